This design comes from an exercise in tuning for small area on the open sky130 flow, not from production work. Only simulation tests tie the RTL to the original design; equivalence was not proved. The runs stand in the order in which they began. Some may have run side by side, so a run need not build on the results above it, and the first need not be the original design. The series may have gaps, and a smaller design here may also do less where the tests do not look. Power is estimated from default activity; no workload was simulated.

`config.mk`:
```
export PLATFORM = sky130hd
export DESIGN_NAME = cciChannel
export DESIGN_NICKNAME = cciChannel
export VERILOG_FILES = /design/flow/design.v
export SDC_FILE = /design/flow/constraint.sdc
export NUM_CORES = 4
export LEC_CHECK = 0
export CAP_MARGIN = 20
export CORE_MARGIN = 2
export CORE_UTILIZATION = 40
export PLACE_DENSITY = 0.6
export SLEW_MARGIN = 20
```
`constraint.sdc`:
```
create_clock -name core_clock -period 10.0 [get_ports {clk}]
set_input_delay 2.0000 -clock core_clock [delete_from_list [all_inputs] [get_ports {clk}]]
set_output_delay 2.0000 -clock core_clock [all_outputs]
set_load 0.01 [all_outputs]
```
`design.v`:
```
`timescale 1ns/10ps
package ccPkg;
	parameter int CellCount = 16;
	parameter int WordWidth = 32;
	parameter int VoltWidth = WordWidth / 2;
	parameter int CouplingY = 8;
	parameter int CouplingXY = 3;
	parameter int CouplingShift = 6;
	parameter int SinkCredits = 2;
endpackage
`timescale 1ns/10ps
module wordLineLoader #(
	parameter int WordLinesPerBlock = 8192
) (
	input logic clk,
	input logic reset,
	input logic inValid,
	input logic [ccPkg::CellCount*ccPkg::WordWidth-1:0] inWords,
	output logic laneValid,
	output logic [ccPkg::CellCount*ccPkg::VoltWidth-1:0] laneVictim,
	output logic [ccPkg::CellCount*ccPkg::VoltWidth-1:0] laneStepSelf,
	output logic [ccPkg::CellCount*ccPkg::VoltWidth-1:0] laneStepLeft,
	output logic [ccPkg::CellCount*ccPkg::VoltWidth-1:0] laneStepRight
);
	localparam int CellCount = ccPkg::CellCount;
	localparam int WordWidth = ccPkg::WordWidth;
	localparam int VoltWidth = ccPkg::VoltWidth;
	localparam int CountWidth = $clog2(WordLinesPerBlock);
	logic [CountWidth-1:0] wordCount;
	logic lastWordLine;
	logic laneValidQ;
	logic [VoltWidth-1:0] presentVolt [CellCount];
	logic [VoltWidth-1:0] previousVolt [CellCount];
	logic [VoltWidth-1:0] clampedStep [CellCount];
	logic [VoltWidth-1:0] step [CellCount];
	logic [VoltWidth-1:0] inProgrammed [CellCount];
	logic [VoltWidth-1:0] inInitVolt [CellCount];
	assign lastWordLine = (wordCount == CountWidth'(WordLinesPerBlock - 1));
	always_comb
	begin
		for (int c = 0; c < CellCount; c++)
		begin
			inProgrammed[c] = inWords[c*WordWidth+VoltWidth +: VoltWidth];
			inInitVolt[c] = inWords[c*WordWidth +: VoltWidth];
			if (inProgrammed[c] > inInitVolt[c])
				clampedStep[c] = inProgrammed[c] - inInitVolt[c];
			else
				clampedStep[c] = '0;
		end
	end
	always_ff @(posedge clk or posedge reset)
	begin
		if (reset)
		begin
			wordCount <= '0;
			laneValidQ <= 1'b0;
			for (int c = 0; c < CellCount; c++)
				presentVolt[c] <= '0;
		end
		else
		begin
			laneValidQ <= inValid;
			if (inValid)
			begin
				for (int c = 0; c < CellCount; c++)
					presentVolt[c] <= inProgrammed[c];
				wordCount <= lastWordLine ? '0 : wordCount + 1'b1;
			end
		end
	end
	always_ff @(posedge clk)
	begin
		if (inValid)
		begin
			for (int c = 0; c < CellCount; c++)
			begin
				previousVolt[c] <= presentVolt[c];
				step[c] <= (wordCount == '0) ? '0 : clampedStep[c];
			end
		end
	end
	assign laneValid = laneValidQ;
	for (genvar c = 0; c < CellCount; c++)
	begin : gLane
		assign laneVictim[c*VoltWidth +: VoltWidth] = previousVolt[c];
		assign laneStepSelf[c*VoltWidth +: VoltWidth] = step[c];
		if (c == 0)
		begin : gLeftEdge
			assign laneStepLeft[c*VoltWidth +: VoltWidth] = '0;
		end
		else
		begin : gLeft
			assign laneStepLeft[c*VoltWidth +: VoltWidth] = step[c-1];
		end
		if (c == CellCount - 1)
		begin : gRightEdge
			assign laneStepRight[c*VoltWidth +: VoltWidth] = '0;
		end
		else
		begin : gRight
			assign laneStepRight[c*VoltWidth +: VoltWidth] = step[c+1];
		end
	end
endmodule
`timescale 1ns/10ps
module couplingCell (
	input logic clk,
	input logic reset,
	input logic laneValid,
	input logic [ccPkg::VoltWidth-1:0] victim,
	input logic [ccPkg::VoltWidth-1:0] stepSelf,
	input logic [ccPkg::VoltWidth-1:0] stepLeft,
	input logic [ccPkg::VoltWidth-1:0] stepRight,
	output logic cellValid,
	output logic [ccPkg::VoltWidth-1:0] cellVth
);
	localparam int VoltWidth = ccPkg::VoltWidth;
	localparam int CouplingY = ccPkg::CouplingY;
	localparam int CouplingXY = ccPkg::CouplingXY;
	localparam int CouplingShift = ccPkg::CouplingShift;
	localparam int SumWidth = VoltWidth + 4;
	localparam int TotalWidth = VoltWidth + 1;
	logic [SumWidth-1:0] weighted;
	logic [SumWidth-1:0] shifted;
	logic [TotalWidth-1:0] total;
	always_comb
	begin
		weighted = SumWidth'(stepSelf) * SumWidth'(CouplingY)
			+ (SumWidth'(stepLeft) + SumWidth'(stepRight)) * SumWidth'(CouplingXY);
		shifted = weighted >> CouplingShift;
		total = {1'b0, victim} + TotalWidth'(shifted);
	end
	always_ff @(posedge clk or posedge reset)
	begin
		if (reset)
			cellValid <= 1'b0;
		else
			cellValid <= laneValid;
	end
	always_ff @(posedge clk)
	begin
		if (laneValid)
		begin
			if (total[VoltWidth])
				cellVth <= '1;
			else
				cellVth <= total[VoltWidth-1:0];
		end
	end
endmodule
`timescale 1ns/10ps
module vthCollector #(
	parameter int FifoDepth = 4
) (
	input logic clk,
	input logic reset,
	input logic [ccPkg::CellCount-1:0] cellValid,
	input logic [ccPkg::CellCount*ccPkg::VoltWidth-1:0] cellVth,
	output logic outValid,
	output logic [ccPkg::CellCount*ccPkg::VoltWidth-1:0] outVth,
	input logic outCredit,
	output logic inCredit
);
	localparam int CellCount = ccPkg::CellCount;
	localparam int VoltWidth = ccPkg::VoltWidth;
	localparam int SinkCredits = ccPkg::SinkCredits;
	localparam int LineBits = CellCount * VoltWidth;
	localparam int PtrWidth = (FifoDepth > 1) ? $clog2(FifoDepth) : 1;
	localparam int FillWidth = $clog2(FifoDepth + 1);
	localparam int CreditWidth = $clog2(SinkCredits + 1);
	logic [LineBits-1:0] fifoMem [FifoDepth];
	logic [PtrWidth-1:0] wrPtr;
	logic [PtrWidth-1:0] rdPtr;
	logic [FillWidth-1:0] fill;
	logic [CreditWidth-1:0] credits;
	logic push;
	logic pop;
	logic fifoEmpty;
	logic fifoFull;
	logic [PtrWidth-1:0] wrPtrNext;
	logic [PtrWidth-1:0] rdPtrNext;
	assign wrPtrNext = (wrPtr == PtrWidth'(FifoDepth - 1)) ? '0 : wrPtr + 1'b1;
	assign rdPtrNext = (rdPtr == PtrWidth'(FifoDepth - 1)) ? '0 : rdPtr + 1'b1;
	assign push = &cellValid;
	assign fifoEmpty = (fill == '0);
	assign fifoFull = (fill == FillWidth'(FifoDepth));
	assign pop = !fifoEmpty && (credits != '0);
	assign outValid = pop;
	assign inCredit = pop;
	assign outVth = fifoMem[rdPtr];
	always_ff @(posedge clk)
	begin
		if (push)
			fifoMem[wrPtr] <= cellVth;
	end
	always_ff @(posedge clk or posedge reset)
	begin
		if (reset)
		begin
			wrPtr <= '0;
			rdPtr <= '0;
			fill <= '0;
			credits <= CreditWidth'(SinkCredits);
		end
		else
		begin
			if (push)
				wrPtr <= wrPtrNext;
			if (pop)
				rdPtr <= rdPtrNext;
			case ({push, pop})
				2'b10: fill <= fill + 1'b1;
				2'b01: fill <= fill - 1'b1;
				default: fill <= fill;
			endcase
			case ({pop, outCredit})
				2'b10: credits <= credits - 1'b1;
				2'b01: credits <= credits + 1'b1;
				default: credits <= credits;
			endcase
		end
	end
endmodule
`timescale 1ns/10ps
module cciChannel #(
	parameter int WordLinesPerBlock = 8192,
	parameter int FifoDepth = 4
) (
	input logic clk,
	input logic reset,
	input logic inValid,
	input logic [ccPkg::CellCount*ccPkg::WordWidth-1:0] inWords,
	output logic inCredit,
	output logic outValid,
	output logic [ccPkg::CellCount*ccPkg::VoltWidth-1:0] outVth,
	input logic outCredit
);
	localparam int CellCount = ccPkg::CellCount;
	localparam int VoltWidth = ccPkg::VoltWidth;
	localparam int LineBits = CellCount * VoltWidth;
	logic laneValid;
	logic [LineBits-1:0] laneVictim;
	logic [LineBits-1:0] laneStepSelf;
	logic [LineBits-1:0] laneStepLeft;
	logic [LineBits-1:0] laneStepRight;
	logic [CellCount-1:0] cellValid;
	logic [LineBits-1:0] cellVth;
	wordLineLoader #(
		.WordLinesPerBlock(WordLinesPerBlock)
	) i_loader (
		.clk(clk),
		.reset(reset),
		.inValid(inValid),
		.inWords(inWords),
		.laneValid(laneValid),
		.laneVictim(laneVictim),
		.laneStepSelf(laneStepSelf),
		.laneStepLeft(laneStepLeft),
		.laneStepRight(laneStepRight)
	);
	for (genvar c = 0; c < CellCount; c++)
	begin : gCell
		couplingCell i_cell (
			.clk(clk),
			.reset(reset),
			.laneValid(laneValid),
			.victim(laneVictim[c*VoltWidth +: VoltWidth]),
			.stepSelf(laneStepSelf[c*VoltWidth +: VoltWidth]),
			.stepLeft(laneStepLeft[c*VoltWidth +: VoltWidth]),
			.stepRight(laneStepRight[c*VoltWidth +: VoltWidth]),
			.cellValid(cellValid[c]),
			.cellVth(cellVth[c*VoltWidth +: VoltWidth])
		);
	end
	vthCollector #(
		.FifoDepth(FifoDepth)
	) i_collector (
		.clk(clk),
		.reset(reset),
		.cellValid(cellValid),
		.cellVth(cellVth),
		.outValid(outValid),
		.outVth(outVth),
		.outCredit(outCredit),
		.inCredit(inCredit)
	);
endmodule
```
`run.sh`:
```
#!/bin/bash
# synth_recipe.tcl (not shown) runs the flow's synth.tcl, then flattens the netlist and writes it again
# the make line also repeats each setting of config.mk as NAME=value (left out here)
make -C /OpenROAD-flow-scripts/flow DESIGN_CONFIG=/design/flow/config.mk WORK_HOME=/design/flow/orfs CLKGATE_MAP_FILE= SYNTH_SCRIPT=/design/flow/synth_recipe.tcl finish
```
==> summary.md, run 1 <==
| Metric | Value |
|---|---|
| Outcome | `complete, no violations` |
| Io pins | `just under 800` |
| Clock slew at reported path FFs | `70 ps` |
| PortBufs | `773` |
| First-pass GRT wire length | `488000 µm` |
| CP Capture Type | `flop` |
| Slew margin rel. | `roughly a fifth` |
| Seq/Total Area, Yosys | `51.1%` |
| Total negative slack | `0 ps` |
| Type of the worst setup path | `flop to flop` |
| # fillers | `26307` |
| Worst Tran Pin Value | `1180 ps` |
| Worst EP arrival | `8090 ps` |
| Hold-fix buffers at CTS | `0` |
| Placed cell area | `0.132 mm²` |
| Final Skew | `62.2 ps` |
| Setup bufs post-CTS | `0` |
| Lkg Pwr | `approximately 57 nW` |
| Max Slew Vio Count | `0` |
| Clock latency (worst-skew pair) | `about 900 ps` |
| Vias in the first global route | `78591` |
| Syn_area_per_cell | `about 12 µm²` |
| RR Startpoint | `i_loader.step[11][1]` |
| DRC Markers | `0` |
| Critical path startpoint | `i_loader.step[11][1]` |
| Layout net count | `12281` |
| Syn. warnings | `9` |
| Layout cell share with drive strength beyond 1 | `9.26%` |
| Fmax | `~0.13 GHz` |
| WL final | `about 330000 µm` |
| CTS buffer count | `230` |
| Most frequent cells in the layout | `edfxtp_1 (1792), ha_1 (1065), inv_1 (938)` |
| Initial Util | `40.1%` |
| H-tree depth | `4` |
| Mapped Area | `between 0.1 and 0.15 mm²` |
| Vias | `78174` |
| RSZ-0062 raised after global routing | `no` |
| Initial antenna violation count | `51` |
| Reg2reg path depth | `25` |
| Synth unique cells | `73` |
| Storage cell area | `0.0608 mm²` |
| Vias per cell | `5.34` |
| Commonest non-fill, non-tap cell in the layout | `edfxtp_1` |
| Peak VDD IR | `about 0.00032 V` |
| Die area | `0.302 mm²` |
| Die Y | `549 µm` |
| Post_cts resized | `0` |
| Critical Path RT | `10630 ps` |
| Top FF cell, synth | `edfxtp_1` |
| Min-delay src | `i_loader.presentVolt[15][4]` |
| FFs w/ async S/R, synth | `13.5%` |
| Pwr dens | `398 mW/mm²` |
| Drt first pass iters | `6` |
| Routed Antenna Nets | `0` |
| Final Instance Area | `0.140 mm²` |
| Period utilisation layout | `74.5%` |
| CTS Sinks | `2072` |
| Hold Path Class | `flop to flop` |
| EDFF count, synth | `1792` |
| Die Wd | `549 µm` |
| Final Hold Viols | `0` |
| GR Util All Layers | `21.4%` |
| Max cap viols | `0` |
| Crit-path max FO | `16` |
| Final min period | `7450 ps` |
| Largest net degree at the start of global routing | `173` |
| CTS Buffer Depth | `4` |
| Detailed placement HPWL | `252000 µm` |
| Drt first-iter violations | `5825` |
| Num rows | `200` |
| DR WL/cell | `22.5 µm` |
| Hold Path Stages | `0` |
| Startpoint types | `flop` |
| GR Overflow Total | `0` |
| Synth-to-Final Area Change | `17.4%` |
| Multi-input logic area | `0.0542 mm²` |
| Core ar. | `0.297 mm²` |
| Clock root cell | `clkbuf_16` |
| Final setup vio count | `0` |
| TritonCTS clock tree | `built` |
| Placer Congestion | `0.903` |
| Seq cells post-synth | `2072` |
| Cells after Synth | `approximately 9600` |
[through the flow]
stage	utilization, %	setup WS [ps]	power (W)	std cells	hold slack (ps)
2_1_floorplan	-	279	0.0373	9561	421
3_3_place_gp	44.4	2690	0.0464	14192	426
3_5_place_dp	44.4	2640	0.0470	14192	428
4_1_cts	47.1	2590	0.0561	14621	431
5_1_grt	47.1	1890	0.0603	14645	435
6_report	47.1	2550	0.0556	14647	426
[worst max-delay path: stages, from the launching register on]
cell,delay [ps]
edfxtp_1,590
inv_1,330
fa_1,530
nor2b_1,110
o21ai_0,130
a21boi_0,250
o21ai_0,160
a21oi_1,240
a31oi_1,180
o21ai_0,420
mux2i_1,140
a2111oi_0,840
fa_1,550
inv_1,70
ha_1,260
nor3_1,210
nor2_1,70
o41a_1,150
a311oi_1,400
ha_1,350
a21oi_1,190
o211ai_1,150
nand3_1,120
a21o_1,390
nand2_1,90
mux2_2,270
[path summary, 6_finish.rpt]
kind                                           endpoint  slack [ps]
max in group asynchronous   i_loader.presentVolt[6][10]        6730
hold reg to reg            i_loader.previousVolt[15][4]         430
setup / recovery           gCell[12].i_cell.cellVth[15]        2550
min in group asynchronous   i_loader.presentVolt[13][1]        1720
hold / removal             i_loader.previousVolt[15][4]         430
setup reg to reg           gCell[12].i_cell.cellVth[15]        2550
[registers in the layout, summed over array words and instances (netlist names)]
name and count:
i_collector.rdPtr 2, gCell.i_cell.cellValid 1, i_loader.step 256, i_collector.credits 2, i_loader.wordCount 13, i_loader.presentVolt 256, i_collector.fill 3, i_collector.wrPtr 2
i_loader.previousVolt 256, i_loader.laneValidQ 1, i_collector.fifoMem 1024, gCell.i_cell.cellVth 256
[final cells by class]
class                      instances  share of cell area, %
sequential                      2072                   43.6
multi-input combinational       6425                   38.8
timing repair buffer             817                   5.91
clock buffer                     290                   4.40
tap                             3939                   3.53
inverter                         939                   2.53
clock inverter                   139                   1.20
antenna                           26                 0.0466
[synth_stat cells (all sizes together), types with 88 or more instances]
| cell | instances | area share [%] |
|---|---|---|
| a21o | 325 | 2.0 |
| a21oi | 423 | 1.8 |
| dfrtp | 279 | 5.9 |
| edfxtp | 1792 | 45 |
| fa | 215 | 3.6 |
| ha | 1065 | 11 |
| inv | 939 | 3.0 |
| mux2 | 273 | 2.6 |
| mux4 | 256 | 4.8 |
| nand2 | 542 | 1.7 |
| nand2b | 150 | 0.79 |
| nand3 | 128 | 0.54 |
| nor2 | 660 | 2.1 |
| nor2b | 149 | 0.78 |
| nor3 | 244 | 1.0 |
| o21a | 88 | 0.56 |
| o21ai | 377 | 1.6 |
| xnor2 | 363 | 2.7 |
| xor2 | 346 | 2.5 |
[kinds of logic (layout without fill, tap and decap cells)]
family | count (synthesis) | after routing | share of synthesized area, %
and+or+nand+nor | 2213 | 2213 | 8.85
DFF | 2072 | 2072 | 51.1
AOI/OAI and AO/OA | 1686 | 1686 | 9.17
adders and majority gates | 1280 | 1280 | 14.8
buffers and inverters | 1064 | 2185 | 3.36
xor gates and xnor gates | 709 | 709 | 5.22
muxes | 537 | 537 | 7.49
other | 0 | 26 | 0
[per-layer routing]
layer	routed length (µm)	track usage [%]	vias up
li1	-	-	36920
met1	145000	29.3	38727
met2	156000	35.0	2057
met3	18100	2.96	468
met4	10700	7.57	2
met5	13	0	-
[where the power goes]
group,internal [W],leakage (nW),total (W),switching (W)
Clock,0.00514,3.79,0.00875,0.00361
Combinational,0.0138,33.0,0.0322,0.0185
Sequential,0.0134,20.3,0.0147,0.00127
==> run 2: changes to the inputs <==
==> design.v (replaced) <==
`timescale 1ns/10ps
package ccPkg;
	parameter int CellCount = 16;
	parameter int WordWidth = 32;
	parameter int VoltWidth = WordWidth / 2;
	parameter int CouplingY = 8;
	parameter int CouplingXY = 3;
	parameter int CouplingShift = 6;
	parameter int SinkCredits = 2;
	parameter int UpCredits = 4;
endpackage
module ccFa (input logic a, input logic b, input logic c, output logic s, output logic co);
	assign s = a ^ b ^ c;
	assign co = (a & b) | (c & (a ^ b));
endmodule
module ccHa (input logic a, input logic b, output logic s, output logic co);
	assign s = a ^ b;
	assign co = a & b;
endmodule
module ccMaj (input logic a, input logic b, input logic c, output logic y);
	assign y = (a & b) | (c & (a | b));
endmodule
module ccAoi21 (input logic a1, input logic a2, input logic b1, output logic y);
	assign y = ~((a1 & a2) | b1);
endmodule
module ccOai21 (input logic a1, input logic a2, input logic b1, output logic y);
	assign y = ~((a1 | a2) & b1);
endmodule
module ccXor2 (input logic a, input logic b, output logic y);
	assign y = a ^ b;
endmodule
module ccXnor2 (input logic a, input logic b, output logic y);
	assign y = ~(a ^ b);
endmodule
module ccAnd2 (input logic a, input logic b, output logic y);
	assign y = a & b;
endmodule
module ccNand2 (input logic a, input logic b, output logic y);
	assign y = ~(a & b);
endmodule
module ccOr2 (input logic a, input logic b, output logic y);
	assign y = a | b;
endmodule
module ccNor2 (input logic a, input logic b, output logic y);
	assign y = ~(a | b);
endmodule
module ccAndN (input logic a, input logic b, output logic y);
	assign y = ~a & b;
endmodule
module ccOrN (input logic a, input logic b, output logic y);
	assign y = a | ~b;
endmodule
module ccInv (input logic a, output logic y);
	assign y = ~a;
endmodule
`timescale 1ns/10ps
module stepUnit (
	input logic [15:0] prog,
	input logic [15:0] init,
	input logic blockStart,
	output logic [15:0] step
);
	logic n1, n2, n3, n4, n5, n6, n7, n8, n9, n10, n11, n12, n13, n14, n15, n16;
	logic n17, n18, n19, n20, n21, n22, n23, n24, n25, n26, n27, n28, n29, n30, n31, n32;
	logic n33, n34, n35, n36, n37, n38, n39, n40, n41, n42, n43, n44, n45, n46, n47, n48;
	logic n49, n50, n51, n52, n53, n54, n55, n56, n57, n58, n59, n60, n61, n62, n63, n64;
	logic n65, n66, n67, n68, n69, n70, n71, n72, n73, n74, n75, n76, n77, n78, n79, n80;
	logic n81, n82, n83, n84, n85, n86, n87, n88, n89, n90, n91, n92;
	ccAndN g0 (.a(prog[0]), .b(init[0]), .y(n1));
	ccXor2 g1 (.a(prog[1]), .b(init[1]), .y(n2));
	ccOrN g2 (.a(init[1]), .b(prog[1]), .y(n3));
	ccOai21 g3 (.a1(n2), .a2(n1), .b1(n3), .y(n4));
	ccXnor2 g4 (.a(prog[2]), .b(init[2]), .y(n5));
	ccInv g5 (.a(n3), .y(n6));
	ccAndN g6 (.a(init[2]), .b(prog[2]), .y(n7));
	ccAoi21 g7 (.a1(n5), .a2(n6), .b1(n7), .y(n8));
	ccInv g8 (.a(n2), .y(n9));
	ccNand2 g9 (.a(n5), .b(n9), .y(n10));
	ccOai21 g10 (.a1(n10), .a2(n1), .b1(n8), .y(n11));
	ccXnor2 g11 (.a(prog[3]), .b(init[3]), .y(n12));
	ccAndN g12 (.a(init[3]), .b(prog[3]), .y(n13));
	ccAoi21 g13 (.a1(n12), .a2(n11), .b1(n13), .y(n14));
	ccXor2 g14 (.a(prog[4]), .b(init[4]), .y(n15));
	ccInv g15 (.a(n13), .y(n16));
	ccOrN g16 (.a(init[4]), .b(prog[4]), .y(n17));
	ccOai21 g17 (.a1(n15), .a2(n16), .b1(n17), .y(n18));
	ccInv g18 (.a(n12), .y(n19));
	ccNor2 g19 (.a(n15), .b(n19), .y(n20));
	ccAoi21 g20 (.a1(n20), .a2(n11), .b1(n18), .y(n21));
	ccXor2 g21 (.a(prog[5]), .b(init[5]), .y(n22));
	ccOrN g22 (.a(init[5]), .b(prog[5]), .y(n23));
	ccOai21 g23 (.a1(n22), .a2(n21), .b1(n23), .y(n24));
	ccXnor2 g24 (.a(prog[6]), .b(init[6]), .y(n25));
	ccInv g25 (.a(n23), .y(n26));
	ccAndN g26 (.a(init[6]), .b(prog[6]), .y(n27));
	ccAoi21 g27 (.a1(n25), .a2(n26), .b1(n27), .y(n28));
	ccInv g28 (.a(n22), .y(n29));
	ccNand2 g29 (.a(n25), .b(n29), .y(n30));
	ccOai21 g30 (.a1(n30), .a2(n21), .b1(n28), .y(n31));
	ccXnor2 g31 (.a(prog[7]), .b(init[7]), .y(n32));
	ccAndN g32 (.a(init[7]), .b(prog[7]), .y(n33));
	ccAoi21 g33 (.a1(n32), .a2(n31), .b1(n33), .y(n34));
	ccXor2 g34 (.a(prog[8]), .b(init[8]), .y(n35));
	ccInv g35 (.a(n33), .y(n36));
	ccOrN g36 (.a(init[8]), .b(prog[8]), .y(n37));
	ccOai21 g37 (.a1(n35), .a2(n36), .b1(n37), .y(n38));
	ccInv g38 (.a(n32), .y(n39));
	ccNor2 g39 (.a(n35), .b(n39), .y(n40));
	ccAoi21 g40 (.a1(n40), .a2(n31), .b1(n38), .y(n41));
	ccXor2 g41 (.a(prog[9]), .b(init[9]), .y(n42));
	ccOrN g42 (.a(init[9]), .b(prog[9]), .y(n43));
	ccOai21 g43 (.a1(n42), .a2(n41), .b1(n43), .y(n44));
	ccXnor2 g44 (.a(prog[10]), .b(init[10]), .y(n45));
	ccInv g45 (.a(n43), .y(n46));
	ccAndN g46 (.a(init[10]), .b(prog[10]), .y(n47));
	ccAoi21 g47 (.a1(n45), .a2(n46), .b1(n47), .y(n48));
	ccInv g48 (.a(n42), .y(n49));
	ccNand2 g49 (.a(n45), .b(n49), .y(n50));
	ccOai21 g50 (.a1(n50), .a2(n41), .b1(n48), .y(n51));
	ccXnor2 g51 (.a(prog[11]), .b(init[11]), .y(n52));
	ccAndN g52 (.a(init[11]), .b(prog[11]), .y(n53));
	ccAoi21 g53 (.a1(n52), .a2(n51), .b1(n53), .y(n54));
	ccXor2 g54 (.a(prog[12]), .b(init[12]), .y(n55));
	ccInv g55 (.a(n53), .y(n56));
	ccOrN g56 (.a(init[12]), .b(prog[12]), .y(n57));
	ccOai21 g57 (.a1(n55), .a2(n56), .b1(n57), .y(n58));
	ccInv g58 (.a(n52), .y(n59));
	ccNor2 g59 (.a(n55), .b(n59), .y(n60));
	ccAoi21 g60 (.a1(n60), .a2(n51), .b1(n58), .y(n61));
	ccXor2 g61 (.a(prog[13]), .b(init[13]), .y(n62));
	ccOrN g62 (.a(init[13]), .b(prog[13]), .y(n63));
	ccOai21 g63 (.a1(n62), .a2(n61), .b1(n63), .y(n64));
	ccXnor2 g64 (.a(prog[14]), .b(init[14]), .y(n65));
	ccInv g65 (.a(n63), .y(n66));
	ccAndN g66 (.a(init[14]), .b(prog[14]), .y(n67));
	ccAoi21 g67 (.a1(n65), .a2(n66), .b1(n67), .y(n68));
	ccInv g68 (.a(n62), .y(n69));
	ccNand2 g69 (.a(n65), .b(n69), .y(n70));
	ccOai21 g70 (.a1(n70), .a2(n61), .b1(n68), .y(n71));
	ccXnor2 g71 (.a(prog[15]), .b(init[15]), .y(n72));
	ccAndN g72 (.a(init[15]), .b(prog[15]), .y(n73));
	ccAoi21 g73 (.a1(n72), .a2(n71), .b1(n73), .y(n74));
	ccXor2 g74 (.a(prog[0]), .b(init[0]), .y(n75));
	ccInv g75 (.a(n75), .y(n76));
	ccXnor2 g76 (.a(n2), .b(n1), .y(n77));
	ccXnor2 g77 (.a(n5), .b(n4), .y(n78));
	ccXnor2 g78 (.a(n12), .b(n11), .y(n79));
	ccXnor2 g79 (.a(n15), .b(n14), .y(n80));
	ccXnor2 g80 (.a(n22), .b(n21), .y(n81));
	ccXnor2 g81 (.a(n25), .b(n24), .y(n82));
	ccXnor2 g82 (.a(n32), .b(n31), .y(n83));
	ccXnor2 g83 (.a(n35), .b(n34), .y(n84));
	ccXnor2 g84 (.a(n42), .b(n41), .y(n85));
	ccXnor2 g85 (.a(n45), .b(n44), .y(n86));
	ccXnor2 g86 (.a(n52), .b(n51), .y(n87));
	ccXnor2 g87 (.a(n55), .b(n54), .y(n88));
	ccXnor2 g88 (.a(n62), .b(n61), .y(n89));
	ccXnor2 g89 (.a(n65), .b(n64), .y(n90));
	ccXnor2 g90 (.a(n72), .b(n71), .y(n91));
	ccOr2 g91 (.a(n74), .b(blockStart), .y(n92));
	ccNor2 g92 (.a(n76), .b(n92), .y(step[0]));
	ccNor2 g93 (.a(n77), .b(n92), .y(step[1]));
	ccNor2 g94 (.a(n78), .b(n92), .y(step[2]));
	ccNor2 g95 (.a(n79), .b(n92), .y(step[3]));
	ccNor2 g96 (.a(n80), .b(n92), .y(step[4]));
	ccNor2 g97 (.a(n81), .b(n92), .y(step[5]));
	ccNor2 g98 (.a(n82), .b(n92), .y(step[6]));
	ccNor2 g99 (.a(n83), .b(n92), .y(step[7]));
	ccNor2 g100 (.a(n84), .b(n92), .y(step[8]));
	ccNor2 g101 (.a(n85), .b(n92), .y(step[9]));
	ccNor2 g102 (.a(n86), .b(n92), .y(step[10]));
	ccNor2 g103 (.a(n87), .b(n92), .y(step[11]));
	ccNor2 g104 (.a(n88), .b(n92), .y(step[12]));
	ccNor2 g105 (.a(n89), .b(n92), .y(step[13]));
	ccNor2 g106 (.a(n90), .b(n92), .y(step[14]));
	ccNor2 g107 (.a(n91), .b(n92), .y(step[15]));
endmodule
module wordLineLoader (
	input logic [ccPkg::CellCount*ccPkg::WordWidth-1:0] inWords,
	input logic blockStart,
	output logic [ccPkg::CellCount*ccPkg::VoltWidth-1:0] step
);
	localparam int CellCount = ccPkg::CellCount;
	localparam int WordWidth = ccPkg::WordWidth;
	localparam int VoltWidth = ccPkg::VoltWidth;
	for (genvar g = 0; g < CellCount; g++)
	begin : gCell
		stepUnit i_step (
			.prog(inWords[g*WordWidth+VoltWidth +: VoltWidth]),
			.init(inWords[g*WordWidth +: VoltWidth]),
			.blockStart(blockStart),
			.step(step[g*VoltWidth +: VoltWidth])
		);
	end
endmodule
`timescale 1ns/10ps
module couplingMid (
	input logic [15:0] victim,
	input logic [15:0] stepSelf,
	input logic [15:0] stepLeft,
	input logic [15:0] stepRight,
	input logic nFirst,
	output logic [15:0] vthN
);
	logic n1, n2, n3, n4, n5, n6, n7, n8, n9, n10, n11, n12, n13, n14, n15, n16;
	logic n17, n18, n19, n20, n21, n22, n23, n24, n25, n26, n27, n28, n29, n30, n31, n32;
	logic n33, n34, n35, n36, n37, n38, n39, n40, n41, n42, n43, n44, n45, n46, n47, n48;
	logic n49, n50, n51, n52, n53, n54, n55, n56, n57, n58, n59, n60, n61, n62, n63, n64;
	logic n65, n66, n67, n68, n69, n70, n71, n72, n73, n74, n75, n76, n77, n78, n79, n80;
	logic n81, n82, n83, n84, n85, n86, n87, n88, n89, n90, n91, n92, n93, n94, n95, n96;
	logic n97, n98, n99, n100, n101, n102, n103, n104, n105, n106, n107, n108, n109, n110, n111, n112;
	logic n113, n114, n115, n116, n117, n118, n119, n120, n121, n122, n123, n124, n125, n126, n127, n128;
	logic n129, n130, n131, n132, n133, n134, n135, n136, n137, n138, n139, n140, n141, n142, n143, n144;
	logic n145, n146, n147, n148, n149, n150, n151, n152, n153, n154, n155, n156, n157, n158, n159, n160;
	logic n161, n162, n163, n164, n165, n166, n167, n168, n169, n170, n171, n172, n173, n174, n175, n176;
	logic n177, n178, n179, n180, n181, n182, n183, n184, n185, n186, n187, n188, n189, n190, n191, n192;
	logic n193, n194, n195, n196, n197, n198, n199, n200, n201, n202, n203, n204, n205, n206, n207, n208;
	logic n209, n210, n211, n212, n213, n214, n215, n216, n217, n218, n219, n220, n221, n222, n223, n224;
	logic n225, n226, n227, n228, n229, n230, n231, n232, n233, n234, n235, n236, n237, n238, n239, n240;
	logic n241, n242;
	ccNand2 g0 (.a(stepLeft[0]), .b(stepRight[0]), .y(n1));
	ccXnor2 g1 (.a(stepLeft[1]), .b(stepRight[1]), .y(n2));
	ccNand2 g2 (.a(stepLeft[1]), .b(stepRight[1]), .y(n3));
	ccOai21 g3 (.a1(n2), .a2(n1), .b1(n3), .y(n4));
	ccXor2 g4 (.a(stepLeft[2]), .b(stepRight[2]), .y(n5));
	ccInv g5 (.a(n3), .y(n6));
	ccAnd2 g6 (.a(stepLeft[2]), .b(stepRight[2]), .y(n7));
	ccAoi21 g7 (.a1(n5), .a2(n6), .b1(n7), .y(n8));
	ccInv g8 (.a(n2), .y(n9));
	ccNand2 g9 (.a(n5), .b(n9), .y(n10));
	ccOai21 g10 (.a1(n10), .a2(n1), .b1(n8), .y(n11));
	ccXor2 g11 (.a(stepLeft[3]), .b(stepRight[3]), .y(n12));
	ccAnd2 g12 (.a(stepLeft[3]), .b(stepRight[3]), .y(n13));
	ccAoi21 g13 (.a1(n12), .a2(n11), .b1(n13), .y(n14));
	ccXnor2 g14 (.a(stepLeft[4]), .b(stepRight[4]), .y(n15));
	ccInv g15 (.a(n13), .y(n16));
	ccNand2 g16 (.a(stepLeft[4]), .b(stepRight[4]), .y(n17));
	ccOai21 g17 (.a1(n15), .a2(n16), .b1(n17), .y(n18));
	ccInv g18 (.a(n12), .y(n19));
	ccNor2 g19 (.a(n15), .b(n19), .y(n20));
	ccAoi21 g20 (.a1(n20), .a2(n11), .b1(n18), .y(n21));
	ccXnor2 g21 (.a(stepLeft[5]), .b(stepRight[5]), .y(n22));
	ccNand2 g22 (.a(stepLeft[5]), .b(stepRight[5]), .y(n23));
	ccOai21 g23 (.a1(n22), .a2(n21), .b1(n23), .y(n24));
	ccXor2 g24 (.a(stepLeft[6]), .b(stepRight[6]), .y(n25));
	ccInv g25 (.a(n23), .y(n26));
	ccAnd2 g26 (.a(stepLeft[6]), .b(stepRight[6]), .y(n27));
	ccAoi21 g27 (.a1(n25), .a2(n26), .b1(n27), .y(n28));
	ccInv g28 (.a(n22), .y(n29));
	ccNand2 g29 (.a(n25), .b(n29), .y(n30));
	ccOai21 g30 (.a1(n30), .a2(n21), .b1(n28), .y(n31));
	ccXor2 g31 (.a(stepLeft[7]), .b(stepRight[7]), .y(n32));
	ccAnd2 g32 (.a(stepLeft[7]), .b(stepRight[7]), .y(n33));
	ccAoi21 g33 (.a1(n32), .a2(n31), .b1(n33), .y(n34));
	ccXnor2 g34 (.a(stepLeft[8]), .b(stepRight[8]), .y(n35));
	ccInv g35 (.a(n33), .y(n36));
	ccNand2 g36 (.a(stepLeft[8]), .b(stepRight[8]), .y(n37));
	ccOai21 g37 (.a1(n35), .a2(n36), .b1(n37), .y(n38));
	ccInv g38 (.a(n32), .y(n39));
	ccNor2 g39 (.a(n35), .b(n39), .y(n40));
	ccAoi21 g40 (.a1(n40), .a2(n31), .b1(n38), .y(n41));
	ccXnor2 g41 (.a(stepLeft[9]), .b(stepRight[9]), .y(n42));
	ccNand2 g42 (.a(stepLeft[9]), .b(stepRight[9]), .y(n43));
	ccOai21 g43 (.a1(n42), .a2(n41), .b1(n43), .y(n44));
	ccXor2 g44 (.a(stepLeft[10]), .b(stepRight[10]), .y(n45));
	ccInv g45 (.a(n43), .y(n46));
	ccAnd2 g46 (.a(stepLeft[10]), .b(stepRight[10]), .y(n47));
	ccAoi21 g47 (.a1(n45), .a2(n46), .b1(n47), .y(n48));
	ccInv g48 (.a(n42), .y(n49));
	ccNand2 g49 (.a(n45), .b(n49), .y(n50));
	ccOai21 g50 (.a1(n50), .a2(n41), .b1(n48), .y(n51));
	ccXor2 g51 (.a(stepLeft[11]), .b(stepRight[11]), .y(n52));
	ccAnd2 g52 (.a(stepLeft[11]), .b(stepRight[11]), .y(n53));
	ccAoi21 g53 (.a1(n52), .a2(n51), .b1(n53), .y(n54));
	ccXnor2 g54 (.a(stepLeft[12]), .b(stepRight[12]), .y(n55));
	ccInv g55 (.a(n53), .y(n56));
	ccNand2 g56 (.a(stepLeft[12]), .b(stepRight[12]), .y(n57));
	ccOai21 g57 (.a1(n55), .a2(n56), .b1(n57), .y(n58));
	ccInv g58 (.a(n52), .y(n59));
	ccNor2 g59 (.a(n55), .b(n59), .y(n60));
	ccAoi21 g60 (.a1(n60), .a2(n51), .b1(n58), .y(n61));
	ccXnor2 g61 (.a(stepLeft[13]), .b(stepRight[13]), .y(n62));
	ccNand2 g62 (.a(stepLeft[13]), .b(stepRight[13]), .y(n63));
	ccOai21 g63 (.a1(n62), .a2(n61), .b1(n63), .y(n64));
	ccXor2 g64 (.a(stepLeft[14]), .b(stepRight[14]), .y(n65));
	ccInv g65 (.a(n63), .y(n66));
	ccAnd2 g66 (.a(stepLeft[14]), .b(stepRight[14]), .y(n67));
	ccAoi21 g67 (.a1(n65), .a2(n66), .b1(n67), .y(n68));
	ccInv g68 (.a(n62), .y(n69));
	ccNand2 g69 (.a(n65), .b(n69), .y(n70));
	ccOai21 g70 (.a1(n70), .a2(n61), .b1(n68), .y(n71));
	ccXor2 g71 (.a(stepLeft[15]), .b(stepRight[15]), .y(n72));
	ccAnd2 g72 (.a(stepLeft[15]), .b(stepRight[15]), .y(n73));
	ccAoi21 g73 (.a1(n72), .a2(n71), .b1(n73), .y(n74));
	ccXor2 g74 (.a(stepLeft[0]), .b(stepRight[0]), .y(n75));
	ccXor2 g75 (.a(n2), .b(n1), .y(n76));
	ccXor2 g76 (.a(n5), .b(n4), .y(n77));
	ccXor2 g77 (.a(n12), .b(n11), .y(n78));
	ccXor2 g78 (.a(n15), .b(n14), .y(n79));
	ccXor2 g79 (.a(n22), .b(n21), .y(n80));
	ccXor2 g80 (.a(n25), .b(n24), .y(n81));
	ccXor2 g81 (.a(n32), .b(n31), .y(n82));
	ccXor2 g82 (.a(n35), .b(n34), .y(n83));
	ccXor2 g83 (.a(n42), .b(n41), .y(n84));
	ccXor2 g84 (.a(n45), .b(n44), .y(n85));
	ccXor2 g85 (.a(n52), .b(n51), .y(n86));
	ccXor2 g86 (.a(n55), .b(n54), .y(n87));
	ccXor2 g87 (.a(n62), .b(n61), .y(n88));
	ccXor2 g88 (.a(n65), .b(n64), .y(n89));
	ccXor2 g89 (.a(n72), .b(n71), .y(n90));
	ccInv g90 (.a(n74), .y(n91));
	ccFa g91 (.a(stepSelf[0]), .b(n77), .c(n78), .s(n92), .co(n93));
	ccFa g92 (.a(stepSelf[1]), .b(n78), .c(n79), .s(n94), .co(n95));
	ccFa g93 (.a(stepSelf[2]), .b(n79), .c(n80), .s(n96), .co(n97));
	ccFa g94 (.a(victim[0]), .b(stepSelf[3]), .c(n80), .s(n98), .co(n99));
	ccFa g95 (.a(n81), .b(n97), .c(n98), .s(n100), .co(n101));
	ccFa g96 (.a(victim[1]), .b(stepSelf[4]), .c(n81), .s(n102), .co(n103));
	ccFa g97 (.a(n82), .b(n99), .c(n102), .s(n104), .co(n105));
	ccFa g98 (.a(victim[2]), .b(stepSelf[5]), .c(n82), .s(n106), .co(n107));
	ccFa g99 (.a(n83), .b(n103), .c(n106), .s(n108), .co(n109));
	ccFa g100 (.a(victim[3]), .b(stepSelf[6]), .c(n83), .s(n110), .co(n111));
	ccFa g101 (.a(n84), .b(n107), .c(n110), .s(n112), .co(n113));
	ccFa g102 (.a(victim[4]), .b(stepSelf[7]), .c(n84), .s(n114), .co(n115));
	ccFa g103 (.a(n85), .b(n111), .c(n114), .s(n116), .co(n117));
	ccFa g104 (.a(victim[5]), .b(stepSelf[8]), .c(n85), .s(n118), .co(n119));
	ccFa g105 (.a(n86), .b(n115), .c(n118), .s(n120), .co(n121));
	ccFa g106 (.a(victim[6]), .b(stepSelf[9]), .c(n86), .s(n122), .co(n123));
	ccFa g107 (.a(n87), .b(n119), .c(n122), .s(n124), .co(n125));
	ccFa g108 (.a(victim[7]), .b(stepSelf[10]), .c(n87), .s(n126), .co(n127));
	ccFa g109 (.a(n88), .b(n123), .c(n126), .s(n128), .co(n129));
	ccFa g110 (.a(victim[8]), .b(stepSelf[11]), .c(n88), .s(n130), .co(n131));
	ccFa g111 (.a(n89), .b(n127), .c(n130), .s(n132), .co(n133));
	ccFa g112 (.a(victim[9]), .b(stepSelf[12]), .c(n89), .s(n134), .co(n135));
	ccFa g113 (.a(n90), .b(n131), .c(n134), .s(n136), .co(n137));
	ccFa g114 (.a(victim[10]), .b(stepSelf[13]), .c(n91), .s(n138), .co(n139));
	ccFa g115 (.a(n90), .b(n138), .c(n135), .s(n140), .co(n141));
	ccFa g116 (.a(victim[11]), .b(stepSelf[14]), .c(n91), .s(n142), .co(n143));
	ccFa g117 (.a(n139), .b(n142), .c(n141), .s(n144), .co(n145));
	ccFa g118 (.a(victim[12]), .b(stepSelf[15]), .c(n143), .s(n146), .co(n147));
	ccNand2 g119 (.a(n75), .b(n76), .y(n148));
	ccXnor2 g120 (.a(n76), .b(n77), .y(n149));
	ccNand2 g121 (.a(n76), .b(n77), .y(n150));
	ccOai21 g122 (.a1(n149), .a2(n148), .b1(n150), .y(n151));
	ccNand2 g123 (.a(n92), .b(n151), .y(n152));
	ccXnor2 g124 (.a(n93), .b(n94), .y(n153));
	ccNand2 g125 (.a(n93), .b(n94), .y(n154));
	ccOai21 g126 (.a1(n153), .a2(n152), .b1(n154), .y(n155));
	ccXor2 g127 (.a(n95), .b(n96), .y(n156));
	ccInv g128 (.a(n154), .y(n157));
	ccAnd2 g129 (.a(n95), .b(n96), .y(n158));
	ccAoi21 g130 (.a1(n156), .a2(n157), .b1(n158), .y(n159));
	ccInv g131 (.a(n153), .y(n160));
	ccNand2 g132 (.a(n156), .b(n160), .y(n161));
	ccOai21 g133 (.a1(n161), .a2(n152), .b1(n159), .y(n162));
	ccNand2 g134 (.a(n100), .b(n162), .y(n163));
	ccXnor2 g135 (.a(n101), .b(n104), .y(n164));
	ccNand2 g136 (.a(n101), .b(n104), .y(n165));
	ccOai21 g137 (.a1(n164), .a2(n163), .b1(n165), .y(n166));
	ccXor2 g138 (.a(n105), .b(n108), .y(n167));
	ccInv g139 (.a(n165), .y(n168));
	ccAnd2 g140 (.a(n105), .b(n108), .y(n169));
	ccAoi21 g141 (.a1(n167), .a2(n168), .b1(n169), .y(n170));
	ccInv g142 (.a(n164), .y(n171));
	ccNand2 g143 (.a(n167), .b(n171), .y(n172));
	ccOai21 g144 (.a1(n172), .a2(n163), .b1(n170), .y(n173));
	ccXor2 g145 (.a(n109), .b(n112), .y(n174));
	ccAnd2 g146 (.a(n109), .b(n112), .y(n175));
	ccAoi21 g147 (.a1(n174), .a2(n173), .b1(n175), .y(n176));
	ccXnor2 g148 (.a(n113), .b(n116), .y(n177));
	ccInv g149 (.a(n175), .y(n178));
	ccNand2 g150 (.a(n113), .b(n116), .y(n179));
	ccOai21 g151 (.a1(n177), .a2(n178), .b1(n179), .y(n180));
	ccInv g152 (.a(n174), .y(n181));
	ccNor2 g153 (.a(n177), .b(n181), .y(n182));
	ccAoi21 g154 (.a1(n182), .a2(n173), .b1(n180), .y(n183));
	ccXnor2 g155 (.a(n117), .b(n120), .y(n184));
	ccNand2 g156 (.a(n117), .b(n120), .y(n185));
	ccOai21 g157 (.a1(n184), .a2(n183), .b1(n185), .y(n186));
	ccXor2 g158 (.a(n121), .b(n124), .y(n187));
	ccInv g159 (.a(n185), .y(n188));
	ccAnd2 g160 (.a(n121), .b(n124), .y(n189));
	ccAoi21 g161 (.a1(n187), .a2(n188), .b1(n189), .y(n190));
	ccInv g162 (.a(n184), .y(n191));
	ccNand2 g163 (.a(n187), .b(n191), .y(n192));
	ccOai21 g164 (.a1(n192), .a2(n183), .b1(n190), .y(n193));
	ccXor2 g165 (.a(n125), .b(n128), .y(n194));
	ccAnd2 g166 (.a(n125), .b(n128), .y(n195));
	ccAoi21 g167 (.a1(n194), .a2(n193), .b1(n195), .y(n196));
	ccXnor2 g168 (.a(n129), .b(n132), .y(n197));
	ccInv g169 (.a(n195), .y(n198));
	ccNand2 g170 (.a(n129), .b(n132), .y(n199));
	ccOai21 g171 (.a1(n197), .a2(n198), .b1(n199), .y(n200));
	ccInv g172 (.a(n194), .y(n201));
	ccNor2 g173 (.a(n197), .b(n201), .y(n202));
	ccAoi21 g174 (.a1(n202), .a2(n193), .b1(n200), .y(n203));
	ccXnor2 g175 (.a(n133), .b(n136), .y(n204));
	ccNand2 g176 (.a(n133), .b(n136), .y(n205));
	ccOai21 g177 (.a1(n204), .a2(n203), .b1(n205), .y(n206));
	ccXor2 g178 (.a(n137), .b(n140), .y(n207));
	ccInv g179 (.a(n205), .y(n208));
	ccAnd2 g180 (.a(n137), .b(n140), .y(n209));
	ccAoi21 g181 (.a1(n207), .a2(n208), .b1(n209), .y(n210));
	ccInv g182 (.a(n204), .y(n211));
	ccNand2 g183 (.a(n207), .b(n211), .y(n212));
	ccOai21 g184 (.a1(n212), .a2(n203), .b1(n210), .y(n213));
	ccNand2 g185 (.a(n144), .b(n213), .y(n214));
	ccXnor2 g186 (.a(n145), .b(n146), .y(n215));
	ccNand2 g187 (.a(n145), .b(n146), .y(n216));
	ccOai21 g188 (.a1(n215), .a2(n214), .b1(n216), .y(n217));
	ccXor2 g189 (.a(victim[13]), .b(n147), .y(n218));
	ccInv g190 (.a(n216), .y(n219));
	ccAnd2 g191 (.a(victim[13]), .b(n147), .y(n220));
	ccAoi21 g192 (.a1(n218), .a2(n219), .b1(n220), .y(n221));
	ccInv g193 (.a(n215), .y(n222));
	ccNand2 g194 (.a(n218), .b(n222), .y(n223));
	ccOai21 g195 (.a1(n223), .a2(n214), .b1(n221), .y(n224));
	ccNand2 g196 (.a(victim[14]), .b(n224), .y(n225));
	ccAndN g197 (.a(n225), .b(victim[15]), .y(n226));
	ccXor2 g198 (.a(n100), .b(n162), .y(n227));
	ccXor2 g199 (.a(n164), .b(n163), .y(n228));
	ccXor2 g200 (.a(n167), .b(n166), .y(n229));
	ccXor2 g201 (.a(n174), .b(n173), .y(n230));
	ccXor2 g202 (.a(n177), .b(n176), .y(n231));
	ccXor2 g203 (.a(n184), .b(n183), .y(n232));
	ccXor2 g204 (.a(n187), .b(n186), .y(n233));
	ccXor2 g205 (.a(n194), .b(n193), .y(n234));
	ccXor2 g206 (.a(n197), .b(n196), .y(n235));
	ccXor2 g207 (.a(n204), .b(n203), .y(n236));
	ccXor2 g208 (.a(n207), .b(n206), .y(n237));
	ccXor2 g209 (.a(n144), .b(n213), .y(n238));
	ccXor2 g210 (.a(n215), .b(n214), .y(n239));
	ccXor2 g211 (.a(n218), .b(n217), .y(n240));
	ccXor2 g212 (.a(victim[14]), .b(n224), .y(n241));
	ccXnor2 g213 (.a(victim[15]), .b(n225), .y(n242));
	ccOai21 g214 (.a1(n227), .a2(n226), .b1(nFirst), .y(vthN[0]));
	ccOai21 g215 (.a1(n228), .a2(n226), .b1(nFirst), .y(vthN[1]));
	ccOai21 g216 (.a1(n229), .a2(n226), .b1(nFirst), .y(vthN[2]));
	ccOai21 g217 (.a1(n230), .a2(n226), .b1(nFirst), .y(vthN[3]));
	ccOai21 g218 (.a1(n231), .a2(n226), .b1(nFirst), .y(vthN[4]));
	ccOai21 g219 (.a1(n232), .a2(n226), .b1(nFirst), .y(vthN[5]));
	ccOai21 g220 (.a1(n233), .a2(n226), .b1(nFirst), .y(vthN[6]));
	ccOai21 g221 (.a1(n234), .a2(n226), .b1(nFirst), .y(vthN[7]));
	ccOai21 g222 (.a1(n235), .a2(n226), .b1(nFirst), .y(vthN[8]));
	ccOai21 g223 (.a1(n236), .a2(n226), .b1(nFirst), .y(vthN[9]));
	ccOai21 g224 (.a1(n237), .a2(n226), .b1(nFirst), .y(vthN[10]));
	ccOai21 g225 (.a1(n238), .a2(n226), .b1(nFirst), .y(vthN[11]));
	ccOai21 g226 (.a1(n239), .a2(n226), .b1(nFirst), .y(vthN[12]));
	ccOai21 g227 (.a1(n240), .a2(n226), .b1(nFirst), .y(vthN[13]));
	ccOai21 g228 (.a1(n241), .a2(n226), .b1(nFirst), .y(vthN[14]));
	ccOai21 g229 (.a1(n242), .a2(n226), .b1(nFirst), .y(vthN[15]));
endmodule
module couplingFirst (
	input logic [15:0] victim,
	input logic [15:0] stepSelf,
	input logic [15:0] stepRight,
	input logic nFirst,
	output logic [15:0] vthN
);
	logic n1, n2, n3, n4, n5, n6, n7, n8, n9, n10, n11, n12, n13, n14, n15, n16;
	logic n17, n18, n19, n20, n21, n22, n23, n24, n25, n26, n27, n28, n29, n30, n31, n32;
	logic n33, n34, n35, n36, n37, n38, n39, n40, n41, n42, n43, n44, n45, n46, n47, n48;
	logic n49, n50, n51, n52, n53, n54, n55, n56, n57, n58, n59, n60, n61, n62, n63, n64;
	logic n65, n66, n67, n68, n69, n70, n71, n72, n73, n74, n75, n76, n77, n78, n79, n80;
	logic n81, n82, n83, n84, n85, n86, n87, n88, n89, n90, n91, n92, n93, n94, n95, n96;
	logic n97, n98, n99, n100, n101, n102, n103, n104, n105, n106, n107, n108, n109, n110, n111, n112;
	logic n113, n114, n115, n116, n117, n118, n119, n120, n121, n122, n123, n124, n125, n126, n127, n128;
	logic n129, n130, n131, n132, n133, n134, n135, n136, n137, n138, n139;
	ccFa g0 (.a(stepRight[2]), .b(stepRight[3]), .c(stepSelf[0]), .s(n1), .co(n2));
	ccFa g1 (.a(stepRight[3]), .b(stepRight[4]), .c(stepSelf[1]), .s(n3), .co(n4));
	ccFa g2 (.a(stepRight[4]), .b(stepRight[5]), .c(stepSelf[2]), .s(n5), .co(n6));
	ccFa g3 (.a(victim[0]), .b(stepRight[5]), .c(stepRight[6]), .s(n7), .co(n8));
	ccFa g4 (.a(stepSelf[3]), .b(n6), .c(n7), .s(n9), .co(n10));
	ccFa g5 (.a(victim[1]), .b(stepRight[6]), .c(stepRight[7]), .s(n11), .co(n12));
	ccFa g6 (.a(stepSelf[4]), .b(n8), .c(n11), .s(n13), .co(n14));
	ccFa g7 (.a(victim[2]), .b(stepRight[7]), .c(stepRight[8]), .s(n15), .co(n16));
	ccFa g8 (.a(stepSelf[5]), .b(n12), .c(n15), .s(n17), .co(n18));
	ccFa g9 (.a(victim[3]), .b(stepRight[8]), .c(stepRight[9]), .s(n19), .co(n20));
	ccFa g10 (.a(stepSelf[6]), .b(n16), .c(n19), .s(n21), .co(n22));
	ccFa g11 (.a(victim[4]), .b(stepRight[9]), .c(stepRight[10]), .s(n23), .co(n24));
	ccFa g12 (.a(stepSelf[7]), .b(n20), .c(n23), .s(n25), .co(n26));
	ccFa g13 (.a(victim[5]), .b(stepRight[10]), .c(stepRight[11]), .s(n27), .co(n28));
	ccFa g14 (.a(stepSelf[8]), .b(n24), .c(n27), .s(n29), .co(n30));
	ccFa g15 (.a(victim[6]), .b(stepRight[11]), .c(stepRight[12]), .s(n31), .co(n32));
	ccFa g16 (.a(stepSelf[9]), .b(n28), .c(n31), .s(n33), .co(n34));
	ccFa g17 (.a(victim[7]), .b(stepRight[12]), .c(stepRight[13]), .s(n35), .co(n36));
	ccFa g18 (.a(stepSelf[10]), .b(n32), .c(n35), .s(n37), .co(n38));
	ccFa g19 (.a(victim[8]), .b(stepRight[13]), .c(stepRight[14]), .s(n39), .co(n40));
	ccFa g20 (.a(stepSelf[11]), .b(n36), .c(n39), .s(n41), .co(n42));
	ccFa g21 (.a(victim[9]), .b(stepRight[14]), .c(stepRight[15]), .s(n43), .co(n44));
	ccFa g22 (.a(stepSelf[12]), .b(n40), .c(n43), .s(n45), .co(n46));
	ccFa g23 (.a(victim[10]), .b(stepRight[15]), .c(stepSelf[13]), .s(n47), .co(n48));
	ccFa g24 (.a(n44), .b(n47), .c(n46), .s(n49), .co(n50));
	ccFa g25 (.a(victim[11]), .b(stepSelf[14]), .c(n48), .s(n51), .co(n52));
	ccFa g26 (.a(victim[12]), .b(stepSelf[15]), .c(n52), .s(n53), .co(n54));
	ccNand2 g27 (.a(stepRight[0]), .b(stepRight[1]), .y(n55));
	ccXnor2 g28 (.a(stepRight[1]), .b(stepRight[2]), .y(n56));
	ccNand2 g29 (.a(stepRight[1]), .b(stepRight[2]), .y(n57));
	ccOai21 g30 (.a1(n56), .a2(n55), .b1(n57), .y(n58));
	ccNand2 g31 (.a(n1), .b(n58), .y(n59));
	ccXnor2 g32 (.a(n2), .b(n3), .y(n60));
	ccNand2 g33 (.a(n2), .b(n3), .y(n61));
	ccOai21 g34 (.a1(n60), .a2(n59), .b1(n61), .y(n62));
	ccXor2 g35 (.a(n4), .b(n5), .y(n63));
	ccInv g36 (.a(n61), .y(n64));
	ccAnd2 g37 (.a(n4), .b(n5), .y(n65));
	ccAoi21 g38 (.a1(n63), .a2(n64), .b1(n65), .y(n66));
	ccInv g39 (.a(n60), .y(n67));
	ccNand2 g40 (.a(n63), .b(n67), .y(n68));
	ccOai21 g41 (.a1(n68), .a2(n59), .b1(n66), .y(n69));
	ccNand2 g42 (.a(n9), .b(n69), .y(n70));
	ccXnor2 g43 (.a(n10), .b(n13), .y(n71));
	ccNand2 g44 (.a(n10), .b(n13), .y(n72));
	ccOai21 g45 (.a1(n71), .a2(n70), .b1(n72), .y(n73));
	ccXor2 g46 (.a(n14), .b(n17), .y(n74));
	ccInv g47 (.a(n72), .y(n75));
	ccAnd2 g48 (.a(n14), .b(n17), .y(n76));
	ccAoi21 g49 (.a1(n74), .a2(n75), .b1(n76), .y(n77));
	ccInv g50 (.a(n71), .y(n78));
	ccNand2 g51 (.a(n74), .b(n78), .y(n79));
	ccOai21 g52 (.a1(n79), .a2(n70), .b1(n77), .y(n80));
	ccXor2 g53 (.a(n18), .b(n21), .y(n81));
	ccAnd2 g54 (.a(n18), .b(n21), .y(n82));
	ccAoi21 g55 (.a1(n81), .a2(n80), .b1(n82), .y(n83));
	ccXnor2 g56 (.a(n22), .b(n25), .y(n84));
	ccInv g57 (.a(n82), .y(n85));
	ccNand2 g58 (.a(n22), .b(n25), .y(n86));
	ccOai21 g59 (.a1(n84), .a2(n85), .b1(n86), .y(n87));
	ccInv g60 (.a(n81), .y(n88));
	ccNor2 g61 (.a(n84), .b(n88), .y(n89));
	ccAoi21 g62 (.a1(n89), .a2(n80), .b1(n87), .y(n90));
	ccXnor2 g63 (.a(n26), .b(n29), .y(n91));
	ccNand2 g64 (.a(n26), .b(n29), .y(n92));
	ccOai21 g65 (.a1(n91), .a2(n90), .b1(n92), .y(n93));
	ccXor2 g66 (.a(n30), .b(n33), .y(n94));
	ccInv g67 (.a(n92), .y(n95));
	ccAnd2 g68 (.a(n30), .b(n33), .y(n96));
	ccAoi21 g69 (.a1(n94), .a2(n95), .b1(n96), .y(n97));
	ccInv g70 (.a(n91), .y(n98));
	ccNand2 g71 (.a(n94), .b(n98), .y(n99));
	ccOai21 g72 (.a1(n99), .a2(n90), .b1(n97), .y(n100));
	ccXor2 g73 (.a(n34), .b(n37), .y(n101));
	ccAnd2 g74 (.a(n34), .b(n37), .y(n102));
	ccAoi21 g75 (.a1(n101), .a2(n100), .b1(n102), .y(n103));
	ccXnor2 g76 (.a(n38), .b(n41), .y(n104));
	ccInv g77 (.a(n102), .y(n105));
	ccNand2 g78 (.a(n38), .b(n41), .y(n106));
	ccOai21 g79 (.a1(n104), .a2(n105), .b1(n106), .y(n107));
	ccInv g80 (.a(n101), .y(n108));
	ccNor2 g81 (.a(n104), .b(n108), .y(n109));
	ccAoi21 g82 (.a1(n109), .a2(n100), .b1(n107), .y(n110));
	ccXnor2 g83 (.a(n42), .b(n45), .y(n111));
	ccNand2 g84 (.a(n42), .b(n45), .y(n112));
	ccOai21 g85 (.a1(n111), .a2(n110), .b1(n112), .y(n113));
	ccNand2 g86 (.a(n49), .b(n113), .y(n114));
	ccXnor2 g87 (.a(n50), .b(n51), .y(n115));
	ccNand2 g88 (.a(n50), .b(n51), .y(n116));
	ccOai21 g89 (.a1(n115), .a2(n114), .b1(n116), .y(n117));
	ccNand2 g90 (.a(n53), .b(n117), .y(n118));
	ccXnor2 g91 (.a(victim[13]), .b(n54), .y(n119));
	ccNand2 g92 (.a(victim[13]), .b(n54), .y(n120));
	ccOai21 g93 (.a1(n119), .a2(n118), .b1(n120), .y(n121));
	ccNand2 g94 (.a(victim[14]), .b(n121), .y(n122));
	ccAndN g95 (.a(n122), .b(victim[15]), .y(n123));
	ccXor2 g96 (.a(n9), .b(n69), .y(n124));
	ccXor2 g97 (.a(n71), .b(n70), .y(n125));
	ccXor2 g98 (.a(n74), .b(n73), .y(n126));
	ccXor2 g99 (.a(n81), .b(n80), .y(n127));
	ccXor2 g100 (.a(n84), .b(n83), .y(n128));
	ccXor2 g101 (.a(n91), .b(n90), .y(n129));
	ccXor2 g102 (.a(n94), .b(n93), .y(n130));
	ccXor2 g103 (.a(n101), .b(n100), .y(n131));
	ccXor2 g104 (.a(n104), .b(n103), .y(n132));
	ccXor2 g105 (.a(n111), .b(n110), .y(n133));
	ccXor2 g106 (.a(n49), .b(n113), .y(n134));
	ccXor2 g107 (.a(n115), .b(n114), .y(n135));
	ccXor2 g108 (.a(n53), .b(n117), .y(n136));
	ccXor2 g109 (.a(n119), .b(n118), .y(n137));
	ccXor2 g110 (.a(victim[14]), .b(n121), .y(n138));
	ccXnor2 g111 (.a(victim[15]), .b(n122), .y(n139));
	ccOai21 g112 (.a1(n124), .a2(n123), .b1(nFirst), .y(vthN[0]));
	ccOai21 g113 (.a1(n125), .a2(n123), .b1(nFirst), .y(vthN[1]));
	ccOai21 g114 (.a1(n126), .a2(n123), .b1(nFirst), .y(vthN[2]));
	ccOai21 g115 (.a1(n127), .a2(n123), .b1(nFirst), .y(vthN[3]));
	ccOai21 g116 (.a1(n128), .a2(n123), .b1(nFirst), .y(vthN[4]));
	ccOai21 g117 (.a1(n129), .a2(n123), .b1(nFirst), .y(vthN[5]));
	ccOai21 g118 (.a1(n130), .a2(n123), .b1(nFirst), .y(vthN[6]));
	ccOai21 g119 (.a1(n131), .a2(n123), .b1(nFirst), .y(vthN[7]));
	ccOai21 g120 (.a1(n132), .a2(n123), .b1(nFirst), .y(vthN[8]));
	ccOai21 g121 (.a1(n133), .a2(n123), .b1(nFirst), .y(vthN[9]));
	ccOai21 g122 (.a1(n134), .a2(n123), .b1(nFirst), .y(vthN[10]));
	ccOai21 g123 (.a1(n135), .a2(n123), .b1(nFirst), .y(vthN[11]));
	ccOai21 g124 (.a1(n136), .a2(n123), .b1(nFirst), .y(vthN[12]));
	ccOai21 g125 (.a1(n137), .a2(n123), .b1(nFirst), .y(vthN[13]));
	ccOai21 g126 (.a1(n138), .a2(n123), .b1(nFirst), .y(vthN[14]));
	ccOai21 g127 (.a1(n139), .a2(n123), .b1(nFirst), .y(vthN[15]));
endmodule
module couplingLast (
	input logic [15:0] victim,
	input logic [15:0] stepSelf,
	input logic [15:0] stepLeft,
	input logic nFirst,
	output logic [15:0] vthN
);
	logic n1, n2, n3, n4, n5, n6, n7, n8, n9, n10, n11, n12, n13, n14, n15, n16;
	logic n17, n18, n19, n20, n21, n22, n23, n24, n25, n26, n27, n28, n29, n30, n31, n32;
	logic n33, n34, n35, n36, n37, n38, n39, n40, n41, n42, n43, n44, n45, n46, n47, n48;
	logic n49, n50, n51, n52, n53, n54, n55, n56, n57, n58, n59, n60, n61, n62, n63, n64;
	logic n65, n66, n67, n68, n69, n70, n71, n72, n73, n74, n75, n76, n77, n78, n79, n80;
	logic n81, n82, n83, n84, n85, n86, n87, n88, n89, n90, n91, n92, n93, n94, n95, n96;
	logic n97, n98, n99, n100, n101, n102, n103, n104, n105, n106, n107, n108, n109, n110, n111, n112;
	logic n113, n114, n115, n116, n117, n118, n119, n120, n121, n122, n123, n124, n125, n126, n127, n128;
	logic n129, n130, n131, n132, n133, n134, n135, n136, n137, n138, n139;
	ccFa g0 (.a(stepLeft[2]), .b(stepLeft[3]), .c(stepSelf[0]), .s(n1), .co(n2));
	ccFa g1 (.a(stepLeft[3]), .b(stepLeft[4]), .c(stepSelf[1]), .s(n3), .co(n4));
	ccFa g2 (.a(stepLeft[4]), .b(stepLeft[5]), .c(stepSelf[2]), .s(n5), .co(n6));
	ccFa g3 (.a(victim[0]), .b(stepLeft[5]), .c(stepLeft[6]), .s(n7), .co(n8));
	ccFa g4 (.a(stepSelf[3]), .b(n6), .c(n7), .s(n9), .co(n10));
	ccFa g5 (.a(victim[1]), .b(stepLeft[6]), .c(stepLeft[7]), .s(n11), .co(n12));
	ccFa g6 (.a(stepSelf[4]), .b(n8), .c(n11), .s(n13), .co(n14));
	ccFa g7 (.a(victim[2]), .b(stepLeft[7]), .c(stepLeft[8]), .s(n15), .co(n16));
	ccFa g8 (.a(stepSelf[5]), .b(n12), .c(n15), .s(n17), .co(n18));
	ccFa g9 (.a(victim[3]), .b(stepLeft[8]), .c(stepLeft[9]), .s(n19), .co(n20));
	ccFa g10 (.a(stepSelf[6]), .b(n16), .c(n19), .s(n21), .co(n22));
	ccFa g11 (.a(victim[4]), .b(stepLeft[9]), .c(stepLeft[10]), .s(n23), .co(n24));
	ccFa g12 (.a(stepSelf[7]), .b(n20), .c(n23), .s(n25), .co(n26));
	ccFa g13 (.a(victim[5]), .b(stepLeft[10]), .c(stepLeft[11]), .s(n27), .co(n28));
	ccFa g14 (.a(stepSelf[8]), .b(n24), .c(n27), .s(n29), .co(n30));
	ccFa g15 (.a(victim[6]), .b(stepLeft[11]), .c(stepLeft[12]), .s(n31), .co(n32));
	ccFa g16 (.a(stepSelf[9]), .b(n28), .c(n31), .s(n33), .co(n34));
	ccFa g17 (.a(victim[7]), .b(stepLeft[12]), .c(stepLeft[13]), .s(n35), .co(n36));
	ccFa g18 (.a(stepSelf[10]), .b(n32), .c(n35), .s(n37), .co(n38));
	ccFa g19 (.a(victim[8]), .b(stepLeft[13]), .c(stepLeft[14]), .s(n39), .co(n40));
	ccFa g20 (.a(stepSelf[11]), .b(n36), .c(n39), .s(n41), .co(n42));
	ccFa g21 (.a(victim[9]), .b(stepLeft[14]), .c(stepLeft[15]), .s(n43), .co(n44));
	ccFa g22 (.a(stepSelf[12]), .b(n40), .c(n43), .s(n45), .co(n46));
	ccFa g23 (.a(victim[10]), .b(stepLeft[15]), .c(stepSelf[13]), .s(n47), .co(n48));
	ccFa g24 (.a(n44), .b(n47), .c(n46), .s(n49), .co(n50));
	ccFa g25 (.a(victim[11]), .b(stepSelf[14]), .c(n48), .s(n51), .co(n52));
	ccFa g26 (.a(victim[12]), .b(stepSelf[15]), .c(n52), .s(n53), .co(n54));
	ccNand2 g27 (.a(stepLeft[0]), .b(stepLeft[1]), .y(n55));
	ccXnor2 g28 (.a(stepLeft[1]), .b(stepLeft[2]), .y(n56));
	ccNand2 g29 (.a(stepLeft[1]), .b(stepLeft[2]), .y(n57));
	ccOai21 g30 (.a1(n56), .a2(n55), .b1(n57), .y(n58));
	ccNand2 g31 (.a(n1), .b(n58), .y(n59));
	ccXnor2 g32 (.a(n2), .b(n3), .y(n60));
	ccNand2 g33 (.a(n2), .b(n3), .y(n61));
	ccOai21 g34 (.a1(n60), .a2(n59), .b1(n61), .y(n62));
	ccXor2 g35 (.a(n4), .b(n5), .y(n63));
	ccInv g36 (.a(n61), .y(n64));
	ccAnd2 g37 (.a(n4), .b(n5), .y(n65));
	ccAoi21 g38 (.a1(n63), .a2(n64), .b1(n65), .y(n66));
	ccInv g39 (.a(n60), .y(n67));
	ccNand2 g40 (.a(n63), .b(n67), .y(n68));
	ccOai21 g41 (.a1(n68), .a2(n59), .b1(n66), .y(n69));
	ccNand2 g42 (.a(n9), .b(n69), .y(n70));
	ccXnor2 g43 (.a(n10), .b(n13), .y(n71));
	ccNand2 g44 (.a(n10), .b(n13), .y(n72));
	ccOai21 g45 (.a1(n71), .a2(n70), .b1(n72), .y(n73));
	ccXor2 g46 (.a(n14), .b(n17), .y(n74));
	ccInv g47 (.a(n72), .y(n75));
	ccAnd2 g48 (.a(n14), .b(n17), .y(n76));
	ccAoi21 g49 (.a1(n74), .a2(n75), .b1(n76), .y(n77));
	ccInv g50 (.a(n71), .y(n78));
	ccNand2 g51 (.a(n74), .b(n78), .y(n79));
	ccOai21 g52 (.a1(n79), .a2(n70), .b1(n77), .y(n80));
	ccXor2 g53 (.a(n18), .b(n21), .y(n81));
	ccAnd2 g54 (.a(n18), .b(n21), .y(n82));
	ccAoi21 g55 (.a1(n81), .a2(n80), .b1(n82), .y(n83));
	ccXnor2 g56 (.a(n22), .b(n25), .y(n84));
	ccInv g57 (.a(n82), .y(n85));
	ccNand2 g58 (.a(n22), .b(n25), .y(n86));
	ccOai21 g59 (.a1(n84), .a2(n85), .b1(n86), .y(n87));
	ccInv g60 (.a(n81), .y(n88));
	ccNor2 g61 (.a(n84), .b(n88), .y(n89));
	ccAoi21 g62 (.a1(n89), .a2(n80), .b1(n87), .y(n90));
	ccXnor2 g63 (.a(n26), .b(n29), .y(n91));
	ccNand2 g64 (.a(n26), .b(n29), .y(n92));
	ccOai21 g65 (.a1(n91), .a2(n90), .b1(n92), .y(n93));
	ccXor2 g66 (.a(n30), .b(n33), .y(n94));
	ccInv g67 (.a(n92), .y(n95));
	ccAnd2 g68 (.a(n30), .b(n33), .y(n96));
	ccAoi21 g69 (.a1(n94), .a2(n95), .b1(n96), .y(n97));
	ccInv g70 (.a(n91), .y(n98));
	ccNand2 g71 (.a(n94), .b(n98), .y(n99));
	ccOai21 g72 (.a1(n99), .a2(n90), .b1(n97), .y(n100));
	ccXor2 g73 (.a(n34), .b(n37), .y(n101));
	ccAnd2 g74 (.a(n34), .b(n37), .y(n102));
	ccAoi21 g75 (.a1(n101), .a2(n100), .b1(n102), .y(n103));
	ccXnor2 g76 (.a(n38), .b(n41), .y(n104));
	ccInv g77 (.a(n102), .y(n105));
	ccNand2 g78 (.a(n38), .b(n41), .y(n106));
	ccOai21 g79 (.a1(n104), .a2(n105), .b1(n106), .y(n107));
	ccInv g80 (.a(n101), .y(n108));
	ccNor2 g81 (.a(n104), .b(n108), .y(n109));
	ccAoi21 g82 (.a1(n109), .a2(n100), .b1(n107), .y(n110));
	ccXnor2 g83 (.a(n42), .b(n45), .y(n111));
	ccNand2 g84 (.a(n42), .b(n45), .y(n112));
	ccOai21 g85 (.a1(n111), .a2(n110), .b1(n112), .y(n113));
	ccNand2 g86 (.a(n49), .b(n113), .y(n114));
	ccXnor2 g87 (.a(n50), .b(n51), .y(n115));
	ccNand2 g88 (.a(n50), .b(n51), .y(n116));
	ccOai21 g89 (.a1(n115), .a2(n114), .b1(n116), .y(n117));
	ccNand2 g90 (.a(n53), .b(n117), .y(n118));
	ccXnor2 g91 (.a(victim[13]), .b(n54), .y(n119));
	ccNand2 g92 (.a(victim[13]), .b(n54), .y(n120));
	ccOai21 g93 (.a1(n119), .a2(n118), .b1(n120), .y(n121));
	ccNand2 g94 (.a(victim[14]), .b(n121), .y(n122));
	ccAndN g95 (.a(n122), .b(victim[15]), .y(n123));
	ccXor2 g96 (.a(n9), .b(n69), .y(n124));
	ccXor2 g97 (.a(n71), .b(n70), .y(n125));
	ccXor2 g98 (.a(n74), .b(n73), .y(n126));
	ccXor2 g99 (.a(n81), .b(n80), .y(n127));
	ccXor2 g100 (.a(n84), .b(n83), .y(n128));
	ccXor2 g101 (.a(n91), .b(n90), .y(n129));
	ccXor2 g102 (.a(n94), .b(n93), .y(n130));
	ccXor2 g103 (.a(n101), .b(n100), .y(n131));
	ccXor2 g104 (.a(n104), .b(n103), .y(n132));
	ccXor2 g105 (.a(n111), .b(n110), .y(n133));
	ccXor2 g106 (.a(n49), .b(n113), .y(n134));
	ccXor2 g107 (.a(n115), .b(n114), .y(n135));
	ccXor2 g108 (.a(n53), .b(n117), .y(n136));
	ccXor2 g109 (.a(n119), .b(n118), .y(n137));
	ccXor2 g110 (.a(victim[14]), .b(n121), .y(n138));
	ccXnor2 g111 (.a(victim[15]), .b(n122), .y(n139));
	ccOai21 g112 (.a1(n124), .a2(n123), .b1(nFirst), .y(vthN[0]));
	ccOai21 g113 (.a1(n125), .a2(n123), .b1(nFirst), .y(vthN[1]));
	ccOai21 g114 (.a1(n126), .a2(n123), .b1(nFirst), .y(vthN[2]));
	ccOai21 g115 (.a1(n127), .a2(n123), .b1(nFirst), .y(vthN[3]));
	ccOai21 g116 (.a1(n128), .a2(n123), .b1(nFirst), .y(vthN[4]));
	ccOai21 g117 (.a1(n129), .a2(n123), .b1(nFirst), .y(vthN[5]));
	ccOai21 g118 (.a1(n130), .a2(n123), .b1(nFirst), .y(vthN[6]));
	ccOai21 g119 (.a1(n131), .a2(n123), .b1(nFirst), .y(vthN[7]));
	ccOai21 g120 (.a1(n132), .a2(n123), .b1(nFirst), .y(vthN[8]));
	ccOai21 g121 (.a1(n133), .a2(n123), .b1(nFirst), .y(vthN[9]));
	ccOai21 g122 (.a1(n134), .a2(n123), .b1(nFirst), .y(vthN[10]));
	ccOai21 g123 (.a1(n135), .a2(n123), .b1(nFirst), .y(vthN[11]));
	ccOai21 g124 (.a1(n136), .a2(n123), .b1(nFirst), .y(vthN[12]));
	ccOai21 g125 (.a1(n137), .a2(n123), .b1(nFirst), .y(vthN[13]));
	ccOai21 g126 (.a1(n138), .a2(n123), .b1(nFirst), .y(vthN[14]));
	ccOai21 g127 (.a1(n139), .a2(n123), .b1(nFirst), .y(vthN[15]));
endmodule
module couplingCell (
	input logic [ccPkg::CellCount*ccPkg::VoltWidth-1:0] victim,
	input logic [ccPkg::CellCount*ccPkg::VoltWidth-1:0] step,
	input logic nFirst,
	output logic [ccPkg::CellCount*ccPkg::VoltWidth-1:0] vthN
);
	localparam int CellCount = ccPkg::CellCount;
	localparam int VoltWidth = ccPkg::VoltWidth;
	for (genvar g = 0; g < CellCount; g++)
	begin : gCell
		if (g == 0)
		begin : gFirst
			couplingFirst i_cell (
				.victim(victim[g*VoltWidth +: VoltWidth]),
				.stepSelf(step[g*VoltWidth +: VoltWidth]),
				.stepRight(step[(g+1)*VoltWidth +: VoltWidth]),
				.nFirst(nFirst),
				.vthN(vthN[g*VoltWidth +: VoltWidth])
			);
		end
		else if (g == CellCount - 1)
		begin : gLast
			couplingLast i_cell (
				.victim(victim[g*VoltWidth +: VoltWidth]),
				.stepSelf(step[g*VoltWidth +: VoltWidth]),
				.stepLeft(step[(g-1)*VoltWidth +: VoltWidth]),
				.nFirst(nFirst),
				.vthN(vthN[g*VoltWidth +: VoltWidth])
			);
		end
		else
		begin : gMid
			couplingMid i_cell (
				.victim(victim[g*VoltWidth +: VoltWidth]),
				.stepSelf(step[g*VoltWidth +: VoltWidth]),
				.stepLeft(step[(g-1)*VoltWidth +: VoltWidth]),
				.stepRight(step[(g+1)*VoltWidth +: VoltWidth]),
				.nFirst(nFirst),
				.vthN(vthN[g*VoltWidth +: VoltWidth])
			);
		end
	end
endmodule
`timescale 1ns/10ps
module vthCollector (
	input logic [ccPkg::CellCount*ccPkg::VoltWidth-1:0] entry0N,
	input logic [ccPkg::CellCount*ccPkg::VoltWidth-1:0] entry1N,
	input logic [ccPkg::CellCount*ccPkg::VoltWidth-1:0] entry2N,
	input logic [2:0] rdSel,
	output logic [ccPkg::CellCount*ccPkg::VoltWidth-1:0] outVth
);
	localparam int LineBits = ccPkg::CellCount * ccPkg::VoltWidth;
	assign outVth = ~((entry0N & {LineBits{rdSel[0]}})
		| (entry1N & {LineBits{rdSel[1]}})
		| (entry2N & {LineBits{rdSel[2]}}));
endmodule
`timescale 1ns/10ps
module cciChannel #(
	parameter int WordLinesPerBlock = 8192
) (
	input logic clk,
	input logic reset,
	input logic inValid,
	input logic [ccPkg::CellCount*ccPkg::WordWidth-1:0] inWords,
	output logic inCredit,
	output logic outValid,
	output logic [ccPkg::CellCount*ccPkg::VoltWidth-1:0] outVth,
	input logic outCredit
);
	localparam int CellCount = ccPkg::CellCount;
	localparam int WordWidth = ccPkg::WordWidth;
	localparam int VoltWidth = ccPkg::VoltWidth;
	localparam int LineBits = CellCount * VoltWidth;
	localparam int CountWidth = $clog2(WordLinesPerBlock);
	localparam int SinkCredits = ccPkg::SinkCredits;
	localparam int UpCredits = ccPkg::UpCredits;
	logic [CountWidth-1:0] wordCount;
	logic firstLine;
	logic [LineBits-1:0] victim;
	logic [LineBits-1:0] entry0N;
	logic [LineBits-1:0] entry1N;
	logic [LineBits-1:0] entry2N;
	logic [2:0] wrSel;
	logic [2:0] rdSel;
	logic [1:0] fill;
	logic [2:0] held;
	logic [1:0] credits;
	logic [LineBits-1:0] step;
	logic [LineBits-1:0] lineVthN;
	logic pop;
	logic giveCredit;
	wordLineLoader i_loader (
		.inWords(inWords),
		.blockStart(wordCount == '0),
		.step(step)
	);
	couplingCell i_cells (
		.victim(victim),
		.step(step),
		.nFirst(!firstLine),
		.vthN(lineVthN)
	);
	vthCollector i_collector (
		.entry0N(entry0N),
		.entry1N(entry1N),
		.entry2N(entry2N),
		.rdSel(rdSel),
		.outVth(outVth)
	);
	assign pop = (fill != 2'd0) && (credits != 2'd0);
	assign giveCredit = (held != 3'(UpCredits)) && (held <= 3'(credits) + 3'd2);
	assign outValid = pop;
	assign inCredit = giveCredit;
	always_ff @(posedge clk)
	begin
		if (inValid)
		begin
			for (int i = 0; i < CellCount; i++)
				victim[i*VoltWidth +: VoltWidth] <= inWords[i*WordWidth+VoltWidth +: VoltWidth];
			if (wrSel[0])
				entry0N <= lineVthN;
			if (wrSel[1])
				entry1N <= lineVthN;
			if (wrSel[2])
				entry2N <= lineVthN;
		end
	end
	always_ff @(posedge clk or posedge reset)
	begin
		if (reset)
		begin
			wordCount <= '0;
			firstLine <= 1'b1;
			wrSel <= 3'b001;
			rdSel <= 3'b001;
			fill <= '0;
			held <= 3'(UpCredits);
			credits <= 2'(SinkCredits);
		end
		else
		begin
			if (inValid)
			begin
				wordCount <= (wordCount == CountWidth'(WordLinesPerBlock - 1)) ? '0 : wordCount + 1'b1;
				firstLine <= 1'b0;
				wrSel <= {wrSel[1:0], wrSel[2]};
			end
			if (pop)
				rdSel <= {rdSel[1:0], rdSel[2]};
			fill <= fill + {1'b0, inValid} - {1'b0, pop};
			held <= held + {2'b0, giveCredit} - {2'b0, pop};
			credits <= credits + {1'b0, outCredit} - {1'b0, pop};
		end
	end
endmodule
--- a/config.mk
+++ b/config.mk
@@ -5,8 +5,11 @@
 export SDC_FILE = /design/flow/constraint.sdc
 export NUM_CORES = 4
 export LEC_CHECK = 0
+export ABC_CLOCK_PERIOD_IN_PS = 10000
 export CAP_MARGIN = 20
 export CORE_MARGIN = 2
 export CORE_UTILIZATION = 40
 export PLACE_DENSITY = 0.6
 export SLEW_MARGIN = 20
+export SYNTH_HIERARCHICAL = 1
+export SYNTH_MINIMUM_KEEP_SIZE = 0
==> run 2 against run 1 <==
  * First-iteration DRC count is 26% lower
  * Via count is 29% lower
  * Combinational power is 43% lower
  * Clock power is 48% lower
  * Worst hold slack better by 100 ps
  * Largest cell class is now multi-input gates
  * Count of clock-buffer cells in the layout is 153 lower
  * Still clean
  * Setup slack worse by 2100 ps
  * Critical path type is now input pin to flop
  * Utilization is 3.5 points higher
  * Synthesized area is 37% lower
  * Sequential share of layout area is 10 points lower
==> summary.md, run 2 <==
| Metric | Value |
|---|---|
| Type of the worst setup path | `input pin to flop` |
| Yosys top cell by area | `edfxtp_1` |
| Seq/Total Area, Yosys | `41.8% (-9.3 points)` |
| Io pins | `774 (unchanged)` |
| Fmax | `0.105 GHz (-22%)` |
| Period utilisation layout | `95.1% (+21 points)` |
| TritonCTS clock tree | `built` |
| Die area | `0.191 mm² (-37%)` |
| Routed Antenna Nets | `0 (unchanged)` |
| Clock latency (worst-skew pair) | `790 ps (-110 ps)` |
| Hold_ws | `529 ps (+103 ps)` |
| Max Slew Vio Count | `0 (unchanged)` |
| Final setup vio count | `0 (unchanged)` |
| Syn_area_per_cell | `11.2 µm² (-9.7%)` |
| Commonest non-fill, non-tap cell in the layout | `edfxtp_1` |
| Buf/Inv on CP | `7 (+5)` |
| Vias in the first global route | `55985 (-29%)` |
| Hold Path Class | `flop to flop` |
| Die Y | `437 µm (-20%)` |
| DRC Markers | `0 (unchanged)` |
| Placer Congestion | `0.898 (-0.63%)` |
| Commonest cells in the netlist | `edfxtp_1 (1024), xor2_1 (814), o21ai_1 (777), inv_1 (682), xnor2_1 (622)` |
| R2R setup slack | `2480 ps (-70 ps)` |
| Core ar. | `0.187 mm² (-37%)` |
| Detailed placement HPWL | `186000 µm (-26%)` |
| Clock slew at reported path FFs | `60 ps (about the same)` |
| Reg2reg path depth | `31 (+24%)` |
| Layout net count | `9148 (-26%)` |
| Critical Path RT | `10470 ps (-160 ps)` |
| Placed Cells | `10546 (-26%)` |
| CTS Buffer Depth | `3 (-1)` |
| Top FF cell, synth | `edfxtp_1` |
| Startpoint types | `input pin` |
| DR WL/cell | `22.0 µm (-2.5%)` |
| WL final | `237000 µm (-28%)` |
| PortBufs | `773 (unchanged)` |
| Cell repeated most along the worst path | `o21ai_1` |
| EDFF count, synth | `1024 (-43%)` |
| # fillers | `16541 (-37%)` |
| Slowest library cell on the worst path | `fa_1` |
| Drt first pass iters | `9 (+3)` |
| Ranking of synthesized cells by area | `edfxtp_1 (41%), fa_1 (12%), xor2_1 (9.5%), xnor2_1 (7.2%), a21oi_2 (5.5%)` |
| Dpl ws | `-504 ps (-3150 ps)` |
| Layout cell share with drive strength beyond 1 | `18.5% (+9.2 points)` |
| Seq cells post-synth | `1051 (-49%)` |
| Synth-to-Final Area Change | `26.1%` |
| Slew margin rel. | `18.8% (-2.4 points)` |
| Min-delay src | `wordCount[10]` |
| Share of the synthesized area in the top cell type | `40.9% (-4.3 points)` |
| Syn. warnings | `7 (-2)` |
| Outcome | `complete, no violations` |
| Critical path startpoint | `inWords[450]` |
| Initial antenna violation count | `44 (-14%)` |
| Hold Path Stages | `1 (+1)` |
| GR Overflow Total | `0 (unchanged)` |
| Final min period | `9510 ps (+2060 ps)` |
| Vias per cell | `5.14 (-3.7%)` |
| CP top delay family | `compound AO/OA/AOI/OAI gates` |
| Post-route setup slack | `489 ps (-2060 ps)` |
| Synth unique cells | `41 (-44%)` |
| Largest net degree at the start of global routing | `133 (-23%)` |
| Max cap viols | `0 (unchanged)` |
| Top-count cell post-synth | `edfxtp_1` |
| CP max stage delay | `550 ps (-290 ps)` |
| Worst EP arrival | `9980 ps (+1890 ps)` |
| Mapped Area | `0.0752 mm² (-37%)` |
| CP Capture Type | `flop` |
| Worst r2r dst | `entry0N[35]` |
| Cells after Synth | `6688 (-30%)` |
| Die Wd | `437 µm (-20%)` |
| Initial Util | `40.1% (about the same)` |
| Crit-path max FO | `16 (unchanged)` |
| First-pass GRT wire length | `349000 µm (-29%)` |
| GR Util All Layers | `24.4% (+2.9 points)` |
| Num rows | `159 (-21%)` |
| Clock root cell | `clkbuf_16` |
| CTS Sinks | `1051 (-49%)` |
| Non-Filler Instances | `10790 (-26%)` |
| CTS buffer count | `119 (-48%)` |
| H-tree depth | `3 (-1)` |
| Final Hold Viols | `0 (unchanged)` |
| RR Startpoint | `wordCount[0]` |
| Post-layout util | `50.6% (+3.5 points)` |
| Pwr dens | `323 mW/mm² (-19%)` |
| Lkg Pwr | `37.3 nW (-35%)` |
| Final Skew | `37.7 ps (-24.5 ps)` |
| Drt first-iter violations | `4318 (-26%)` |
| FFs w/ async S/R, synth | `2.57% (-11 points)` |
| Worst Hold End | `wordCount[10]` |
| Vias | `55466 (-29%)` |
| Peak VDD IR | `0.000184 V (-42%)` |
| Worst Tran Pin Value | `1220 ps (+36.6 ps)` |
| Most frequent cells in the layout | `edfxtp_1 (1024), xor2_1 (813), o21ai_1 (775)` |
| Pwr Total | `0.0306 W (-45%)` |
run 2: cell count changes in the layout (fill, tap and decap cells not counted), sizes merged, moves of 257 or more:
| cell | previous run | this run |
|---|---|---|
| ha | 1065 | 11 |
| edfxtp | 1792 | 1024 |
| buf | 45 | 680 |
| xor2 | 346 | 814 |
| o21ai | 377 | 781 |
| a21o | 325 | 2 |
| nor2 | 660 | 384 |
| inv | 953 | 687 |
| mux2 | 273 | 7 |
| xnor2 | 363 | 622 |
| dfrtp | 279 | 22 |
run 2: power breakdown:
group	internal, W	switching, W	leakage, nW
Sequential	0.00764	0.000104	9.74
Combinational	0.00767	0.0107	25.7
Clock	0.00260	0.00191	1.91
run 2: worst max path at each step:
stage               cells after the start           end
detailed placement                     33  entry1N[135]
global placement                       33  entry0N[141]
CTS                                    34  entry0N[135]
finish                                 39  entry0N[220]
global route                           36  entry1N[227]
floorplan                              32  entry0N[208]
run 2: per-layer routing:
metal / vias to the layer above / global-route usage, % / wire length (µm)
li1: 25985 / - / -
met1: 27542 / 30.5 / 96100
met2: 1560 / 41.9 / 117000
met3: 377 / 3.13 / 12900
met4: 2 / 11.0 / 11200
met5: - / 0 / 13
run 2: what timing repair did:
action / in CTS / in global routing
gates resized for setup: 0 / 10
setup buffers: 0 / 2
hold buffers: 0 / 0
setup endpoints to repair: 0 / 191
run 2: cells by family after synthesis:
group                    share of synthesized area, %
AO/OA/AOI/OAI                                    14.2
XOR/XNOR                                         16.7
adder cells (fa/ha/maj)                          12.1
buffers and inverters                            4.39
flip-flops                                       41.8
multiplexers                                    0.110
AND/OR/NAND/NOR                                  10.6
run 2: layout make-up:
class / instances / area [µm²] / area share, %
Clock buffer: 137 / 3090 / 3.26
Clock inverter: 81 / 883 / 0.932
Antenna cell: 24 / 60.1 / 0.0634
Inverter: 682 / 2570 / 2.71
Sequential cell: 1051 / 31400 / 33.2
Tap cell: 2495 / 3120 / 3.29
Timing Repair Buffer: 1452 / 13100 / 13.8
Multi-Input combinational cell: 4868 / 40500 / 42.7
run 2: through the flow:
stage	TNS (ps)	area (µm²)
global route	-24.6	94700
global placement	-42330	90600
finish	0	94700
detailed placement	-114380	90600
floorplan	0	75200
CTS	0	94600
run 2: per-module statistics from Yosys (local to each module, per instance), a selection:
module | area [µm²] | flops+latches | cells
ccOai21 | 5.00 | 0 | 1
ccXor2 | 8.76 | 0 | 1
ccAoi21 | 8.76 | 0 | 1
vthCollector | 3290 | 0 | 340
ccAnd2 | 6.26 | 0 | 1
ccFa | 20.0 | 0 | 1
cciChannel | 32200 | 1051 | 1160
ccNand2 | 3.75 | 0 | 1
==> run 3: changes to the inputs <==
==> design.v (replaced) <==
`timescale 1ns/10ps
package ccPkg;
	parameter int CellCount = 16;
	parameter int WordWidth = 32;
	parameter int VoltWidth = WordWidth / 2;
	parameter int CouplingY = 8;
	parameter int CouplingXY = 3;
	parameter int CouplingShift = 6;
	parameter int SinkCredits = 2;
	parameter int UpCredits = 4;
endpackage
module ccFa (input logic a, input logic b, input logic c, output logic s, output logic co);
	assign s = a ^ b ^ c;
	assign co = (a & b) | (c & (a ^ b));
endmodule
module ccHa (input logic a, input logic b, output logic s, output logic co);
	assign s = a ^ b;
	assign co = a & b;
endmodule
module ccMaj (input logic a, input logic b, input logic c, output logic y);
	assign y = (a & b) | (c & (a | b));
endmodule
module ccAoi21 (input logic a1, input logic a2, input logic b1, output logic y);
	assign y = ~((a1 & a2) | b1);
endmodule
module ccOai21 (input logic a1, input logic a2, input logic b1, output logic y);
	assign y = ~((a1 | a2) & b1);
endmodule
module ccXor2 (input logic a, input logic b, output logic y);
	assign y = a ^ b;
endmodule
module ccXnor2 (input logic a, input logic b, output logic y);
	assign y = ~(a ^ b);
endmodule
module ccAnd2 (input logic a, input logic b, output logic y);
	assign y = a & b;
endmodule
module ccNand2 (input logic a, input logic b, output logic y);
	assign y = ~(a & b);
endmodule
module ccOr2 (input logic a, input logic b, output logic y);
	assign y = a | b;
endmodule
module ccNor2 (input logic a, input logic b, output logic y);
	assign y = ~(a | b);
endmodule
module ccAndN (input logic a, input logic b, output logic y);
	assign y = ~a & b;
endmodule
module ccOrN (input logic a, input logic b, output logic y);
	assign y = a | ~b;
endmodule
module ccInv (input logic a, output logic y);
	assign y = ~a;
endmodule
module ccAo21 (input logic a1, input logic a2, input logic b1, output logic y);
	assign y = (a1 & a2) | b1;
endmodule
`timescale 1ns/10ps
module stepUnit (
	input logic [15:0] prog,
	input logic [15:0] init,
	input logic blockStart,
	output logic [15:0] step
);
	logic n1, n2, n3, n4, n5, n6, n7, n8, n9, n10, n11, n12, n13, n14, n15, n16;
	logic n17, n18, n19, n20, n21, n22, n23, n24, n25, n26, n27, n28, n29, n30, n31, n32;
	logic n33, n34, n35, n36, n37, n38, n39, n40, n41, n42, n43, n44, n45, n46, n47, n48;
	logic n49, n50, n51, n52, n53, n54, n55, n56, n57, n58, n59, n60, n61, n62, n63, n64;
	logic n65, n66, n67, n68, n69, n70, n71, n72, n73, n74, n75, n76, n77, n78, n79, n80;
	logic n81, n82, n83, n84, n85, n86, n87, n88, n89, n90, n91, n92, n93, n94, n95, n96;
	ccInv g0 (.a(init[0]), .y(n1));
	ccHa g1 (.a(prog[0]), .b(n1), .s(n2), .co(n3));
	ccInv g2 (.a(init[1]), .y(n4));
	ccHa g3 (.a(prog[1]), .b(n4), .s(n5), .co(n6));
	ccInv g4 (.a(init[2]), .y(n7));
	ccHa g5 (.a(prog[2]), .b(n7), .s(n8), .co(n9));
	ccInv g6 (.a(init[3]), .y(n10));
	ccHa g7 (.a(prog[3]), .b(n10), .s(n11), .co(n12));
	ccInv g8 (.a(init[4]), .y(n13));
	ccHa g9 (.a(prog[4]), .b(n13), .s(n14), .co(n15));
	ccInv g10 (.a(init[5]), .y(n16));
	ccHa g11 (.a(prog[5]), .b(n16), .s(n17), .co(n18));
	ccInv g12 (.a(init[6]), .y(n19));
	ccHa g13 (.a(prog[6]), .b(n19), .s(n20), .co(n21));
	ccInv g14 (.a(init[7]), .y(n22));
	ccHa g15 (.a(prog[7]), .b(n22), .s(n23), .co(n24));
	ccInv g16 (.a(init[8]), .y(n25));
	ccHa g17 (.a(prog[8]), .b(n25), .s(n26), .co(n27));
	ccInv g18 (.a(init[9]), .y(n28));
	ccHa g19 (.a(prog[9]), .b(n28), .s(n29), .co(n30));
	ccInv g20 (.a(init[10]), .y(n31));
	ccHa g21 (.a(prog[10]), .b(n31), .s(n32), .co(n33));
	ccInv g22 (.a(init[11]), .y(n34));
	ccHa g23 (.a(prog[11]), .b(n34), .s(n35), .co(n36));
	ccInv g24 (.a(init[12]), .y(n37));
	ccHa g25 (.a(prog[12]), .b(n37), .s(n38), .co(n39));
	ccInv g26 (.a(init[13]), .y(n40));
	ccHa g27 (.a(prog[13]), .b(n40), .s(n41), .co(n42));
	ccInv g28 (.a(init[14]), .y(n43));
	ccHa g29 (.a(prog[14]), .b(n43), .s(n44), .co(n45));
	ccInv g30 (.a(init[15]), .y(n46));
	ccHa g31 (.a(prog[15]), .b(n46), .s(n47), .co(n48));
	ccOr2 g32 (.a(n2), .b(n3), .y(n49));
	ccAo21 g33 (.a1(n5), .a2(n3), .b1(n6), .y(n50));
	ccAnd2 g34 (.a(n5), .b(n2), .y(n51));
	ccOr2 g35 (.a(n51), .b(n50), .y(n52));
	ccAo21 g36 (.a1(n8), .a2(n52), .b1(n9), .y(n53));
	ccAo21 g37 (.a1(n11), .a2(n9), .b1(n12), .y(n54));
	ccAnd2 g38 (.a(n11), .b(n8), .y(n55));
	ccAo21 g39 (.a1(n55), .a2(n52), .b1(n54), .y(n56));
	ccAo21 g40 (.a1(n14), .a2(n56), .b1(n15), .y(n57));
	ccAo21 g41 (.a1(n17), .a2(n15), .b1(n18), .y(n58));
	ccAnd2 g42 (.a(n17), .b(n14), .y(n59));
	ccAo21 g43 (.a1(n59), .a2(n56), .b1(n58), .y(n60));
	ccAo21 g44 (.a1(n20), .a2(n60), .b1(n21), .y(n61));
	ccAo21 g45 (.a1(n23), .a2(n21), .b1(n24), .y(n62));
	ccAnd2 g46 (.a(n23), .b(n20), .y(n63));
	ccAo21 g47 (.a1(n63), .a2(n60), .b1(n62), .y(n64));
	ccAo21 g48 (.a1(n26), .a2(n64), .b1(n27), .y(n65));
	ccAo21 g49 (.a1(n29), .a2(n27), .b1(n30), .y(n66));
	ccAnd2 g50 (.a(n29), .b(n26), .y(n67));
	ccAo21 g51 (.a1(n67), .a2(n64), .b1(n66), .y(n68));
	ccAo21 g52 (.a1(n32), .a2(n68), .b1(n33), .y(n69));
	ccAo21 g53 (.a1(n35), .a2(n33), .b1(n36), .y(n70));
	ccAnd2 g54 (.a(n35), .b(n32), .y(n71));
	ccAo21 g55 (.a1(n71), .a2(n68), .b1(n70), .y(n72));
	ccAo21 g56 (.a1(n38), .a2(n72), .b1(n39), .y(n73));
	ccAo21 g57 (.a1(n41), .a2(n39), .b1(n42), .y(n74));
	ccAnd2 g58 (.a(n41), .b(n38), .y(n75));
	ccAo21 g59 (.a1(n75), .a2(n72), .b1(n74), .y(n76));
	ccAo21 g60 (.a1(n44), .a2(n76), .b1(n45), .y(n77));
	ccAo21 g61 (.a1(n47), .a2(n45), .b1(n48), .y(n78));
	ccAnd2 g62 (.a(n47), .b(n44), .y(n79));
	ccAo21 g63 (.a1(n79), .a2(n76), .b1(n78), .y(n80));
	ccXnor2 g64 (.a(n5), .b(n49), .y(n81));
	ccXnor2 g65 (.a(n8), .b(n52), .y(n82));
	ccXnor2 g66 (.a(n11), .b(n53), .y(n83));
	ccXnor2 g67 (.a(n14), .b(n56), .y(n84));
	ccXnor2 g68 (.a(n17), .b(n57), .y(n85));
	ccXnor2 g69 (.a(n20), .b(n60), .y(n86));
	ccXnor2 g70 (.a(n23), .b(n61), .y(n87));
	ccXnor2 g71 (.a(n26), .b(n64), .y(n88));
	ccXnor2 g72 (.a(n29), .b(n65), .y(n89));
	ccXnor2 g73 (.a(n32), .b(n68), .y(n90));
	ccXnor2 g74 (.a(n35), .b(n69), .y(n91));
	ccXnor2 g75 (.a(n38), .b(n72), .y(n92));
	ccXnor2 g76 (.a(n41), .b(n73), .y(n93));
	ccXnor2 g77 (.a(n44), .b(n76), .y(n94));
	ccXnor2 g78 (.a(n47), .b(n77), .y(n95));
	ccOrN g79 (.a(blockStart), .b(n80), .y(n96));
	ccNor2 g80 (.a(n2), .b(n96), .y(step[0]));
	ccNor2 g81 (.a(n81), .b(n96), .y(step[1]));
	ccNor2 g82 (.a(n82), .b(n96), .y(step[2]));
	ccNor2 g83 (.a(n83), .b(n96), .y(step[3]));
	ccNor2 g84 (.a(n84), .b(n96), .y(step[4]));
	ccNor2 g85 (.a(n85), .b(n96), .y(step[5]));
	ccNor2 g86 (.a(n86), .b(n96), .y(step[6]));
	ccNor2 g87 (.a(n87), .b(n96), .y(step[7]));
	ccNor2 g88 (.a(n88), .b(n96), .y(step[8]));
	ccNor2 g89 (.a(n89), .b(n96), .y(step[9]));
	ccNor2 g90 (.a(n90), .b(n96), .y(step[10]));
	ccNor2 g91 (.a(n91), .b(n96), .y(step[11]));
	ccNor2 g92 (.a(n92), .b(n96), .y(step[12]));
	ccNor2 g93 (.a(n93), .b(n96), .y(step[13]));
	ccNor2 g94 (.a(n94), .b(n96), .y(step[14]));
	ccNor2 g95 (.a(n95), .b(n96), .y(step[15]));
endmodule
module wordLineLoader (
	input logic [ccPkg::CellCount*ccPkg::WordWidth-1:0] inWords,
	input logic blockStart,
	output logic [ccPkg::CellCount*ccPkg::VoltWidth-1:0] step
);
	localparam int CellCount = ccPkg::CellCount;
	localparam int WordWidth = ccPkg::WordWidth;
	localparam int VoltWidth = ccPkg::VoltWidth;
	for (genvar g = 0; g < CellCount; g++)
	begin : gCell
		stepUnit i_step (
			.prog(inWords[g*WordWidth+VoltWidth +: VoltWidth]),
			.init(inWords[g*WordWidth +: VoltWidth]),
			.blockStart(blockStart),
			.step(step[g*VoltWidth +: VoltWidth])
		);
	end
endmodule
`timescale 1ns/10ps
module couplingMid (
	input logic [15:0] victim,
	input logic [15:0] stepSelf,
	input logic [15:0] stepLeft,
	input logic [15:0] stepRight,
	input logic nFirst,
	output logic [15:0] vthN
);
	logic n1, n2, n3, n4, n5, n6, n7, n8, n9, n10, n11, n12, n13, n14, n15, n16;
	logic n17, n18, n19, n20, n21, n22, n23, n24, n25, n26, n27, n28, n29, n30, n31, n32;
	logic n33, n34, n35, n36, n37, n38, n39, n40, n41, n42, n43, n44, n45, n46, n47, n48;
	logic n49, n50, n51, n52, n53, n54, n55, n56, n57, n58, n59, n60, n61, n62, n63, n64;
	logic n65, n66, n67, n68, n69, n70, n71, n72, n73, n74, n75, n76, n77, n78, n79, n80;
	logic n81, n82, n83, n84, n85, n86, n87, n88, n89, n90, n91, n92, n93, n94, n95, n96;
	logic n97, n98, n99, n100, n101, n102, n103, n104, n105, n106, n107, n108, n109, n110, n111, n112;
	logic n113, n114, n115, n116, n117, n118, n119, n120, n121, n122, n123, n124, n125, n126, n127, n128;
	logic n129, n130, n131, n132, n133, n134, n135, n136, n137, n138, n139, n140, n141, n142, n143, n144;
	logic n145, n146, n147, n148, n149, n150, n151, n152, n153, n154, n155, n156, n157, n158, n159, n160;
	logic n161, n162, n163, n164, n165, n166, n167, n168, n169, n170, n171, n172, n173, n174, n175, n176;
	logic n177, n178, n179, n180, n181, n182, n183, n184, n185, n186, n187, n188, n189, n190, n191, n192;
	logic n193, n194, n195, n196, n197, n198, n199, n200, n201, n202, n203, n204, n205, n206, n207, n208;
	logic n209, n210, n211, n212, n213, n214, n215, n216, n217, n218, n219, n220;
	ccHa g0 (.a(stepLeft[0]), .b(stepRight[0]), .s(n1), .co(n2));
	ccHa g1 (.a(stepLeft[1]), .b(stepRight[1]), .s(n3), .co(n4));
	ccHa g2 (.a(stepLeft[2]), .b(stepRight[2]), .s(n5), .co(n6));
	ccHa g3 (.a(stepLeft[3]), .b(stepRight[3]), .s(n7), .co(n8));
	ccHa g4 (.a(stepLeft[4]), .b(stepRight[4]), .s(n9), .co(n10));
	ccHa g5 (.a(stepLeft[5]), .b(stepRight[5]), .s(n11), .co(n12));
	ccHa g6 (.a(stepLeft[6]), .b(stepRight[6]), .s(n13), .co(n14));
	ccHa g7 (.a(stepLeft[7]), .b(stepRight[7]), .s(n15), .co(n16));
	ccHa g8 (.a(stepLeft[8]), .b(stepRight[8]), .s(n17), .co(n18));
	ccHa g9 (.a(stepLeft[9]), .b(stepRight[9]), .s(n19), .co(n20));
	ccHa g10 (.a(stepLeft[10]), .b(stepRight[10]), .s(n21), .co(n22));
	ccHa g11 (.a(stepLeft[11]), .b(stepRight[11]), .s(n23), .co(n24));
	ccHa g12 (.a(stepLeft[12]), .b(stepRight[12]), .s(n25), .co(n26));
	ccHa g13 (.a(stepLeft[13]), .b(stepRight[13]), .s(n27), .co(n28));
	ccHa g14 (.a(stepLeft[14]), .b(stepRight[14]), .s(n29), .co(n30));
	ccHa g15 (.a(stepLeft[15]), .b(stepRight[15]), .s(n31), .co(n32));
	ccAo21 g16 (.a1(n3), .a2(n2), .b1(n4), .y(n33));
	ccAnd2 g17 (.a(n3), .b(n1), .y(n34));
	ccAo21 g18 (.a1(n5), .a2(n33), .b1(n6), .y(n35));
	ccAo21 g19 (.a1(n7), .a2(n6), .b1(n8), .y(n36));
	ccAnd2 g20 (.a(n7), .b(n5), .y(n37));
	ccAo21 g21 (.a1(n37), .a2(n33), .b1(n36), .y(n38));
	ccAo21 g22 (.a1(n9), .a2(n38), .b1(n10), .y(n39));
	ccAo21 g23 (.a1(n11), .a2(n10), .b1(n12), .y(n40));
	ccAnd2 g24 (.a(n11), .b(n9), .y(n41));
	ccAo21 g25 (.a1(n41), .a2(n38), .b1(n40), .y(n42));
	ccAo21 g26 (.a1(n13), .a2(n42), .b1(n14), .y(n43));
	ccAo21 g27 (.a1(n15), .a2(n14), .b1(n16), .y(n44));
	ccAnd2 g28 (.a(n15), .b(n13), .y(n45));
	ccAo21 g29 (.a1(n45), .a2(n42), .b1(n44), .y(n46));
	ccAo21 g30 (.a1(n17), .a2(n46), .b1(n18), .y(n47));
	ccAo21 g31 (.a1(n19), .a2(n18), .b1(n20), .y(n48));
	ccAnd2 g32 (.a(n19), .b(n17), .y(n49));
	ccAo21 g33 (.a1(n49), .a2(n46), .b1(n48), .y(n50));
	ccAo21 g34 (.a1(n21), .a2(n50), .b1(n22), .y(n51));
	ccAo21 g35 (.a1(n23), .a2(n22), .b1(n24), .y(n52));
	ccAnd2 g36 (.a(n23), .b(n21), .y(n53));
	ccAo21 g37 (.a1(n53), .a2(n50), .b1(n52), .y(n54));
	ccAo21 g38 (.a1(n25), .a2(n54), .b1(n26), .y(n55));
	ccAo21 g39 (.a1(n27), .a2(n26), .b1(n28), .y(n56));
	ccAnd2 g40 (.a(n27), .b(n25), .y(n57));
	ccAo21 g41 (.a1(n57), .a2(n54), .b1(n56), .y(n58));
	ccAo21 g42 (.a1(n29), .a2(n58), .b1(n30), .y(n59));
	ccAo21 g43 (.a1(n31), .a2(n30), .b1(n32), .y(n60));
	ccAnd2 g44 (.a(n31), .b(n29), .y(n61));
	ccAo21 g45 (.a1(n61), .a2(n58), .b1(n60), .y(n62));
	ccXor2 g46 (.a(n3), .b(n2), .y(n63));
	ccXor2 g47 (.a(n5), .b(n33), .y(n64));
	ccXor2 g48 (.a(n7), .b(n35), .y(n65));
	ccXor2 g49 (.a(n9), .b(n38), .y(n66));
	ccXor2 g50 (.a(n11), .b(n39), .y(n67));
	ccXor2 g51 (.a(n13), .b(n42), .y(n68));
	ccXor2 g52 (.a(n15), .b(n43), .y(n69));
	ccXor2 g53 (.a(n17), .b(n46), .y(n70));
	ccXor2 g54 (.a(n19), .b(n47), .y(n71));
	ccXor2 g55 (.a(n21), .b(n50), .y(n72));
	ccXor2 g56 (.a(n23), .b(n51), .y(n73));
	ccXor2 g57 (.a(n25), .b(n54), .y(n74));
	ccXor2 g58 (.a(n27), .b(n55), .y(n75));
	ccXor2 g59 (.a(n29), .b(n58), .y(n76));
	ccXor2 g60 (.a(n31), .b(n59), .y(n77));
	ccFa g61 (.a(stepSelf[0]), .b(n64), .c(n65), .s(n78), .co(n79));
	ccFa g62 (.a(stepSelf[1]), .b(n65), .c(n66), .s(n80), .co(n81));
	ccFa g63 (.a(stepSelf[2]), .b(n66), .c(n67), .s(n82), .co(n83));
	ccFa g64 (.a(victim[0]), .b(stepSelf[3]), .c(n67), .s(n84), .co(n85));
	ccFa g65 (.a(n68), .b(n83), .c(n84), .s(n86), .co(n87));
	ccFa g66 (.a(victim[1]), .b(stepSelf[4]), .c(n68), .s(n88), .co(n89));
	ccFa g67 (.a(n69), .b(n85), .c(n88), .s(n90), .co(n91));
	ccFa g68 (.a(victim[2]), .b(stepSelf[5]), .c(n69), .s(n92), .co(n93));
	ccFa g69 (.a(n70), .b(n89), .c(n92), .s(n94), .co(n95));
	ccFa g70 (.a(victim[3]), .b(stepSelf[6]), .c(n70), .s(n96), .co(n97));
	ccFa g71 (.a(n71), .b(n93), .c(n96), .s(n98), .co(n99));
	ccFa g72 (.a(victim[4]), .b(stepSelf[7]), .c(n71), .s(n100), .co(n101));
	ccFa g73 (.a(n72), .b(n97), .c(n100), .s(n102), .co(n103));
	ccFa g74 (.a(victim[5]), .b(stepSelf[8]), .c(n72), .s(n104), .co(n105));
	ccFa g75 (.a(n73), .b(n101), .c(n104), .s(n106), .co(n107));
	ccFa g76 (.a(victim[6]), .b(stepSelf[9]), .c(n73), .s(n108), .co(n109));
	ccFa g77 (.a(n74), .b(n105), .c(n108), .s(n110), .co(n111));
	ccFa g78 (.a(victim[7]), .b(stepSelf[10]), .c(n74), .s(n112), .co(n113));
	ccFa g79 (.a(n75), .b(n109), .c(n112), .s(n114), .co(n115));
	ccFa g80 (.a(victim[8]), .b(stepSelf[11]), .c(n75), .s(n116), .co(n117));
	ccFa g81 (.a(n76), .b(n113), .c(n116), .s(n118), .co(n119));
	ccFa g82 (.a(victim[9]), .b(stepSelf[12]), .c(n76), .s(n120), .co(n121));
	ccFa g83 (.a(n77), .b(n117), .c(n120), .s(n122), .co(n123));
	ccFa g84 (.a(victim[10]), .b(stepSelf[13]), .c(n62), .s(n124), .co(n125));
	ccFa g85 (.a(n77), .b(n124), .c(n121), .s(n126), .co(n127));
	ccFa g86 (.a(victim[11]), .b(stepSelf[14]), .c(n62), .s(n128), .co(n129));
	ccFa g87 (.a(n125), .b(n128), .c(n127), .s(n130), .co(n131));
	ccFa g88 (.a(victim[12]), .b(stepSelf[15]), .c(n129), .s(n132), .co(n133));
	ccHa g89 (.a(n1), .b(n63), .s(n134), .co(n135));
	ccHa g90 (.a(n63), .b(n64), .s(n136), .co(n137));
	ccHa g91 (.a(n79), .b(n80), .s(n138), .co(n139));
	ccHa g92 (.a(n81), .b(n82), .s(n140), .co(n141));
	ccHa g93 (.a(n87), .b(n90), .s(n142), .co(n143));
	ccHa g94 (.a(n91), .b(n94), .s(n144), .co(n145));
	ccHa g95 (.a(n95), .b(n98), .s(n146), .co(n147));
	ccHa g96 (.a(n99), .b(n102), .s(n148), .co(n149));
	ccHa g97 (.a(n103), .b(n106), .s(n150), .co(n151));
	ccHa g98 (.a(n107), .b(n110), .s(n152), .co(n153));
	ccHa g99 (.a(n111), .b(n114), .s(n154), .co(n155));
	ccHa g100 (.a(n115), .b(n118), .s(n156), .co(n157));
	ccHa g101 (.a(n119), .b(n122), .s(n158), .co(n159));
	ccHa g102 (.a(n123), .b(n126), .s(n160), .co(n161));
	ccHa g103 (.a(n131), .b(n132), .s(n162), .co(n163));
	ccHa g104 (.a(victim[13]), .b(n133), .s(n164), .co(n165));
	ccAnd2 g105 (.a(n134), .b(n1), .y(n166));
	ccAo21 g106 (.a1(n136), .a2(n135), .b1(n137), .y(n167));
	ccAnd2 g107 (.a(n78), .b(n137), .y(n168));
	ccAnd2 g108 (.a(n78), .b(n136), .y(n169));
	ccAo21 g109 (.a1(n169), .a2(n135), .b1(n168), .y(n170));
	ccAo21 g110 (.a1(n138), .a2(n170), .b1(n139), .y(n171));
	ccAo21 g111 (.a1(n140), .a2(n139), .b1(n141), .y(n172));
	ccAnd2 g112 (.a(n140), .b(n138), .y(n173));
	ccAo21 g113 (.a1(n173), .a2(n170), .b1(n172), .y(n174));
	ccAnd2 g114 (.a(n86), .b(n174), .y(n175));
	ccAnd2 g115 (.a(n142), .b(n86), .y(n176));
	ccAo21 g116 (.a1(n176), .a2(n174), .b1(n143), .y(n177));
	ccAo21 g117 (.a1(n144), .a2(n177), .b1(n145), .y(n178));
	ccAo21 g118 (.a1(n146), .a2(n145), .b1(n147), .y(n179));
	ccAnd2 g119 (.a(n146), .b(n144), .y(n180));
	ccAo21 g120 (.a1(n180), .a2(n177), .b1(n179), .y(n181));
	ccAo21 g121 (.a1(n148), .a2(n181), .b1(n149), .y(n182));
	ccAo21 g122 (.a1(n150), .a2(n149), .b1(n151), .y(n183));
	ccAnd2 g123 (.a(n150), .b(n148), .y(n184));
	ccAo21 g124 (.a1(n184), .a2(n181), .b1(n183), .y(n185));
	ccAo21 g125 (.a1(n152), .a2(n185), .b1(n153), .y(n186));
	ccAo21 g126 (.a1(n154), .a2(n153), .b1(n155), .y(n187));
	ccAnd2 g127 (.a(n154), .b(n152), .y(n188));
	ccAo21 g128 (.a1(n188), .a2(n185), .b1(n187), .y(n189));
	ccAo21 g129 (.a1(n156), .a2(n189), .b1(n157), .y(n190));
	ccAo21 g130 (.a1(n158), .a2(n157), .b1(n159), .y(n191));
	ccAnd2 g131 (.a(n158), .b(n156), .y(n192));
	ccAo21 g132 (.a1(n192), .a2(n189), .b1(n191), .y(n193));
	ccAo21 g133 (.a1(n160), .a2(n193), .b1(n161), .y(n194));
	ccAnd2 g134 (.a(n130), .b(n161), .y(n195));
	ccAnd2 g135 (.a(n130), .b(n160), .y(n196));
	ccAo21 g136 (.a1(n196), .a2(n193), .b1(n195), .y(n197));
	ccAo21 g137 (.a1(n162), .a2(n197), .b1(n163), .y(n198));
	ccAo21 g138 (.a1(n164), .a2(n163), .b1(n165), .y(n199));
	ccAnd2 g139 (.a(n164), .b(n162), .y(n200));
	ccAo21 g140 (.a1(n200), .a2(n197), .b1(n199), .y(n201));
	ccAnd2 g141 (.a(victim[14]), .b(n201), .y(n202));
	ccAnd2 g142 (.a(victim[15]), .b(victim[14]), .y(n203));
	ccAnd2 g143 (.a(n203), .b(n201), .y(n204));
	ccXor2 g144 (.a(n86), .b(n174), .y(n205));
	ccXor2 g145 (.a(n142), .b(n175), .y(n206));
	ccXor2 g146 (.a(n144), .b(n177), .y(n207));
	ccXor2 g147 (.a(n146), .b(n178), .y(n208));
	ccXor2 g148 (.a(n148), .b(n181), .y(n209));
	ccXor2 g149 (.a(n150), .b(n182), .y(n210));
	ccXor2 g150 (.a(n152), .b(n185), .y(n211));
	ccXor2 g151 (.a(n154), .b(n186), .y(n212));
	ccXor2 g152 (.a(n156), .b(n189), .y(n213));
	ccXor2 g153 (.a(n158), .b(n190), .y(n214));
	ccXor2 g154 (.a(n160), .b(n193), .y(n215));
	ccXor2 g155 (.a(n130), .b(n194), .y(n216));
	ccXor2 g156 (.a(n162), .b(n197), .y(n217));
	ccXor2 g157 (.a(n164), .b(n198), .y(n218));
	ccXor2 g158 (.a(victim[14]), .b(n201), .y(n219));
	ccXor2 g159 (.a(victim[15]), .b(n202), .y(n220));
	ccOai21 g160 (.a1(n205), .a2(n204), .b1(nFirst), .y(vthN[0]));
	ccOai21 g161 (.a1(n206), .a2(n204), .b1(nFirst), .y(vthN[1]));
	ccOai21 g162 (.a1(n207), .a2(n204), .b1(nFirst), .y(vthN[2]));
	ccOai21 g163 (.a1(n208), .a2(n204), .b1(nFirst), .y(vthN[3]));
	ccOai21 g164 (.a1(n209), .a2(n204), .b1(nFirst), .y(vthN[4]));
	ccOai21 g165 (.a1(n210), .a2(n204), .b1(nFirst), .y(vthN[5]));
	ccOai21 g166 (.a1(n211), .a2(n204), .b1(nFirst), .y(vthN[6]));
	ccOai21 g167 (.a1(n212), .a2(n204), .b1(nFirst), .y(vthN[7]));
	ccOai21 g168 (.a1(n213), .a2(n204), .b1(nFirst), .y(vthN[8]));
	ccOai21 g169 (.a1(n214), .a2(n204), .b1(nFirst), .y(vthN[9]));
	ccOai21 g170 (.a1(n215), .a2(n204), .b1(nFirst), .y(vthN[10]));
	ccOai21 g171 (.a1(n216), .a2(n204), .b1(nFirst), .y(vthN[11]));
	ccOai21 g172 (.a1(n217), .a2(n204), .b1(nFirst), .y(vthN[12]));
	ccOai21 g173 (.a1(n218), .a2(n204), .b1(nFirst), .y(vthN[13]));
	ccOai21 g174 (.a1(n219), .a2(n204), .b1(nFirst), .y(vthN[14]));
	ccOai21 g175 (.a1(n220), .a2(n204), .b1(nFirst), .y(vthN[15]));
endmodule
module couplingFirst (
	input logic [15:0] victim,
	input logic [15:0] stepSelf,
	input logic [15:0] stepRight,
	input logic nFirst,
	output logic [15:0] vthN
);
	logic n1, n2, n3, n4, n5, n6, n7, n8, n9, n10, n11, n12, n13, n14, n15, n16;
	logic n17, n18, n19, n20, n21, n22, n23, n24, n25, n26, n27, n28, n29, n30, n31, n32;
	logic n33, n34, n35, n36, n37, n38, n39, n40, n41, n42, n43, n44, n45, n46, n47, n48;
	logic n49, n50, n51, n52, n53, n54, n55, n56, n57, n58, n59, n60, n61, n62, n63, n64;
	logic n65, n66, n67, n68, n69, n70, n71, n72, n73, n74, n75, n76, n77, n78, n79, n80;
	logic n81, n82, n83, n84, n85, n86, n87, n88, n89, n90, n91, n92, n93, n94, n95, n96;
	logic n97, n98, n99, n100, n101, n102, n103, n104, n105, n106, n107, n108, n109, n110, n111, n112;
	logic n113, n114, n115, n116, n117, n118, n119, n120, n121, n122, n123, n124, n125, n126, n127, n128;
	logic n129, n130, n131, n132, n133, n134, n135, n136, n137;
	ccFa g0 (.a(stepRight[2]), .b(stepRight[3]), .c(stepSelf[0]), .s(n1), .co(n2));
	ccFa g1 (.a(stepRight[3]), .b(stepRight[4]), .c(stepSelf[1]), .s(n3), .co(n4));
	ccFa g2 (.a(stepRight[4]), .b(stepRight[5]), .c(stepSelf[2]), .s(n5), .co(n6));
	ccFa g3 (.a(victim[0]), .b(stepRight[5]), .c(stepRight[6]), .s(n7), .co(n8));
	ccFa g4 (.a(stepSelf[3]), .b(n6), .c(n7), .s(n9), .co(n10));
	ccFa g5 (.a(victim[1]), .b(stepRight[6]), .c(stepRight[7]), .s(n11), .co(n12));
	ccFa g6 (.a(stepSelf[4]), .b(n8), .c(n11), .s(n13), .co(n14));
	ccFa g7 (.a(victim[2]), .b(stepRight[7]), .c(stepRight[8]), .s(n15), .co(n16));
	ccFa g8 (.a(stepSelf[5]), .b(n12), .c(n15), .s(n17), .co(n18));
	ccFa g9 (.a(victim[3]), .b(stepRight[8]), .c(stepRight[9]), .s(n19), .co(n20));
	ccFa g10 (.a(stepSelf[6]), .b(n16), .c(n19), .s(n21), .co(n22));
	ccFa g11 (.a(victim[4]), .b(stepRight[9]), .c(stepRight[10]), .s(n23), .co(n24));
	ccFa g12 (.a(stepSelf[7]), .b(n20), .c(n23), .s(n25), .co(n26));
	ccFa g13 (.a(victim[5]), .b(stepRight[10]), .c(stepRight[11]), .s(n27), .co(n28));
	ccFa g14 (.a(stepSelf[8]), .b(n24), .c(n27), .s(n29), .co(n30));
	ccFa g15 (.a(victim[6]), .b(stepRight[11]), .c(stepRight[12]), .s(n31), .co(n32));
	ccFa g16 (.a(stepSelf[9]), .b(n28), .c(n31), .s(n33), .co(n34));
	ccFa g17 (.a(victim[7]), .b(stepRight[12]), .c(stepRight[13]), .s(n35), .co(n36));
	ccFa g18 (.a(stepSelf[10]), .b(n32), .c(n35), .s(n37), .co(n38));
	ccFa g19 (.a(victim[8]), .b(stepRight[13]), .c(stepRight[14]), .s(n39), .co(n40));
	ccFa g20 (.a(stepSelf[11]), .b(n36), .c(n39), .s(n41), .co(n42));
	ccFa g21 (.a(victim[9]), .b(stepRight[14]), .c(stepRight[15]), .s(n43), .co(n44));
	ccFa g22 (.a(stepSelf[12]), .b(n40), .c(n43), .s(n45), .co(n46));
	ccFa g23 (.a(victim[10]), .b(stepRight[15]), .c(stepSelf[13]), .s(n47), .co(n48));
	ccFa g24 (.a(n44), .b(n47), .c(n46), .s(n49), .co(n50));
	ccFa g25 (.a(victim[11]), .b(stepSelf[14]), .c(n48), .s(n51), .co(n52));
	ccFa g26 (.a(victim[12]), .b(stepSelf[15]), .c(n52), .s(n53), .co(n54));
	ccHa g27 (.a(stepRight[0]), .b(stepRight[1]), .s(n55), .co(n56));
	ccHa g28 (.a(stepRight[1]), .b(stepRight[2]), .s(n57), .co(n58));
	ccHa g29 (.a(n2), .b(n3), .s(n59), .co(n60));
	ccHa g30 (.a(n4), .b(n5), .s(n61), .co(n62));
	ccHa g31 (.a(n10), .b(n13), .s(n63), .co(n64));
	ccHa g32 (.a(n14), .b(n17), .s(n65), .co(n66));
	ccHa g33 (.a(n18), .b(n21), .s(n67), .co(n68));
	ccHa g34 (.a(n22), .b(n25), .s(n69), .co(n70));
	ccHa g35 (.a(n26), .b(n29), .s(n71), .co(n72));
	ccHa g36 (.a(n30), .b(n33), .s(n73), .co(n74));
	ccHa g37 (.a(n34), .b(n37), .s(n75), .co(n76));
	ccHa g38 (.a(n38), .b(n41), .s(n77), .co(n78));
	ccHa g39 (.a(n42), .b(n45), .s(n79), .co(n80));
	ccHa g40 (.a(n50), .b(n51), .s(n81), .co(n82));
	ccHa g41 (.a(victim[13]), .b(n54), .s(n83), .co(n84));
	ccAnd2 g42 (.a(n55), .b(stepRight[0]), .y(n85));
	ccAo21 g43 (.a1(n57), .a2(n56), .b1(n58), .y(n86));
	ccAnd2 g44 (.a(n1), .b(n58), .y(n87));
	ccAnd2 g45 (.a(n1), .b(n57), .y(n88));
	ccAo21 g46 (.a1(n88), .a2(n56), .b1(n87), .y(n89));
	ccAo21 g47 (.a1(n59), .a2(n89), .b1(n60), .y(n90));
	ccAo21 g48 (.a1(n61), .a2(n60), .b1(n62), .y(n91));
	ccAnd2 g49 (.a(n61), .b(n59), .y(n92));
	ccAo21 g50 (.a1(n92), .a2(n89), .b1(n91), .y(n93));
	ccAnd2 g51 (.a(n9), .b(n93), .y(n94));
	ccAnd2 g52 (.a(n63), .b(n9), .y(n95));
	ccAo21 g53 (.a1(n95), .a2(n93), .b1(n64), .y(n96));
	ccAo21 g54 (.a1(n65), .a2(n96), .b1(n66), .y(n97));
	ccAo21 g55 (.a1(n67), .a2(n66), .b1(n68), .y(n98));
	ccAnd2 g56 (.a(n67), .b(n65), .y(n99));
	ccAo21 g57 (.a1(n99), .a2(n96), .b1(n98), .y(n100));
	ccAo21 g58 (.a1(n69), .a2(n100), .b1(n70), .y(n101));
	ccAo21 g59 (.a1(n71), .a2(n70), .b1(n72), .y(n102));
	ccAnd2 g60 (.a(n71), .b(n69), .y(n103));
	ccAo21 g61 (.a1(n103), .a2(n100), .b1(n102), .y(n104));
	ccAo21 g62 (.a1(n73), .a2(n104), .b1(n74), .y(n105));
	ccAo21 g63 (.a1(n75), .a2(n74), .b1(n76), .y(n106));
	ccAnd2 g64 (.a(n75), .b(n73), .y(n107));
	ccAo21 g65 (.a1(n107), .a2(n104), .b1(n106), .y(n108));
	ccAo21 g66 (.a1(n77), .a2(n108), .b1(n78), .y(n109));
	ccAo21 g67 (.a1(n79), .a2(n78), .b1(n80), .y(n110));
	ccAnd2 g68 (.a(n79), .b(n77), .y(n111));
	ccAo21 g69 (.a1(n111), .a2(n108), .b1(n110), .y(n112));
	ccAnd2 g70 (.a(n49), .b(n112), .y(n113));
	ccAnd2 g71 (.a(n81), .b(n49), .y(n114));
	ccAo21 g72 (.a1(n114), .a2(n112), .b1(n82), .y(n115));
	ccAnd2 g73 (.a(n53), .b(n115), .y(n116));
	ccAnd2 g74 (.a(n83), .b(n53), .y(n117));
	ccAo21 g75 (.a1(n117), .a2(n115), .b1(n84), .y(n118));
	ccAnd2 g76 (.a(victim[14]), .b(n118), .y(n119));
	ccAnd2 g77 (.a(victim[15]), .b(victim[14]), .y(n120));
	ccAnd2 g78 (.a(n120), .b(n118), .y(n121));
	ccXor2 g79 (.a(n9), .b(n93), .y(n122));
	ccXor2 g80 (.a(n63), .b(n94), .y(n123));
	ccXor2 g81 (.a(n65), .b(n96), .y(n124));
	ccXor2 g82 (.a(n67), .b(n97), .y(n125));
	ccXor2 g83 (.a(n69), .b(n100), .y(n126));
	ccXor2 g84 (.a(n71), .b(n101), .y(n127));
	ccXor2 g85 (.a(n73), .b(n104), .y(n128));
	ccXor2 g86 (.a(n75), .b(n105), .y(n129));
	ccXor2 g87 (.a(n77), .b(n108), .y(n130));
	ccXor2 g88 (.a(n79), .b(n109), .y(n131));
	ccXor2 g89 (.a(n49), .b(n112), .y(n132));
	ccXor2 g90 (.a(n81), .b(n113), .y(n133));
	ccXor2 g91 (.a(n53), .b(n115), .y(n134));
	ccXor2 g92 (.a(n83), .b(n116), .y(n135));
	ccXor2 g93 (.a(victim[14]), .b(n118), .y(n136));
	ccXor2 g94 (.a(victim[15]), .b(n119), .y(n137));
	ccOai21 g95 (.a1(n122), .a2(n121), .b1(nFirst), .y(vthN[0]));
	ccOai21 g96 (.a1(n123), .a2(n121), .b1(nFirst), .y(vthN[1]));
	ccOai21 g97 (.a1(n124), .a2(n121), .b1(nFirst), .y(vthN[2]));
	ccOai21 g98 (.a1(n125), .a2(n121), .b1(nFirst), .y(vthN[3]));
	ccOai21 g99 (.a1(n126), .a2(n121), .b1(nFirst), .y(vthN[4]));
	ccOai21 g100 (.a1(n127), .a2(n121), .b1(nFirst), .y(vthN[5]));
	ccOai21 g101 (.a1(n128), .a2(n121), .b1(nFirst), .y(vthN[6]));
	ccOai21 g102 (.a1(n129), .a2(n121), .b1(nFirst), .y(vthN[7]));
	ccOai21 g103 (.a1(n130), .a2(n121), .b1(nFirst), .y(vthN[8]));
	ccOai21 g104 (.a1(n131), .a2(n121), .b1(nFirst), .y(vthN[9]));
	ccOai21 g105 (.a1(n132), .a2(n121), .b1(nFirst), .y(vthN[10]));
	ccOai21 g106 (.a1(n133), .a2(n121), .b1(nFirst), .y(vthN[11]));
	ccOai21 g107 (.a1(n134), .a2(n121), .b1(nFirst), .y(vthN[12]));
	ccOai21 g108 (.a1(n135), .a2(n121), .b1(nFirst), .y(vthN[13]));
	ccOai21 g109 (.a1(n136), .a2(n121), .b1(nFirst), .y(vthN[14]));
	ccOai21 g110 (.a1(n137), .a2(n121), .b1(nFirst), .y(vthN[15]));
endmodule
module couplingLast (
	input logic [15:0] victim,
	input logic [15:0] stepSelf,
	input logic [15:0] stepLeft,
	input logic nFirst,
	output logic [15:0] vthN
);
	logic n1, n2, n3, n4, n5, n6, n7, n8, n9, n10, n11, n12, n13, n14, n15, n16;
	logic n17, n18, n19, n20, n21, n22, n23, n24, n25, n26, n27, n28, n29, n30, n31, n32;
	logic n33, n34, n35, n36, n37, n38, n39, n40, n41, n42, n43, n44, n45, n46, n47, n48;
	logic n49, n50, n51, n52, n53, n54, n55, n56, n57, n58, n59, n60, n61, n62, n63, n64;
	logic n65, n66, n67, n68, n69, n70, n71, n72, n73, n74, n75, n76, n77, n78, n79, n80;
	logic n81, n82, n83, n84, n85, n86, n87, n88, n89, n90, n91, n92, n93, n94, n95, n96;
	logic n97, n98, n99, n100, n101, n102, n103, n104, n105, n106, n107, n108, n109, n110, n111, n112;
	logic n113, n114, n115, n116, n117, n118, n119, n120, n121, n122, n123, n124, n125, n126, n127, n128;
	logic n129, n130, n131, n132, n133, n134, n135, n136, n137;
	ccFa g0 (.a(stepLeft[2]), .b(stepLeft[3]), .c(stepSelf[0]), .s(n1), .co(n2));
	ccFa g1 (.a(stepLeft[3]), .b(stepLeft[4]), .c(stepSelf[1]), .s(n3), .co(n4));
	ccFa g2 (.a(stepLeft[4]), .b(stepLeft[5]), .c(stepSelf[2]), .s(n5), .co(n6));
	ccFa g3 (.a(victim[0]), .b(stepLeft[5]), .c(stepLeft[6]), .s(n7), .co(n8));
	ccFa g4 (.a(stepSelf[3]), .b(n6), .c(n7), .s(n9), .co(n10));
	ccFa g5 (.a(victim[1]), .b(stepLeft[6]), .c(stepLeft[7]), .s(n11), .co(n12));
	ccFa g6 (.a(stepSelf[4]), .b(n8), .c(n11), .s(n13), .co(n14));
	ccFa g7 (.a(victim[2]), .b(stepLeft[7]), .c(stepLeft[8]), .s(n15), .co(n16));
	ccFa g8 (.a(stepSelf[5]), .b(n12), .c(n15), .s(n17), .co(n18));
	ccFa g9 (.a(victim[3]), .b(stepLeft[8]), .c(stepLeft[9]), .s(n19), .co(n20));
	ccFa g10 (.a(stepSelf[6]), .b(n16), .c(n19), .s(n21), .co(n22));
	ccFa g11 (.a(victim[4]), .b(stepLeft[9]), .c(stepLeft[10]), .s(n23), .co(n24));
	ccFa g12 (.a(stepSelf[7]), .b(n20), .c(n23), .s(n25), .co(n26));
	ccFa g13 (.a(victim[5]), .b(stepLeft[10]), .c(stepLeft[11]), .s(n27), .co(n28));
	ccFa g14 (.a(stepSelf[8]), .b(n24), .c(n27), .s(n29), .co(n30));
	ccFa g15 (.a(victim[6]), .b(stepLeft[11]), .c(stepLeft[12]), .s(n31), .co(n32));
	ccFa g16 (.a(stepSelf[9]), .b(n28), .c(n31), .s(n33), .co(n34));
	ccFa g17 (.a(victim[7]), .b(stepLeft[12]), .c(stepLeft[13]), .s(n35), .co(n36));
	ccFa g18 (.a(stepSelf[10]), .b(n32), .c(n35), .s(n37), .co(n38));
	ccFa g19 (.a(victim[8]), .b(stepLeft[13]), .c(stepLeft[14]), .s(n39), .co(n40));
	ccFa g20 (.a(stepSelf[11]), .b(n36), .c(n39), .s(n41), .co(n42));
	ccFa g21 (.a(victim[9]), .b(stepLeft[14]), .c(stepLeft[15]), .s(n43), .co(n44));
	ccFa g22 (.a(stepSelf[12]), .b(n40), .c(n43), .s(n45), .co(n46));
	ccFa g23 (.a(victim[10]), .b(stepLeft[15]), .c(stepSelf[13]), .s(n47), .co(n48));
	ccFa g24 (.a(n44), .b(n47), .c(n46), .s(n49), .co(n50));
	ccFa g25 (.a(victim[11]), .b(stepSelf[14]), .c(n48), .s(n51), .co(n52));
	ccFa g26 (.a(victim[12]), .b(stepSelf[15]), .c(n52), .s(n53), .co(n54));
	ccHa g27 (.a(stepLeft[0]), .b(stepLeft[1]), .s(n55), .co(n56));
	ccHa g28 (.a(stepLeft[1]), .b(stepLeft[2]), .s(n57), .co(n58));
	ccHa g29 (.a(n2), .b(n3), .s(n59), .co(n60));
	ccHa g30 (.a(n4), .b(n5), .s(n61), .co(n62));
	ccHa g31 (.a(n10), .b(n13), .s(n63), .co(n64));
	ccHa g32 (.a(n14), .b(n17), .s(n65), .co(n66));
	ccHa g33 (.a(n18), .b(n21), .s(n67), .co(n68));
	ccHa g34 (.a(n22), .b(n25), .s(n69), .co(n70));
	ccHa g35 (.a(n26), .b(n29), .s(n71), .co(n72));
	ccHa g36 (.a(n30), .b(n33), .s(n73), .co(n74));
	ccHa g37 (.a(n34), .b(n37), .s(n75), .co(n76));
	ccHa g38 (.a(n38), .b(n41), .s(n77), .co(n78));
	ccHa g39 (.a(n42), .b(n45), .s(n79), .co(n80));
	ccHa g40 (.a(n50), .b(n51), .s(n81), .co(n82));
	ccHa g41 (.a(victim[13]), .b(n54), .s(n83), .co(n84));
	ccAnd2 g42 (.a(n55), .b(stepLeft[0]), .y(n85));
	ccAo21 g43 (.a1(n57), .a2(n56), .b1(n58), .y(n86));
	ccAnd2 g44 (.a(n1), .b(n58), .y(n87));
	ccAnd2 g45 (.a(n1), .b(n57), .y(n88));
	ccAo21 g46 (.a1(n88), .a2(n56), .b1(n87), .y(n89));
	ccAo21 g47 (.a1(n59), .a2(n89), .b1(n60), .y(n90));
	ccAo21 g48 (.a1(n61), .a2(n60), .b1(n62), .y(n91));
	ccAnd2 g49 (.a(n61), .b(n59), .y(n92));
	ccAo21 g50 (.a1(n92), .a2(n89), .b1(n91), .y(n93));
	ccAnd2 g51 (.a(n9), .b(n93), .y(n94));
	ccAnd2 g52 (.a(n63), .b(n9), .y(n95));
	ccAo21 g53 (.a1(n95), .a2(n93), .b1(n64), .y(n96));
	ccAo21 g54 (.a1(n65), .a2(n96), .b1(n66), .y(n97));
	ccAo21 g55 (.a1(n67), .a2(n66), .b1(n68), .y(n98));
	ccAnd2 g56 (.a(n67), .b(n65), .y(n99));
	ccAo21 g57 (.a1(n99), .a2(n96), .b1(n98), .y(n100));
	ccAo21 g58 (.a1(n69), .a2(n100), .b1(n70), .y(n101));
	ccAo21 g59 (.a1(n71), .a2(n70), .b1(n72), .y(n102));
	ccAnd2 g60 (.a(n71), .b(n69), .y(n103));
	ccAo21 g61 (.a1(n103), .a2(n100), .b1(n102), .y(n104));
	ccAo21 g62 (.a1(n73), .a2(n104), .b1(n74), .y(n105));
	ccAo21 g63 (.a1(n75), .a2(n74), .b1(n76), .y(n106));
	ccAnd2 g64 (.a(n75), .b(n73), .y(n107));
	ccAo21 g65 (.a1(n107), .a2(n104), .b1(n106), .y(n108));
	ccAo21 g66 (.a1(n77), .a2(n108), .b1(n78), .y(n109));
	ccAo21 g67 (.a1(n79), .a2(n78), .b1(n80), .y(n110));
	ccAnd2 g68 (.a(n79), .b(n77), .y(n111));
	ccAo21 g69 (.a1(n111), .a2(n108), .b1(n110), .y(n112));
	ccAnd2 g70 (.a(n49), .b(n112), .y(n113));
	ccAnd2 g71 (.a(n81), .b(n49), .y(n114));
	ccAo21 g72 (.a1(n114), .a2(n112), .b1(n82), .y(n115));
	ccAnd2 g73 (.a(n53), .b(n115), .y(n116));
	ccAnd2 g74 (.a(n83), .b(n53), .y(n117));
	ccAo21 g75 (.a1(n117), .a2(n115), .b1(n84), .y(n118));
	ccAnd2 g76 (.a(victim[14]), .b(n118), .y(n119));
	ccAnd2 g77 (.a(victim[15]), .b(victim[14]), .y(n120));
	ccAnd2 g78 (.a(n120), .b(n118), .y(n121));
	ccXor2 g79 (.a(n9), .b(n93), .y(n122));
	ccXor2 g80 (.a(n63), .b(n94), .y(n123));
	ccXor2 g81 (.a(n65), .b(n96), .y(n124));
	ccXor2 g82 (.a(n67), .b(n97), .y(n125));
	ccXor2 g83 (.a(n69), .b(n100), .y(n126));
	ccXor2 g84 (.a(n71), .b(n101), .y(n127));
	ccXor2 g85 (.a(n73), .b(n104), .y(n128));
	ccXor2 g86 (.a(n75), .b(n105), .y(n129));
	ccXor2 g87 (.a(n77), .b(n108), .y(n130));
	ccXor2 g88 (.a(n79), .b(n109), .y(n131));
	ccXor2 g89 (.a(n49), .b(n112), .y(n132));
	ccXor2 g90 (.a(n81), .b(n113), .y(n133));
	ccXor2 g91 (.a(n53), .b(n115), .y(n134));
	ccXor2 g92 (.a(n83), .b(n116), .y(n135));
	ccXor2 g93 (.a(victim[14]), .b(n118), .y(n136));
	ccXor2 g94 (.a(victim[15]), .b(n119), .y(n137));
	ccOai21 g95 (.a1(n122), .a2(n121), .b1(nFirst), .y(vthN[0]));
	ccOai21 g96 (.a1(n123), .a2(n121), .b1(nFirst), .y(vthN[1]));
	ccOai21 g97 (.a1(n124), .a2(n121), .b1(nFirst), .y(vthN[2]));
	ccOai21 g98 (.a1(n125), .a2(n121), .b1(nFirst), .y(vthN[3]));
	ccOai21 g99 (.a1(n126), .a2(n121), .b1(nFirst), .y(vthN[4]));
	ccOai21 g100 (.a1(n127), .a2(n121), .b1(nFirst), .y(vthN[5]));
	ccOai21 g101 (.a1(n128), .a2(n121), .b1(nFirst), .y(vthN[6]));
	ccOai21 g102 (.a1(n129), .a2(n121), .b1(nFirst), .y(vthN[7]));
	ccOai21 g103 (.a1(n130), .a2(n121), .b1(nFirst), .y(vthN[8]));
	ccOai21 g104 (.a1(n131), .a2(n121), .b1(nFirst), .y(vthN[9]));
	ccOai21 g105 (.a1(n132), .a2(n121), .b1(nFirst), .y(vthN[10]));
	ccOai21 g106 (.a1(n133), .a2(n121), .b1(nFirst), .y(vthN[11]));
	ccOai21 g107 (.a1(n134), .a2(n121), .b1(nFirst), .y(vthN[12]));
	ccOai21 g108 (.a1(n135), .a2(n121), .b1(nFirst), .y(vthN[13]));
	ccOai21 g109 (.a1(n136), .a2(n121), .b1(nFirst), .y(vthN[14]));
	ccOai21 g110 (.a1(n137), .a2(n121), .b1(nFirst), .y(vthN[15]));
endmodule
module couplingCell (
	input logic [ccPkg::CellCount*ccPkg::VoltWidth-1:0] victim,
	input logic [ccPkg::CellCount*ccPkg::VoltWidth-1:0] step,
	input logic nFirst,
	output logic [ccPkg::CellCount*ccPkg::VoltWidth-1:0] vthN
);
	localparam int CellCount = ccPkg::CellCount;
	localparam int VoltWidth = ccPkg::VoltWidth;
	for (genvar g = 0; g < CellCount; g++)
	begin : gCell
		if (g == 0)
		begin : gFirst
			couplingFirst i_cell (
				.victim(victim[g*VoltWidth +: VoltWidth]),
				.stepSelf(step[g*VoltWidth +: VoltWidth]),
				.stepRight(step[(g+1)*VoltWidth +: VoltWidth]),
				.nFirst(nFirst),
				.vthN(vthN[g*VoltWidth +: VoltWidth])
			);
		end
		else if (g == CellCount - 1)
		begin : gLast
			couplingLast i_cell (
				.victim(victim[g*VoltWidth +: VoltWidth]),
				.stepSelf(step[g*VoltWidth +: VoltWidth]),
				.stepLeft(step[(g-1)*VoltWidth +: VoltWidth]),
				.nFirst(nFirst),
				.vthN(vthN[g*VoltWidth +: VoltWidth])
			);
		end
		else
		begin : gMid
			couplingMid i_cell (
				.victim(victim[g*VoltWidth +: VoltWidth]),
				.stepSelf(step[g*VoltWidth +: VoltWidth]),
				.stepLeft(step[(g-1)*VoltWidth +: VoltWidth]),
				.stepRight(step[(g+1)*VoltWidth +: VoltWidth]),
				.nFirst(nFirst),
				.vthN(vthN[g*VoltWidth +: VoltWidth])
			);
		end
	end
endmodule
`timescale 1ns/10ps
module vthCollector (
	input logic [ccPkg::CellCount*ccPkg::VoltWidth-1:0] entry0N,
	input logic [ccPkg::CellCount*ccPkg::VoltWidth-1:0] entry1N,
	input logic [ccPkg::CellCount*ccPkg::VoltWidth-1:0] entry2N,
	input logic [2:0] rdSel,
	output logic [ccPkg::CellCount*ccPkg::VoltWidth-1:0] outVth
);
	localparam int LineBits = ccPkg::CellCount * ccPkg::VoltWidth;
	assign outVth = ~((entry0N & {LineBits{rdSel[0]}})
		| (entry1N & {LineBits{rdSel[1]}})
		| (entry2N & {LineBits{rdSel[2]}}));
endmodule
`timescale 1ns/10ps
module cciChannel #(
	parameter int WordLinesPerBlock = 8192
) (
	input logic clk,
	input logic reset,
	input logic inValid,
	input logic [ccPkg::CellCount*ccPkg::WordWidth-1:0] inWords,
	output logic inCredit,
	output logic outValid,
	output logic [ccPkg::CellCount*ccPkg::VoltWidth-1:0] outVth,
	input logic outCredit
);
	localparam int CellCount = ccPkg::CellCount;
	localparam int WordWidth = ccPkg::WordWidth;
	localparam int VoltWidth = ccPkg::VoltWidth;
	localparam int LineBits = CellCount * VoltWidth;
	localparam int CountWidth = $clog2(WordLinesPerBlock);
	localparam int SinkCredits = ccPkg::SinkCredits;
	localparam int UpCredits = ccPkg::UpCredits;
	logic [CountWidth-1:0] wordCount;
	logic firstLine;
	logic [LineBits-1:0] victim;
	logic [LineBits-1:0] entry0N;
	logic [LineBits-1:0] entry1N;
	logic [LineBits-1:0] entry2N;
	logic [2:0] wrSel;
	logic [2:0] rdSel;
	logic [1:0] fill;
	logic [2:0] held;
	logic [1:0] credits;
	logic [LineBits-1:0] step;
	logic [LineBits-1:0] lineVthN;
	logic pop;
	logic giveCredit;
	wordLineLoader i_loader (
		.inWords(inWords),
		.blockStart(wordCount == '0),
		.step(step)
	);
	couplingCell i_cells (
		.victim(victim),
		.step(step),
		.nFirst(!firstLine),
		.vthN(lineVthN)
	);
	vthCollector i_collector (
		.entry0N(entry0N),
		.entry1N(entry1N),
		.entry2N(entry2N),
		.rdSel(rdSel),
		.outVth(outVth)
	);
	assign pop = (fill != 2'd0) && (credits != 2'd0);
	assign giveCredit = (held != 3'(UpCredits)) && (held <= 3'(credits) + 3'd2);
	assign outValid = pop;
	assign inCredit = giveCredit;
	always_ff @(posedge clk)
	begin
		if (inValid)
		begin
			for (int i = 0; i < CellCount; i++)
				victim[i*VoltWidth +: VoltWidth] <= inWords[i*WordWidth+VoltWidth +: VoltWidth];
			if (wrSel[0])
				entry0N <= lineVthN;
			if (wrSel[1])
				entry1N <= lineVthN;
			if (wrSel[2])
				entry2N <= lineVthN;
		end
	end
	always_ff @(posedge clk or posedge reset)
	begin
		if (reset)
		begin
			wordCount <= '0;
			firstLine <= 1'b1;
			wrSel <= 3'b001;
			rdSel <= 3'b001;
			fill <= '0;
			held <= 3'(UpCredits);
			credits <= 2'(SinkCredits);
		end
		else
		begin
			if (inValid)
			begin
				wordCount <= (wordCount == CountWidth'(WordLinesPerBlock - 1)) ? '0 : wordCount + 1'b1;
				firstLine <= 1'b0;
				wrSel <= {wrSel[1:0], wrSel[2]};
			end
			if (pop)
				rdSel <= {rdSel[1:0], rdSel[2]};
			fill <= fill + {1'b0, inValid} - {1'b0, pop};
			held <= held + {2'b0, giveCredit} - {2'b0, pop};
			credits <= credits + {1'b0, outCredit} - {1'b0, pop};
		end
	end
endmodule
==> run 3 against run 2 <==
  * Still clean on timing, DRC and antenna
  * Via count decreased by 7.8%
  * Flip-flop and latch count did not move
  * Worst hold slack got worse by 8.1 ps
  * Count of clock-buffer cells in the layout fell by 10
  * Sequential power up 1%
  * Cell count fell by 12%
  * First-iteration DRC count shrank 4.4%
  * Clock skew shrank 9.4 ps
  * Synthesized area down 2.0%
  * Die area is 2.0% lower
  * Final area fell by 3.2%
  * Critical path depth down 6
  * Critical endpoint is now entry2N[67]
  * Highest routed layer unchanged
==> summary.md, run 3 <==
| Metric | Value |
|---|---|
| Ranking of synthesized cells by area | `edfxtp_1 (42%), ha_1 (13%), fa_1 (12%), a21o_1 (10%), xor2_1 (5.6%)` |
| Worst EP arrival | `10220 ps (+240 ps)` |
| Mapped Area | `0.0737 mm² (-2.0%)` |
| Yosys top cell by area | `edfxtp_1` |
| CTS Sinks | `1051 (unchanged)` |
| Drt first pass iters | `7 (-2)` |
| Final min period | `9640 ps (+134 ps)` |
| Vias | `51114 (-7.8%)` |
| Syn. warnings | `7 (unchanged)` |
| Top-count cell post-synth | `edfxtp_1` |
| Vias in the first global route | `52903 (-5.5%)` |
| Num rows | `157 (-1.3%)` |
| TritonCTS clock tree | `built` |
| Pwr Total | `0.0300 W (-2.0%)` |
| CTS buffer count | `120 (+0.84%)` |
| DR WL/cell | `25.0 µm (+14%)` |
| Vias per cell | `5.37 (+4.4%)` |
| Synth-to-Final Area Change | `24.5%` |
| RSZ-0062 raised after global routing | `no` |
| Layout net count | `8645 (-5.5%)` |
| Cell repeated most along the worst path | `a21o_1` |
| Routed Antenna Nets | `0 (unchanged)` |
| Drt first-iter violations | `4129 (-4.4%)` |
| Syn_area_per_cell | `13.0 µm² (+16%)` |
| Crit-path max FO | `16 (unchanged)` |
| Cells after Synth | `5660 (-15%)` |
| DRC Markers | `0 (unchanged)` |
| Clock slew at reported path FFs | `70 ps (about the same)` |
| GR Overflow Total | `0 (unchanged)` |
| EDFF count, synth | `1024 (unchanged)` |
| Io pins | `774 (unchanged)` |
| Hold Path Class | `flop to flop` |
| Total negative slack | `0 ps (unchanged)` |
| CTS Buffer Depth | `3 (unchanged)` |
| Max cap viols | `0 (unchanged)` |
| Final Instance Area | `0.0917 mm² (-3.2%)` |
| Clock root cell | `clkbuf_16` |
| Peak VDD IR | `0.000194 V (+5.6%)` |
| GR Util All Layers | `25.1% (+0.77 points)` |
| R2R setup slack | `2420 ps (-60 ps)` |
| First-pass GRT wire length | `346000 µm (-0.79%)` |
| Critical path startpoint | `inWords[97]` |
| Max Slew Vio Count | `0 (unchanged)` |
| CP Capture Type | `flop` |
| Critical path endpoint | `entry2N[67]` |
| Placer Congestion | `0.930 (+3.6%)` |
| RR Startpoint | `wordCount[0]` |
| Largest net degree at the start of global routing | `137 (+3.0%)` |
| WL final | `239000 µm (+0.61%)` |
| Initial Util | `40.2% (+0.089 points)` |
| Commonest non-fill, non-tap cell in the layout | `edfxtp_1` |
| Core ar. | `0.183 mm² (-2.2%)` |
| Die Y | `433 µm (-0.99%)` |
| Fmax | `0.104 GHz (-1.4%)` |
| Type of the worst setup path | `input pin to flop` |
| Seq/Total Area, Yosys | `42.7% (+0.85 points)` |
| Hold_ws | `521 ps (-8.14 ps)` |
| Reg2reg path depth | `26 (-16%)` |
| FFs w/ async S/R, synth | `2.57% (unchanged)` |
| # fillers | `16213 (-2.0%)` |
| Placed Cells | `9279 (-12%)` |
| Final Skew | `28.3 ps (-9.41 ps)` |
| Synth unique cells | `39 (-4.9%)` |
| Die area | `0.188 mm² (-2.0%)` |
| Startpoint types | `input pin` |
| Initial antenna violation count | `29 (-34%)` |
| Die Wd | `433 µm (-0.99%)` |
| Lkg Pwr | `44.5 nW (+19%)` |
| Layout cell share with drive strength beyond 1 | `9.98% (-8.5 points)` |
| Non-Filler Instances | `9523 (-12%)` |
| Commonest cells in the netlist | `edfxtp_1 (1024), a21o_1 (992), ha_1 (745), and2_1 (472), xor2_1 (468)` |
| Share of the synthesized area in the top cell type | `41.7% (+0.83 points)` |
| Final Hold Viols | `0 (unchanged)` |
| Detailed placement HPWL | `188000 µm (+1.2%)` |
| Outcome | `complete, no violations` |
| Most frequent cells in the layout | `edfxtp_1 (1024), a21o_1 (992), clkdlybuf4s50_1 (772)` |
| Slew margin rel. | `25.0% (+6.2 points)` |
| Clock latency (worst-skew pair) | `790 ps (about the same)` |
| H-tree depth | `3 (unchanged)` |
| Worst Tran Pin Value | `1130 ps (-92.6 ps)` |
| Final setup vio count | `0 (unchanged)` |
| Critical Path RT | `10580 ps (+110 ps)` |
| Top FF cell, synth | `edfxtp_1` |
| CP max stage delay | `630 ps (+80 ps)` |
| Seq cells post-synth | `1051 (unchanged)` |
| Period utilisation layout | `96.4% (+1.3 points)` |
| Worst r2r dst | `entry2N[112]` |
| Slowest library cell on the worst path | `clkdlybuf4s50_1` |
| Pwr dens | `327 mW/mm² (+1.3%)` |
| PortBufs | `773 (unchanged)` |
| Placed cell area | `0.0875 mm² (-3.4%)` |
-- run 3: changes by cell type in the layout (fill, tap and decap cells not counted), sizes merged, moves of 248 or more --
cell   previous run  this run
a21o              2       992
ha               11       745
nand2           528         8
o21ai           781       261
a21oi           474         4
inv             687       286
xnor2           622       250
xor2            814       468
and2            224       472
-- run 3: critical path: cells and delay by family --
family	cells	cell delay, ps
AO/OA/AOI/OAI	18	3600
XOR/XNOR	1	270
adder cells (fa/ha/maj)	5	2030
buffers and inverters	4	1090
AND/OR/NAND/NOR	5	1220
-- run 3: cell type report --
type                       instances  area (µm²)  share of cell area, %
multi-input combinational       4250       40500                   44.2
tap                             2464        3080                   3.36
clock inverter                   101        1080                   1.17
antenna                           16        40.0                 0.0437
timing repair buffer            1242       11500                   12.5
inverter                         272        1030                   1.12
sequential                      1051       31400                   34.3
clock buffer                     127        3030                   3.30
-- run 3: repair_timing --
action	4_1_cts	5_1_grt
resized for setup	0	6
setup endpoints to repair	0	170
setup buffers	0	0
hold buffers	0	0
-- run 3: power breakdown --
part / internal (W) / total [W] / leakage (nW) / switching, W
registers: 0.00774 / 0.00785 / 9.74 / 0.000109
logic: 0.00781 / 0.0176 / 32.8 / 0.00975
clock network: 0.00261 / 0.00458 / 1.98 / 0.00197
-- run 3: how the worst min path moves through the flow --
stage	start	slack [ps]	cells past startpoint	endpoint
final	wordCount[10]	520	1	wordCount[10]
after global routing	wordCount[10]	550	1	wordCount[10]
after CTS	wordCount[10]	520	1	wordCount[10]
after detailed placement	wordCount[10]	510	1	wordCount[10]
after global placement	wordCount[10]	510	1	wordCount[10]
after floorplan	wordCount[10]	480	1	wordCount[10]
-- run 3: kinds of logic after synthesis --
family | synth area share [%]
AO/OA/AOI/OAI | 15.5
adder cells (fa/ha/maj) | 24.8
flip-flops | 42.7
AND/OR/NAND/NOR | 6.02
XOR/XNOR | 8.54
buffers and inverters | 2.39
multiplexers | 0.112
-- run 3: metrics by stage --
step                      utilization [%]  setup WS (ps)
after floorplan                         -            812
after global placement               47.8           -424
after detailed placement             47.8           -475
after CTS                            50.0            318
after global routing                 50.1           81.2
final                                50.1            355
-- run 3: modules after synthesis (local to each module, per instance), a selection --
module,area (µm²),copies in the design,cells inside
ccOrN,6.26,16,1
ccHa,12.5,734,1
ccAnd2,6.26,468,1
ccInv,3.75,256,1
cciChannel,32200,1,1160
ccAo21,7.51,990,1
vthCollector,3290,1,340
ccNor2,3.75,256,1
ccFa,20.0,446,1
ccXnor2,8.76,240,1
ccOr2,6.26,32,1
ccOai21,5.00,256,1
ccXor2,8.76,466,1
-- run 3: per-layer routing --
layer	vias up	wire, µm	global-route usage (%)
met5	-	18	0
met4	2	12900	11.9
met3	401	11600	2.99
met2	1487	115000	42.2
met1	25623	98600	32.4
li1	23601	-	-
==> run 4: changes to the inputs <==
==> flow/run.sh (new file) <==
#!/bin/bash
# Layout flow: the standard flow, with the port buffers the standard
# flow inserts made from the smallest buffer cell (every input and output
# port still gets its own buffer).
set -uo pipefail
export BUFFER_PORTS_ARGS="-buffer_cell sky130_fd_sc_hd__buf_1"
bash standard.sh > standard_flow.log 2>&1
status=$?
exit $status
==> standard.sh (new file) <==
#!/bin/bash
# synth_recipe.tcl (not shown) runs the flow's synth.tcl, then flattens the netlist and writes it again
# the make line also repeats each setting of config.mk as NAME=value (left out here)
make -C /OpenROAD-flow-scripts/flow DESIGN_CONFIG=/design/flow/config.mk WORK_HOME=/design/flow/orfs CLKGATE_MAP_FILE= SYNTH_SCRIPT=/design/flow/synth_recipe.tcl "${@:-finish}"
--- a/config.mk
+++ b/config.mk
@@ -9,6 +9,7 @@
 export CAP_MARGIN = 20
 export CORE_MARGIN = 2
 export CORE_UTILIZATION = 40
+export CTS_BUF_LIST = sky130_fd_sc_hd__clkbuf_4 sky130_fd_sc_hd__clkbuf_8
 export PLACE_DENSITY = 0.6
 export SLEW_MARGIN = 20
 export SYNTH_HIERARCHICAL = 1
removed: run.sh
==> run 4 against run 3 <==
  * Flip-flop and latch count did not move
  * Critical path type unchanged
  * First-iteration DRC count up 0.97%
  * Highest routed layer unchanged
  * Via count fell by 0.46%
  * Count of clock-buffer cells in the layout grew 114
  * Sequential power about the same
==> summary.md, run 4 <==
| Metric | Value |
|---|---|
| Final setup vio count | `0 (unchanged)` |
| Type of the worst setup path | `input pin to flop` |
| Max cap viols | `0 (unchanged)` |
| Lkg Pwr | `41.1 nW (-7.6%)` |
| Slew margin rel. | `25.3% (+0.34 points)` |
| Routed Antenna Nets | `0 (unchanged)` |
| CP max stage delay | `500 ps (-130 ps)` |
| Hold-fix buffers at CTS | `0 (unchanged)` |
| Ranking of synthesized cells by area | `edfxtp_1 (42%), ha_1 (13%), fa_1 (12%), a21o_1 (10%), xor2_1 (5.6%)` |
| CP Capture Type | `flop` |
| DRC Markers | `0 (unchanged)` |
| Clock root cell | `clkbuf_8` |
| Placed cell area | `0.0809 mm² (-7.6%)` |
| Core ar. | `0.183 mm² (unchanged)` |
| Post-layout util | `46.4% (-3.7 points)` |
| FFs w/ async S/R, synth | `2.57% (unchanged)` |
| Outcome | `complete, no violations` |
| CTS buffer count | `191 (+59%)` |
| Num rows | `157 (unchanged)` |
| Vias in the first global route | `51907 (-1.9%)` |
| Drt first-iter violations | `4169 (+0.97%)` |
| R2R setup slack | `2150 ps (-270 ps)` |
| Hold Path Class | `flop to flop` |
| Max Slew Vio Count | `0 (unchanged)` |
| Synth unique cells | `39 (unchanged)` |
| Fmax | `0.107 GHz (+2.8%)` |
| Share of the synthesized area in the top cell type | `41.7% (unchanged)` |
| TritonCTS clock tree | `built` |
| WL final | `234000 µm (-2.1%)` |
| Seq cells post-synth | `1051 (unchanged)` |
| Detailed placement HPWL | `183000 µm (-2.7%)` |
| Cell repeated most along the worst path | `a21o_1` |
| Synth-to-Final Area Change | `15.2%` |
| EDFF count, synth | `1024 (unchanged)` |
| Placed Cells | `9048 (-2.5%)` |
| CTS Buffer Depth | `3 (unchanged)` |
| Seq/Total Area, Yosys | `42.7% (unchanged)` |
| Syn_area_per_cell | `13.0 µm² (unchanged)` |
| Hold_ws | `514 ps (-6.31 ps)` |
| Final Skew | `69.9 ps (+41.6 ps)` |
| Post_cts resized | `0 (unchanged)` |
| Layout net count | `8487 (-1.8%)` |
| Period utilisation layout | `93.8% (-2.6 points)` |
| Mapped Area | `0.0737 mm² (unchanged)` |
| RR Startpoint | `wordCount[0]` |
| Min-delay src | `wordCount[10]` |
| H-tree depth | `4 (+1)` |
| Die area | `0.188 mm² (unchanged)` |
| Initial Util | `40.2% (unchanged)` |
| Pwr dens | `337 mW/mm² (+3.0%)` |
| Hold Path Stages | `1 (unchanged)` |
| DR WL/cell | `24.8 µm (-0.89%)` |
| Top FF cell, synth | `edfxtp_1` |
| Syn. warnings | `7 (unchanged)` |
| Die Wd | `433 µm (unchanged)` |
| Slowest library cell on the worst path | `fa_1` |
| Final Instance Area | `0.0849 mm² (-7.4%)` |
| Reg2reg path depth | `26 (unchanged)` |
| First-pass GRT wire length | `337000 µm (-2.7%)` |
| Most frequent cells in the layout | `edfxtp_1 (1024), a21o_1 (992), buf_1 (772)` |
| Top-count cell post-synth | `edfxtp_1` |
| Initial antenna violation count | `21 (-28%)` |
| GR Util All Layers | `24.5% (-0.66 points)` |
| Vias | `50879 (-0.46%)` |
| Non-Filler Instances | `9408 (-1.2%)` |
| Clock slew at reported path FFs | `60 ps (about the same)` |
| Crit-path max FO | `12 (-4)` |
| PortBufs | `773 (unchanged)` |
| Setup bufs post-CTS | `0 (unchanged)` |
| Vias per cell | `5.41 (+0.76%)` |
| GR Overflow Total | `0 (unchanged)` |
| Worst Hold End | `wordCount[10]` |
| Yosys top cell by area | `edfxtp_1` |
| Worst EP arrival | `10100 ps (-120 ps)` |
| Io pins | `774 (unchanged)` |
| Commonest non-fill, non-tap cell in the layout | `edfxtp_1` |
| RSZ-0062 raised after global routing | `no` |
| Critical Path RT | `10720 ps (+140 ps)` |
| Startpoint types | `input pin` |
| Drt first pass iters | `9 (+2)` |
| Commonest cells in the netlist | `edfxtp_1 (1024), a21o_1 (992), ha_1 (745), and2_1 (472), xor2_1 (468)` |
| Worst Tran Pin Value | `1120 ps (-5.13 ps)` |
| Final min period | `9380 ps (-262 ps)` |
| Total negative slack | `0 ps (unchanged)` |
| Clock latency (worst-skew pair) | `980 ps (+190 ps)` |
| Layout cell share with drive strength beyond 1 | `8.12% (-1.9 points)` |
| Largest net degree at the start of global routing | `134 (-2.2%)` |
| Final Hold Viols | `0 (unchanged)` |
| Peak VDD IR | `0.000213 V (+9.6%)` |
| CTS Sinks | `1051 (unchanged)` |
| Placer Congestion | `0.915 (-1.6%)` |
| Worst r2r dst | `entry2N[177]` |
| Die Y | `433 µm (unchanged)` |
| Cells after Synth | `5660 (unchanged)` |
## run 4: worst max-delay path, delay by kind of cell
| family | cells | cell delay [ps] |
|---|---|---|
| adders and majority gates | 5 | 1890 |
| and+or+nand+nor | 5 | 1400 |
| buffers and inverters | 3 | 490 |
| xor gates and xnor gates | 1 | 290 |
| AOI/OAI and AO/OA | 19 | 3990 |
## run 4: cell families after synthesis
kind of cell             after synthesis  synth area share [%]
XOR/XNOR                             718                  8.54
AO/OA/AOI/OAI                       1520                  15.5
flip-flops                          1051                  42.7
AND/OR/NAND/NOR                      813                  6.02
multiplexers                           7                 0.112
buffers and inverters                359                  2.39
adder cells (fa/ha/maj)             1192                  24.8
## run 4: per-module statistics from Yosys, one instance, submodules excluded, excerpt
module | cells inside | copies in the design | cell area, µm²
ccFa | 1 | 446 | 20.0
ccXor2 | 1 | 466 | 8.76
cciChannel | 1160 | 1 | 32200
ccAo21 | 1 | 990 | 7.51
ccOai21 | 1 | 256 | 5.00
ccOr2 | 1 | 32 | 6.26
vthCollector | 340 | 1 | 3290
ccOrN | 1 | 16 | 6.26
ccXnor2 | 1 | 240 | 8.76
ccNor2 | 1 | 256 | 3.75
ccHa | 1 | 734 | 12.5
## run 4: layout make-up
type	instances	area (µm²)
fill	16693	98200
inverter	272	1030
tap	2464	3080
timing repair buffer	1013	4860
clock buffer	241	3010
sequential	1051	31400
antenna	14	35.0
multi-input combinational	4250	40500
clock inverter	103	927
## run 4: layer usage
layer / global-route usage (%) / up-vias / wire length [µm]
li1: - / 23277 / -
met1: 31.4 / 25697 / 97900
met2: 41.1 / 1517 / 114000
met3: 3.45 / 386 / 11400
met4: 10.7 / 2 / 10700
met5: 0 / - / 10
## run 4: how the worst max path moves through the flow
| stage | startpoint | endpoint | slack, ps | cells past startpoint |
|---|---|---|---|---|
| global placement | inWords[145] | entry0N[51] | -200 | 33 |
| finish | inWords[145] | entry1N[51] | 620 | 33 |
| floorplan | inWords[33] | entry0N[32] | 810 | 31 |
| global route | inWords[49] | entry0N[36] | 300 | 33 |
| CTS | inWords[145] | entry0N[51] | 730 | 33 |
| detailed placement | inWords[145] | entry2N[51] | -300 | 33 |
## run 4: where the power goes
| part | total (W) | internal [W] | switching, W |
|---|---|---|---|
| combinational | 0.0165 | 0.00679 | 0.00969 |
| sequential | 0.00785 | 0.00774 | 0.000108 |
| clock | 0.00426 | 0.00232 | 0.00195 |
## run 4: stage by stage
step / total power [W] / setup slack, ps
CTS: 0.0288 / 733
floorplan: 0.0195 / 812
global route: 0.0308 / 304
detailed placement: 0.0243 / -303
finish: 0.0286 / 617
global placement: 0.0238 / -195
==> run 5: changes to the inputs <==
==> run.sh (new file) <==
#!/bin/bash
# synth_recipe.tcl (not shown) runs the flow's synth.tcl, then flattens the netlist and writes it again
# the make line also repeats each setting of config.mk as NAME=value (left out here)
make -C /OpenROAD-flow-scripts/flow DESIGN_CONFIG=/design/flow/config.mk WORK_HOME=/design/flow/orfs CLKGATE_MAP_FILE= SYNTH_SCRIPT=/design/flow/synth_recipe.tcl finish
--- a/config.mk
+++ b/config.mk
@@ -9,7 +9,7 @@
 export CAP_MARGIN = 20
 export CORE_MARGIN = 2
 export CORE_UTILIZATION = 40
-export CTS_BUF_LIST = sky130_fd_sc_hd__clkbuf_4 sky130_fd_sc_hd__clkbuf_8
+export GPL_TIMING_DRIVEN = 0
 export PLACE_DENSITY = 0.6
 export SLEW_MARGIN = 20
 export SYNTH_HIERARCHICAL = 1
removed: flow/run.sh
removed: standard.sh
==> run 5 against run 4 <==
  * Critical path depth decreased by 3
  * Utilization increased by 2.6 points
  * Synthesized cell count unchanged
  * Flip-flop and latch count unchanged
  * Worst hold slack improved by 2.4 ps
  * Die area unchanged
  * Final area increased by 5.6%
  * Synthesized area unchanged
==> summary.md, run 5 <==
| Metric | Value |
|---|---|
| Outcome | `complete, no violations` |
| Layout net count | `8302 (-2.2%)` |
| Crit-path max FO | `16 (+4)` |
| Final setup vio count | `0 (unchanged)` |
| Vias in the first global route | `51105 (-1.5%)` |
| Layout cell share with drive strength beyond 1 | `6.05% (-2.1 points)` |
| CP top delay family | `compound AO/OA/AOI/OAI gates` |
| Ranking of synthesized cells by area | `edfxtp_1 (42%), ha_1 (13%), fa_1 (12%), a21o_1 (10%), xor2_1 (5.6%)` |
| CTS Buffer Depth | `3 (unchanged)` |
| CTS Sinks | `1051 (unchanged)` |
| Lkg Pwr | `42.9 nW (+4.4%)` |
| Core ar. | `0.183 mm² (unchanged)` |
| Pwr dens | `314 mW/mm² (-6.9%)` |
| H-tree depth | `4 (unchanged)` |
| Worst Tran Pin Value | `1150 ps (+33.8 ps)` |
| Drt first pass iters | `9 (unchanged)` |
| Vias | `49552 (-2.6%)` |
| Most frequent cells in the layout | `edfxtp_1 (1024), a21o_1 (992), clkdlybuf4s50_1 (772)` |
| First-pass GRT wire length | `334000 µm (-0.68%)` |
| Clock share of power | `16.7% (+1.8 points)` |
| DR WL/cell | `25.2 µm (+1.6%)` |
| Max Slew Vio Count | `0 (unchanged)` |
| Combinational share of power | `55.4% (-2.2 points)` |
| Net Switching | `0.0112 W (-4.6%)` |
| Seq/Total Area, Yosys | `42.7% (unchanged)` |
| Die area | `0.188 mm² (unchanged)` |
| Total negative slack | `0 ps (unchanged)` |
| Initial antenna violation count | `17 (-19%)` |
| Placer Congestion | `0.928 (+1.4%)` |
| Final Hold Viols | `0 (unchanged)` |
| Clock root cell | `clkbuf_16` |
| Mapped Area | `0.0737 mm² (unchanged)` |
| Syn_area_per_cell | `13.0 µm² (unchanged)` |
| Vias per cell | `5.40 (about the same)` |
| Num rows | `157 (unchanged)` |
| Cells after Synth | `5660 (unchanged)` |
| Sequential share of power | `27.9% (+0.4 points)` |
| TritonCTS clock tree | `built` |
| Seq cells post-synth | `1051 (unchanged)` |
| EDFF count, synth | `1024 (unchanged)` |
| WL final | `231000 µm (-0.94%)` |
| Worst EP arrival | `10290 ps (+190 ps)` |
| Post-layout util | `49.0% (+2.6 points)` |
| Top-count cell post-synth | `edfxtp_1` |
| Io pins | `774 (unchanged)` |
| Max cap viols | `0 (unchanged)` |
| Critical Path RT | `10550 ps (-170 ps)` |
| Die Y | `433 µm (unchanged)` |
| CP max stage delay | `670 ps (+170 ps)` |
| Hold_ws | `517 ps (+2.43 ps)` |
| Pwr Total | `0.0281 W (-1.7%)` |
| Fmax | `0.103 GHz (-3.7%)` |
| Period utilisation layout | `97.4% (+3.6 points)` |
| Type of the worst setup path | `input pin to flop` |
| Hold-fix buffers at CTS | `0 (unchanged)` |
| RSZ-0062 raised after global routing | `no` |
| Cell repeated most along the worst path | `a21o_1` |
| Hold Path Class | `flop to flop` |
| Commonest non-fill, non-tap cell in the layout | `edfxtp_1` |
| Largest net degree at the start of global routing | `122 (-9.0%)` |
| Syn. warnings | `7 (unchanged)` |
| Slew margin rel. | `23.1% (-2.3 points)` |
| Drt first-iter violations | `3983 (-4.5%)` |
| Final min period | `9740 ps (+357 ps)` |
| Top FF cell, synth | `edfxtp_1` |
| Routed Antenna Nets | `0 (unchanged)` |
| GR Util All Layers | `24.4% (-0.053 points)` |
| Slowest library cell on the worst path | `nor2_1` |
| Die Wd | `433 µm (unchanged)` |
| Synth unique cells | `39 (unchanged)` |
| CTS buffer count | `130 (-32%)` |
| Clock slew at reported path FFs | `50 ps (about the same)` |
| Buf/Inv on CP | `1 (-2)` |
| DRC Markers | `0 (unchanged)` |
| Yosys top cell by area | `edfxtp_1` |
| Clock latency (worst-skew pair) | `790 ps (-190 ps)` |
| Switching share of power | `39.9% (-1.2 points)` |
| Detailed placement HPWL | `187000 µm (+2.1%)` |
| Peak VDD IR | `0.000151 V (-29%)` |
| Synth-to-Final Area Change | `21.7%` |
| Commonest cells in the netlist | `edfxtp_1 (1024), a21o_1 (992), ha_1 (745), and2_1 (472), xor2_1 (468)` |
| PortBufs | `773 (unchanged)` |
| Dpl ws | `-1190 ps (-883 ps)` |
| Post-route setup slack | `260 ps (-357 ps)` |
| GR Overflow Total | `0 (unchanged)` |
| Final Skew | `22.6 ps (-47.3 ps)` |
| Pint | `0.0169 W (+0.28%)` |
| FFs w/ async S/R, synth | `2.57% (unchanged)` |
| Startpoint types | `input pin` |
| CP Capture Type | `flop` |
| Initial Util | `40.2% (unchanged)` |
| Share of the synthesized area in the top cell type | `41.7% (unchanged)` |
[run 5: through the flow]
| step | std cells | area (µm²) |
|---|---|---|
| 2_1_floorplan | 5660 | 73700 |
| 3_3_place_gp | 8897 | 84500 |
| 3_5_place_dp | 8926 | 85200 |
| 4_1_cts | 9161 | 89400 |
| 5_1_grt | 9168 | 89600 |
| 6_report | 9171 | 89600 |
[run 5: layer usage]
metal / global-route usage [%] / part of all wire, % / wire length, µm / vias to the layer above
met5: 0 / 0 / 0 / -
met4: 12.4 / 5.8 / 13300 / 0
met3: 4.15 / 5.4 / 12500 / 399
met2: 40.5 / 48 / 111000 / 1428
met1: 30.7 / 41 / 94500 / 24833
li1: - / - / - / 22892
[run 5: worst paths after layout]
| kind | startpoint | to | slack [ps] | depth (start not counted) |
|---|---|---|---|---|
| worst max register to register | wordCount[0] | entry1N[184] | 2310 | 24 |
| min in group asynchronous | reset | held[1] | 1590 | 2 |
| max in group asynchronous | reset | wordCount[12] | 8030 | 2 |
| worst min register to register | wordCount[10] | wordCount[10] | 520 | 1 |
| worst max-delay path | inWords[464] | entry2N[211] | 260 | 30 |
| worst min-delay path | wordCount[10] | wordCount[10] | 520 | 1 |
[run 5: worst reg2reg max path, stage by stage (launching register included)]
cell      delay [ps]
dfrtp_1          450
inv_1             70
ha_1             190
nor4b_1          140
and3_2           390
buf_12           250
nand2b_2         420
nor2_1           810
ha_1             420
and2_1           170
a21o_1           210
a21o_1           220
a21o_1           220
xor2_1           320
fa_1             490
fa_1             480
ha_1             340
and2_1           170
a21o_1           220
a21o_1           220
a21o_1           210
a21o_1           220
a21o_1           200
and2_2           310
o21ai_1          330
[run 5: timing repair]
action / 4_1_cts / 5_1_grt
endpoints found under the setup margin: 409 / 672
setup buffers: 0 / 0
pin swaps: 0 / 0
gates resized for setup: 20 / 62
hold endpoints to repair: 0 / 0
[run 5: cell families (layout without fill, tap and decap cells)]
family | count (synthesis) | after routing | synth area share (%)
XOR/XNOR | 718 | 718 | 8.54
flip-flops | 1051 | 1051 | 42.7
buffers and inverters | 359 | 1396 | 2.39
adder cells (fa/ha/maj) | 1192 | 1192 | 24.8
multiplexers | 7 | 7 | 0.112
AO/OA/AOI/OAI | 1520 | 1520 | 15.5
AND/OR/NAND/NOR | 813 | 813 | 6.02
other | 0 | 10 | 0
[run 5: power by group through the flow]
stage               logic [W]  registers (W)  clock network (W)
floorplan              0.0115        0.00800                  0
global placement       0.0149        0.00824                  0
detailed placement     0.0154        0.00792                  0
CTS                    0.0156        0.00783            0.00481
global route           0.0175        0.00785            0.00496
finish                 0.0156        0.00783            0.00470
[run 5: area by class of cell]
cell class                 instances  area [µm²]
clock inverter                    87         828
antenna                           10        25.0
clock buffer                     148        3380
fill                           16238       93400
multi-input combinational       4250       40700
sequential                      1051       31400
timing repair buffer             802        8390
inverter                         272        1030
tap                             2464        3080
buffer                            87         741
[run 5: modules after synthesis, one instance, submodules excluded, excerpt]
| module | cells inside | flip-flops and latches |
|---|---|---|
| ccAo21 | 1 | 0 |
| ccFa | 1 | 0 |
| ccInv | 1 | 0 |
| ccNor2 | 1 | 0 |
| ccOr2 | 1 | 0 |
| ccOrN | 1 | 0 |
| ccXnor2 | 1 | 0 |
| ccXor2 | 1 | 0 |
| cciChannel | 1160 | 1051 |
| vthCollector | 340 | 0 |
==> run 6: changes to the inputs <==
==> flow/run.sh (new file) <==
#!/bin/bash
# Layout flow: the standard flow (standard.sh) with
#  - the port buffers the standard flow inserts made from the smallest
#    buffer cell (every input and output port still gets its own buffer);
#  - clock tree synthesis without dummy loads.
# make's full output goes to standard_flow.log here; ORFS keeps each
# step's log under orfs/logs.
set -uo pipefail
export BUFFER_PORTS_ARGS="-buffer_cell sky130_fd_sc_hd__buf_1"
export CTS_ARGS="-sink_clustering_enable -repair_clock_nets -dont_use_dummy_load -buf_list sky130_fd_sc_hd__clkbuf_16 -sink_clustering_size 20 -sink_clustering_max_diameter 120"
bash standard.sh > standard_flow.log 2>&1
exit $?
==> standard.sh (new file) <==
#!/bin/bash
# synth_recipe.tcl (not shown) runs the flow's synth.tcl, then flattens the netlist and writes it again
# the make line also repeats each setting of config.mk as NAME=value (left out here)
make -C /OpenROAD-flow-scripts/flow DESIGN_CONFIG=/design/flow/config.mk WORK_HOME=/design/flow/orfs CLKGATE_MAP_FILE= SYNTH_SCRIPT=/design/flow/synth_recipe.tcl "${@:-finish}"
removed: run.sh
==> run 6 against run 5 <==
  * Still clean on timing, DRC and antenna
  * Sequential share of layout area up 3.2 points
  * Power down 8.0%
  * Worst hold slack better by 11 ps
  * Wire length down 1.6%
  * Non-clock buffer count up 8
  * Critical path depth up 2
  * First-iteration DRC count up 0.80%
  * Register-to-register slack worse by 230 ps
  * Sequential power about the same
  * Combinational power about the same
  * Synthesized cell count unchanged
  * Final area down 8.4%
==> summary.md, run 6 <==
| Metric | Value |
|---|---|
| Vias | `49732 (+0.36%)` |
| EDFF count, synth | `1024 (unchanged)` |
| Final Hold Viols | `0 (unchanged)` |
| H-tree depth | `2 (-2)` |
| Largest net degree at the start of global routing | `120 (-1.6%)` |
| Drt first-iter violations | `4015 (+0.80%)` |
| Peak VDD IR | `0.000166 V (+10%)` |
| FFs w/ async S/R, synth | `2.57% (unchanged)` |
| Die Y | `433 µm (unchanged)` |
| Final min period | `9720 ps (-19.4 ps)` |
| Ranking of synthesized cells by area | `edfxtp_1 (42%), ha_1 (13%), fa_1 (12%), a21o_1 (10%), xor2_1 (5.6%)` |
| Syn_area_per_cell | `13.0 µm² (unchanged)` |
| Synth unique cells | `39 (unchanged)` |
| TritonCTS clock tree | `built` |
| Layout net count | `8241 (-0.73%)` |
| Final setup vio count | `0 (unchanged)` |
| CP Capture Type | `flop` |
| Final Skew | `70.1 ps (+47.5 ps)` |
| Drt first pass iters | `10 (+1)` |
| Crit-path max FO | `16 (unchanged)` |
| Outcome | `complete, no violations` |
| CTS Sinks | `1051 (unchanged)` |
| Placed Cells | `8934 (+0.090%)` |
| Most frequent cells in the layout | `edfxtp_1 (1024), a21o_1 (992), buf_1 (772)` |
| Net Switching | `0.0108 W (-4.1%)` |
| Share of the synthesized area in the top cell type | `41.7% (unchanged)` |
| Storage cell area | `0.0314 mm² (unchanged)` |
| Cells after Synth | `5660 (unchanged)` |
| Vias in the first global route | `50293 (-1.6%)` |
| Worst EP arrival | `10200 ps (-90 ps)` |
| Combinational share of power | `60.0% (+4.6 points)` |
| Commonest cells in the netlist | `edfxtp_1 (1024), a21o_1 (992), ha_1 (745), and2_1 (472), xor2_1 (468)` |
| Slew margin rel. | `18.0% (-5.0 points)` |
| Clock root cell | `clkbuf_16` |
| Die Wd | `433 µm (unchanged)` |
| Initial Util | `40.2% (unchanged)` |
| Top-count cell post-synth | `edfxtp_1` |
| GR Overflow Total | `0 (unchanged)` |
| Worst Tran Pin Value | `1230 ps (+75.6 ps)` |
| Max Slew Vio Count | `0 (unchanged)` |
| # fillers | `16883 (+4.0%)` |
| DRC Markers | `0 (unchanged)` |
| Max cap viols | `0 (unchanged)` |
| Seq cells post-synth | `1051 (unchanged)` |
| Core ar. | `0.183 mm² (unchanged)` |
| Layout cell share with drive strength beyond 1 | `3.67% (-2.4 points)` |
| Mapped Area | `0.0737 mm² (unchanged)` |
| Routed Antenna Nets | `0 (unchanged)` |
| Initial antenna violation count | `21 (+4)` |
| Period utilisation layout | `97.2% (-0.19 points)` |
| Pint | `0.0151 W (-11%)` |
| Syn. warnings | `7 (unchanged)` |
| WL final | `228000 µm (-1.6%)` |
| DR WL/cell | `25.3 µm (+0.25%)` |
| CTS buffer count | `61 (-53%)` |
| Clock latency (worst-skew pair) | `760 ps (-30 ps)` |
| GR Util All Layers | `23.8% (-0.61 points)` |
| Io pins | `774 (unchanged)` |
| Switching share of power | `41.6% (+1.7 points)` |
| Type of the worst setup path | `input pin to flop` |
| Lkg Pwr | `39.5 nW (-8.1%)` |
| PortBufs | `773 (unchanged)` |
| CTS Buffer Depth | `3 (unchanged)` |
| Clock share of power | `9.7% (-7.0 points)` |
| Critical Path RT | `10480 ps (-70 ps)` |
| Sequential share of power | `30.3% (+2.4 points)` |
| Num rows | `157 (unchanged)` |
| Pwr dens | `315 mW/mm² (+0.35%)` |
| Yosys top cell by area | `edfxtp_1` |
| Top FF cell, synth | `edfxtp_1` |
| Vias per cell | `5.52 (+2.2%)` |
| Clock slew at reported path FFs | `80 ps (+30 ps)` |
| Slowest library cell on the worst path | `fa_1` |
| Hold Path Class | `flop to flop` |
| Fmax | `0.103 GHz (+0.20%)` |
| Placer Congestion | `0.937 (+0.97%)` |
| Seq/Total Area, Yosys | `42.7% (unchanged)` |
| Detailed placement HPWL | `186000 µm (-0.57%)` |
| Hold-fix buffers at CTS | `0 (unchanged)` |
| Non-Filler Instances | `9005 (-1.8%)` |
| RSZ-0062 raised after global routing | `no` |
| CP max stage delay | `500 ps (-170 ps)` |
| Total negative slack | `0 ps (unchanged)` |
| Die area | `0.188 mm² (unchanged)` |
| First-pass GRT wire length | `328000 µm (-1.8%)` |
| Startpoint types | `input pin` |
| Cell repeated most along the worst path | `a21o_1` |
| Synth-to-Final Area Change | `11.5%` |
| Setup bufs post-CTS | `0 (unchanged)` |
| Multi-input logic area | `0.0406 mm² (-0.40%)` |
| Commonest non-fill, non-tap cell in the layout | `edfxtp_1` |
run 6: cell counts after synthesis:
Identical to the previous run, type by type.
run 6: per-module statistics from Yosys, one instance, submodules excluded, excerpt:
module,times used,flops+latches,cells
ccXnor2,240,0,1
ccAo21,990,0,1
ccAnd2,468,0,1
ccOr2,32,0,1
vthCollector,1,0,340
ccOrN,16,0,1
ccOai21,256,0,1
ccFa,446,0,1
ccInv,256,0,1
ccNor2,256,0,1
ccXor2,466,0,1
ccHa,734,0,1
cciChannel,1,1051,1160
run 6: timing repair:
item	4_1_cts	5_1_grt
setup endpoints to repair	42	595
cloned	0	0
gates resized for setup	2	35
run 6: worst paths after layout:
kind,start,slack (ps),to,cells after the start
worst min register to register,wordCount[12],530,wordCount[12],1
max in group asynchronous,reset,8310,rdSel[0],2
worst max register to register,wordCount[0],2080,entry1N[191],25
worst max-delay path,inWords[129],280,entry0N[95],32
worst min-delay path,wordCount[12],530,wordCount[12],1
min in group asynchronous,reset,1310,held[0],2
run 6: logic make-up (layout without fill, tap and decap cells):
logic type               count (synthesis)  after routing  synth area share, %
AND/OR/NAND/NOR                        813            813                 6.02
AO/OA/AOI/OAI                         1520           1520                 15.5
other                                    0             10                    0
XOR/XNOR                               718            718                 8.54
multiplexers                             7              7                0.112
buffers and inverters                  359           1230                 2.39
adder cells (fa/ha/maj)               1192           1192                 24.8
flip-flops                            1051           1051                 42.7
run 6: layout make-up:
cell class,count,area share (%)
multi-input combinational,4250,49.4
sequential,1051,38.3
tap,2464,3.75
clock buffer,61,1.86
buffer,87,0.902
antenna,10,0.0305
timing repair buffer,810,4.57
inverter,272,1.25
run 6: through the flow:
step                      hold slack [ps]  instance area [µm²]  util (%)  worst slack, ps  total power, W
after floorplan                       483                73700         -              812          0.0195
after global placement                510                79600      43.5           -17530          0.0230
after detailed placement              515                80500      44.0             -833          0.0233
after CTS                             532                82000      44.8             85.3          0.0259
after global routing                  548                82100      44.9             15.2          0.0280
final                                 528                82100      44.9              280          0.0258
run 6: worst max-delay path, delay by kind of cell:
| family | cells | cell delay, ps |
|---|---|---|
| buffers and inverters | 2 | 260 |
| AND/OR/NAND/NOR | 5 | 1340 |
| AO/OA/AOI/OAI | 19 | 4190 |
| adder cells (fa/ha/maj) | 5 | 2030 |
| XOR/XNOR | 1 | 350 |
run 6: per-layer routing:
metal,track usage [%],up-vias,share of wire (%),wire [µm]
met5,0,-,0.0097,22
met4,11.7,4,5.8,13100
met3,3.12,362,5.5,12500
met2,39.8,1462,48,109000
met1,30.4,25230,41,92800
li1,-,22674,-,-
run 6: power by group through the flow:
stage	clock (W)	sequential, W	combinational, W
after global routing	0.00273	0.00785	0.0174
after detailed placement	0	0.00792	0.0154
after CTS	0.00260	0.00782	0.0155
after floorplan	0	0.00800	0.0115
final	0.00252	0.00782	0.0155
after global placement	0	0.00825	0.0148
==> run 7: changes to the inputs <==
==> flow/run.sh (replaced) <==
#!/bin/bash
# Layout flow: the standard flow (standard.sh) with
#  - the port buffers the standard flow inserts made from the smallest
#    buffer cell (every input and output port still gets its own buffer);
#  - clock tree synthesis without dummy loads;
#  - the buffers synthesis put in taken out at floorplan (repair adds back
#    what the nets need).
# make's full output goes to standard_flow.log here; ORFS keeps each
# step's log under orfs/logs.
set -uo pipefail
export BUFFER_PORTS_ARGS="-buffer_cell sky130_fd_sc_hd__buf_1"
export REMOVE_ABC_BUFFERS=1
export CTS_ARGS="-sink_clustering_enable -repair_clock_nets -dont_use_dummy_load -buf_list sky130_fd_sc_hd__clkbuf_16 -sink_clustering_size 20 -sink_clustering_max_diameter 120"
bash standard.sh > standard_flow.log 2>&1
exit $?
--- a/config.mk
+++ b/config.mk
@@ -8,9 +8,9 @@
 export ABC_CLOCK_PERIOD_IN_PS = 10000
 export CAP_MARGIN = 20
 export CORE_MARGIN = 2
-export CORE_UTILIZATION = 40
+export CORE_UTILIZATION = 55
 export GPL_TIMING_DRIVEN = 0
-export PLACE_DENSITY = 0.6
+export PLACE_DENSITY = 0.7
 export SLEW_MARGIN = 20
 export SYNTH_HIERARCHICAL = 1
 export SYNTH_MINIMUM_KEEP_SIZE = 0
==> run 7 against run 6 <==
  * Worst hold slack worse by 11 ps
  * Clock skew down 26 ps
  * Synthesized area unchanged
  * Via count shrank 1.1%
  * Global-route usage increased by 5.8 points
  * Critical path depth stayed put
  * Fmax rose by 0.20%
  * Highest routed layer unchanged
==> summary.md, run 7 <==
| Metric | Value |
|---|---|
| Max Slew Vio Count | `0 (unchanged)` |
| Initial antenna violation count | `21 (unchanged)` |
| CP max stage delay | `550 ps (+50 ps)` |
| Final setup vio count | `0 (unchanged)` |
| Fmax | `0.103 GHz (+0.20%)` |
| Hold-fix buffers at CTS | `0 (unchanged)` |
| Crit-path max FO | `16 (unchanged)` |
| Global-route met2 utilization | `49.8% (+10 points)` |
| Dpl ws | `-750 ps (+82.9 ps)` |
| H-tree depth | `2 (unchanged)` |
| PortBufs | `773 (unchanged)` |
| Mapped Area | `0.0737 mm² (unchanged)` |
| Die area | `0.137 mm² (-27%)` |
| Syn. warnings | `7 (unchanged)` |
| GR Util All Layers | `29.6% (+5.8 points)` |
| Largest family of logic cells by synthesized area | `adder cells` |
| Setup bufs post-CTS | `0 (unchanged)` |
| Commonest cells in the netlist | `edfxtp_1 (1024), a21o_1 (992), ha_1 (745), and2_1 (472), xor2_1 (468)` |
| Detailed placement HPWL | `163000 µm (-12%)` |
| Compound-Gate Fraction of Synth Area | `15.5% (unchanged)` |
| Max cap viols | `0 (unchanged)` |
| Worst Tran Pin Value | `1090 ps (-139 ps)` |
| GR Overflow Total | `0 (unchanged)` |
| Die Wd | `370 µm (-15%)` |
| Top-count cell post-synth | `edfxtp_1` |
| Routed Antenna Nets | `0 (unchanged)` |
| Cells after Synth | `5660 (unchanged)` |
| GRT Max-Usage Layer | `met2` |
| Simple logic cell fraction of the synthesized area | `6.02% (unchanged)` |
| Peak VDD IR | `0.000199 V (+20%)` |
| Hold Path Class | `flop to flop` |
| Post-synthesis xor/xnor area fraction | `8.54% (unchanged)` |
| FFs w/ async S/R, synth | `2.57% (unchanged)` |
| CTS buffer count | `58 (-4.9%)` |
| Placed cell area | `0.0792 mm² (-1.7%)` |
| Layout net count | `8159 (-1.0%)` |
| # fillers | `10670 (-37%)` |
| Period utilisation layout | `97.0% (-0.19 points)` |
| Cell repeated most along the worst path | `a21o_1` |
| Num rows | `134 (-15%)` |
| TritonCTS clock tree | `built` |
| Commonest non-fill, non-tap cell in the layout | `edfxtp_1` |
| DR WL/cell | `24.7 µm (-2.2%)` |
| Drt first-iter violations | `4385 (+9.2%)` |
| DRC Markers | `0 (unchanged)` |
| Synth-to-Final Area Change | `9.53%` |
| Startpoint types | `input pin` |
| Pwr dens | `316 mW/mm² (+0.56%)` |
| Slew margin rel. | `27.0% (+9.0 points)` |
| Post-synthesis adder-cell area fraction | `24.8% (unchanged)` |
| Post-route setup slack | `299 ps (+19.1 ps)` |
| Largest net degree at the start of global routing | `103 (-14%)` |
| WL final | `204000 µm (-11%)` |
| Lkg Pwr | `39.0 nW (-1.1%)` |
| CP Capture Type | `flop` |
| Vias per cell | `5.98 (+8.2%)` |
| Storage cell area | `0.0314 mm² (about the same)` |
| Share of the synthesized area in the top cell type | `41.7% (unchanged)` |
| First-pass GRT wire length | `303000 µm (-7.7%)` |
| CTS Buffer Depth | `3 (unchanged)` |
| Placed Cells | `8159 (-8.7%)` |
| Seq cells post-synth | `1051 (unchanged)` |
| Post_cts resized | `0 (-2)` |
| Most frequent cells in the layout | `edfxtp_1 (1024), a21o_1 (992), buf_1 (772)` |
| GR Util met3 | `5.53% (+2.4 points)` |
| Initial Util | `55.3% (+15 points)` |
| Top FF cell, synth | `edfxtp_1` |
| Io pins | `774 (unchanged)` |
| Non-Filler Instances | `8228 (-8.6%)` |
| Drt first pass iters | `9 (-1)` |
| Multi-input logic area | `0.0405 mm² (-0.11%)` |
| Ranking of synthesized cells by area | `edfxtp_1 (42%), ha_1 (13%), fa_1 (12%), a21o_1 (10%), xor2_1 (5.6%)` |
| Final Hold Viols | `0 (unchanged)` |
| GR Layer Usage met1 | `37.8% (+7.4 points)` |
| Layout cell share with drive strength beyond 1 | `2.29% (-1.4 points)` |
| Outcome | `complete, no violations` |
| Vias in the first global route | `50540 (+0.49%)` |
| Syn_area_per_cell | `13.0 µm² (unchanged)` |
| CTS Sinks | `1051 (unchanged)` |
| Synth unique cells | `39 (unchanged)` |
| Final min period | `9700 ps (-19.1 ps)` |
| Yosys top cell by area | `edfxtp_1` |
| Die Y | `370 µm (-15%)` |
| Final Skew | `44.2 ps (-26.0 ps)` |
| Clock latency (worst-skew pair) | `720 ps (-40 ps)` |
| Core ar. | `0.133 mm² (-27%)` |
| Slowest library cell on the worst path | `o21ai_1` |
| Post-layout util | `60.6% (+16 points)` |
| Seq/Total Area, Yosys | `42.7% (unchanged)` |
| Worst EP arrival | `10130 ps (-70 ps)` |
| Critical Path RT | `10430 ps (-50 ps)` |
| Vias | `49178 (-1.1%)` |
| Final Instance Area | `0.0807 mm² (-1.8%)` |
| Placer Congestion | `0.904 (-3.5%)` |
| Type of the worst setup path | `input pin to flop` |
| Mux share of post-synthesis cell area | `0.112% (unchanged)` |
| Clock root cell | `clkbuf_16` |
| Clock slew at reported path FFs | `80 ps (about the same)` |
| EDFF count, synth | `1024 (unchanged)` |
[run 7: cell types whose count changed in the layout (fill, tap and decap cells not counted), moves of 3 or more]
cell and change:
nand2b_2 -3, clkbuf_1 -5, clkbuf_16 -3, buf_4 -6, and2_1 -3, buf_16 +4, nand2b_1 +3, buf_6 -49
buf_12 +9, nor2_2 -17, and2_2 +3, nor2_1 +17, buf_2 -31
[run 7: where the power goes]
group          leakage, nW  total [W]  internal [W]  switching [W]
logic                 28.6     0.0153       0.00625        0.00901
registers             9.74    0.00782       0.00772      0.0000956
clock network        0.715    0.00245       0.00103        0.00142
[run 7: final timing paths]
| kind | from | end | slack [ps] | cells past startpoint |
|---|---|---|---|---|
| setup / recovery | inWords[128] | entry0N[61] | 300 | 32 |
| hold / removal | wrSel[2] | wrSel[0] | 520 | 1 |
| setup reg to reg | wordCount[1] | entry1N[197] | 2230 | 25 |
| hold reg to reg | wrSel[2] | wrSel[0] | 520 | 1 |
| max in group asynchronous | reset | rdSel[1] | 8250 | 2 |
| min in group asynchronous | reset | wordCount[10] | 1340 | 2 |
[run 7: cell type report]
class / count / area share, %
Antenna cell: 11 / 0.0341
Clock buffer: 58 / 1.80
Inverter: 272 / 1.27
Multi-Input combinational cell: 4250 / 50.2
Sequential cell: 1051 / 39.0
Tap cell: 1768 / 2.74
Timing Repair Buffer: 818 / 4.97
[run 7: critical path: cells and delay by family]
| kind | cells | cell delay, ps |
|---|---|---|
| AO/OA/AOI/OAI | 18 | 3990 |
| XOR/XNOR | 1 | 350 |
| adder cells (fa/ha/maj) | 5 | 1970 |
| buffers and inverters | 2 | 450 |
| AND/OR/NAND/NOR | 6 | 1340 |
[run 7: modules after synthesis, one instance, submodules excluded, a selection]
| module | flip-flops and latches | times used | cells |
|---|---|---|---|
| ccXor2 | 0 | 466 | 1 |
| cciChannel | 1051 | 1 | 1160 |
| ccInv | 0 | 256 | 1 |
| ccOrN | 0 | 16 | 1 |
| ccAnd2 | 0 | 468 | 1 |
| ccHa | 0 | 734 | 1 |
[run 7: per-layer routing]
layer  part of all wire, %  vias to the layer above
met3                   7.5                      342
met4                   4.5                       14
li1                      -                    22459
met2                    48                     1704
met5                 0.043                        -
met1                    40                    24659
[run 7: metrics by stage]
stage	hold slack (ps)	setup TNS, ps	power [W]
6_report	517	0	0.0255
4_1_cts	520	0	0.0256
3_5_place_dp	513	-287520	0.0231
3_3_place_gp	499	-	0.0227
2_1_floorplan	483	0	0.0195
5_1_grt	530	-30.5	0.0276
[run 7: cells by family (layout without fill, tap and decap cells)]
logic type                 Yosys count  count (layout)
xor gates and xnor gates           718             718
and+or+nand+nor                    813             813
buffers and inverters              359            1148
adders and majority gates         1192            1192
DFF                               1051            1051
AOI/OAI and AO/OA                 1520            1520
other                                0              11
muxes                                7               7
==> run 8: changes to the inputs <==
--- a/config.mk
+++ b/config.mk
@@ -8,9 +8,9 @@
 export ABC_CLOCK_PERIOD_IN_PS = 10000
 export CAP_MARGIN = 20
 export CORE_MARGIN = 2
-export CORE_UTILIZATION = 55
+export CORE_UTILIZATION = 70
 export GPL_TIMING_DRIVEN = 0
-export PLACE_DENSITY = 0.7
+export PLACE_DENSITY = 0.85
 export SLEW_MARGIN = 20
 export SYNTH_HIERARCHICAL = 1
 export SYNTH_MINIMUM_KEEP_SIZE = 0
==> run 8 against run 7 <==
  * Register-to-register slack improved by 80 ps
  * Power is 0.37% higher
  * Global-route usage is 7.4 points higher
  * Final area fell by 0.44%
  * Sequential power is essentially flat
==> summary.md, run 8 <==
| Metric | Value |
|---|---|
| H-tree depth | `2 (unchanged)` |
| Cell repeated most along the worst path | `a21o_1` |
| CP top delay family | `compound AO/OA/AOI/OAI gates` |
| Vias in the first global route | `53421 (+5.7%)` |
| Startpoint types | `input pin` |
| Pwr Total | `0.0256 W (+0.37%)` |
| GR Overflow Total | `0 (unchanged)` |
| Synth-to-Final Area Change | `9.05%` |
| DRC Markers | `0 (unchanged)` |
| Cells after Synth | `5660 (unchanged)` |
| Detailed placement HPWL | `157000 µm (-3.6%)` |
| Worst EP arrival | `10150 ps (+20 ps)` |
| Top FF cell, synth | `edfxtp_1` |
| Largest net degree at the start of global routing | `107 (+3.9%)` |
| Max Slew Vio Count | `0 (unchanged)` |
| Slowest library cell on the worst path | `fa_1` |
| Lkg Pwr | `39.0 nW (about the same)` |
| First-pass GRT wire length | `300000 µm (-0.91%)` |
| Io pins | `774 (unchanged)` |
| Clock slew at reported path FFs | `80 ps (about the same)` |
| Share of the synthesized area in the top cell type | `41.7% (unchanged)` |
| Placer Congestion | `0.932 (+3.1%)` |
| Buf/Inv on CP | `1 (-1)` |
| Top-count cell post-synth | `edfxtp_1` |
| Commonest cells in the netlist | `edfxtp_1 (1024), a21o_1 (992), ha_1 (745), and2_1 (472), xor2_1 (468)` |
| Worst Tran Pin Value | `1070 ps (-20.9 ps)` |
| Routed Antenna Nets | `0 (unchanged)` |
| Layout net count | `8159 (unchanged)` |
| WL final | `201000 µm (-1.4%)` |
| Vias | `51156 (+4.0%)` |
| Syn. warnings | `7 (unchanged)` |
| Pwr dens | `319 mW/mm² (+0.81%)` |
| TritonCTS clock tree | `built` |
| Ranking of synthesized cells by area | `edfxtp_1 (42%), ha_1 (13%), fa_1 (12%), a21o_1 (10%), xor2_1 (5.6%)` |
| Fmax | `0.104 GHz (+0.51%)` |
| Final setup vio count | `0 (unchanged)` |
| CTS Sinks | `1051 (unchanged)` |
| Clock latency (worst-skew pair) | `700 ps (-20 ps)` |
| Placed cell area | `0.0787 mm² (-0.58%)` |
| Initial antenna violation count | `53 (+150%)` |
| Critical Path RT | `10500 ps (+70 ps)` |
| Slew margin rel. | `28.7% (+1.7 points)` |
| Final Skew | `30.0 ps (-14.2 ps)` |
| Die area | `0.108 mm² (-21%)` |
| Seq cells post-synth | `1051 (unchanged)` |
| Hold Path Class | `flop to flop` |
| Layout cell share with drive strength beyond 1 | `2.36% (+0.062 points)` |
| CTS buffer count | `58 (unchanged)` |
| Period utilisation layout | `96.5% (-0.49 points)` |
| Hold_ws | `527 ps (+10.1 ps)` |
| Final min period | `9650 ps (-49.2 ps)` |
| Type of the worst setup path | `input pin to flop` |
| Commonest non-fill, non-tap cell in the layout | `edfxtp_1` |
| Mapped Area | `0.0737 mm² (unchanged)` |
| Die Wd | `328 µm (-11%)` |
| Non-Filler Instances | `7878 (-4.3%)` |
| PortBufs | `773 (unchanged)` |
| Peak VDD IR | `0.000236 V (+18%)` |
| Drt first pass iters | `9 (unchanged)` |
| CP Capture Type | `flop` |
| Vias per cell | `6.49 (+8.6%)` |
| GR Util All Layers | `37.0% (+7.4 points)` |
| Crit-path max FO | `16 (unchanged)` |
| Dpl ws | `-803 ps (-53.6 ps)` |
| Final Hold Viols | `0 (unchanged)` |
| DR WL/cell | `25.5 µm (+3.0%)` |
| FFs w/ async S/R, synth | `2.57% (unchanged)` |
| Final Instance Area | `0.0803 mm² (-0.44%)` |
| Die Y | `328 µm (-11%)` |
| Max cap viols | `0 (unchanged)` |
| EDFF count, synth | `1024 (unchanged)` |
| Seq/Total Area, Yosys | `42.7% (unchanged)` |
| CTS Buffer Depth | `3 (unchanged)` |
| Drt first-iter violations | `5218 (+19%)` |
| Outcome | `complete, no violations` |
| # fillers | `6503 (-39%)` |
| Setup bufs post-CTS | `0 (unchanged)` |
| Synth unique cells | `39 (unchanged)` |
| Post-route setup slack | `348 ps (+49.2 ps)` |
| CP max stage delay | `530 ps (-20 ps)` |
| Clock root cell | `clkbuf_16` |
| Core ar. | `0.104 mm² (-22%)` |
| Initial Util | `70.9% (+16 points)` |
| Yosys top cell by area | `edfxtp_1` |
| Placed Cells | `7771 (-4.8%)` |
| Syn_area_per_cell | `13.0 µm² (unchanged)` |
| RSZ-0062 raised after global routing | `no` |
| Num rows | `118 (-12%)` |
| Most frequent cells in the layout | `edfxtp_1 (1024), a21o_1 (992), buf_1 (772)` |
## run 8: cell counts after synthesis
No cell type changed its count.
## run 8: where the power goes
part / internal (W) / switching, W
Clock: 0.00102 / 0.00141
Sequential: 0.00772 / 0.0000944
Combinational: 0.00631 / 0.00907
Total: 0.0151 / 0.0106
## run 8: through the flow
stage | TNS, ps | util, %
after floorplan | 0 | -
after global placement | - | 74.6
after detailed placement | -322880 | 75.7
after CTS | 0 | 77.1
after global routing | 0 | 77.3
final | 0 | 77.3
## run 8: Yosys stat by module (local to each module, per instance), a selection
| module | cells inside | area (µm²) |
|---|---|---|
| ccOai21 | 1 | 5.00 |
| ccFa | 1 | 20.0 |
| ccOrN | 1 | 6.26 |
| ccHa | 1 | 12.5 |
| ccAnd2 | 1 | 6.26 |
| ccInv | 1 | 3.75 |
| ccXor2 | 1 | 8.76 |
| vthCollector | 340 | 3290 |
| cciChannel | 1160 | 32200 |
| ccNor2 | 1 | 3.75 |
| ccOr2 | 1 | 6.26 |
## run 8: cell families (layout without fill, tap and decap cells)
group / Yosys count / in the layout / synth area share (%)
buffers and inverters: 359 / 1148 / 2.39
adder cells (fa/ha/maj): 1192 / 1192 / 24.8
AO/OA/AOI/OAI: 1520 / 1520 / 15.5
multiplexers: 7 / 7 / 0.112
AND/OR/NAND/NOR: 813 / 813 / 6.02
other: 0 / 49 / 0
XOR/XNOR: 718 / 718 / 8.54
flip-flops: 1051 / 1051 / 42.7
## run 8: per-layer routing
| metal | wire length (µm) | GRT usage (%) | vias to the layer above |
|---|---|---|---|
| li1 | - | - | 22546 |
| met1 | 71100 | 44.7 | 25366 |
| met4 | 13500 | 22.5 | 22 |
| met3 | 18600 | 7.30 | 604 |
| met2 | 97500 | 61.6 | 2618 |
| met5 | 136 | 0 | - |
## run 8: final timing paths
check,start,end,slack (ps),cells past startpoint
worst max-delay path,inWords[17],entry0N[16],350,31
worst min register to register,wordCount[12],wordCount[12],530,1
worst max register to register,wordCount[0],entry0N[107],2310,25
min in group asynchronous,reset,wordCount[7],1360,2
max in group asynchronous,reset,rdSel[1],8150,2
worst min-delay path,wordCount[12],wordCount[12],530,1
## run 8: layout make-up
| type | instances | area [µm²] | share of cell area, % |
|---|---|---|---|
| clock buffer | 58 | 1450 | 1.81 |
| multi-input combinational | 4250 | 40500 | 50.4 |
| inverter | 272 | 1030 | 1.28 |
| timing repair buffer | 818 | 4040 | 5.02 |
| sequential | 1051 | 31400 | 39.1 |
| antenna | 49 | 123 | 0.153 |
| tap | 1380 | 1730 | 2.15 |
## run 8: repair_timing
| item | CTS | global route |
|---|---|---|
| resized for setup | 2 | 22 |
| endpoints found under the setup margin | 51 | 660 |
| hold buffers | 0 | 0 |
==> run 9: changes to the inputs <==
--- a/flow/run.sh
+++ b/flow/run.sh
@@ -10,6 +10,6 @@
 set -uo pipefail
 export BUFFER_PORTS_ARGS="-buffer_cell sky130_fd_sc_hd__buf_1"
 export REMOVE_ABC_BUFFERS=1
-export CTS_ARGS="-sink_clustering_enable -repair_clock_nets -dont_use_dummy_load -buf_list sky130_fd_sc_hd__clkbuf_16 -sink_clustering_size 20 -sink_clustering_max_diameter 120"
+export CTS_ARGS="-sink_clustering_enable -repair_clock_nets -dont_use_dummy_load -buf_list sky130_fd_sc_hd__clkbuf_16 -sink_clustering_size 24 -sink_clustering_max_diameter 120"
 bash standard.sh > standard_flow.log 2>&1
 exit $?
--- a/config.mk
+++ b/config.mk
@@ -8,9 +8,9 @@
 export ABC_CLOCK_PERIOD_IN_PS = 10000
 export CAP_MARGIN = 20
 export CORE_MARGIN = 2
-export CORE_UTILIZATION = 70
+export CORE_UTILIZATION = 55
 export GPL_TIMING_DRIVEN = 0
-export PLACE_DENSITY = 0.85
+export PLACE_DENSITY = 0.7
 export SLEW_MARGIN = 20
 export SYNTH_HIERARCHICAL = 1
 export SYNTH_MINIMUM_KEEP_SIZE = 0
==> run 9 against run 8 <==
  * Sequential share of layout area is 0.088 points lower
  * Final area is 0.23% higher
  * Register-to-register slack worse by 70 ps
  * Still clean
  * Highest routed layer unchanged
==> summary.md, run 9 <==
| Metric | Value |
|---|---|
| Vias per cell | `6.00 (-7.6%)` |
| Drt first pass iters | `8 (-1)` |
| Dpl ws | `-750 ps (+53.6 ps)` |
| Final Skew | `35.3 ps (+5.26 ps)` |
| Startpoint types | `input pin` |
| Clock latency (worst-skew pair) | `700 ps (about the same)` |
| Fmax | `0.104 GHz (+0.12%)` |
| Critical Path RT | `10480 ps (-20 ps)` |
| Slowest library cell on the worst path | `fa_1` |
| Post-route setup slack | `360 ps (+11.9 ps)` |
| Die Y | `370 µm (+13%)` |
| Syn_area_per_cell | `13.0 µm² (unchanged)` |
| CP max stage delay | `500 ps (-30 ps)` |
| Initial Util | `55.3% (-16 points)` |
| Mux share of post-synthesis cell area | `0.112% (unchanged)` |
| Commonest non-fill, non-tap cell in the layout | `edfxtp_1` |
| H-tree depth | `2 (unchanged)` |
| CP Capture Type | `flop` |
| Setup bufs post-CTS | `0 (unchanged)` |
| Lkg Pwr | `38.9 nW (-0.25%)` |
| TritonCTS clock tree | `built` |
| Worst EP arrival | `10120 ps (-30 ps)` |
| Ranking of synthesized cells by area | `edfxtp_1 (42%), ha_1 (13%), fa_1 (12%), a21o_1 (10%), xor2_1 (5.6%)` |
| Outcome | `complete, no violations` |
| RSZ-0062 raised after global routing | `no` |
| GR Overflow Total | `0 (unchanged)` |
| Vias | `49340 (-3.5%)` |
| Peak VDD IR | `0.000169 V (-29%)` |
| DR WL/cell | `24.8 µm (-2.9%)` |
| Seq/Total Area, Yosys | `42.7% (unchanged)` |
| GR Util All Layers | `29.5% (-7.5 points)` |
| Core ar. | `0.133 mm² (+28%)` |
| Largest net degree at the start of global routing | `103 (-3.7%)` |
| DRC Markers | `0 (unchanged)` |
| Max Slew Vio Count | `0 (unchanged)` |
| Mapped Area | `0.0737 mm² (unchanged)` |
| Post-synthesis adder-cell area fraction | `24.8% (unchanged)` |
| Share of the synthesized area in the top cell type | `41.7% (unchanged)` |
| Syn. warnings | `7 (unchanged)` |
| Placer Congestion | `0.904 (-3.0%)` |
| Most frequent cells in the layout | `edfxtp_1 (1024), a21o_1 (992), buf_1 (772)` |
| Cell repeated most along the worst path | `a21o_1` |
| Worst Tran Pin Value | `1130 ps (+62.0 ps)` |
| Yosys top cell by area | `edfxtp_1` |
| Synth unique cells | `39 (unchanged)` |
| Final setup vio count | `0 (unchanged)` |
| EDFF count, synth | `1024 (unchanged)` |
| Hold_ws | `519 ps (-8.28 ps)` |
| Hold Path Class | `flop to flop` |
| Top FF cell, synth | `edfxtp_1` |
| FFs w/ async S/R, synth | `2.57% (unchanged)` |
| Compound-Gate Fraction of Synth Area | `15.5% (unchanged)` |
| Layout net count | `8152 (-0.086%)` |
| Period utilisation layout | `96.4% (-0.12 points)` |
| Top-count cell post-synth | `edfxtp_1` |
| CTS buffer count | `51 (-12%)` |
| Max cap viols | `0 (unchanged)` |
| Final min period | `9640 ps (-11.9 ps)` |
| Io pins | `774 (unchanged)` |
| Crit-path max FO | `16 (unchanged)` |
| Cells after Synth | `5660 (unchanged)` |
| Layout cell share with drive strength beyond 1 | `2.22% (-0.14 points)` |
| CTS Buffer Depth | `3 (unchanged)` |
| Die Wd | `370 µm (+13%)` |
| Die area | `0.137 mm² (+27%)` |
| Hold-fix buffers at CTS | `0 (unchanged)` |
| Initial antenna violation count | `21 (-60%)` |
| Simple logic cell fraction of the synthesized area | `6.02% (unchanged)` |
| Clock slew at reported path FFs | `100 ps (+20 ps)` |
| Detailed placement HPWL | `163000 µm (+3.8%)` |
| # fillers | `10691 (+64%)` |
| Post-synthesis xor/xnor area fraction | `8.54% (unchanged)` |
| Num rows | `134 (+14%)` |
| Pwr dens | `315 mW/mm² (-1.2%)` |
| First-pass GRT wire length | `302000 µm (+0.54%)` |
| Slew margin rel. | `24.2% (-4.4 points)` |
| Routed Antenna Nets | `0 (unchanged)` |
| Clock root cell | `clkbuf_16` |
| Type of the worst setup path | `input pin to flop` |
| Largest family of logic cells by synthesized area | `adder cells` |
| Vias in the first global route | `50480 (-5.5%)` |
| Synth-to-Final Area Change | `9.30%` |
| WL final | `204000 µm (+1.4%)` |
| Final Hold Viols | `0 (unchanged)` |
| PortBufs | `773 (unchanged)` |
| Commonest cells in the netlist | `edfxtp_1 (1024), a21o_1 (992), ha_1 (745), and2_1 (472), xor2_1 (468)` |
| Drt first-iter violations | `4655 (-11%)` |
| Seq cells post-synth | `1051 (unchanged)` |
| CTS Sinks | `1051 (unchanged)` |
## run 9: path summary, 6_finish.rpt
kind,from,to,slack (ps),depth (start not counted)
worst max register to register,wordCount[1],entry1N[197],2240,25
worst min-delay path,wrSel[2],wrSel[0],520,1
max in group asynchronous,reset,rdSel[2],8220,2
worst min register to register,wrSel[2],wrSel[0],520,1
worst max-delay path,inWords[176],entry2N[108],360,31
min in group asynchronous,reset,wordCount[7],1350,2
## run 9: logic make-up (layout without fill, tap and decap cells)
logic type / after synthesis / count (layout)
buffers and inverters: 359 / 1141
xor gates and xnor gates: 718 / 718
AOI/OAI and AO/OA: 1520 / 1520
DFF: 1051 / 1051
adders and majority gates: 1192 / 1192
muxes: 7 / 7
and+or+nand+nor: 813 / 813
other: 0 / 11
## run 9: power by group
part | leakage (nW) | internal, W | switching, W
sequential | 9.74 | 0.00772 | 0.0000953
clock | 0.629 | 0.000910 | 0.00139
combinational | 28.6 | 0.00625 | 0.00901
total | 38.9 | 0.0149 | 0.0105
## run 9: cell type report
class                           instances  area (µm²)  area share, %
Multi-Input combinational cell       4250       40500           50.3
Sequential cell                      1051       31400           39.1
Timing Repair Buffer                  818        4010           4.98
Tap cell                             1768        2210           2.75
Clock buffer                           51        1280           1.59
Inverter                              272        1030           1.28
Antenna cell                           11        27.5         0.0342
## run 9: through the flow
step	instances	util, %	cell area [µm²]	power [W]	TNS (ps)
after floorplan	5573	-	72900	0.0195	0
after global placement	8114	58.6	78000	0.0227	-
after detailed placement	8159	59.5	79200	0.0231	-287520
after CTS	8210	60.4	80400	0.0254	0
after global routing	8219	60.5	80500	0.0274	0
final	8221	60.5	80500	0.0254	0
## run 9: routing by layer
layer | global-route usage (%) | vias up | share of wire, %
met1 | 37.5 | 24770 | 39
li1 | - | 22456 | -
met4 | 11.8 | 16 | 4.4
met5 | 0 | - | 0.050
met3 | 5.73 | 353 | 7.7
met2 | 49.7 | 1745 | 48
## run 9: timing repair
item                       in CTS  in global routing
resized for setup               2                 20
pin swaps                       0                  0
setup endpoints to repair       8                611
## run 9: worst max-delay path, delay by kind of cell
| family | cells | cell delay [ps] |
|---|---|---|
| AO/OA/AOI/OAI | 18 | 3810 |
| XOR/XNOR | 1 | 350 |
| adder cells (fa/ha/maj) | 5 | 1980 |
| buffers and inverters | 1 | 270 |
| AND/OR/NAND/NOR | 6 | 1690 |
## run 9: modules after synthesis (local to each module, per instance), a selection
module        cells inside  flops+latches
ccAnd2                   1              0
ccHa                     1              0
ccOr2                    1              0
ccOai21                  1              0
ccOrN                    1              0
vthCollector           340              0

==> afterwards: timing with drivers on the ports <==
The flow's constraints put no driver on any port. The routed layouts listed below were extracted and timed again, unchanged, in two steps. Step 1 assumes that a clkbuf_16 drives the clock port and a buf_2 every other input. Step 2 also shifts input and output timing later by t, the mid clock arrival at the registers, as if the neighbouring blocks saw the same clock. a / b / c = ideal ports / drivers / drivers and shift; a / b = the first two.
| run | shift t [ns] | setup slack, ns | hold slack, ns | worst setup path after step 2 |
|---|---|---|---|---|
| run 1 | 0.963 | 2.546 / 2.546 / 2.546 | 0.426 / 0.426 / 0.426 | register to register |
| run 2 | 0.863 | 0.489 / 0.553 / -0.310 | 0.529 / 0.529 / 0.529 | input to register |
| run 3 | 0.863 | 0.355 / 0.414 / -0.448 | 0.521 / 0.521 / 0.521 | input to register |
| run 4 | 1.018 | 0.617 / 0.673 / -0.345 | 0.514 / 0.514 / 0.514 | input to register |
| run 5 | 0.863 | 0.260 / 0.318 / -0.545 | 0.517 / 0.517 / 0.517 | input to register |
| run 6 | 0.801 | 0.280 / 0.336 / -0.466 | 0.528 / 0.528 / 0.528 | input to register |
| run 7 | 0.768 | 0.299 / 0.347 / -0.421 | 0.517 / 0.517 / 0.517 | input to register |
| run 8 | 0.768 | 0.348 / 0.365 / -0.404 | 0.527 / 0.527 / 0.527 | input to register |
| run 9 | 0.750 | 0.360 / 0.406 / -0.343 | 0.519 / 0.519 / 0.519 | input to register |
Met with ideal ports but missed after step 2: setup timing in 8 of these runs. The setup slack of run 4, which loses most, moves by +0.056 ns with the drivers and by -0.962 ns with both steps.
